What follows belongs to an exercise in optimizing a design on an open flow for small area, a short achievable clock period and few clock cycles per item; a production flow would make more cautious choices. RTL that was checked went through simulation tests only; none was proved equivalent to the original. Order is by start time. A run may have started before the one above it ended, and the first run may already hold edits. The series may have gaps, and a smaller design here may also do less where the tests do not look. No functional check of the RTL was part of runs 5 to 9.

--- flow/design.v ---
module pi_inc_mux #(
  parameter int                  CH       = 4,
  parameter int                  W        = 32,
  parameter int                  SCALE_SH = 7,
  parameter logic signed [W-1:0] DEADBAND = 32,
  parameter logic [7:0]          IR_MASK  = 8'h01,
  parameter logic signed [W-1:0] IR_SET   = -40,
  parameter bit                  ACCUM    = 1'b0,
  parameter logic signed [W-1:0] OUT_MAX  = {1'b0, {(W-1){1'b1}}},
  parameter logic signed [W-1:0] OUT_MIN  = {1'b1, {(W-1){1'b0}}},
  parameter logic signed [W-1:0] KA_RST   = 360,
  parameter logic signed [W-1:0] KB_RST   = 210
) (
  input  logic            clk,
  input  logic            rst_n,
  input  logic            start,
  input  logic [CH*W-1:0] set,
  input  logic [CH*W-1:0] feedback,
  input  logic            infrain,
  input  logic            gain_we,
  input  logic [W-1:0]    ka_in,
  input  logic [W-1:0]    kb_in,
  input  logic            clr,
  output logic            busy,
  output logic            done,
  output logic [CH*W-1:0] result,
  output logic [CH-1:0]   sat
);
  localparam logic [47:0] ENC_RST = 48'h001e0001fff6;
  function automatic logic [47:0] booth(input logic [31:0] v, input logic flip);
    logic [15:0] o, t, n;
    logic [32:0] x;
    x = {v, 1'b0};
    for (int k = 0; k < 16; k++) begin
      o[k] = x[2*k+1] ^ x[2*k];
      t[k] = (x[2*k+2] & ~x[2*k+1] & ~x[2*k]) | (~x[2*k+2] & x[2*k+1] & x[2*k]);
      n[k] = x[2*k+2] ^ flip;
    end
    booth = {o, t, n};
  endfunction
  logic            done_q, acc;
  logic [W-1:0]    ka_sh_q, kb_sh_q, kb_sh_d;
  logic [47:0]     enc_q;
  logic [W-1:0]    prev_q[CH];
  logic [W-1:0]    res_q [CH];
  logic [W-1:0]    ni_q  [CH];
  logic [CH-1:0]   sat_q;
  logic [W-1:0]    err   [CH];
  logic [W-1:0]    pa    [CH];
  logic [W-1:0]    res_n [CH];
  logic [CH-1:0]   clip;
  assign acc     = start && !clr && !done_q;
  assign kb_sh_d = gain_we ? kb_in : kb_sh_q;
  for (genvar c = 0; c < CH; c++) begin : g_ch
    logic [W-1:0] s, e, sum, ni;
    logic         d, pos, negv;
    always_comb begin
      s = set[c*W +: W];
      if (infrain && IR_MASK[c] && (s != '0)) s = IR_SET;
      e = (s << SCALE_SH) - feedback[c*W +: W];
      if (($signed(e) > -DEADBAND) && ($signed(e) < DEADBAND)) e = '0;
      err[c] = e;
    end
    assign ni = ni_q[c] & {W{done_q}};
    pi_mac u_mac (
      .bo(enc_q[47:32]), .bt(enc_q[31:16]), .bn(enc_q[15:0]),
      .m(prev_q[c]), .ni(ni), .r(res_q[c]), .pa(pa[c]), .s(sum));
    assign d    = pa[c][W-1];
    assign pos  = !res_q[c][W-1] && !d &&  sum[W-1];
    assign negv =  res_q[c][W-1] &&  d && !sum[W-1];
    assign clip[c]  = pos || negv;
    assign res_n[c] = pos ? OUT_MAX : negv ? OUT_MIN : sum;
    assign result[c*W +: W] = done_q ? res_n[c] : res_q[c];
  end
  always_ff @(posedge clk or negedge rst_n) begin
    if (!rst_n) begin
      done_q  <= 1'b0;
      ka_sh_q <= KA_RST;
      kb_sh_q <= KB_RST;
      enc_q   <= ENC_RST;
      sat_q   <= '0;
      for (int i = 0; i < CH; i++) begin
        prev_q[i] <= '0;
        res_q[i]  <= '0;
      end
    end else begin
      done_q  <= acc;
      kb_sh_q <= kb_sh_d;
      if (gain_we) ka_sh_q <= ka_in;
      enc_q   <= acc ? booth(ka_sh_q, 1'b0) : booth(kb_sh_d, 1'b1);
      if (clr) begin
        sat_q <= '0;
        for (int i = 0; i < CH; i++) begin
          prev_q[i] <= '0;
          res_q[i]  <= '0;
        end
      end else begin
        if (done_q) begin
          sat_q <= clip;
          for (int i = 0; i < CH; i++) res_q[i] <= res_n[i];
        end
        if (acc) begin
          for (int i = 0; i < CH; i++) prev_q[i] <= err[i];
        end
      end
    end
  end
  always_ff @(posedge clk) begin
    for (int i = 0; i < CH; i++) ni_q[i] <= pa[i];
  end
  assign busy = 1'b0;
  assign done = done_q;
  assign sat  = done_q ? clip : sat_q;
endmodule
module pi_mac (
  input  logic [15:0] bo, bt, bn,
  input  logic [31:0] m, ni, r,
  output logic [31:0] pa, s
);
  wire pp0_0 = ((bo[0] & m[0]) ^ bn[0]);
  wire pp0_1 = (((bo[0] & m[1]) | (bt[0] & m[0])) ^ bn[0]);
  wire pp0_2 = (((bo[0] & m[2]) | (bt[0] & m[1])) ^ bn[0]);
  wire pp0_3 = (((bo[0] & m[3]) | (bt[0] & m[2])) ^ bn[0]);
  wire pp0_4 = (((bo[0] & m[4]) | (bt[0] & m[3])) ^ bn[0]);
  wire pp0_5 = (((bo[0] & m[5]) | (bt[0] & m[4])) ^ bn[0]);
  wire pp0_6 = (((bo[0] & m[6]) | (bt[0] & m[5])) ^ bn[0]);
  wire pp0_7 = (((bo[0] & m[7]) | (bt[0] & m[6])) ^ bn[0]);
  wire pp0_8 = (((bo[0] & m[8]) | (bt[0] & m[7])) ^ bn[0]);
  wire pp0_9 = (((bo[0] & m[9]) | (bt[0] & m[8])) ^ bn[0]);
  wire pp0_10 = (((bo[0] & m[10]) | (bt[0] & m[9])) ^ bn[0]);
  wire pp0_11 = (((bo[0] & m[11]) | (bt[0] & m[10])) ^ bn[0]);
  wire pp0_12 = (((bo[0] & m[12]) | (bt[0] & m[11])) ^ bn[0]);
  wire pp0_13 = (((bo[0] & m[13]) | (bt[0] & m[12])) ^ bn[0]);
  wire pp0_14 = (((bo[0] & m[14]) | (bt[0] & m[13])) ^ bn[0]);
  wire pp0_15 = (((bo[0] & m[15]) | (bt[0] & m[14])) ^ bn[0]);
  wire pp0_16 = (((bo[0] & m[16]) | (bt[0] & m[15])) ^ bn[0]);
  wire pp0_17 = (((bo[0] & m[17]) | (bt[0] & m[16])) ^ bn[0]);
  wire pp0_18 = (((bo[0] & m[18]) | (bt[0] & m[17])) ^ bn[0]);
  wire pp0_19 = (((bo[0] & m[19]) | (bt[0] & m[18])) ^ bn[0]);
  wire pp0_20 = (((bo[0] & m[20]) | (bt[0] & m[19])) ^ bn[0]);
  wire pp0_21 = (((bo[0] & m[21]) | (bt[0] & m[20])) ^ bn[0]);
  wire pp0_22 = (((bo[0] & m[22]) | (bt[0] & m[21])) ^ bn[0]);
  wire pp0_23 = (((bo[0] & m[23]) | (bt[0] & m[22])) ^ bn[0]);
  wire pp0_24 = (((bo[0] & m[24]) | (bt[0] & m[23])) ^ bn[0]);
  wire pp0_25 = (((bo[0] & m[25]) | (bt[0] & m[24])) ^ bn[0]);
  wire pp0_26 = (((bo[0] & m[26]) | (bt[0] & m[25])) ^ bn[0]);
  wire pp0_27 = (((bo[0] & m[27]) | (bt[0] & m[26])) ^ bn[0]);
  wire pp0_28 = (((bo[0] & m[28]) | (bt[0] & m[27])) ^ bn[0]);
  wire pp0_29 = (((bo[0] & m[29]) | (bt[0] & m[28])) ^ bn[0]);
  wire pp0_30 = (((bo[0] & m[30]) | (bt[0] & m[29])) ^ bn[0]);
  wire pp0_31 = (((bo[0] & m[31]) | (bt[0] & m[30])) ^ bn[0]);
  wire pp1_0 = ((bo[1] & m[0]) ^ bn[1]);
  wire pp1_1 = (((bo[1] & m[1]) | (bt[1] & m[0])) ^ bn[1]);
  wire pp1_2 = (((bo[1] & m[2]) | (bt[1] & m[1])) ^ bn[1]);
  wire pp1_3 = (((bo[1] & m[3]) | (bt[1] & m[2])) ^ bn[1]);
  wire pp1_4 = (((bo[1] & m[4]) | (bt[1] & m[3])) ^ bn[1]);
  wire pp1_5 = (((bo[1] & m[5]) | (bt[1] & m[4])) ^ bn[1]);
  wire pp1_6 = (((bo[1] & m[6]) | (bt[1] & m[5])) ^ bn[1]);
  wire pp1_7 = (((bo[1] & m[7]) | (bt[1] & m[6])) ^ bn[1]);
  wire pp1_8 = (((bo[1] & m[8]) | (bt[1] & m[7])) ^ bn[1]);
  wire pp1_9 = (((bo[1] & m[9]) | (bt[1] & m[8])) ^ bn[1]);
  wire pp1_10 = (((bo[1] & m[10]) | (bt[1] & m[9])) ^ bn[1]);
  wire pp1_11 = (((bo[1] & m[11]) | (bt[1] & m[10])) ^ bn[1]);
  wire pp1_12 = (((bo[1] & m[12]) | (bt[1] & m[11])) ^ bn[1]);
  wire pp1_13 = (((bo[1] & m[13]) | (bt[1] & m[12])) ^ bn[1]);
  wire pp1_14 = (((bo[1] & m[14]) | (bt[1] & m[13])) ^ bn[1]);
  wire pp1_15 = (((bo[1] & m[15]) | (bt[1] & m[14])) ^ bn[1]);
  wire pp1_16 = (((bo[1] & m[16]) | (bt[1] & m[15])) ^ bn[1]);
  wire pp1_17 = (((bo[1] & m[17]) | (bt[1] & m[16])) ^ bn[1]);
  wire pp1_18 = (((bo[1] & m[18]) | (bt[1] & m[17])) ^ bn[1]);
  wire pp1_19 = (((bo[1] & m[19]) | (bt[1] & m[18])) ^ bn[1]);
  wire pp1_20 = (((bo[1] & m[20]) | (bt[1] & m[19])) ^ bn[1]);
  wire pp1_21 = (((bo[1] & m[21]) | (bt[1] & m[20])) ^ bn[1]);
  wire pp1_22 = (((bo[1] & m[22]) | (bt[1] & m[21])) ^ bn[1]);
  wire pp1_23 = (((bo[1] & m[23]) | (bt[1] & m[22])) ^ bn[1]);
  wire pp1_24 = (((bo[1] & m[24]) | (bt[1] & m[23])) ^ bn[1]);
  wire pp1_25 = (((bo[1] & m[25]) | (bt[1] & m[24])) ^ bn[1]);
  wire pp1_26 = (((bo[1] & m[26]) | (bt[1] & m[25])) ^ bn[1]);
  wire pp1_27 = (((bo[1] & m[27]) | (bt[1] & m[26])) ^ bn[1]);
  wire pp1_28 = (((bo[1] & m[28]) | (bt[1] & m[27])) ^ bn[1]);
  wire pp1_29 = (((bo[1] & m[29]) | (bt[1] & m[28])) ^ bn[1]);
  wire pp2_0 = ((bo[2] & m[0]) ^ bn[2]);
  wire pp2_1 = (((bo[2] & m[1]) | (bt[2] & m[0])) ^ bn[2]);
  wire pp2_2 = (((bo[2] & m[2]) | (bt[2] & m[1])) ^ bn[2]);
  wire pp2_3 = (((bo[2] & m[3]) | (bt[2] & m[2])) ^ bn[2]);
  wire pp2_4 = (((bo[2] & m[4]) | (bt[2] & m[3])) ^ bn[2]);
  wire pp2_5 = (((bo[2] & m[5]) | (bt[2] & m[4])) ^ bn[2]);
  wire pp2_6 = (((bo[2] & m[6]) | (bt[2] & m[5])) ^ bn[2]);
  wire pp2_7 = (((bo[2] & m[7]) | (bt[2] & m[6])) ^ bn[2]);
  wire pp2_8 = (((bo[2] & m[8]) | (bt[2] & m[7])) ^ bn[2]);
  wire pp2_9 = (((bo[2] & m[9]) | (bt[2] & m[8])) ^ bn[2]);
  wire pp2_10 = (((bo[2] & m[10]) | (bt[2] & m[9])) ^ bn[2]);
  wire pp2_11 = (((bo[2] & m[11]) | (bt[2] & m[10])) ^ bn[2]);
  wire pp2_12 = (((bo[2] & m[12]) | (bt[2] & m[11])) ^ bn[2]);
  wire pp2_13 = (((bo[2] & m[13]) | (bt[2] & m[12])) ^ bn[2]);
  wire pp2_14 = (((bo[2] & m[14]) | (bt[2] & m[13])) ^ bn[2]);
  wire pp2_15 = (((bo[2] & m[15]) | (bt[2] & m[14])) ^ bn[2]);
  wire pp2_16 = (((bo[2] & m[16]) | (bt[2] & m[15])) ^ bn[2]);
  wire pp2_17 = (((bo[2] & m[17]) | (bt[2] & m[16])) ^ bn[2]);
  wire pp2_18 = (((bo[2] & m[18]) | (bt[2] & m[17])) ^ bn[2]);
  wire pp2_19 = (((bo[2] & m[19]) | (bt[2] & m[18])) ^ bn[2]);
  wire pp2_20 = (((bo[2] & m[20]) | (bt[2] & m[19])) ^ bn[2]);
  wire pp2_21 = (((bo[2] & m[21]) | (bt[2] & m[20])) ^ bn[2]);
  wire pp2_22 = (((bo[2] & m[22]) | (bt[2] & m[21])) ^ bn[2]);
  wire pp2_23 = (((bo[2] & m[23]) | (bt[2] & m[22])) ^ bn[2]);
  wire pp2_24 = (((bo[2] & m[24]) | (bt[2] & m[23])) ^ bn[2]);
  wire pp2_25 = (((bo[2] & m[25]) | (bt[2] & m[24])) ^ bn[2]);
  wire pp2_26 = (((bo[2] & m[26]) | (bt[2] & m[25])) ^ bn[2]);
  wire pp2_27 = (((bo[2] & m[27]) | (bt[2] & m[26])) ^ bn[2]);
  wire pp3_0 = ((bo[3] & m[0]) ^ bn[3]);
  wire pp3_1 = (((bo[3] & m[1]) | (bt[3] & m[0])) ^ bn[3]);
  wire pp3_2 = (((bo[3] & m[2]) | (bt[3] & m[1])) ^ bn[3]);
  wire pp3_3 = (((bo[3] & m[3]) | (bt[3] & m[2])) ^ bn[3]);
  wire pp3_4 = (((bo[3] & m[4]) | (bt[3] & m[3])) ^ bn[3]);
  wire pp3_5 = (((bo[3] & m[5]) | (bt[3] & m[4])) ^ bn[3]);
  wire pp3_6 = (((bo[3] & m[6]) | (bt[3] & m[5])) ^ bn[3]);
  wire pp3_7 = (((bo[3] & m[7]) | (bt[3] & m[6])) ^ bn[3]);
  wire pp3_8 = (((bo[3] & m[8]) | (bt[3] & m[7])) ^ bn[3]);
  wire pp3_9 = (((bo[3] & m[9]) | (bt[3] & m[8])) ^ bn[3]);
  wire pp3_10 = (((bo[3] & m[10]) | (bt[3] & m[9])) ^ bn[3]);
  wire pp3_11 = (((bo[3] & m[11]) | (bt[3] & m[10])) ^ bn[3]);
  wire pp3_12 = (((bo[3] & m[12]) | (bt[3] & m[11])) ^ bn[3]);
  wire pp3_13 = (((bo[3] & m[13]) | (bt[3] & m[12])) ^ bn[3]);
  wire pp3_14 = (((bo[3] & m[14]) | (bt[3] & m[13])) ^ bn[3]);
  wire pp3_15 = (((bo[3] & m[15]) | (bt[3] & m[14])) ^ bn[3]);
  wire pp3_16 = (((bo[3] & m[16]) | (bt[3] & m[15])) ^ bn[3]);
  wire pp3_17 = (((bo[3] & m[17]) | (bt[3] & m[16])) ^ bn[3]);
  wire pp3_18 = (((bo[3] & m[18]) | (bt[3] & m[17])) ^ bn[3]);
  wire pp3_19 = (((bo[3] & m[19]) | (bt[3] & m[18])) ^ bn[3]);
  wire pp3_20 = (((bo[3] & m[20]) | (bt[3] & m[19])) ^ bn[3]);
  wire pp3_21 = (((bo[3] & m[21]) | (bt[3] & m[20])) ^ bn[3]);
  wire pp3_22 = (((bo[3] & m[22]) | (bt[3] & m[21])) ^ bn[3]);
  wire pp3_23 = (((bo[3] & m[23]) | (bt[3] & m[22])) ^ bn[3]);
  wire pp3_24 = (((bo[3] & m[24]) | (bt[3] & m[23])) ^ bn[3]);
  wire pp3_25 = (((bo[3] & m[25]) | (bt[3] & m[24])) ^ bn[3]);
  wire pp4_0 = ((bo[4] & m[0]) ^ bn[4]);
  wire pp4_1 = (((bo[4] & m[1]) | (bt[4] & m[0])) ^ bn[4]);
  wire pp4_2 = (((bo[4] & m[2]) | (bt[4] & m[1])) ^ bn[4]);
  wire pp4_3 = (((bo[4] & m[3]) | (bt[4] & m[2])) ^ bn[4]);
  wire pp4_4 = (((bo[4] & m[4]) | (bt[4] & m[3])) ^ bn[4]);
  wire pp4_5 = (((bo[4] & m[5]) | (bt[4] & m[4])) ^ bn[4]);
  wire pp4_6 = (((bo[4] & m[6]) | (bt[4] & m[5])) ^ bn[4]);
  wire pp4_7 = (((bo[4] & m[7]) | (bt[4] & m[6])) ^ bn[4]);
  wire pp4_8 = (((bo[4] & m[8]) | (bt[4] & m[7])) ^ bn[4]);
  wire pp4_9 = (((bo[4] & m[9]) | (bt[4] & m[8])) ^ bn[4]);
  wire pp4_10 = (((bo[4] & m[10]) | (bt[4] & m[9])) ^ bn[4]);
  wire pp4_11 = (((bo[4] & m[11]) | (bt[4] & m[10])) ^ bn[4]);
  wire pp4_12 = (((bo[4] & m[12]) | (bt[4] & m[11])) ^ bn[4]);
  wire pp4_13 = (((bo[4] & m[13]) | (bt[4] & m[12])) ^ bn[4]);
  wire pp4_14 = (((bo[4] & m[14]) | (bt[4] & m[13])) ^ bn[4]);
  wire pp4_15 = (((bo[4] & m[15]) | (bt[4] & m[14])) ^ bn[4]);
  wire pp4_16 = (((bo[4] & m[16]) | (bt[4] & m[15])) ^ bn[4]);
  wire pp4_17 = (((bo[4] & m[17]) | (bt[4] & m[16])) ^ bn[4]);
  wire pp4_18 = (((bo[4] & m[18]) | (bt[4] & m[17])) ^ bn[4]);
  wire pp4_19 = (((bo[4] & m[19]) | (bt[4] & m[18])) ^ bn[4]);
  wire pp4_20 = (((bo[4] & m[20]) | (bt[4] & m[19])) ^ bn[4]);
  wire pp4_21 = (((bo[4] & m[21]) | (bt[4] & m[20])) ^ bn[4]);
  wire pp4_22 = (((bo[4] & m[22]) | (bt[4] & m[21])) ^ bn[4]);
  wire pp4_23 = (((bo[4] & m[23]) | (bt[4] & m[22])) ^ bn[4]);
  wire pp5_0 = ((bo[5] & m[0]) ^ bn[5]);
  wire pp5_1 = (((bo[5] & m[1]) | (bt[5] & m[0])) ^ bn[5]);
  wire pp5_2 = (((bo[5] & m[2]) | (bt[5] & m[1])) ^ bn[5]);
  wire pp5_3 = (((bo[5] & m[3]) | (bt[5] & m[2])) ^ bn[5]);
  wire pp5_4 = (((bo[5] & m[4]) | (bt[5] & m[3])) ^ bn[5]);
  wire pp5_5 = (((bo[5] & m[5]) | (bt[5] & m[4])) ^ bn[5]);
  wire pp5_6 = (((bo[5] & m[6]) | (bt[5] & m[5])) ^ bn[5]);
  wire pp5_7 = (((bo[5] & m[7]) | (bt[5] & m[6])) ^ bn[5]);
  wire pp5_8 = (((bo[5] & m[8]) | (bt[5] & m[7])) ^ bn[5]);
  wire pp5_9 = (((bo[5] & m[9]) | (bt[5] & m[8])) ^ bn[5]);
  wire pp5_10 = (((bo[5] & m[10]) | (bt[5] & m[9])) ^ bn[5]);
  wire pp5_11 = (((bo[5] & m[11]) | (bt[5] & m[10])) ^ bn[5]);
  wire pp5_12 = (((bo[5] & m[12]) | (bt[5] & m[11])) ^ bn[5]);
  wire pp5_13 = (((bo[5] & m[13]) | (bt[5] & m[12])) ^ bn[5]);
  wire pp5_14 = (((bo[5] & m[14]) | (bt[5] & m[13])) ^ bn[5]);
  wire pp5_15 = (((bo[5] & m[15]) | (bt[5] & m[14])) ^ bn[5]);
  wire pp5_16 = (((bo[5] & m[16]) | (bt[5] & m[15])) ^ bn[5]);
  wire pp5_17 = (((bo[5] & m[17]) | (bt[5] & m[16])) ^ bn[5]);
  wire pp5_18 = (((bo[5] & m[18]) | (bt[5] & m[17])) ^ bn[5]);
  wire pp5_19 = (((bo[5] & m[19]) | (bt[5] & m[18])) ^ bn[5]);
  wire pp5_20 = (((bo[5] & m[20]) | (bt[5] & m[19])) ^ bn[5]);
  wire pp5_21 = (((bo[5] & m[21]) | (bt[5] & m[20])) ^ bn[5]);
  wire pp6_0 = ((bo[6] & m[0]) ^ bn[6]);
  wire pp6_1 = (((bo[6] & m[1]) | (bt[6] & m[0])) ^ bn[6]);
  wire pp6_2 = (((bo[6] & m[2]) | (bt[6] & m[1])) ^ bn[6]);
  wire pp6_3 = (((bo[6] & m[3]) | (bt[6] & m[2])) ^ bn[6]);
  wire pp6_4 = (((bo[6] & m[4]) | (bt[6] & m[3])) ^ bn[6]);
  wire pp6_5 = (((bo[6] & m[5]) | (bt[6] & m[4])) ^ bn[6]);
  wire pp6_6 = (((bo[6] & m[6]) | (bt[6] & m[5])) ^ bn[6]);
  wire pp6_7 = (((bo[6] & m[7]) | (bt[6] & m[6])) ^ bn[6]);
  wire pp6_8 = (((bo[6] & m[8]) | (bt[6] & m[7])) ^ bn[6]);
  wire pp6_9 = (((bo[6] & m[9]) | (bt[6] & m[8])) ^ bn[6]);
  wire pp6_10 = (((bo[6] & m[10]) | (bt[6] & m[9])) ^ bn[6]);
  wire pp6_11 = (((bo[6] & m[11]) | (bt[6] & m[10])) ^ bn[6]);
  wire pp6_12 = (((bo[6] & m[12]) | (bt[6] & m[11])) ^ bn[6]);
  wire pp6_13 = (((bo[6] & m[13]) | (bt[6] & m[12])) ^ bn[6]);
  wire pp6_14 = (((bo[6] & m[14]) | (bt[6] & m[13])) ^ bn[6]);
  wire pp6_15 = (((bo[6] & m[15]) | (bt[6] & m[14])) ^ bn[6]);
  wire pp6_16 = (((bo[6] & m[16]) | (bt[6] & m[15])) ^ bn[6]);
  wire pp6_17 = (((bo[6] & m[17]) | (bt[6] & m[16])) ^ bn[6]);
  wire pp6_18 = (((bo[6] & m[18]) | (bt[6] & m[17])) ^ bn[6]);
  wire pp6_19 = (((bo[6] & m[19]) | (bt[6] & m[18])) ^ bn[6]);
  wire pp7_0 = ((bo[7] & m[0]) ^ bn[7]);
  wire pp7_1 = (((bo[7] & m[1]) | (bt[7] & m[0])) ^ bn[7]);
  wire pp7_2 = (((bo[7] & m[2]) | (bt[7] & m[1])) ^ bn[7]);
  wire pp7_3 = (((bo[7] & m[3]) | (bt[7] & m[2])) ^ bn[7]);
  wire pp7_4 = (((bo[7] & m[4]) | (bt[7] & m[3])) ^ bn[7]);
  wire pp7_5 = (((bo[7] & m[5]) | (bt[7] & m[4])) ^ bn[7]);
  wire pp7_6 = (((bo[7] & m[6]) | (bt[7] & m[5])) ^ bn[7]);
  wire pp7_7 = (((bo[7] & m[7]) | (bt[7] & m[6])) ^ bn[7]);
  wire pp7_8 = (((bo[7] & m[8]) | (bt[7] & m[7])) ^ bn[7]);
  wire pp7_9 = (((bo[7] & m[9]) | (bt[7] & m[8])) ^ bn[7]);
  wire pp7_10 = (((bo[7] & m[10]) | (bt[7] & m[9])) ^ bn[7]);
  wire pp7_11 = (((bo[7] & m[11]) | (bt[7] & m[10])) ^ bn[7]);
  wire pp7_12 = (((bo[7] & m[12]) | (bt[7] & m[11])) ^ bn[7]);
  wire pp7_13 = (((bo[7] & m[13]) | (bt[7] & m[12])) ^ bn[7]);
  wire pp7_14 = (((bo[7] & m[14]) | (bt[7] & m[13])) ^ bn[7]);
  wire pp7_15 = (((bo[7] & m[15]) | (bt[7] & m[14])) ^ bn[7]);
  wire pp7_16 = (((bo[7] & m[16]) | (bt[7] & m[15])) ^ bn[7]);
  wire pp7_17 = (((bo[7] & m[17]) | (bt[7] & m[16])) ^ bn[7]);
  wire pp8_0 = ((bo[8] & m[0]) ^ bn[8]);
  wire pp8_1 = (((bo[8] & m[1]) | (bt[8] & m[0])) ^ bn[8]);
  wire pp8_2 = (((bo[8] & m[2]) | (bt[8] & m[1])) ^ bn[8]);
  wire pp8_3 = (((bo[8] & m[3]) | (bt[8] & m[2])) ^ bn[8]);
  wire pp8_4 = (((bo[8] & m[4]) | (bt[8] & m[3])) ^ bn[8]);
  wire pp8_5 = (((bo[8] & m[5]) | (bt[8] & m[4])) ^ bn[8]);
  wire pp8_6 = (((bo[8] & m[6]) | (bt[8] & m[5])) ^ bn[8]);
  wire pp8_7 = (((bo[8] & m[7]) | (bt[8] & m[6])) ^ bn[8]);
  wire pp8_8 = (((bo[8] & m[8]) | (bt[8] & m[7])) ^ bn[8]);
  wire pp8_9 = (((bo[8] & m[9]) | (bt[8] & m[8])) ^ bn[8]);
  wire pp8_10 = (((bo[8] & m[10]) | (bt[8] & m[9])) ^ bn[8]);
  wire pp8_11 = (((bo[8] & m[11]) | (bt[8] & m[10])) ^ bn[8]);
  wire pp8_12 = (((bo[8] & m[12]) | (bt[8] & m[11])) ^ bn[8]);
  wire pp8_13 = (((bo[8] & m[13]) | (bt[8] & m[12])) ^ bn[8]);
  wire pp8_14 = (((bo[8] & m[14]) | (bt[8] & m[13])) ^ bn[8]);
  wire pp8_15 = (((bo[8] & m[15]) | (bt[8] & m[14])) ^ bn[8]);
  wire pp9_0 = ((bo[9] & m[0]) ^ bn[9]);
  wire pp9_1 = (((bo[9] & m[1]) | (bt[9] & m[0])) ^ bn[9]);
  wire pp9_2 = (((bo[9] & m[2]) | (bt[9] & m[1])) ^ bn[9]);
  wire pp9_3 = (((bo[9] & m[3]) | (bt[9] & m[2])) ^ bn[9]);
  wire pp9_4 = (((bo[9] & m[4]) | (bt[9] & m[3])) ^ bn[9]);
  wire pp9_5 = (((bo[9] & m[5]) | (bt[9] & m[4])) ^ bn[9]);
  wire pp9_6 = (((bo[9] & m[6]) | (bt[9] & m[5])) ^ bn[9]);
  wire pp9_7 = (((bo[9] & m[7]) | (bt[9] & m[6])) ^ bn[9]);
  wire pp9_8 = (((bo[9] & m[8]) | (bt[9] & m[7])) ^ bn[9]);
  wire pp9_9 = (((bo[9] & m[9]) | (bt[9] & m[8])) ^ bn[9]);
  wire pp9_10 = (((bo[9] & m[10]) | (bt[9] & m[9])) ^ bn[9]);
  wire pp9_11 = (((bo[9] & m[11]) | (bt[9] & m[10])) ^ bn[9]);
  wire pp9_12 = (((bo[9] & m[12]) | (bt[9] & m[11])) ^ bn[9]);
  wire pp9_13 = (((bo[9] & m[13]) | (bt[9] & m[12])) ^ bn[9]);
  wire pp10_0 = ((bo[10] & m[0]) ^ bn[10]);
  wire pp10_1 = (((bo[10] & m[1]) | (bt[10] & m[0])) ^ bn[10]);
  wire pp10_2 = (((bo[10] & m[2]) | (bt[10] & m[1])) ^ bn[10]);
  wire pp10_3 = (((bo[10] & m[3]) | (bt[10] & m[2])) ^ bn[10]);
  wire pp10_4 = (((bo[10] & m[4]) | (bt[10] & m[3])) ^ bn[10]);
  wire pp10_5 = (((bo[10] & m[5]) | (bt[10] & m[4])) ^ bn[10]);
  wire pp10_6 = (((bo[10] & m[6]) | (bt[10] & m[5])) ^ bn[10]);
  wire pp10_7 = (((bo[10] & m[7]) | (bt[10] & m[6])) ^ bn[10]);
  wire pp10_8 = (((bo[10] & m[8]) | (bt[10] & m[7])) ^ bn[10]);
  wire pp10_9 = (((bo[10] & m[9]) | (bt[10] & m[8])) ^ bn[10]);
  wire pp10_10 = (((bo[10] & m[10]) | (bt[10] & m[9])) ^ bn[10]);
  wire pp10_11 = (((bo[10] & m[11]) | (bt[10] & m[10])) ^ bn[10]);
  wire pp11_0 = ((bo[11] & m[0]) ^ bn[11]);
  wire pp11_1 = (((bo[11] & m[1]) | (bt[11] & m[0])) ^ bn[11]);
  wire pp11_2 = (((bo[11] & m[2]) | (bt[11] & m[1])) ^ bn[11]);
  wire pp11_3 = (((bo[11] & m[3]) | (bt[11] & m[2])) ^ bn[11]);
  wire pp11_4 = (((bo[11] & m[4]) | (bt[11] & m[3])) ^ bn[11]);
  wire pp11_5 = (((bo[11] & m[5]) | (bt[11] & m[4])) ^ bn[11]);
  wire pp11_6 = (((bo[11] & m[6]) | (bt[11] & m[5])) ^ bn[11]);
  wire pp11_7 = (((bo[11] & m[7]) | (bt[11] & m[6])) ^ bn[11]);
  wire pp11_8 = (((bo[11] & m[8]) | (bt[11] & m[7])) ^ bn[11]);
  wire pp11_9 = (((bo[11] & m[9]) | (bt[11] & m[8])) ^ bn[11]);
  wire pp12_0 = ((bo[12] & m[0]) ^ bn[12]);
  wire pp12_1 = (((bo[12] & m[1]) | (bt[12] & m[0])) ^ bn[12]);
  wire pp12_2 = (((bo[12] & m[2]) | (bt[12] & m[1])) ^ bn[12]);
  wire pp12_3 = (((bo[12] & m[3]) | (bt[12] & m[2])) ^ bn[12]);
  wire pp12_4 = (((bo[12] & m[4]) | (bt[12] & m[3])) ^ bn[12]);
  wire pp12_5 = (((bo[12] & m[5]) | (bt[12] & m[4])) ^ bn[12]);
  wire pp12_6 = (((bo[12] & m[6]) | (bt[12] & m[5])) ^ bn[12]);
  wire pp12_7 = (((bo[12] & m[7]) | (bt[12] & m[6])) ^ bn[12]);
  wire pp13_0 = ((bo[13] & m[0]) ^ bn[13]);
  wire pp13_1 = (((bo[13] & m[1]) | (bt[13] & m[0])) ^ bn[13]);
  wire pp13_2 = (((bo[13] & m[2]) | (bt[13] & m[1])) ^ bn[13]);
  wire pp13_3 = (((bo[13] & m[3]) | (bt[13] & m[2])) ^ bn[13]);
  wire pp13_4 = (((bo[13] & m[4]) | (bt[13] & m[3])) ^ bn[13]);
  wire pp13_5 = (((bo[13] & m[5]) | (bt[13] & m[4])) ^ bn[13]);
  wire pp14_0 = ((bo[14] & m[0]) ^ bn[14]);
  wire pp14_1 = (((bo[14] & m[1]) | (bt[14] & m[0])) ^ bn[14]);
  wire pp14_2 = (((bo[14] & m[2]) | (bt[14] & m[1])) ^ bn[14]);
  wire pp14_3 = (((bo[14] & m[3]) | (bt[14] & m[2])) ^ bn[14]);
  wire pp15_0 = ((bo[15] & m[0]) ^ bn[15]);
  wire pp15_1 = (((bo[15] & m[1]) | (bt[15] & m[0])) ^ bn[15]);
  wire t1 = bn[11] ^ ni[22];
  wire t2 = bn[11] & ni[22];
  wire t3 = ni[23] ^ pp0_23;
  wire t4 = ni[23] & pp0_23;
  wire t5, t6;
  pi_fa u_t5 (.a(bn[12]), .b(ni[24]), .c(pp0_24), .s(t5), .co(t6));
  wire t7 = pp1_22 ^ pp2_20;
  wire t8 = pp1_22 & pp2_20;
  wire t9, t10;
  pi_fa u_t9 (.a(ni[25]), .b(pp0_25), .c(pp1_23), .s(t9), .co(t10));
  wire t11 = pp2_21 ^ pp3_19;
  wire t12 = pp2_21 & pp3_19;
  wire t13, t14;
  pi_fa u_t13 (.a(bn[13]), .b(ni[26]), .c(pp0_26), .s(t13), .co(t14));
  wire t15, t16;
  pi_fa u_t15 (.a(pp1_24), .b(pp2_22), .c(pp3_20), .s(t15), .co(t16));
  wire t17 = pp4_18 ^ pp5_16;
  wire t18 = pp4_18 & pp5_16;
  wire t19, t20;
  pi_fa u_t19 (.a(ni[27]), .b(pp0_27), .c(pp1_25), .s(t19), .co(t20));
  wire t21, t22;
  pi_fa u_t21 (.a(pp2_23), .b(pp3_21), .c(pp4_19), .s(t21), .co(t22));
  wire t23 = pp5_17 ^ pp6_15;
  wire t24 = pp5_17 & pp6_15;
  wire t25, t26;
  pi_fa u_t25 (.a(bn[14]), .b(ni[28]), .c(pp0_28), .s(t25), .co(t26));
  wire t27, t28;
  pi_fa u_t27 (.a(pp1_26), .b(pp2_24), .c(pp3_22), .s(t27), .co(t28));
  wire t29, t30;
  pi_fa u_t29 (.a(pp4_20), .b(pp5_18), .c(pp6_16), .s(t29), .co(t30));
  wire t31 = pp7_14 ^ pp8_12;
  wire t32 = pp7_14 & pp8_12;
  wire t33, t34;
  pi_fa u_t33 (.a(ni[29]), .b(pp0_29), .c(pp1_27), .s(t33), .co(t34));
  wire t35, t36;
  pi_fa u_t35 (.a(pp2_25), .b(pp3_23), .c(pp4_21), .s(t35), .co(t36));
  wire t37, t38;
  pi_fa u_t37 (.a(pp5_19), .b(pp6_17), .c(pp7_15), .s(t37), .co(t38));
  wire t39 = pp8_13 ^ pp9_11;
  wire t40 = pp8_13 & pp9_11;
  wire t41, t42;
  pi_fa u_t41 (.a(bn[15]), .b(ni[30]), .c(pp0_30), .s(t41), .co(t42));
  wire t43, t44;
  pi_fa u_t43 (.a(pp1_28), .b(pp2_26), .c(pp3_24), .s(t43), .co(t44));
  wire t45, t46;
  pi_fa u_t45 (.a(pp4_22), .b(pp5_20), .c(pp6_18), .s(t45), .co(t46));
  wire t47, t48;
  pi_fa u_t47 (.a(pp7_16), .b(pp8_14), .c(pp9_12), .s(t47), .co(t48));
  wire t49 = pp10_10 ^ pp11_8;
  wire t50 = pp10_10 & pp11_8;
  wire t51 = ni[31] ^ pp0_31;
  wire t52 = pp1_29 ^ pp2_27;
  wire t53 = pp3_25 ^ pp4_23;
  wire t54 = pp5_21 ^ pp6_19;
  wire t55 = pp7_17 ^ pp8_15;
  wire t56 = pp9_13 ^ pp10_11;
  wire t57 = pp11_9 ^ pp12_7;
  wire t58 = pp13_5 ^ pp14_3;
  wire t59 = bn[7] ^ ni[14];
  wire t60 = bn[7] & ni[14];
  wire t61 = ni[15] ^ pp0_15;
  wire t62 = ni[15] & pp0_15;
  wire t63, t64;
  pi_fa u_t63 (.a(bn[8]), .b(ni[16]), .c(pp0_16), .s(t63), .co(t64));
  wire t65 = pp1_14 ^ pp2_12;
  wire t66 = pp1_14 & pp2_12;
  wire t67, t68;
  pi_fa u_t67 (.a(ni[17]), .b(pp0_17), .c(pp1_15), .s(t67), .co(t68));
  wire t69 = pp2_13 ^ pp3_11;
  wire t70 = pp2_13 & pp3_11;
  wire t71, t72;
  pi_fa u_t71 (.a(bn[9]), .b(ni[18]), .c(pp0_18), .s(t71), .co(t72));
  wire t73, t74;
  pi_fa u_t73 (.a(pp1_16), .b(pp2_14), .c(pp3_12), .s(t73), .co(t74));
  wire t75 = pp4_10 ^ pp5_8;
  wire t76 = pp4_10 & pp5_8;
  wire t77, t78;
  pi_fa u_t77 (.a(ni[19]), .b(pp0_19), .c(pp1_17), .s(t77), .co(t78));
  wire t79, t80;
  pi_fa u_t79 (.a(pp2_15), .b(pp3_13), .c(pp4_11), .s(t79), .co(t80));
  wire t81 = pp5_9 ^ pp6_7;
  wire t82 = pp5_9 & pp6_7;
  wire t83, t84;
  pi_fa u_t83 (.a(bn[10]), .b(ni[20]), .c(pp0_20), .s(t83), .co(t84));
  wire t85, t86;
  pi_fa u_t85 (.a(pp1_18), .b(pp2_16), .c(pp3_14), .s(t85), .co(t86));
  wire t87, t88;
  pi_fa u_t87 (.a(pp4_12), .b(pp5_10), .c(pp6_8), .s(t87), .co(t88));
  wire t89 = pp7_6 ^ pp8_4;
  wire t90 = pp7_6 & pp8_4;
  wire t91, t92;
  pi_fa u_t91 (.a(ni[21]), .b(pp0_21), .c(pp1_19), .s(t91), .co(t92));
  wire t93, t94;
  pi_fa u_t93 (.a(pp2_17), .b(pp3_15), .c(pp4_13), .s(t93), .co(t94));
  wire t95, t96;
  pi_fa u_t95 (.a(pp5_11), .b(pp6_9), .c(pp7_7), .s(t95), .co(t96));
  wire t97 = pp8_5 ^ pp9_3;
  wire t98 = pp8_5 & pp9_3;
  wire t99, t100;
  pi_fa u_t99 (.a(t1), .b(pp0_22), .c(pp1_20), .s(t99), .co(t100));
  wire t101, t102;
  pi_fa u_t101 (.a(pp2_18), .b(pp3_16), .c(pp4_14), .s(t101), .co(t102));
  wire t103, t104;
  pi_fa u_t103 (.a(pp5_12), .b(pp6_10), .c(pp7_8), .s(t103), .co(t104));
  wire t105, t106;
  pi_fa u_t105 (.a(pp8_6), .b(pp9_4), .c(pp10_2), .s(t105), .co(t106));
  wire t107, t108;
  pi_fa u_t107 (.a(t2), .b(pp1_21), .c(pp2_19), .s(t107), .co(t108));
  wire t109, t110;
  pi_fa u_t109 (.a(pp3_17), .b(pp4_15), .c(pp5_13), .s(t109), .co(t110));
  wire t111, t112;
  pi_fa u_t111 (.a(pp6_11), .b(pp7_9), .c(pp8_7), .s(t111), .co(t112));
  wire t113, t114;
  pi_fa u_t113 (.a(pp9_5), .b(pp10_3), .c(pp11_1), .s(t113), .co(t114));
  wire t115, t116;
  pi_fa u_t115 (.a(pp3_18), .b(pp4_16), .c(pp5_14), .s(t115), .co(t116));
  wire t117, t118;
  pi_fa u_t117 (.a(pp6_12), .b(pp7_10), .c(pp8_8), .s(t117), .co(t118));
  wire t119, t120;
  pi_fa u_t119 (.a(pp9_6), .b(pp10_4), .c(pp11_2), .s(t119), .co(t120));
  wire t121, t122;
  pi_fa u_t121 (.a(pp12_0), .b(t4), .c(t7), .s(t121), .co(t122));
  wire t123, t124;
  pi_fa u_t123 (.a(pp4_17), .b(pp5_15), .c(pp6_13), .s(t123), .co(t124));
  wire t125, t126;
  pi_fa u_t125 (.a(pp7_11), .b(pp8_9), .c(pp9_7), .s(t125), .co(t126));
  wire t127, t128;
  pi_fa u_t127 (.a(pp10_5), .b(pp11_3), .c(pp12_1), .s(t127), .co(t128));
  wire t129, t130;
  pi_fa u_t129 (.a(t8), .b(t11), .c(t6), .s(t129), .co(t130));
  wire t131, t132;
  pi_fa u_t131 (.a(pp6_14), .b(pp7_12), .c(pp8_10), .s(t131), .co(t132));
  wire t133, t134;
  pi_fa u_t133 (.a(pp9_8), .b(pp10_6), .c(pp11_4), .s(t133), .co(t134));
  wire t135, t136;
  pi_fa u_t135 (.a(pp12_2), .b(pp13_0), .c(t12), .s(t135), .co(t136));
  wire t137, t138;
  pi_fa u_t137 (.a(t17), .b(t10), .c(t13), .s(t137), .co(t138));
  wire t139, t140;
  pi_fa u_t139 (.a(pp7_13), .b(pp8_11), .c(pp9_9), .s(t139), .co(t140));
  wire t141, t142;
  pi_fa u_t141 (.a(pp10_7), .b(pp11_5), .c(pp12_3), .s(t141), .co(t142));
  wire t143, t144;
  pi_fa u_t143 (.a(pp13_1), .b(t18), .c(t23), .s(t143), .co(t144));
  wire t145, t146;
  pi_fa u_t145 (.a(t14), .b(t16), .c(t19), .s(t145), .co(t146));
  wire t147, t148;
  pi_fa u_t147 (.a(pp9_10), .b(pp10_8), .c(pp11_6), .s(t147), .co(t148));
  wire t149, t150;
  pi_fa u_t149 (.a(pp12_4), .b(pp13_2), .c(pp14_0), .s(t149), .co(t150));
  wire t151, t152;
  pi_fa u_t151 (.a(t24), .b(t31), .c(t20), .s(t151), .co(t152));
  wire t153, t154;
  pi_fa u_t153 (.a(t22), .b(t25), .c(t27), .s(t153), .co(t154));
  wire t155, t156;
  pi_fa u_t155 (.a(pp10_9), .b(pp11_7), .c(pp12_5), .s(t155), .co(t156));
  wire t157, t158;
  pi_fa u_t157 (.a(pp13_3), .b(pp14_1), .c(t32), .s(t157), .co(t158));
  wire t159, t160;
  pi_fa u_t159 (.a(t39), .b(t26), .c(t28), .s(t159), .co(t160));
  wire t161, t162;
  pi_fa u_t161 (.a(t30), .b(t33), .c(t35), .s(t161), .co(t162));
  wire t163, t164;
  pi_fa u_t163 (.a(pp12_6), .b(pp13_4), .c(pp14_2), .s(t163), .co(t164));
  wire t165, t166;
  pi_fa u_t165 (.a(pp15_0), .b(t40), .c(t49), .s(t165), .co(t166));
  wire t167, t168;
  pi_fa u_t167 (.a(t34), .b(t36), .c(t38), .s(t167), .co(t168));
  wire t169, t170;
  pi_fa u_t169 (.a(t41), .b(t43), .c(t45), .s(t169), .co(t170));
  wire t171 = pp15_1 ^ t50;
  wire t172 = t51 ^ t52;
  wire t173 = t53 ^ t54;
  wire t174 = t55 ^ t56;
  wire t175 = t57 ^ t58;
  wire t176 = t42 ^ t44;
  wire t177 = t46 ^ t48;
  wire t178 = bn[4] ^ ni[8];
  wire t179 = bn[4] & ni[8];
  wire t180 = ni[9] ^ pp0_9;
  wire t181 = ni[9] & pp0_9;
  wire t182, t183;
  pi_fa u_t182 (.a(bn[5]), .b(ni[10]), .c(pp0_10), .s(t182), .co(t183));
  wire t184 = pp1_8 ^ pp2_6;
  wire t185 = pp1_8 & pp2_6;
  wire t186, t187;
  pi_fa u_t186 (.a(ni[11]), .b(pp0_11), .c(pp1_9), .s(t186), .co(t187));
  wire t188 = pp2_7 ^ pp3_5;
  wire t189 = pp2_7 & pp3_5;
  wire t190, t191;
  pi_fa u_t190 (.a(bn[6]), .b(ni[12]), .c(pp0_12), .s(t190), .co(t191));
  wire t192, t193;
  pi_fa u_t192 (.a(pp1_10), .b(pp2_8), .c(pp3_6), .s(t192), .co(t193));
  wire t194 = pp4_4 ^ pp5_2;
  wire t195 = pp4_4 & pp5_2;
  wire t196, t197;
  pi_fa u_t196 (.a(ni[13]), .b(pp0_13), .c(pp1_11), .s(t196), .co(t197));
  wire t198, t199;
  pi_fa u_t198 (.a(pp2_9), .b(pp3_7), .c(pp4_5), .s(t198), .co(t199));
  wire t200 = pp5_3 ^ pp6_1;
  wire t201 = pp5_3 & pp6_1;
  wire t202, t203;
  pi_fa u_t202 (.a(t59), .b(pp0_14), .c(pp1_12), .s(t202), .co(t203));
  wire t204, t205;
  pi_fa u_t204 (.a(pp2_10), .b(pp3_8), .c(pp4_6), .s(t204), .co(t205));
  wire t206, t207;
  pi_fa u_t206 (.a(pp5_4), .b(pp6_2), .c(pp7_0), .s(t206), .co(t207));
  wire t208, t209;
  pi_fa u_t208 (.a(t60), .b(pp1_13), .c(pp2_11), .s(t208), .co(t209));
  wire t210, t211;
  pi_fa u_t210 (.a(pp3_9), .b(pp4_7), .c(pp5_5), .s(t210), .co(t211));
  wire t212, t213;
  pi_fa u_t212 (.a(pp6_3), .b(pp7_1), .c(t61), .s(t212), .co(t213));
  wire t214, t215;
  pi_fa u_t214 (.a(pp3_10), .b(pp4_8), .c(pp5_6), .s(t214), .co(t215));
  wire t216, t217;
  pi_fa u_t216 (.a(pp6_4), .b(pp7_2), .c(pp8_0), .s(t216), .co(t217));
  wire t218, t219;
  pi_fa u_t218 (.a(t62), .b(t65), .c(t63), .s(t218), .co(t219));
  wire t220, t221;
  pi_fa u_t220 (.a(pp4_9), .b(pp5_7), .c(pp6_5), .s(t220), .co(t221));
  wire t222, t223;
  pi_fa u_t222 (.a(pp7_3), .b(pp8_1), .c(t66), .s(t222), .co(t223));
  wire t224, t225;
  pi_fa u_t224 (.a(t69), .b(t64), .c(t67), .s(t224), .co(t225));
  wire t226, t227;
  pi_fa u_t226 (.a(pp6_6), .b(pp7_4), .c(pp8_2), .s(t226), .co(t227));
  wire t228, t229;
  pi_fa u_t228 (.a(pp9_0), .b(t70), .c(t75), .s(t228), .co(t229));
  wire t230, t231;
  pi_fa u_t230 (.a(t68), .b(t71), .c(t73), .s(t230), .co(t231));
  wire t232, t233;
  pi_fa u_t232 (.a(pp7_5), .b(pp8_3), .c(pp9_1), .s(t232), .co(t233));
  wire t234, t235;
  pi_fa u_t234 (.a(t76), .b(t81), .c(t72), .s(t234), .co(t235));
  wire t236, t237;
  pi_fa u_t236 (.a(t74), .b(t77), .c(t79), .s(t236), .co(t237));
  wire t238, t239;
  pi_fa u_t238 (.a(pp9_2), .b(pp10_0), .c(t82), .s(t238), .co(t239));
  wire t240, t241;
  pi_fa u_t240 (.a(t89), .b(t78), .c(t80), .s(t240), .co(t241));
  wire t242, t243;
  pi_fa u_t242 (.a(t83), .b(t85), .c(t87), .s(t242), .co(t243));
  wire t244, t245;
  pi_fa u_t244 (.a(pp10_1), .b(t90), .c(t97), .s(t244), .co(t245));
  wire t246, t247;
  pi_fa u_t246 (.a(t84), .b(t86), .c(t88), .s(t246), .co(t247));
  wire t248, t249;
  pi_fa u_t248 (.a(t91), .b(t93), .c(t95), .s(t248), .co(t249));
  wire t250, t251;
  pi_fa u_t250 (.a(pp11_0), .b(t98), .c(t92), .s(t250), .co(t251));
  wire t252, t253;
  pi_fa u_t252 (.a(t94), .b(t96), .c(t99), .s(t252), .co(t253));
  wire t254, t255;
  pi_fa u_t254 (.a(t101), .b(t103), .c(t105), .s(t254), .co(t255));
  wire t256, t257;
  pi_fa u_t256 (.a(t3), .b(t100), .c(t102), .s(t256), .co(t257));
  wire t258, t259;
  pi_fa u_t258 (.a(t104), .b(t106), .c(t107), .s(t258), .co(t259));
  wire t260, t261;
  pi_fa u_t260 (.a(t109), .b(t111), .c(t113), .s(t260), .co(t261));
  wire t262, t263;
  pi_fa u_t262 (.a(t108), .b(t110), .c(t112), .s(t262), .co(t263));
  wire t264, t265;
  pi_fa u_t264 (.a(t114), .b(t115), .c(t117), .s(t264), .co(t265));
  wire t266, t267;
  pi_fa u_t266 (.a(t119), .b(t5), .c(t121), .s(t266), .co(t267));
  wire t268, t269;
  pi_fa u_t268 (.a(t116), .b(t118), .c(t120), .s(t268), .co(t269));
  wire t270, t271;
  pi_fa u_t270 (.a(t123), .b(t125), .c(t127), .s(t270), .co(t271));
  wire t272, t273;
  pi_fa u_t272 (.a(t9), .b(t122), .c(t129), .s(t272), .co(t273));
  wire t274, t275;
  pi_fa u_t274 (.a(t124), .b(t126), .c(t128), .s(t274), .co(t275));
  wire t276, t277;
  pi_fa u_t276 (.a(t131), .b(t133), .c(t15), .s(t276), .co(t277));
  wire t278, t279;
  pi_fa u_t278 (.a(t135), .b(t130), .c(t137), .s(t278), .co(t279));
  wire t280, t281;
  pi_fa u_t280 (.a(t132), .b(t134), .c(t139), .s(t280), .co(t281));
  wire t282, t283;
  pi_fa u_t282 (.a(t141), .b(t21), .c(t136), .s(t282), .co(t283));
  wire t284, t285;
  pi_fa u_t284 (.a(t143), .b(t138), .c(t145), .s(t284), .co(t285));
  wire t286, t287;
  pi_fa u_t286 (.a(t140), .b(t142), .c(t147), .s(t286), .co(t287));
  wire t288, t289;
  pi_fa u_t288 (.a(t149), .b(t29), .c(t144), .s(t288), .co(t289));
  wire t290, t291;
  pi_fa u_t290 (.a(t146), .b(t151), .c(t153), .s(t290), .co(t291));
  wire t292, t293;
  pi_fa u_t292 (.a(t148), .b(t150), .c(t155), .s(t292), .co(t293));
  wire t294, t295;
  pi_fa u_t294 (.a(t37), .b(t157), .c(t152), .s(t294), .co(t295));
  wire t296, t297;
  pi_fa u_t296 (.a(t154), .b(t159), .c(t161), .s(t296), .co(t297));
  wire t298, t299;
  pi_fa u_t298 (.a(t156), .b(t163), .c(t47), .s(t298), .co(t299));
  wire t300, t301;
  pi_fa u_t300 (.a(t158), .b(t160), .c(t165), .s(t300), .co(t301));
  wire t302, t303;
  pi_fa u_t302 (.a(t162), .b(t167), .c(t169), .s(t302), .co(t303));
  wire t304 = t164 ^ t171;
  wire t305 = t172 ^ t173;
  wire t306 = t174 ^ t175;
  wire t307 = t166 ^ t176;
  wire t308 = t177 ^ t168;
  wire t309 = bn[2] ^ ni[4];
  wire t310 = bn[2] & ni[4];
  wire t311 = ni[5] ^ pp0_5;
  wire t312 = ni[5] & pp0_5;
  wire t313, t314;
  pi_fa u_t313 (.a(bn[3]), .b(ni[6]), .c(pp0_6), .s(t313), .co(t314));
  wire t315 = pp1_4 ^ pp2_2;
  wire t316 = pp1_4 & pp2_2;
  wire t317, t318;
  pi_fa u_t317 (.a(ni[7]), .b(pp0_7), .c(pp1_5), .s(t317), .co(t318));
  wire t319 = pp2_3 ^ pp3_1;
  wire t320 = pp2_3 & pp3_1;
  wire t321, t322;
  pi_fa u_t321 (.a(t178), .b(pp0_8), .c(pp1_6), .s(t321), .co(t322));
  wire t323, t324;
  pi_fa u_t323 (.a(pp2_4), .b(pp3_2), .c(pp4_0), .s(t323), .co(t324));
  wire t325, t326;
  pi_fa u_t325 (.a(t179), .b(pp1_7), .c(pp2_5), .s(t325), .co(t326));
  wire t327, t328;
  pi_fa u_t327 (.a(pp3_3), .b(pp4_1), .c(t180), .s(t327), .co(t328));
  wire t329, t330;
  pi_fa u_t329 (.a(pp3_4), .b(pp4_2), .c(pp5_0), .s(t329), .co(t330));
  wire t331, t332;
  pi_fa u_t331 (.a(t181), .b(t184), .c(t182), .s(t331), .co(t332));
  wire t333, t334;
  pi_fa u_t333 (.a(pp4_3), .b(pp5_1), .c(t185), .s(t333), .co(t334));
  wire t335, t336;
  pi_fa u_t335 (.a(t188), .b(t183), .c(t186), .s(t335), .co(t336));
  wire t337, t338;
  pi_fa u_t337 (.a(pp6_0), .b(t189), .c(t194), .s(t337), .co(t338));
  wire t339, t340;
  pi_fa u_t339 (.a(t187), .b(t190), .c(t192), .s(t339), .co(t340));
  wire t341, t342;
  pi_fa u_t341 (.a(t195), .b(t200), .c(t191), .s(t341), .co(t342));
  wire t343, t344;
  pi_fa u_t343 (.a(t193), .b(t196), .c(t198), .s(t343), .co(t344));
  wire t345, t346;
  pi_fa u_t345 (.a(t201), .b(t197), .c(t199), .s(t345), .co(t346));
  wire t347, t348;
  pi_fa u_t347 (.a(t202), .b(t204), .c(t206), .s(t347), .co(t348));
  wire t349, t350;
  pi_fa u_t349 (.a(t203), .b(t205), .c(t207), .s(t349), .co(t350));
  wire t351, t352;
  pi_fa u_t351 (.a(t208), .b(t210), .c(t212), .s(t351), .co(t352));
  wire t353, t354;
  pi_fa u_t353 (.a(t209), .b(t211), .c(t214), .s(t353), .co(t354));
  wire t355, t356;
  pi_fa u_t355 (.a(t216), .b(t213), .c(t218), .s(t355), .co(t356));
  wire t357, t358;
  pi_fa u_t357 (.a(t215), .b(t217), .c(t220), .s(t357), .co(t358));
  wire t359, t360;
  pi_fa u_t359 (.a(t222), .b(t219), .c(t224), .s(t359), .co(t360));
  wire t361, t362;
  pi_fa u_t361 (.a(t221), .b(t226), .c(t223), .s(t361), .co(t362));
  wire t363, t364;
  pi_fa u_t363 (.a(t228), .b(t225), .c(t230), .s(t363), .co(t364));
  wire t365, t366;
  pi_fa u_t365 (.a(t227), .b(t232), .c(t229), .s(t365), .co(t366));
  wire t367, t368;
  pi_fa u_t367 (.a(t231), .b(t234), .c(t236), .s(t367), .co(t368));
  wire t369, t370;
  pi_fa u_t369 (.a(t233), .b(t238), .c(t235), .s(t369), .co(t370));
  wire t371, t372;
  pi_fa u_t371 (.a(t237), .b(t240), .c(t242), .s(t371), .co(t372));
  wire t373, t374;
  pi_fa u_t373 (.a(t239), .b(t241), .c(t244), .s(t373), .co(t374));
  wire t375, t376;
  pi_fa u_t375 (.a(t243), .b(t246), .c(t248), .s(t375), .co(t376));
  wire t377, t378;
  pi_fa u_t377 (.a(t245), .b(t247), .c(t249), .s(t377), .co(t378));
  wire t379, t380;
  pi_fa u_t379 (.a(t250), .b(t252), .c(t254), .s(t379), .co(t380));
  wire t381, t382;
  pi_fa u_t381 (.a(t251), .b(t253), .c(t255), .s(t381), .co(t382));
  wire t383, t384;
  pi_fa u_t383 (.a(t256), .b(t258), .c(t260), .s(t383), .co(t384));
  wire t385, t386;
  pi_fa u_t385 (.a(t257), .b(t259), .c(t261), .s(t385), .co(t386));
  wire t387, t388;
  pi_fa u_t387 (.a(t262), .b(t264), .c(t266), .s(t387), .co(t388));
  wire t389, t390;
  pi_fa u_t389 (.a(t263), .b(t265), .c(t268), .s(t389), .co(t390));
  wire t391, t392;
  pi_fa u_t391 (.a(t270), .b(t267), .c(t272), .s(t391), .co(t392));
  wire t393, t394;
  pi_fa u_t393 (.a(t269), .b(t271), .c(t274), .s(t393), .co(t394));
  wire t395, t396;
  pi_fa u_t395 (.a(t276), .b(t273), .c(t278), .s(t395), .co(t396));
  wire t397, t398;
  pi_fa u_t397 (.a(t275), .b(t277), .c(t280), .s(t397), .co(t398));
  wire t399, t400;
  pi_fa u_t399 (.a(t282), .b(t279), .c(t284), .s(t399), .co(t400));
  wire t401, t402;
  pi_fa u_t401 (.a(t281), .b(t286), .c(t283), .s(t401), .co(t402));
  wire t403, t404;
  pi_fa u_t403 (.a(t288), .b(t285), .c(t290), .s(t403), .co(t404));
  wire t405, t406;
  pi_fa u_t405 (.a(t287), .b(t292), .c(t289), .s(t405), .co(t406));
  wire t407, t408;
  pi_fa u_t407 (.a(t294), .b(t291), .c(t296), .s(t407), .co(t408));
  wire t409, t410;
  pi_fa u_t409 (.a(t293), .b(t298), .c(t295), .s(t409), .co(t410));
  wire t411, t412;
  pi_fa u_t411 (.a(t300), .b(t297), .c(t302), .s(t411), .co(t412));
  wire t413 = t299 ^ t170;
  wire t414 = t304 ^ t305;
  wire t415 = t306 ^ t307;
  wire t416 = t308 ^ t301;
  wire t417 = bn[1] ^ ni[2];
  wire t418 = bn[1] & ni[2];
  wire t419 = ni[3] ^ pp0_3;
  wire t420 = ni[3] & pp0_3;
  wire t421, t422;
  pi_fa u_t421 (.a(t309), .b(pp0_4), .c(pp1_2), .s(t421), .co(t422));
  wire t423, t424;
  pi_fa u_t423 (.a(t310), .b(pp1_3), .c(pp2_1), .s(t423), .co(t424));
  wire t425, t426;
  pi_fa u_t425 (.a(pp3_0), .b(t312), .c(t315), .s(t425), .co(t426));
  wire t427, t428;
  pi_fa u_t427 (.a(t316), .b(t319), .c(t314), .s(t427), .co(t428));
  wire t429, t430;
  pi_fa u_t429 (.a(t320), .b(t318), .c(t321), .s(t429), .co(t430));
  wire t431, t432;
  pi_fa u_t431 (.a(t322), .b(t324), .c(t325), .s(t431), .co(t432));
  wire t433, t434;
  pi_fa u_t433 (.a(t326), .b(t329), .c(t328), .s(t433), .co(t434));
  wire t435, t436;
  pi_fa u_t435 (.a(t330), .b(t333), .c(t332), .s(t435), .co(t436));
  wire t437, t438;
  pi_fa u_t437 (.a(t334), .b(t337), .c(t336), .s(t437), .co(t438));
  wire t439, t440;
  pi_fa u_t439 (.a(t338), .b(t340), .c(t341), .s(t439), .co(t440));
  wire t441, t442;
  pi_fa u_t441 (.a(t342), .b(t344), .c(t345), .s(t441), .co(t442));
  wire t443, t444;
  pi_fa u_t443 (.a(t346), .b(t348), .c(t349), .s(t443), .co(t444));
  wire t445, t446;
  pi_fa u_t445 (.a(t350), .b(t353), .c(t352), .s(t445), .co(t446));
  wire t447, t448;
  pi_fa u_t447 (.a(t354), .b(t357), .c(t356), .s(t447), .co(t448));
  wire t449, t450;
  pi_fa u_t449 (.a(t358), .b(t361), .c(t360), .s(t449), .co(t450));
  wire t451, t452;
  pi_fa u_t451 (.a(t362), .b(t365), .c(t364), .s(t451), .co(t452));
  wire t453, t454;
  pi_fa u_t453 (.a(t366), .b(t369), .c(t368), .s(t453), .co(t454));
  wire t455, t456;
  pi_fa u_t455 (.a(t370), .b(t373), .c(t372), .s(t455), .co(t456));
  wire t457, t458;
  pi_fa u_t457 (.a(t374), .b(t376), .c(t377), .s(t457), .co(t458));
  wire t459, t460;
  pi_fa u_t459 (.a(t378), .b(t380), .c(t381), .s(t459), .co(t460));
  wire t461, t462;
  pi_fa u_t461 (.a(t382), .b(t384), .c(t385), .s(t461), .co(t462));
  wire t463, t464;
  pi_fa u_t463 (.a(t386), .b(t389), .c(t388), .s(t463), .co(t464));
  wire t465, t466;
  pi_fa u_t465 (.a(t390), .b(t393), .c(t392), .s(t465), .co(t466));
  wire t467, t468;
  pi_fa u_t467 (.a(t394), .b(t397), .c(t396), .s(t467), .co(t468));
  wire t469, t470;
  pi_fa u_t469 (.a(t398), .b(t401), .c(t400), .s(t469), .co(t470));
  wire t471, t472;
  pi_fa u_t471 (.a(t402), .b(t405), .c(t404), .s(t471), .co(t472));
  wire t473, t474;
  pi_fa u_t473 (.a(t406), .b(t409), .c(t408), .s(t473), .co(t474));
  wire t475 = t413 ^ t414;
  wire t476 = t303 ^ t415;
  wire t477 = t410 ^ t416;
  wire t478 = bn[0] ^ ni[0];
  wire t479 = bn[0] & ni[0];
  wire t480 = ni[1] ^ pp0_1;
  wire t481 = ni[1] & pp0_1;
  wire t482, t483;
  pi_fa u_t482 (.a(t417), .b(pp0_2), .c(pp1_0), .s(t482), .co(t483));
  wire t484, t485;
  pi_fa u_t484 (.a(t418), .b(pp1_1), .c(t419), .s(t484), .co(t485));
  wire t486, t487;
  pi_fa u_t486 (.a(pp2_0), .b(t420), .c(t421), .s(t486), .co(t487));
  wire t488, t489;
  pi_fa u_t488 (.a(t311), .b(t422), .c(t423), .s(t488), .co(t489));
  wire t490, t491;
  pi_fa u_t490 (.a(t424), .b(t313), .c(t425), .s(t490), .co(t491));
  wire t492, t493;
  pi_fa u_t492 (.a(t317), .b(t426), .c(t427), .s(t492), .co(t493));
  wire t494, t495;
  pi_fa u_t494 (.a(t323), .b(t428), .c(t429), .s(t494), .co(t495));
  wire t496, t497;
  pi_fa u_t496 (.a(t327), .b(t430), .c(t431), .s(t496), .co(t497));
  wire t498, t499;
  pi_fa u_t498 (.a(t432), .b(t331), .c(t433), .s(t498), .co(t499));
  wire t500, t501;
  pi_fa u_t500 (.a(t335), .b(t434), .c(t435), .s(t500), .co(t501));
  wire t502, t503;
  pi_fa u_t502 (.a(t339), .b(t436), .c(t437), .s(t502), .co(t503));
  wire t504, t505;
  pi_fa u_t504 (.a(t343), .b(t438), .c(t439), .s(t504), .co(t505));
  wire t506, t507;
  pi_fa u_t506 (.a(t347), .b(t440), .c(t441), .s(t506), .co(t507));
  wire t508, t509;
  pi_fa u_t508 (.a(t442), .b(t351), .c(t443), .s(t508), .co(t509));
  wire t510, t511;
  pi_fa u_t510 (.a(t444), .b(t355), .c(t445), .s(t510), .co(t511));
  wire t512, t513;
  pi_fa u_t512 (.a(t359), .b(t446), .c(t447), .s(t512), .co(t513));
  wire t514, t515;
  pi_fa u_t514 (.a(t363), .b(t448), .c(t449), .s(t514), .co(t515));
  wire t516, t517;
  pi_fa u_t516 (.a(t367), .b(t450), .c(t451), .s(t516), .co(t517));
  wire t518, t519;
  pi_fa u_t518 (.a(t371), .b(t452), .c(t453), .s(t518), .co(t519));
  wire t520, t521;
  pi_fa u_t520 (.a(t375), .b(t454), .c(t455), .s(t520), .co(t521));
  wire t522, t523;
  pi_fa u_t522 (.a(t379), .b(t456), .c(t457), .s(t522), .co(t523));
  wire t524, t525;
  pi_fa u_t524 (.a(t383), .b(t458), .c(t459), .s(t524), .co(t525));
  wire t526, t527;
  pi_fa u_t526 (.a(t460), .b(t387), .c(t461), .s(t526), .co(t527));
  wire t528, t529;
  pi_fa u_t528 (.a(t462), .b(t391), .c(t463), .s(t528), .co(t529));
  wire t530, t531;
  pi_fa u_t530 (.a(t395), .b(t464), .c(t465), .s(t530), .co(t531));
  wire t532, t533;
  pi_fa u_t532 (.a(t399), .b(t466), .c(t467), .s(t532), .co(t533));
  wire t534, t535;
  pi_fa u_t534 (.a(t403), .b(t468), .c(t469), .s(t534), .co(t535));
  wire t536, t537;
  pi_fa u_t536 (.a(t407), .b(t470), .c(t471), .s(t536), .co(t537));
  wire t538, t539;
  pi_fa u_t538 (.a(t411), .b(t472), .c(t473), .s(t538), .co(t539));
  wire t540 = t475 ^ t476;
  wire t541 = t412 ^ t477;
  wire t542 = t540 ^ t474;
  wire t543 = t541 ^ t542;
  wire [31:0] xa = {t539, t537, t535, t533, t531, t529, t527, t525, t523, t521, t519, t517, t515, t513, t511, t509, t507, t505, t503, t501, t499, t497, t495, t493, t491, t489, t487, t485, t483, t481, t479, t478};
  wire [31:0] xb = {t543, t538, t536, t534, t532, t530, t528, t526, t524, t522, t520, t518, t516, t514, t512, t510, t508, t506, t504, t502, t500, t498, t496, t494, t492, t490, t488, t486, t484, t482, t480, pp0_0};
  wire t544 = xa[0] & xb[0];
  wire t545 = xa[0] ^ xb[0];
  wire t546 = xa[1] & xb[1];
  wire t547 = xa[1] ^ xb[1];
  wire t548 = xa[2] & xb[2];
  wire t549 = xa[2] ^ xb[2];
  wire t550 = xa[3] & xb[3];
  wire t551 = xa[3] ^ xb[3];
  wire t552 = xa[4] & xb[4];
  wire t553 = xa[4] ^ xb[4];
  wire t554 = xa[5] & xb[5];
  wire t555 = xa[5] ^ xb[5];
  wire t556 = xa[6] & xb[6];
  wire t557 = xa[6] ^ xb[6];
  wire t558 = xa[7] & xb[7];
  wire t559 = xa[7] ^ xb[7];
  wire t560 = xa[8] & xb[8];
  wire t561 = xa[8] ^ xb[8];
  wire t562 = xa[9] & xb[9];
  wire t563 = xa[9] ^ xb[9];
  wire t564 = xa[10] & xb[10];
  wire t565 = xa[10] ^ xb[10];
  wire t566 = xa[11] & xb[11];
  wire t567 = xa[11] ^ xb[11];
  wire t568 = xa[12] & xb[12];
  wire t569 = xa[12] ^ xb[12];
  wire t570 = xa[13] & xb[13];
  wire t571 = xa[13] ^ xb[13];
  wire t572 = xa[14] & xb[14];
  wire t573 = xa[14] ^ xb[14];
  wire t574 = xa[15] & xb[15];
  wire t575 = xa[15] ^ xb[15];
  wire t576 = xa[16] & xb[16];
  wire t577 = xa[16] ^ xb[16];
  wire t578 = xa[17] & xb[17];
  wire t579 = xa[17] ^ xb[17];
  wire t580 = xa[18] & xb[18];
  wire t581 = xa[18] ^ xb[18];
  wire t582 = xa[19] & xb[19];
  wire t583 = xa[19] ^ xb[19];
  wire t584 = xa[20] & xb[20];
  wire t585 = xa[20] ^ xb[20];
  wire t586 = xa[21] & xb[21];
  wire t587 = xa[21] ^ xb[21];
  wire t588 = xa[22] & xb[22];
  wire t589 = xa[22] ^ xb[22];
  wire t590 = xa[23] & xb[23];
  wire t591 = xa[23] ^ xb[23];
  wire t592 = xa[24] & xb[24];
  wire t593 = xa[24] ^ xb[24];
  wire t594 = xa[25] & xb[25];
  wire t595 = xa[25] ^ xb[25];
  wire t596 = xa[26] & xb[26];
  wire t597 = xa[26] ^ xb[26];
  wire t598 = xa[27] & xb[27];
  wire t599 = xa[27] ^ xb[27];
  wire t600 = xa[28] & xb[28];
  wire t601 = xa[28] ^ xb[28];
  wire t602 = xa[29] & xb[29];
  wire t603 = xa[29] ^ xb[29];
  wire t604 = xa[30] & xb[30];
  wire t605 = xa[30] ^ xb[30];
  wire t606 = xa[31] & xb[31];
  wire t607 = xa[31] ^ xb[31];
  wire t608 = t546 | (t547 & t544);
  wire t609 = t547 & t545;
  wire t610 = t550 | (t551 & t548);
  wire t611 = t551 & t549;
  wire t612 = t554 | (t555 & t552);
  wire t613 = t555 & t553;
  wire t614 = t558 | (t559 & t556);
  wire t615 = t559 & t557;
  wire t616 = t562 | (t563 & t560);
  wire t617 = t563 & t561;
  wire t618 = t566 | (t567 & t564);
  wire t619 = t567 & t565;
  wire t620 = t570 | (t571 & t568);
  wire t621 = t571 & t569;
  wire t622 = t574 | (t575 & t572);
  wire t623 = t575 & t573;
  wire t624 = t578 | (t579 & t576);
  wire t625 = t579 & t577;
  wire t626 = t582 | (t583 & t580);
  wire t627 = t583 & t581;
  wire t628 = t586 | (t587 & t584);
  wire t629 = t587 & t585;
  wire t630 = t590 | (t591 & t588);
  wire t631 = t591 & t589;
  wire t632 = t594 | (t595 & t592);
  wire t633 = t595 & t593;
  wire t634 = t598 | (t599 & t596);
  wire t635 = t599 & t597;
  wire t636 = t602 | (t603 & t600);
  wire t637 = t603 & t601;
  wire t638 = t606 | (t607 & t604);
  wire t639 = t607 & t605;
  wire t640 = t548 | (t549 & t608);
  wire t641 = t549 & t609;
  wire t642 = t610 | (t611 & t608);
  wire t643 = t611 & t609;
  wire t644 = t556 | (t557 & t612);
  wire t645 = t557 & t613;
  wire t646 = t614 | (t615 & t612);
  wire t647 = t615 & t613;
  wire t648 = t564 | (t565 & t616);
  wire t649 = t565 & t617;
  wire t650 = t618 | (t619 & t616);
  wire t651 = t619 & t617;
  wire t652 = t572 | (t573 & t620);
  wire t653 = t573 & t621;
  wire t654 = t622 | (t623 & t620);
  wire t655 = t623 & t621;
  wire t656 = t580 | (t581 & t624);
  wire t657 = t581 & t625;
  wire t658 = t626 | (t627 & t624);
  wire t659 = t627 & t625;
  wire t660 = t588 | (t589 & t628);
  wire t661 = t589 & t629;
  wire t662 = t630 | (t631 & t628);
  wire t663 = t631 & t629;
  wire t664 = t596 | (t597 & t632);
  wire t665 = t597 & t633;
  wire t666 = t634 | (t635 & t632);
  wire t667 = t635 & t633;
  wire t668 = t604 | (t605 & t636);
  wire t669 = t605 & t637;
  wire t670 = t638 | (t639 & t636);
  wire t671 = t639 & t637;
  wire t672 = t552 | (t553 & t642);
  wire t673 = t553 & t643;
  wire t674 = t612 | (t613 & t642);
  wire t675 = t613 & t643;
  wire t676 = t644 | (t645 & t642);
  wire t677 = t645 & t643;
  wire t678 = t646 | (t647 & t642);
  wire t679 = t647 & t643;
  wire t680 = t568 | (t569 & t650);
  wire t681 = t569 & t651;
  wire t682 = t620 | (t621 & t650);
  wire t683 = t621 & t651;
  wire t684 = t652 | (t653 & t650);
  wire t685 = t653 & t651;
  wire t686 = t654 | (t655 & t650);
  wire t687 = t655 & t651;
  wire t688 = t584 | (t585 & t658);
  wire t689 = t585 & t659;
  wire t690 = t628 | (t629 & t658);
  wire t691 = t629 & t659;
  wire t692 = t660 | (t661 & t658);
  wire t693 = t661 & t659;
  wire t694 = t662 | (t663 & t658);
  wire t695 = t663 & t659;
  wire t696 = t600 | (t601 & t666);
  wire t697 = t601 & t667;
  wire t698 = t636 | (t637 & t666);
  wire t699 = t637 & t667;
  wire t700 = t668 | (t669 & t666);
  wire t701 = t669 & t667;
  wire t702 = t670 | (t671 & t666);
  wire t703 = t671 & t667;
  wire t704 = t560 | (t561 & t678);
  wire t705 = t561 & t679;
  wire t706 = t616 | (t617 & t678);
  wire t707 = t617 & t679;
  wire t708 = t648 | (t649 & t678);
  wire t709 = t649 & t679;
  wire t710 = t650 | (t651 & t678);
  wire t711 = t651 & t679;
  wire t712 = t680 | (t681 & t678);
  wire t713 = t681 & t679;
  wire t714 = t682 | (t683 & t678);
  wire t715 = t683 & t679;
  wire t716 = t684 | (t685 & t678);
  wire t717 = t685 & t679;
  wire t718 = t686 | (t687 & t678);
  wire t719 = t687 & t679;
  wire t720 = t592 | (t593 & t694);
  wire t721 = t593 & t695;
  wire t722 = t632 | (t633 & t694);
  wire t723 = t633 & t695;
  wire t724 = t664 | (t665 & t694);
  wire t725 = t665 & t695;
  wire t726 = t666 | (t667 & t694);
  wire t727 = t667 & t695;
  wire t728 = t696 | (t697 & t694);
  wire t729 = t697 & t695;
  wire t730 = t698 | (t699 & t694);
  wire t731 = t699 & t695;
  wire t732 = t700 | (t701 & t694);
  wire t733 = t701 & t695;
  wire t734 = t702 | (t703 & t694);
  wire t735 = t703 & t695;
  wire t736 = t576 | (t577 & t718);
  wire t737 = t577 & t719;
  wire t738 = t624 | (t625 & t718);
  wire t739 = t625 & t719;
  wire t740 = t656 | (t657 & t718);
  wire t741 = t657 & t719;
  wire t742 = t658 | (t659 & t718);
  wire t743 = t659 & t719;
  wire t744 = t688 | (t689 & t718);
  wire t745 = t689 & t719;
  wire t746 = t690 | (t691 & t718);
  wire t747 = t691 & t719;
  wire t748 = t692 | (t693 & t718);
  wire t749 = t693 & t719;
  wire t750 = t694 | (t695 & t718);
  wire t751 = t695 & t719;
  wire t752 = t720 | (t721 & t718);
  wire t753 = t721 & t719;
  wire t754 = t722 | (t723 & t718);
  wire t755 = t723 & t719;
  wire t756 = t724 | (t725 & t718);
  wire t757 = t725 & t719;
  wire t758 = t726 | (t727 & t718);
  wire t759 = t727 & t719;
  wire t760 = t728 | (t729 & t718);
  wire t761 = t729 & t719;
  wire t762 = t730 | (t731 & t718);
  wire t763 = t731 & t719;
  wire t764 = t732 | (t733 & t718);
  wire t765 = t733 & t719;
  wire t766 = t734 | (t735 & t718);
  wire t767 = t735 & t719;
  assign pa = {(t607 ^ t764), (t605 ^ t762), (t603 ^ t760), (t601 ^ t758), (t599 ^ t756), (t597 ^ t754), (t595 ^ t752), (t593 ^ t750), (t591 ^ t748), (t589 ^ t746), (t587 ^ t744), (t585 ^ t742), (t583 ^ t740), (t581 ^ t738), (t579 ^ t736), (t577 ^ t718), (t575 ^ t716), (t573 ^ t714), (t571 ^ t712), (t569 ^ t710), (t567 ^ t708), (t565 ^ t706), (t563 ^ t704), (t561 ^ t678), (t559 ^ t676), (t557 ^ t674), (t555 ^ t672), (t553 ^ t642), (t551 ^ t640), (t549 ^ t608), (t547 ^ t544), t545};
  wire [31:0] ys, yc0;
  pi_fa u_y[31:0] (.a(xa), .b(xb), .c(r), .s(ys), .co(yc0));
  wire [31:0] yc = {yc0[30:0], 1'b0};
  wire t768 = ys[0] & yc[0];
  wire t769 = ys[0] ^ yc[0];
  wire t770 = ys[1] & yc[1];
  wire t771 = ys[1] ^ yc[1];
  wire t772 = ys[2] & yc[2];
  wire t773 = ys[2] ^ yc[2];
  wire t774 = ys[3] & yc[3];
  wire t775 = ys[3] ^ yc[3];
  wire t776 = ys[4] & yc[4];
  wire t777 = ys[4] ^ yc[4];
  wire t778 = ys[5] & yc[5];
  wire t779 = ys[5] ^ yc[5];
  wire t780 = ys[6] & yc[6];
  wire t781 = ys[6] ^ yc[6];
  wire t782 = ys[7] & yc[7];
  wire t783 = ys[7] ^ yc[7];
  wire t784 = ys[8] & yc[8];
  wire t785 = ys[8] ^ yc[8];
  wire t786 = ys[9] & yc[9];
  wire t787 = ys[9] ^ yc[9];
  wire t788 = ys[10] & yc[10];
  wire t789 = ys[10] ^ yc[10];
  wire t790 = ys[11] & yc[11];
  wire t791 = ys[11] ^ yc[11];
  wire t792 = ys[12] & yc[12];
  wire t793 = ys[12] ^ yc[12];
  wire t794 = ys[13] & yc[13];
  wire t795 = ys[13] ^ yc[13];
  wire t796 = ys[14] & yc[14];
  wire t797 = ys[14] ^ yc[14];
  wire t798 = ys[15] & yc[15];
  wire t799 = ys[15] ^ yc[15];
  wire t800 = ys[16] & yc[16];
  wire t801 = ys[16] ^ yc[16];
  wire t802 = ys[17] & yc[17];
  wire t803 = ys[17] ^ yc[17];
  wire t804 = ys[18] & yc[18];
  wire t805 = ys[18] ^ yc[18];
  wire t806 = ys[19] & yc[19];
  wire t807 = ys[19] ^ yc[19];
  wire t808 = ys[20] & yc[20];
  wire t809 = ys[20] ^ yc[20];
  wire t810 = ys[21] & yc[21];
  wire t811 = ys[21] ^ yc[21];
  wire t812 = ys[22] & yc[22];
  wire t813 = ys[22] ^ yc[22];
  wire t814 = ys[23] & yc[23];
  wire t815 = ys[23] ^ yc[23];
  wire t816 = ys[24] & yc[24];
  wire t817 = ys[24] ^ yc[24];
  wire t818 = ys[25] & yc[25];
  wire t819 = ys[25] ^ yc[25];
  wire t820 = ys[26] & yc[26];
  wire t821 = ys[26] ^ yc[26];
  wire t822 = ys[27] & yc[27];
  wire t823 = ys[27] ^ yc[27];
  wire t824 = ys[28] & yc[28];
  wire t825 = ys[28] ^ yc[28];
  wire t826 = ys[29] & yc[29];
  wire t827 = ys[29] ^ yc[29];
  wire t828 = ys[30] & yc[30];
  wire t829 = ys[30] ^ yc[30];
  wire t830 = ys[31] & yc[31];
  wire t831 = ys[31] ^ yc[31];
  wire t832 = t770 | (t771 & t768);
  wire t833 = t771 & t769;
  wire t834 = t774 | (t775 & t772);
  wire t835 = t775 & t773;
  wire t836 = t778 | (t779 & t776);
  wire t837 = t779 & t777;
  wire t838 = t782 | (t783 & t780);
  wire t839 = t783 & t781;
  wire t840 = t786 | (t787 & t784);
  wire t841 = t787 & t785;
  wire t842 = t790 | (t791 & t788);
  wire t843 = t791 & t789;
  wire t844 = t794 | (t795 & t792);
  wire t845 = t795 & t793;
  wire t846 = t798 | (t799 & t796);
  wire t847 = t799 & t797;
  wire t848 = t802 | (t803 & t800);
  wire t849 = t803 & t801;
  wire t850 = t806 | (t807 & t804);
  wire t851 = t807 & t805;
  wire t852 = t810 | (t811 & t808);
  wire t853 = t811 & t809;
  wire t854 = t814 | (t815 & t812);
  wire t855 = t815 & t813;
  wire t856 = t818 | (t819 & t816);
  wire t857 = t819 & t817;
  wire t858 = t822 | (t823 & t820);
  wire t859 = t823 & t821;
  wire t860 = t826 | (t827 & t824);
  wire t861 = t827 & t825;
  wire t862 = t830 | (t831 & t828);
  wire t863 = t831 & t829;
  wire t864 = t772 | (t773 & t832);
  wire t865 = t773 & t833;
  wire t866 = t834 | (t835 & t832);
  wire t867 = t835 & t833;
  wire t868 = t780 | (t781 & t836);
  wire t869 = t781 & t837;
  wire t870 = t838 | (t839 & t836);
  wire t871 = t839 & t837;
  wire t872 = t788 | (t789 & t840);
  wire t873 = t789 & t841;
  wire t874 = t842 | (t843 & t840);
  wire t875 = t843 & t841;
  wire t876 = t796 | (t797 & t844);
  wire t877 = t797 & t845;
  wire t878 = t846 | (t847 & t844);
  wire t879 = t847 & t845;
  wire t880 = t804 | (t805 & t848);
  wire t881 = t805 & t849;
  wire t882 = t850 | (t851 & t848);
  wire t883 = t851 & t849;
  wire t884 = t812 | (t813 & t852);
  wire t885 = t813 & t853;
  wire t886 = t854 | (t855 & t852);
  wire t887 = t855 & t853;
  wire t888 = t820 | (t821 & t856);
  wire t889 = t821 & t857;
  wire t890 = t858 | (t859 & t856);
  wire t891 = t859 & t857;
  wire t892 = t828 | (t829 & t860);
  wire t893 = t829 & t861;
  wire t894 = t862 | (t863 & t860);
  wire t895 = t863 & t861;
  wire t896 = t776 | (t777 & t866);
  wire t897 = t777 & t867;
  wire t898 = t836 | (t837 & t866);
  wire t899 = t837 & t867;
  wire t900 = t868 | (t869 & t866);
  wire t901 = t869 & t867;
  wire t902 = t870 | (t871 & t866);
  wire t903 = t871 & t867;
  wire t904 = t792 | (t793 & t874);
  wire t905 = t793 & t875;
  wire t906 = t844 | (t845 & t874);
  wire t907 = t845 & t875;
  wire t908 = t876 | (t877 & t874);
  wire t909 = t877 & t875;
  wire t910 = t878 | (t879 & t874);
  wire t911 = t879 & t875;
  wire t912 = t808 | (t809 & t882);
  wire t913 = t809 & t883;
  wire t914 = t852 | (t853 & t882);
  wire t915 = t853 & t883;
  wire t916 = t884 | (t885 & t882);
  wire t917 = t885 & t883;
  wire t918 = t886 | (t887 & t882);
  wire t919 = t887 & t883;
  wire t920 = t824 | (t825 & t890);
  wire t921 = t825 & t891;
  wire t922 = t860 | (t861 & t890);
  wire t923 = t861 & t891;
  wire t924 = t892 | (t893 & t890);
  wire t925 = t893 & t891;
  wire t926 = t894 | (t895 & t890);
  wire t927 = t895 & t891;
  wire t928 = t784 | (t785 & t902);
  wire t929 = t785 & t903;
  wire t930 = t840 | (t841 & t902);
  wire t931 = t841 & t903;
  wire t932 = t872 | (t873 & t902);
  wire t933 = t873 & t903;
  wire t934 = t874 | (t875 & t902);
  wire t935 = t875 & t903;
  wire t936 = t904 | (t905 & t902);
  wire t937 = t905 & t903;
  wire t938 = t906 | (t907 & t902);
  wire t939 = t907 & t903;
  wire t940 = t908 | (t909 & t902);
  wire t941 = t909 & t903;
  wire t942 = t910 | (t911 & t902);
  wire t943 = t911 & t903;
  wire t944 = t816 | (t817 & t918);
  wire t945 = t817 & t919;
  wire t946 = t856 | (t857 & t918);
  wire t947 = t857 & t919;
  wire t948 = t888 | (t889 & t918);
  wire t949 = t889 & t919;
  wire t950 = t890 | (t891 & t918);
  wire t951 = t891 & t919;
  wire t952 = t920 | (t921 & t918);
  wire t953 = t921 & t919;
  wire t954 = t922 | (t923 & t918);
  wire t955 = t923 & t919;
  wire t956 = t924 | (t925 & t918);
  wire t957 = t925 & t919;
  wire t958 = t926 | (t927 & t918);
  wire t959 = t927 & t919;
  wire t960 = t800 | (t801 & t942);
  wire t961 = t801 & t943;
  wire t962 = t848 | (t849 & t942);
  wire t963 = t849 & t943;
  wire t964 = t880 | (t881 & t942);
  wire t965 = t881 & t943;
  wire t966 = t882 | (t883 & t942);
  wire t967 = t883 & t943;
  wire t968 = t912 | (t913 & t942);
  wire t969 = t913 & t943;
  wire t970 = t914 | (t915 & t942);
  wire t971 = t915 & t943;
  wire t972 = t916 | (t917 & t942);
  wire t973 = t917 & t943;
  wire t974 = t918 | (t919 & t942);
  wire t975 = t919 & t943;
  wire t976 = t944 | (t945 & t942);
  wire t977 = t945 & t943;
  wire t978 = t946 | (t947 & t942);
  wire t979 = t947 & t943;
  wire t980 = t948 | (t949 & t942);
  wire t981 = t949 & t943;
  wire t982 = t950 | (t951 & t942);
  wire t983 = t951 & t943;
  wire t984 = t952 | (t953 & t942);
  wire t985 = t953 & t943;
  wire t986 = t954 | (t955 & t942);
  wire t987 = t955 & t943;
  wire t988 = t956 | (t957 & t942);
  wire t989 = t957 & t943;
  wire t990 = t958 | (t959 & t942);
  wire t991 = t959 & t943;
  assign s = {(t831 ^ t988), (t829 ^ t986), (t827 ^ t984), (t825 ^ t982), (t823 ^ t980), (t821 ^ t978), (t819 ^ t976), (t817 ^ t974), (t815 ^ t972), (t813 ^ t970), (t811 ^ t968), (t809 ^ t966), (t807 ^ t964), (t805 ^ t962), (t803 ^ t960), (t801 ^ t942), (t799 ^ t940), (t797 ^ t938), (t795 ^ t936), (t793 ^ t934), (t791 ^ t932), (t789 ^ t930), (t787 ^ t928), (t785 ^ t902), (t783 ^ t900), (t781 ^ t898), (t779 ^ t896), (t777 ^ t866), (t775 ^ t864), (t773 ^ t832), (t771 ^ t768), t769};
endmodule
module pi_fa (input logic a, b, c, output logic s, co);
  assign s  = a ^ b ^ c;
  assign co = (a & b) | (a & c) | (b & c);
endmodule
module pi_ctrl (
  input  logic         clk,
  input  logic         rst_n,
  input  logic         start,
  input  logic [127:0] set,
  input  logic [127:0] feedback,
  input  logic         infrain,
  input  logic         gain_we,
  input  logic [31:0]  ka_in,
  input  logic [31:0]  kb_in,
  input  logic         clr,
  output logic         busy,
  output logic         done,
  output logic [127:0] result,
  output logic [3:0]   sat
);
  pi_inc_mux #(.CH(4), .W(32), .ACCUM(1'b1)) u_pi (
    .clk(clk), .rst_n(rst_n), .start(start), .set(set), .feedback(feedback),
    .infrain(infrain), .gain_we(gain_we), .ka_in(ka_in), .kb_in(kb_in), .clr(clr),
    .busy(busy), .done(done), .result(result), .sat(sat));
endmodule
--- flow/run.sh ---
#!/bin/bash
# synth_recipe.tcl (not shown) runs the flow's synth.tcl, then flattens the netlist and writes it again
# the make line also repeats each setting of config.mk as NAME=value (left out here)
make -C /OpenROAD-flow-scripts/flow DESIGN_CONFIG=/design/flow/config.mk WORK_HOME=/design/flow/orfs CLKGATE_MAP_FILE= SYNTH_SCRIPT=/design/flow/synth_recipe.tcl finish
--- flow/config.mk ---
export PLATFORM = sky130hd
export DESIGN_NAME = pi_ctrl
export DESIGN_NICKNAME = pi_ctrl
export VERILOG_FILES = /design/flow/design.v
export SDC_FILE = /design/flow/constraint.sdc
export NUM_CORES = 4
export LEC_CHECK = 0
export CAP_MARGIN = 20
export CORE_MARGIN = 2
export CORE_UTILIZATION = 40
export SLEW_MARGIN = 20
export SYNTH_HIERARCHICAL = 1
export SYNTH_MINIMUM_KEEP_SIZE = 0
--- flow/constraint.sdc ---
create_clock -name core_clock -period 11.0 [get_ports {clk}]
set_input_delay 2.2000 -clock core_clock [delete_from_list [all_inputs] [get_ports {clk}]]
set_output_delay 2.2000 -clock core_clock [all_outputs]
set_load 0.01 [all_outputs]
==> results of run 1 <==
per-layer routing:
| metal | wire length [um] | track usage, % |
|---|---|---|
| met1 | 116000 | 35.8 |
| met2 | 135000 | 44.9 |
| met3 | 21900 | 4.58 |
| met4 | 14900 | 13.3 |
| met5 | 49 | 0 |
cell families (layout without fill, tap and decap cells):
kind of cell	count (synthesis)	in the layout	synth area share, %
adder cells (fa/ha/maj)	1532	1532	34.2
XOR/XNOR	1548	1548	17.1
other	1	6	0.00472
buffers and inverters	1022	1261	5.02
AND/OR/NAND/NOR	1445	1445	9.12
multiplexers	69	69	0.944
flip-flops	501	501	15.0
AO/OA/AOI/OAI	2112	2112	18.6
critical path: cells and delay by family (launching register included):
kind / cells / cell delay [ns]
buf+inv: 8 / 1.58
flops: 1 / 0.72
xor+xnor: 2 / 0.37
compound gates: 7 / 1.16
fa+ha+maj: 8 / 3.57
simple gates: 3 / 0.36
flip-flops by register name, summed over array words and instances (netlist names):
signal        flops
u_pi.ni_q       128
u_pi.prev_q     128
u_pi.res_q      128
u_pi.enc_q       48
u_pi.ka_sh_q     32
u_pi.kb_sh_q     32
u_pi.sat_q        4
u_pi.done_q       1
cell type report:
type | count | area, um2
fillers | 18600 | 106000
multi-input cells | 6707 | 63700
clock buffers | 100 | 2020
clock inverters | 31 | 465
flip-flops and latches | 501 | 12000
repair buffers | 829 | 8450
well taps | 2640 | 3300
inverters | 301 | 1130
diodes | 5 | 12.5
cell usage in the layout (no fill, tap or decap), types with 58 or more instances in the layout:
master	n
nor2_1	313
nand2_1	422
clkbuf_16	76
ha_1	466
nand4_1	63
buf_12	69
xnor2_1	1404
a22oi_1	1026
buf_4	313
clkdlybuf4s50_1	390
dfxtp_1	128
o21ai_0	174
nor3_1	71
and2_1	147
inv_1	300
nand3_1	70
a22o_1	75
o21bai_1	58
nor2b_1	153
a21oi_1	387
dfrtp_1	327
a21o_1	80
fa_1	1060
xor2_1	142
worst paths after layout:
check                                    from            endpoint  slack [ns]  cells past startpoint
max                            u_pi.enc_q[34]           result[0]        0.26                     28
min                        u_pi.prev_q[1][31]  u_pi.prev_q[1][31]        0.51                      2
max reg2reg                     u_pi.enc_q[3]    u_pi.res_q[2][1]        3.49                     24
min reg2reg                u_pi.prev_q[1][31]  u_pi.prev_q[1][31]        0.51                      2
max in group asynchronous               rst_n      u_pi.enc_q[41]        7.51                      3
min in group asynchronous               rst_n   u_pi.res_q[1][16]        1.47                      1
per-module statistics from Yosys, one instance, submodules excluded, a selection:
module  flops+latches  cells inside  area, um2  times used
pi_fa               0             1       20.0        1028
pi_mac              0          1046       7970           4
Yosys cell counts (41+ instances only):
cell,count
a21o_1,80
nor3_1,71
buf_2,49
inv_1,300
xor2_1,142
o21ai_0,176
clkbuf_1,494
mux2_2,47
nand2b_1,50
fa_1,1064
nand2_1,423
o21bai_1,58
xnor2_1,1405
a21oi_1,417
a22o_1,75
nand4_1,63
dfxtp_1,128
a22oi_1,1026
ha_1,468
dfrtp_1,346
a31oi_1,41
buf_1,158
nor2b_1,155
nand3_1,70
and2_1,147
nor2_1,314
through the flow:
stage | setup slack [ns] | utilization [%] | std cells
finish | 0.256 | 46.2 | 11100
global route | -0.0633 | 46.2 | 11100
CTS | 0.00624 | 45.8 | 11100
detailed placement | 0.719 | 44.5 | 10900
global placement | 0.759 | 44.5 | 10900
floorplan | 1.47 | - | 8230
repair_timing:
action,CTS,global route
setup endpoints to repair,28,124
cloned,0,5
gates resized for setup,2,95
setup buffers,2,36
pin swaps,0,13
==> run summary, run 1 <==
Final setup viols 0; setup TNS 0 ns; clock sinks ~500; fin crit share about 98%; CP required between 8 and 9 ns; Synth area leaders fa_1, xnor2_1, dfrtp_1; DRC viols 0; Fin. Hold Viols 0; Area after DPL 0.0878 mm2; Synth Register Bits between 500 and 600; CTS tree built; Netlist Area Pre-Place 0.0794 mm2; Main synth FF type dfrtp_1; DP HPWL 217,000 um; share of layout cells above drive strength 1 approximately 8.3%; Slew Limit Headroom ~22%; Cell variety after synth 94; Die W roughly 450 um; worst-margin pin slew ~1.2 ns; Global Route Usage Sum roughly 28%; Initial Util around two fifths; Syn. warnings 18; first-pass GRT wire length about 430,000 um; Wirelength per Cell 25.9 um; H-tree depth 3; syn avg cell area ~9.6 um2; Worst-Skew Late Latency roughly 0.76 ns; GP Congestion roughly 0.93; Setup crit start kind flop; root buffer cell clkbuf_16; CP Data Arrival Time between 8 and 9 ns; Most common cell on crit path fa_1; Layout area overhead 14.8%; Synth top area share a little over a quarter; Routed Antenna Nets 0; routed vias 66.3k; # hold bufs at CTS 0; Non-Filler Cell Area, Final roughly 0.091 mm2; syn nets about 10k; fin nets slightly above 10k; Syn Inst Count between 8k and 9k; post-layout min period roughly 11 ns; TritonCTS buffer count slightly above 70; gr ovfl total 0; Post-synth EDFFs 0; Maximum Capacitance Violations 0; Post-synth ARST share 74.5%; CP peak stage delay between 0.7 and 0.8 ns; crit path capture type output pin; final wirelength about 290,000 um; port bufs about 440; Via-to-Cell Ratio a little under 6; clock slew at reported path FFs 0.06 ns; IO Count 460; Seq/Total Area, Yosys between 10% and 20%; DRT iter0 DRCs 6,836; status finished clean; worst hold path type reg -> reg; clk_skew roughly 0.07 ns; number of global-route vias before repair about 69k; drt pass-1 iters 7; FMAX just over 90 MHz; Max Fanout on Critical Path 17; Chip Height between 400 and 500 um; largest net degree at the start of global routing between 100 and 150; Final Max Slew Viols 0; initial antenna violation count 7; CP max-delay cell dfstp_4; Core Rows roughly 160; Yosys top cell by area fa_1; CTS max path bufs 3; Worst Path Class, Setup reg -> out; die area approximately 0.20 mm2; Placeable Area between 0.15 and 0.2 mm2; hold_ws about 0.51 ns
Testbench counts, summed over its fixed seeds: cycles 3,192, items 1,600.
Power of run 1 is left out: the tool's default activity adds up to more than one toggle a clock period on the data nets, which glitch-free logic cannot reach.
==> inputs of run 2 (changes only) <==
--- a/flow/config.mk
+++ b/flow/config.mk
@@ -10,2 +10,3 @@
 export CORE_UTILIZATION = 40
+export SETUP_SLACK_MARGIN = 0.6
 export SLEW_MARGIN = 20
==> run 2 against run 1 <==
Against the previous run:
- still clean
- utilization grew 0.49 points
- fmax up 5.0%
- clock skew is 0.0030 ns higher
- final cell count grew 0.57%
- via count up 1.4%
- synthesized area unchanged
- design area is 1.1% higher
- non-clock buffer count is 61 higher
- sequential share of layout area shrank 0.13 points
- largest cell class unchanged
- highest routed layer unchanged
==> run summary, run 2 <==
status finished clean; CTS tree built; Max Fanout on Critical Path 16 (-1); Yosys top cell by area fa_1; Final Max Slew Viols 0 (unchanged); syn nets 10.1k (unchanged); Chip Height 450 um (unchanged); syn avg cell area 9.65 um2 (unchanged); Setup crit start kind flop; Worst Path Class, Setup reg -> out; Most common cell on crit path fa_1; Syn. warnings 18 (unchanged); initial antenna violation count 6 (-1); final wirelength 295,000 um (+2.6%); reg2reg end u_pi.res_q[0][26]; clock sinks 501 (unchanged); Routed Antenna Nets 0 (unchanged); Placeable Area 0.197 mm2 (unchanged); die area 0.202 mm2 (unchanged); Worst Hold Depth 2 (unchanged); Final setup viols 0 (unchanged); CP max-delay cell dfstp_4; Seq/Total Area, Yosys 15.0% (unchanged); RSZ-0062 raised after global routing true; Worst-Skew Late Latency 0.78 ns (+0.02 ns); min-delay src u_pi.prev_q[1][31]; end of the worst hold path u_pi.prev_q[1][31]; fin nets 10.3k (+0.59%); CTS max path bufs 3 (unchanged); Layout area overhead 16.0%; Reg2Reg Launch Point u_pi.enc_q[33]; Non-Filler Instances 11.2k (+0.57%); clock slew at reported path FFs 0.06 ns (about the same); GP Congestion 0.927 (unchanged); Wirelength per Cell 26.4 um (+2.0%); Post-synth ARST share 74.5% (unchanged); synth cell count leaders xnor2_1, fa_1, a22oi_1; Maximum Capacitance Violations 0 (unchanged); Finished Core Util 46.7% (+0.49 points); CP peak stage delay 0.67 ns (-0.05 ns); top flop regs u_pi.ni_q (128), u_pi.prev_q (128), u_pi.res_q (128); gr ovfl total 0 (unchanged); DRT iter0 DRCs 6,628 (-3.0%); first-pass GRT wire length 443,000 um (+2.6%); Synth Register Bits 501 (unchanged); largest net degree at the start of global routing 129 (unchanged); Global Route Usage Sum 28.6% (+0.92 points); TritonCTS buffer count 71 (unchanged); R2R setup slack 3.60 ns (+0.11 ns); Area after DPL 0.0878 mm2 (unchanged); setup TNS 0 ns (unchanged); CP Data Arrival Time 8.03 ns (-0.51 ns); port bufs 437 (unchanged); H-tree depth 3 (unchanged); Syn Inst Count 8,230 (unchanged); Via-to-Cell Ratio 6.01 (+0.83%); FMAX 97.7 MHz (+5.0%); Die W 450 um (unchanged); Worst Reg-to-Reg Cells 29 (+21%); Netlist Area Pre-Place 0.0794 mm2 (unchanged); placed cells 10.9k (unchanged); count leader, synth xnor2_1; DRC viols 0 (unchanged); Main synth FF type dfrtp_1; fin crit share 93.0% (-4.6 points); Synth top area share 26.8% (unchanged); Non-Filler Cell Area, Final 0.0921 mm2 (+1.1%); CP required 8.80 ns (about the same); commonest non-fill, non-tap cell in the layout xnor2_1; worst-margin pin slew 1.28 ns (+0.122 ns); share of layout cells above drive strength 1 11.3% (+3.0 points); routed vias 67.2k (+1.4%); root buffer cell clkbuf_16; Slew Limit Headroom 13.3% (-8.5 points); Cell variety after synth 94 (unchanged); Initial Util 40.3% (unchanged); post-layout min period 10.23 ns (-0.510 ns); Post-synth EDFFs 0 (unchanged); Core Rows 163 (unchanged); clk_skew 0.0747 ns (+0.00300 ns); IO Count 460 (unchanged); number of global-route vias before repair 69.7k (+1.2%); drt pass-1 iters 7 (unchanged); crit path capture type output pin; Synth area leaders fa_1, xnor2_1, dfrtp_1; worst hold path type reg -> reg; Fin. Hold Viols 0 (unchanged); DP HPWL 217,000 um (unchanged); commonest cells after routing, fill and taps aside xnor2_1, fa_1, a22oi_1
[run 2: repair_timing]
action                     4_1_cts  5_1_grt
resized for setup              230      334
hold buffers                     0        0
setup endpoints to repair      132      131
pin swaps                       24       79
setup buffers                   65       23
gates cloned                    15        1
[run 2: metrics by stage]
step           hold slack, ns  setup WS (ns)
4_1_cts                 0.507          0.414
3_3_place_gp            0.483          0.759
6_report                0.505          0.766
2_1_floorplan           0.447           1.47
5_1_grt                 0.527          0.513
3_5_place_dp            0.491          0.719
[run 2: worst max-delay path by stage]
stage                         startpoint     endpoint  slack [ns]  depth (start not counted)
after floorplan            u_pi.enc_q[1]  result[100]        1.47                         24
after global placement    u_pi.enc_q[16]  result[124]        0.76                         23
after detailed placement  u_pi.enc_q[16]  result[124]        0.72                         23
after CTS                 u_pi.enc_q[33]  result[125]        0.41                         27
after global routing      u_pi.enc_q[33]   result[23]        0.51                         28
final                     u_pi.enc_q[33]  result[124]        0.77                         27
[run 2: area by class of cell]
type	count	area, um2
Clock buffer	100	2020
Multi-Input combinational cell	6707	64300
Clock inverter	31	465
Tap cell	2640	3300
Antenna cell	7	17.5
Fill cell	18500	105000
Sequential cell	501	12000
Timing Repair Buffer	890	8860
Inverter	301	1130
[run 2: per-module statistics from Yosys, one instance, submodules excluded, excerpt]
module | cells | flops+latches
pi_fa | 1 | 0
pi_mac | 1046 | 0
[run 2: cells by family after synthesis]
group / count (synthesis) / share of synthesized area (%)
adder cells (fa/ha/maj): 1532 / 34.2
multiplexers: 69 / 0.944
AND/OR/NAND/NOR: 1445 / 9.12
XOR/XNOR: 1548 / 17.1
AO/OA/AOI/OAI: 2112 / 18.6
other: 1 / 0.00472
buffers and inverters: 1022 / 5.02
flip-flops: 501 / 15.0
[run 2: layer usage]
metal	global-route usage (%)	part of all wire (%)
met4	15.0	5.8
met1	36.5	40
met3	5.43	8.0
met5	0	0.011
met2	45.9	46
[run 2: worst max-delay path: cells and delay by family (launching register included)]
family	cells	cell delay [ns]
simple gates	3	0.41
compound gates	7	1.18
xor+xnor	2	0.33
buf+inv	7	1.12
fa+ha+maj	8	3.52
flops	1	0.67
Power of run 2 is left out for the same reason.
==> inputs of run 3 (changes only) <==
--- a/flow/config.mk
+++ b/flow/config.mk
@@ -10,3 +10,3 @@
 export CORE_UTILIZATION = 40
-export SETUP_SLACK_MARGIN = 0.6
+export SETUP_SLACK_MARGIN = 2.0
 export SLEW_MARGIN = 20
==> run 3 against run 2 <==
Against the previous run:
- utilization up 2.1 points
- critical path depth down 2
- worst setup slack better by 0.18 ns
- die area unchanged
- routed wire length up 5.8%
- synthesized cell count unchanged
- sequential cell count unchanged
==> run summary, run 3 <==
clk_skew 0.0396 ns (-0.0351 ns); end of the worst hold path u_pi.prev_q[1][31]; number of global-route vias before repair 70.0k (+0.46%); gr ovfl total 0 (unchanged); Layout area overhead 21.1%; GP Congestion 0.960 (+3.6%); Setup crit start kind flop; Seq/Total Area, Yosys 15.0% (unchanged); TritonCTS buffer count 70 (-1.4%); Syn. warnings 18 (unchanged); H-tree depth 3 (unchanged); Cell variety after synth 94 (unchanged); Main synth FF type dfrtp_1; CP Data Arrival Time 7.85 ns (-0.18 ns); Yosys top cell by area fa_1; adder-cell share of the synthesized area 34.2% (unchanged); IO Count 460 (unchanged); Final setup viols 0 (unchanged); Via-to-Cell Ratio 6.02 (+0.12%); min-delay src u_pi.prev_q[1][31]; # fillers 18.1k (-2.4%); count leader, synth xnor2_1; first-pass GRT wire length 456,000 um (+2.9%); Worst Reg-to-Reg Cells 26 (-10%); Die W 450 um (unchanged); worst-margin pin slew 1.09 ns (-0.191 ns); CTS max path bufs 3 (unchanged); Global Route Usage Sum 29.6% (+1.1 points); Multi-input gate area 0.0659 mm2 (+2.6%); simple-gate portion of the synthesized area 9.12% (unchanged); Syn Inst Count 8,230 (unchanged); Synth Register Bits 501 (unchanged); CP required 8.80 ns (about the same); worst hold path type reg -> reg; Worst Hold Depth 2 (unchanged); port bufs 437 (unchanged); syn nets 10.1k (unchanged); post-layout min period 10.05 ns (-0.184 ns); Wirelength per Cell 27.4 um (+3.9%); Post-synth ARST share 74.5% (unchanged); DRC viols 0 (unchanged); drt pass-1 iters 6 (-1); Area after DPL 0.0876 mm2 (-0.25%); crit path capture type output pin; RSZ-0062 raised after global routing true; Synth top area share 26.8% (unchanged); clock slew at reported path FFs 0.06 ns (about the same); Reg2Reg Launch Point u_pi.enc_q[1]; Netlist Area Pre-Place 0.0794 mm2 (unchanged); hold_ws 0.491 ns (-0.0140 ns); Worst-Skew Late Latency 0.74 ns (-0.04 ns); setup TNS 0 ns (unchanged); Post-synth EDFFs 0 (unchanged); Core Rows 163 (unchanged); initial antenna violation count 22 (+16); reg2reg end u_pi.res_q[2][10]; R2R setup slack 3.67 ns (+0.07 ns); Maximum Capacitance Violations 0 (unchanged); # hold bufs at CTS 0 (unchanged); syn avg cell area 9.65 um2 (unchanged); Non-Filler Cell Area, Final 0.0962 mm2 (+4.5%); Routed Antenna Nets 0 (unchanged); FMAX 99.5 MHz (+1.8%); status finished clean; DP HPWL 223,000 um (+2.8%); Non-Filler Instances 11.4k (+1.8%); top flop regs u_pi.ni_q (128), u_pi.prev_q (128), u_pi.res_q (128); DRT iter0 DRCs 7,183 (+8.4%); Synth area leaders fa_1, xnor2_1, dfrtp_1; main combinational cell family by area after synthesis adder cells; commonest non-fill, non-tap cell in the layout xnor2_1; commonest cells after routing, fill and taps aside xnor2_1, a22oi_1, fa_1; synth cell count leaders xnor2_1, fa_1, a22oi_1; compound-gate portion of the synthesized area 18.6% (unchanged); mux share of post-synthesis cell area 0.944% (unchanged); Chip Height 450 um (unchanged); root buffer cell clkbuf_16; largest net degree at the start of global routing 77 (-40%); CTS tree built; fin crit share 91.4% (-1.7 points); placed cells 10.9k (unchanged); FF+latch area 0.0121 mm2 (+0.28%); share of layout cells above drive strength 1 17.2% (+5.8 points); Fin. Hold Viols 0 (unchanged); clock sinks 501 (unchanged); fin nets 10.5k (+1.9%); routed vias 68.5k (+1.9%); Max Fanout on Critical Path 19 (+3); Final Max Slew Viols 0 (unchanged); Placeable Area 0.197 mm2 (unchanged); XOR/XNOR Fraction of Synth Area 17.1% (unchanged); die area 0.202 mm2 (unchanged); final wirelength 312,000 um (+5.8%); Slew Limit Headroom 25.1% (+12 points); Worst Path Class, Setup reg -> out; Initial Util 40.3% (unchanged)
## run 3: cell counts after synthesis
No cell type changed its count.
## run 3: final cells by class
cell class,instances,area share (%)
Antenna cell,15,0.0390
Inverter,301,1.17
Multi-Input combinational cell,6707,68.5
Sequential cell,501,12.5
Tap cell,2640,3.43
Clock buffer,88,1.94
Timing Repair Buffer,1087,11.7
Clock inverter,41,0.589
## run 3: logic make-up after synthesis
family / count (synthesis)
fa+ha+maj: 1532
simple gates: 1445
xor+xnor: 1548
buf+inv: 1022
mux: 69
flops: 501
compound gates: 2112
other cells: 1
## run 3: through the flow
step	utilization, %	setup WS [ns]
after floorplan	-	2.05
after global placement	44.4	0.664
after detailed placement	44.4	0.627
after CTS	47.2	0.963
after global routing	48.8	0.764
final	48.8	0.950
## run 3: what timing repair did
action	4_1_cts	5_1_grt
setup buffers	151	115
setup endpoints to repair	132	132
cloned	17	17
resized for setup	754	544
pin swaps	145	229
hold endpoints to repair	0	0
## run 3: per-layer routing
layer | up-vias | track usage, % | wire length, um | share of wire (%)
li1 | 29400 | - | - | -
met1 | 34500 | 37.3 | 120000 | 38
met2 | 3707 | 46.3 | 141000 | 45
met3 | 897 | 6.10 | 28000 | 9.0
met4 | 12 | 19.1 | 23200 | 7.4
met5 | - | 0 | 82 | 0.026
## run 3: per-module statistics from Yosys, one instance, submodules excluded, a selection
module,flops+latches,cells inside
pi_fa,0,1
pi_mac,0,1046
## run 3: worst max-delay path, cell delays in order, from the launching register on
cell      delay (ns)
dfstp_4         0.74
buf_12          0.18
buf_12          0.20
buf_4           0.21
xnor2_1         0.15
fa_1            0.49
fa_1            0.55
fa_1            0.43
fa_1            0.46
fa_1            0.43
xor2_1          0.18
xnor2_2         0.29
xnor2_1         0.13
xnor2_1         0.25
xnor2_2         0.14
xnor2_2         0.28
fa_1            0.55
xor2_2          0.20
xnor2_2         0.21
buf_4           0.15
a21boi_4        0.07
buf_12          0.15
buf_6           0.12
buf_12          0.16
a21oi_4         0.22
buf_6           0.14
## run 3: worst max-delay path by stage
stage,slack (ns),end,start
2_1_floorplan,2.05,result[116],u_pi.done_q
3_3_place_gp,0.66,result[64],u_pi.enc_q[34]
3_5_place_dp,0.63,result[52],u_pi.done_q
4_1_cts,0.96,result[25],u_pi.enc_q[35]
5_1_grt,0.76,result[53],u_pi.enc_q[33]
6_report,0.95,result[64],u_pi.enc_q[1]
Power of run 3 is left out for the same reason.
==> inputs of run 4 (changes only) <==
--- a/flow/config.mk
+++ b/flow/config.mk
@@ -10,3 +10,3 @@
 export CORE_UTILIZATION = 40
-export SETUP_SLACK_MARGIN = 2.0
+export SETUP_SLACK_MARGIN = 1.2
 export SLEW_MARGIN = 20
==> run 4 against run 3 <==
Against the previous run:
- global-route usage shrank 0.80 points
- highest routed layer unchanged
- worst setup slack lost 0.27 ns
- fmax shrank 2.6%
- die area is the same
==> run summary, run 4 <==
status finished clean; top flop regs u_pi.ni_q (128), u_pi.prev_q (128), u_pi.res_q (128); synth cell count leaders xnor2_1, fa_1, a22oi_1; Initial Util 40.3% (unchanged); Wirelength per Cell 26.8 um (-2.3%); Maximum Capacitance Violations 0 (unchanged); # fillers 18.2k (+0.81%); largest net degree at the start of global routing 129 (+68%); Max Fanout on Critical Path 8 (-11); CP Data Arrival Time 8.12 ns (+0.27 ns); Core Rows 163 (unchanged); Post-synth ARST share 74.5% (unchanged); post-layout min period 10.32 ns (+0.268 ns); drt pass-1 iters 12 (+6); Setup crit start kind flop; CTS tree built; Cell variety after synth 94 (unchanged); FMAX 96.9 MHz (-2.6%); DP HPWL 217,000 um (-2.7%); DR WL met3 25,500 um (-8.9%); Placeable Area 0.197 mm2 (unchanged); TritonCTS buffer count 71 (+1.4%); Seq/Total Area, Yosys 15.0% (unchanged); Worst-Skew Late Latency 0.77 ns (+0.03 ns); Main synth FF type dfrtp_1; final wirelength 303,000 um (-3.0%); GP Congestion 0.927 (-3.5%); Synth top area share 26.8% (unchanged); WP buf/inv 11 (+3); crit path capture type output pin; RSZ-0062 raised after global routing true; Worst setup startpoint u_pi.enc_q[34]; CP required 8.80 ns (about the same); count leader, synth xnor2_1; initial antenna violation count 6 (-73%); Worst Path Class, Setup reg -> out; worst hold path type reg -> reg; DRT iter0 DRCs 6,911 (-3.8%); Die W 450 um (unchanged); Final Max Slew Viols 0 (unchanged); Syn. warnings 18 (unchanged); Yosys top cell by area fa_1; Chip Height 450 um (unchanged); IO Count 460 (unchanged); Fin. Hold Viols 0 (unchanged); Routed Antenna Nets 0 (unchanged); die area 0.202 mm2 (unchanged); syn avg cell area 9.65 um2 (unchanged); syn nets 10.1k (unchanged); worst-margin pin slew 1.23 ns (+0.135 ns); DRC viols 0 (unchanged); largest delay contributor family on the critical path adder cells; commonest non-fill, non-tap cell in the layout xnor2_1; Final setup viols 0 (unchanged); DR WL met2 140,000 um (-0.80%); share of layout cells above drive strength 1 14.8% (-2.3 points); CP peak stage delay 0.59 ns (-0.15 ns); Synth area leaders fa_1, xnor2_1, dfrtp_1; Most common cell on crit path fa_1; gr ovfl total 0 (unchanged); Netlist Area Pre-Place 0.0794 mm2 (unchanged); # hold bufs at CTS 0 (unchanged); Reg2Reg Launch Point u_pi.enc_q[34]; Via-to-Cell Ratio 6.02 (about the same); H-tree depth 3 (unchanged); Post-synth EDFFs 0 (unchanged); Slew Limit Headroom 17.1% (-8.0 points); root buffer cell clkbuf_16; Layout area overhead 19.7%; DR top layer met5; port bufs 437 (unchanged); clock slew at reported path FFs 0.06 ns (about the same); fin nets 10.5k (-0.66%); routed vias 68.0k (-0.76%); clock sinks 501 (unchanged); clk_skew 0.0724 ns (+0.0327 ns); met1 WL 120,000 um (about the same); fin crit share 93.8% (+2.4 points); number of global-route vias before repair 70.2k (+0.26%); Global Route Usage Sum 28.8% (-0.80 points); Synth Register Bits 501 (unchanged); first-pass GRT wire length 447,000 um (-2.0%); min-delay src u_pi.prev_q[1][31]; Syn Inst Count 8,230 (unchanged); CTS max path bufs 3 (unchanged); setup TNS 0 ns (unchanged); CP max-delay cell fa_1; commonest cells after routing, fill and taps aside xnor2_1, a22oi_1, fa_1
[run 4: cell counts after synthesis]
Identical to the previous run, type by type.
[run 4: layer usage]
layer  global-route usage, %  vias to the layer above
met5                       0                        -
met4                    15.3                        6
met3                    5.42                      778
met2                    46.4                     3546
met1                    36.7                    34400
li1                        -                    29200
[run 4: area by class of cell]
cell class                 instances  area, um2  share of cell area, %
antenna                            6       15.0                 0.0158
sequential                       501      12000                   12.7
timing repair buffer            1017      10600                   11.2
inverter                         301       1130                   1.19
clock inverter                    31        465                  0.490
multi-input combinational       6707      65500                   68.9
clock buffer                     100       2020                   2.12
tap                             2640       3300                   3.47
[run 4: kinds of logic after synthesis]
kind of cell	Yosys count	share of synthesized area (%)
xor+xnor	1548	17.1
fa+ha+maj	1532	34.2
other cells	1	0.00472
buf+inv	1022	5.02
mux	69	0.944
flops	501	15.0
compound gates	2112	18.6
simple gates	1445	9.12
[run 4: timing repair]
item	4_1_cts	5_1_grt
endpoints found under the setup margin	132	132
gates resized for setup	374	709
pin swaps	69	224
cloned	20	10
setup buffers	120	81
[run 4: worst paths after layout]
| kind | to | slack (ns) | cells after the start |
|---|---|---|---|
| worst max-delay path | result[40] | 0.68 | 29 |
| worst min-delay path | u_pi.prev_q[1][31] | 0.51 | 2 |
| worst max register to register | u_pi.res_q[1][24] | 3.40 | 30 |
| worst min register to register | u_pi.prev_q[1][31] | 0.51 | 2 |
| max in group asynchronous | u_pi.prev_q[0][4] | 7.46 | 3 |
| min in group asynchronous | u_pi.res_q[1][18] | 1.46 | 1 |
[run 4: per-stage QoR]
| step | cells | cell area (um2) | util [%] | worst slack [ns] | hold slack [ns] |
|---|---|---|---|---|---|
| CTS | 11200 | 92700 | 47.0 | 0.389 | 0.507 |
| finish | 11300 | 95100 | 48.2 | 0.683 | 0.511 |
| global placement | 10900 | 87800 | 44.5 | 0.759 | 0.483 |
| global route | 11300 | 95100 | 48.2 | 0.491 | 0.527 |
| detailed placement | 10900 | 87800 | 44.5 | 0.719 | 0.491 |
| floorplan | 8230 | 79400 | - | 1.47 | 0.447 |
[run 4: tightest hold or removal path: cells and delay by family, from the launching register on]
family	cells	cell delay [ns]
compound gates	1	0.06
flops	1	0.35
simple gates	1	0.05
[run 4: per-module statistics from Yosys, one instance, submodules excluded, a selection]
module | area [um2] | cells
pi_fa | 20.0 | 1
pi_mac | 7970 | 1046
Power of run 4 is left out for the same reason.
==> inputs of run 5 (changes only) <==
--- a/flow/design.v
+++ b/flow/design.v
@@ -28,3 +28,2 @@
 );
-  localparam logic [47:0] ENC_RST = 48'h001e0001fff6;
   function automatic logic [47:0] booth(input logic [31:0] v, input logic flip);
@@ -79,3 +78,2 @@
       kb_sh_q <= KB_RST;
-      enc_q   <= ENC_RST;
       sat_q   <= '0;
@@ -89,3 +87,2 @@
       if (gain_we) ka_sh_q <= ka_in;
-      enc_q   <= acc ? booth(ka_sh_q, 1'b0) : booth(kb_sh_d, 1'b1);
       if (clr) begin
@@ -108,2 +105,3 @@
   always_ff @(posedge clk) begin
+    enc_q <= acc ? booth(ka_sh_q, 1'b0) : booth(kb_sh_d, 1'b1);
     for (int i = 0; i < CH; i++) ni_q[i] <= pa[i];
--- a/flow/config.mk
+++ b/flow/config.mk
@@ -10,3 +10,3 @@
 export CORE_UTILIZATION = 40
-export SETUP_SLACK_MARGIN = 1.2
+export SETUP_SLACK_MARGIN = 0.6
 export SLEW_MARGIN = 20
==> run 5 against run 4 <==
Against the previous run:
- global-route usage hardly changed
- die area shrank 0.24%
- routed wire length is 1.4% lower
- worst setup slack worse by 0.045 ns
- critical path depth is 4 lower
- synthesized area down 0.25%
- utilization down 1.3 points
- via count shrank 1.7%
- clock skew shrank 0.0073 ns
- register-to-register slack better by 0.29 ns
- non-clock buffer count decreased by 113
- highest routed layer unchanged
==> run summary, run 5 <==
fin nets 10.3k (-1.4%); Worst setup startpoint u_pi.done_q; Main synth FF type dfrtp_1; mux share of post-synthesis cell area 0.932% (-0.012 points); Die W 449 um (-0.12%); RSZ-0062 raised after global routing true; Routed Antenna Nets 0 (unchanged); DRC viols 0 (unchanged); met2 Track Usage GR 46.1% (-0.38 points); crit path capture type output pin; worst hold path type reg -> reg; first-pass GRT wire length 443,000 um (-0.79%); # fillers 18.6k (+2.1%); TritonCTS buffer count 68 (-4.2%); Worst Reg-to-Reg Cells 25 (-17%); Non-Filler Cell Area, Final 0.0923 mm2 (-2.9%); post-layout min period 10.36 ns (+0.0453 ns); main combinational cell family by area after synthesis adder cells; GP Congestion 0.962 (+3.8%); Via-to-Cell Ratio 5.99 (-0.46%); Core Rows 163 (unchanged); worst-margin pin slew 1.28 ns (+0.0489 ns); Synth area leaders fa_1, xnor2_1, dfrtp_1; Initial Util 40.2% (-0.058 points); Placeable Area 0.197 mm2 (-0.10%); setup TNS 0 ns (unchanged); gr ovfl total 0 (unchanged); XOR/XNOR Fraction of Synth Area 16.9% (-0.15 points); Chip Height 449 um (-0.12%); met1 usage 35.7% (-1.0 points); die area 0.202 mm2 (-0.24%); compound-gate portion of the synthesized area 18.9% (+0.33 points); root buffer cell clkbuf_16; Global Route Usage Sum 28.8% (-0.043 points); Maximum Capacitance Violations 0 (unchanged); CP required 8.80 ns (about the same); Syn Inst Count 8,195 (-0.43%); DP HPWL 218,000 um (+0.76%); worst setup path endpoint result[0]; Final Max Slew Viols 0 (unchanged); Setup crit start kind flop; Yosys top cell by area fa_1; Layout area overhead 16.6%; hold_ws 0.505 ns (-0.00549 ns); share of layout cells above drive strength 1 10.8% (-4.1 points); CP Data Arrival Time 8.16 ns (+0.04 ns); Post-synth ARST share 64.9% (-9.6 points); top flop regs u_pi.ni_q (128), u_pi.prev_q (128), u_pi.res_q (128); number of global-route vias before repair 69.8k (-0.60%); Worst Path Class, Setup reg -> out; Seq/Total Area, Yosys 14.7% (-0.30 points); syn avg cell area 9.67 um2 (+0.18%); IO Count 460 (unchanged); CTS tree built; syn nets 10.1k (-0.35%); clock sinks 501 (unchanged); final wirelength 298,000 um (-1.4%); Synth Register Bits 501 (unchanged); reg2reg end u_pi.res_q[2][20]; simple-gate portion of the synthesized area 9.21% (+0.089 points); GR Util met3 5.59% (+0.17 points); Max Fanout on Critical Path 21 (+13); Wirelength per Cell 26.7 um (-0.19%); Final setup viols 0 (unchanged); fin crit share 94.2% (+0.41 points); Fin. Hold Viols 0 (unchanged); clk_skew 0.0651 ns (-0.00726 ns); port bufs 437 (unchanged); busiest grt layer met2; Area after DPL 0.0876 mm2 (-0.20%); commonest cells after routing, fill and taps aside xnor2_1, fa_1, a22oi_1; Reg2Reg Launch Point u_pi.done_q; adder-cell share of the synthesized area 34.3% (+0.085 points); status finished clean; clock slew at reported path FFs 0.07 ns (about the same); Multi-input gate area 0.0643 mm2 (-1.8%); H-tree depth 3 (unchanged); drt pass-1 iters 7 (-5); count leader, synth xnor2_1; routed vias 66.8k (-1.7%); R2R setup slack 3.69 ns (+0.29 ns); Slew Limit Headroom 14.4% (-2.7 points); largest net degree at the start of global routing 124 (-3.9%); synth cell count leaders xnor2_1, fa_1, a22oi_1; Netlist Area Pre-Place 0.0792 mm2 (-0.25%); initial antenna violation count 14 (+8); Post-synth EDFFs 0 (unchanged); FF+latch area 0.0119 mm2 (-1.5%); Worst-Skew Late Latency 0.75 ns (-0.02 ns); Cell variety after synth 95 (+1.1%); DRT iter0 DRCs 7,104 (+2.8%); CTS max path bufs 3 (unchanged); Syn. warnings 18 (unchanged); FMAX 96.5 MHz (-0.44%); Synth top area share 26.9% (+0.067 points); commonest non-fill, non-tap cell in the layout xnor2_1
-- run 5: changes by cell type after synthesis, moves of 29 or more --
cell,delta
clkbuf_1,-56
a22o_1,+30
dfrtp_1,-29
nor2_1,+56
and2_1,+128
dfxtp_1,+48
inv_1,-30
nand2_1,-37
nor2b_1,-132
o21bai_1,-30
o21a_1,+37
-- run 5: area by class of cell --
cell class | count | share of cell area, %
diodes | 16 | 0.0434
clock buffers | 85 | 2.00
clock inverters | 40 | 0.667
inverters | 270 | 1.10
multi-input cells | 6706 | 69.6
flip-flops and latches | 501 | 12.8
well taps | 2640 | 3.58
repair buffers | 904 | 10.1
-- run 5: kinds of logic (layout without fill, tap and decap cells) --
logic type / count (synthesis) / after routing
AOI/OAI and AO/OA: 2128 / 2128
adders and majority gates: 1532 / 1532
xor gates and xnor gates: 1528 / 1528
and+or+nand+nor: 1449 / 1449
buffers and inverters: 988 / 1299
DFF: 501 / 501
muxes: 68 / 68
other: 1 / 17
-- run 5: worst min path at each step --
stage,start,to,slack [ns],depth (start not counted)
CTS,u_pi.prev_q[0][31],u_pi.prev_q[0][31],0.51,2
floorplan,u_pi.prev_q[0][31],u_pi.prev_q[0][31],0.45,2
global placement,u_pi.prev_q[0][31],u_pi.prev_q[0][31],0.48,2
finish,u_pi.prev_q[0][31],u_pi.prev_q[0][31],0.51,2
detailed placement,u_pi.prev_q[0][31],u_pi.prev_q[0][31],0.49,2
global route,u_pi.prev_q[3][31],u_pi.prev_q[3][31],0.54,1
-- run 5: per-module statistics from Yosys (local to each module, per instance), excerpt --
module	cell area [um2]	cells inside	times used	flip-flops and latches
pi_fa	20.0	1	1028	0
pi_mac	8040	1050	4	0
-- run 5: worst max-delay path, cell delays in order, from the launching register on --
cell and delay (ns):
dfrtp_4 0.51, buf_4 0.16, buf_12 0.13, buf_4 0.18, and2_1 0.18, fa_1 0.53, fa_1 0.43, fa_1 0.40
fa_1 0.50, fa_2 0.58, fa_1 0.46, ha_4 0.28, a21o_1 0.17, a21o_2 0.21, a21oi_2 0.19, o21ai_4 0.15
a32oi_4 0.32, o31ai_4 0.14, o31ai_2 0.27, xnor2_2 0.20, nand3b_1 0.20, buf_12 0.15, buf_12 0.16, nand2_1 0.08
a21oi_2 0.23, clkdlybuf4s50_1 0.58
-- run 5: metal layers --
layer / share of wire, % / wire, um
met5: 0.0084 / 25
met4: 7.0 / 20800
met3: 8.6 / 25700
met2: 46 / 138000
met1: 38 / 114000
-- run 5: metrics by stage --
stage               setup slack, ns  utilization (%)  cells
global route                  0.368             46.9  11200
finish                        0.637             46.9  11200
global placement              0.833             44.5  10900
detailed placement            0.767             44.5  10900
CTS                           0.583             46.3  11100
floorplan                      1.82                -   8195
-- run 5: timing repair --
item	CTS	global route
pin swaps	19	48
hold buffers	0	0
setup buffers	48	31
gates cloned	6	5
gates resized for setup	88	208
setup endpoints to repair	132	128
Power of run 5 is left out for the same reason.
==> inputs of run 6 (changes only) <==
--- a/flow/config.mk
+++ b/flow/config.mk
@@ -9,3 +9,4 @@
 export CORE_MARGIN = 2
-export CORE_UTILIZATION = 40
+export CORE_UTILIZATION = 60
+export PLACE_DENSITY = 0.72
 export SETUP_SLACK_MARGIN = 0.6
==> run 6 against run 5 <==
Against the previous run:
- worst setup slack got worse by 0.0076 ns
- synthesized area unchanged
- sequential cell count unchanged
- sequential share of layout area increased by 0.28 points
- utilization increased by 22 points
- clock skew decreased by 0.039 ns
- die area decreased by 33%
- still clean on timing, DRC and antenna
- critical path type unchanged
- routed wire length decreased by 6.5%
==> run summary, run 6 <==
crit-path cells a22oi_1 -> xnor2_1 -> fa_1 -> fa_1 -> fa_1 -> fa_1 -> fa_1 -> ha_1 -> a21oi_1 -> o21ai_0 -> o21a_1 -> a41oi_1 -> a21o_1 -> o21ai_0 -> xnor2_2 -> nor2_1 -> a21boi_2 -> buf_4 -> a21oi_1 -> clkdlybuf4s50_1; status finished clean; FF+latch area 0.0118 mm2 (-0.18%); worst-margin pin slew 1.12 ns (-0.155 ns); routed vias 68.1k (+1.8%); DP Worst Slack 0.703 ns (-0.0649 ns); worst hold path type reg -> reg; CP max-delay cell dfrtp_2; fin nets 10.2k (-0.83%); final wirelength 279,000 um (-6.5%); largest net degree at the start of global routing 167 (+35%); DRC viols 0 (unchanged); CTS max path bufs 3 (unchanged); commonest cells after routing, fill and taps aside xnor2_1, fa_1, a22oi_1; WP buf/inv 2 (-4); DP HPWL 199,000 um (-8.9%); simple-gate portion of the synthesized area 9.21% (unchanged); Wirelength per Cell 27.4 um (+2.5%); Non-Filler Instances 10.2k (-8.8%); largest delay contributor family on the critical path adder cells; Synth Register Bits 501 (unchanged); Syn Inst Count 8,195 (unchanged); initial antenna violation count 17 (+3); Routed Antenna Nets 0 (unchanged); Seq/Total Area, Yosys 14.7% (unchanged); syn avg cell area 9.67 um2 (unchanged); TritonCTS buffer count 68 (unchanged); Cell variety after synth 95 (unchanged); main combinational cell family by area after synthesis adder cells; adder-cell share of the synthesized area 34.3% (unchanged); Worst Reg-to-Reg Cells 20 (-20%); setup TNS 0 ns (unchanged); share of layout cells above drive strength 1 9.54% (-1.3 points); compound-gate portion of the synthesized area 18.9% (unchanged); Worst Path Class, Setup reg -> out; number of global-route vias before repair 69.6k (-0.28%); CP Data Arrival Time 8.17 ns (about the same); Worst-Skew Late Latency 0.71 ns (-0.04 ns); Chip Height 367 um (-18%); fin crit share 94.3% (about the same); Setup crit start kind flop; top flop regs u_pi.ni_q (128), u_pi.prev_q (128), u_pi.res_q (128); synth cell count leaders xnor2_1, fa_1, a22oi_1; Synth top area share 26.9% (unchanged); clock sinks 501 (unchanged); hold_ws 0.485 ns (-0.0208 ns); CP required 8.80 ns (about the same); port bufs 437 (unchanged); count leader, synth xnor2_1; R2R setup slack 3.75 ns (+0.06 ns); DRT iter0 DRCs 8,999 (+27%); syn nets 10.1k (unchanged); root buffer cell clkbuf_16; # hold bufs at CTS 0 (unchanged); GR Util met3 16.1% (+10 points); Placeable Area 0.131 mm2 (-33%); Layout area overhead 13.9%; Post-synth EDFFs 0 (unchanged); commonest non-fill, non-tap cell in the layout xnor2_1; WP depth 20 (-20%); Via-to-Cell Ratio 6.68 (+12%); Die W 367 um (-18%); Final Max Slew Viols 0 (unchanged); Core Rows 133 (-18%); H-tree depth 3 (unchanged); Most common cell on crit path fa_1; Fin. Hold Viols 0 (unchanged); met2 Track Usage GR 60.5% (+14 points); FMAX 96.4 MHz (about the same); Slew Limit Headroom 25.3% (+11 points); Multi-input gate area 0.0641 mm2 (-0.28%); first-pass GRT wire length 419,000 um (-5.4%); Netlist Area Pre-Place 0.0792 mm2 (unchanged); Synth area leaders fa_1, xnor2_1, dfrtp_1; IO Count 460 (unchanged); CP peak stage delay 0.74 ns (+0.16 ns); Max Fanout on Critical Path 32 (+52%); XOR/XNOR Fraction of Synth Area 16.9% (unchanged); Worst Hold Depth 2 (unchanged); clk_skew 0.0263 ns (-0.0388 ns); Yosys top cell by area fa_1; met1 usage 52.0% (+16 points); drt pass-1 iters 10 (+3); Global Route Usage Sum 40.5% (+12 points); mux share of post-synthesis cell area 0.932% (unchanged); crit path capture type output pin; gr ovfl total 0 (unchanged); Maximum Capacitance Violations 0 (unchanged); RSZ-0062 raised after global routing true; setup ws final 0.630 ns (-0.00758 ns); Post-synth ARST share 64.9% (unchanged); post-layout min period 10.37 ns (+0.00758 ns); Main synth FF type dfrtp_1; die area 0.135 mm2 (-33%); clock slew at reported path FFs 0.06 ns (about the same); Final setup viols 0 (unchanged); busiest grt layer met2; placed cells 9,963 (-8.9%); CTS tree built; Initial Util 60.3% (+20 points); # fillers 10.2k (-45%); GP Congestion 1.03 (+7.5%); Syn. warnings 18 (unchanged)
run 6: per-layer routing:
metal | wire length (um) | vias up
met4 | 14100 | 10
met1 | 104000 | 33600
met2 | 121000 | 4665
met5 | 57 | -
met3 | 39700 | 995
li1 | - | 28800
run 6: kinds of logic (layout without fill, tap and decap cells):
family | after synthesis | count (layout)
multiplexers | 68 | 68
adder cells (fa/ha/maj) | 1532 | 1532
flip-flops | 501 | 501
AND/OR/NAND/NOR | 1449 | 1449
other | 1 | 10
buffers and inverters | 988 | 1213
XOR/XNOR | 1528 | 1528
AO/OA/AOI/OAI | 2128 | 2128
run 6: modules after synthesis, one instance, submodules excluded, excerpt:
module  cells  times used
pi_mac   1050           4
pi_fa       1        1028
run 6: worst reg2reg max path, stage by stage (launching register included):
cell and delay (ns):
dfrtp_2 0.74, a22oi_1 0.18, xnor2_1 0.28, fa_1 0.51, fa_1 0.49, fa_1 0.39, fa_1 0.46, fa_1 0.64
ha_1 0.33, a21oi_1 0.19, o21ai_0 0.15, o21a_1 0.22, a41oi_1 0.53, a21o_1 0.28, o21ai_0 0.18, xnor2_2 0.41
nor2_1 0.13, a21boi_2 0.15, buf_4 0.45, a21oi_1 0.24, and2_1 0.20
run 6: cell type report:
| class | instances | share of cell area [%] |
|---|---|---|
| Clock buffer | 86 | 2.10 |
| Sequential cell | 501 | 13.1 |
| Antenna cell | 9 | 0.0250 |
| Inverter | 270 | 1.13 |
| Multi-Input combinational cell | 6706 | 71.1 |
| Timing Repair Buffer | 818 | 9.57 |
| Clock inverter | 39 | 0.562 |
| Tap cell | 1755 | 2.43 |
run 6: through the flow:
stage | area (um2) | utilization [%]
finish | 90200 | 68.7
global route | 90200 | 68.7
CTS | 89400 | 68.1
detailed placement | 85800 | 65.4
global placement | 85800 | 65.4
floorplan | 79200 | -
run 6: path summary, 6_finish.rpt:
check / startpoint / end
setup / recovery: u_pi.prev_q[3][13] / result[111]
hold reg to reg: u_pi.prev_q[0][31] / u_pi.prev_q[0][31]
max in group asynchronous: rst_n / u_pi.prev_q[2][5]
hold / removal: u_pi.prev_q[0][31] / u_pi.prev_q[0][31]
setup reg to reg: u_pi.prev_q[3][13] / u_pi.res_q[3][15]
min in group asynchronous: rst_n / u_pi.res_q[3][13]
run 6: repair_timing:
action	in CTS	in global routing
pin swaps	2	23
setup buffers	63	19
endpoints found under the hold margin	0	0
endpoints found under the setup margin	131	130
cloned	2	3
gates resized for setup	51	144
Power of run 6 is left out for the same reason.
==> inputs of run 7 (changes only) <==
--- a/flow/design.v
+++ b/flow/design.v
@@ -62,3 +62,3 @@
     end
-    assign ni = ni_q[c] & {W{done_q}};
+    assign ni = ni_q[c];
     pi_mac u_mac (
@@ -106,3 +106,3 @@
     enc_q <= acc ? booth(ka_sh_q, 1'b0) : booth(kb_sh_d, 1'b1);
-    for (int i = 0; i < CH; i++) ni_q[i] <= pa[i];
+    for (int i = 0; i < CH; i++) ni_q[i] <= acc ? pa[i] : '0;
   end
--- a/flow/config.mk
+++ b/flow/config.mk
@@ -9,4 +9,3 @@
 export CORE_MARGIN = 2
-export CORE_UTILIZATION = 60
-export PLACE_DENSITY = 0.72
+export CORE_UTILIZATION = 40
 export SETUP_SLACK_MARGIN = 0.6
==> run 7 against run 6 <==
Against the previous run:
- sequential share of layout area decreased by 0.34 points
- register-to-register slack improved by 0.09 ns
- global-route usage decreased by 11 points
- worst hold slack better by 0.0072 ns
- synthesized cell count grew 1.3%
- non-clock buffer count grew 103
- die area rose by 51%
- worst setup slack worse by 0.023 ns
- sequential cell count unchanged
- routed wire length up 11%
- final cell count increased by 11%
- utilization down 22 points
==> run summary, run 7 <==
status finished clean; GP Congestion 0.961 (-7.1%); hold_ws 0.492 ns (+0.00725 ns); commonest non-fill, non-tap cell in the layout xnor2_1; fin nets 10.4k (+1.8%); Post-synth ARST share 64.9% (unchanged); Setup crit start kind flop; fin crit share 94.5% (+0.21 points); CP required 8.80 ns (about the same); IO Count 460 (unchanged); initial antenna violation count 23 (+6); WP buf/inv 4 (+2); Final Max Slew Viols 0 (unchanged); final wirelength 309,000 um (+11%); worst hold path type reg -> reg; number of global-route vias before repair 70.5k (+1.4%); Wirelength per Cell 27.4 um (about the same); placed cells 11.0k (+10%); Syn Inst Count 8,301 (+1.3%); die area 0.204 mm2 (+51%); synth cell count leaders xnor2_1, fa_1, a22oi_1; CP peak stage delay 0.66 ns (-0.08 ns); simple-gate portion of the synthesized area 9.69% (+0.48 points); Synth area leaders fa_1, xnor2_1, dfrtp_1; Syn. warnings 18 (unchanged); setup TNS 0 ns (unchanged); DP HPWL 223,000 um (+12%); Most common cell on crit path fa_1; Initial Util 40.2% (-20 points); Main synth FF type dfrtp_1; port bufs 437 (unchanged); mux share of post-synthesis cell area 0.990% (+0.058 points); clk_skew 0.0565 ns (+0.0302 ns); CP Data Arrival Time 8.19 ns (+0.02 ns); largest delay contributor family on the critical path adder cells; gr ovfl total 0 (unchanged); Synth Register Bits 501 (unchanged); Area after DPL 0.0881 mm2 (+2.6%); Non-Filler Cell Area, Final 0.0930 mm2 (+3.1%); Seq/Total Area, Yosys 14.6% (-0.15 points); crit-path cells buf_4 -> buf_16 -> a22oi_1 -> xnor2_1 -> fa_1 -> fa_1 -> fa_1 -> fa_1 -> fa_2 -> fa_1 -> ha_4 -> a21o_1 -> a21o_2 -> a21oi_2 -> o21ai_4 -> a32oi_4 -> o31ai_4 -> o31ai_4 -> xnor2_2 -> buf_4 -> nand2b_1 -> a21oi_1 -> nor2_1 -> clkdlybuf4s50_1; Non-Filler Instances 11.3k (+11%); # hold bufs at CTS 0 (unchanged); Netlist Area Pre-Place 0.0800 mm2 (+1.0%); Final setup viols 0 (unchanged); routed vias 68.7k (+0.92%); count leader, synth xnor2_1; Max Fanout on Critical Path 21 (-34%); crit path capture type output pin; XOR/XNOR Fraction of Synth Area 16.7% (-0.27 points); Worst-Skew Late Latency 0.74 ns (+0.03 ns); first-pass GRT wire length 453,000 um (+8.1%); TritonCTS buffer count 69 (+1.5%); Post-synth EDFFs 0 (unchanged); Maximum Capacitance Violations 0 (unchanged); Core Rows 164 (+23%); Routed Antenna Nets 0 (unchanged); syn avg cell area 9.64 um2 (-0.26%); CTS tree built; DRT iter0 DRCs 7,004 (-22%); Worst Path Class, Setup reg -> out; post-layout min period 10.39 ns (+0.0227 ns); root buffer cell clkbuf_16; CTS max path bufs 3 (unchanged); Fin. Hold Viols 0 (unchanged); Yosys top cell by area fa_1; syn nets 10.2k (+1.1%); adder-cell share of the synthesized area 33.9% (-0.35 points); Via-to-Cell Ratio 6.09 (-8.9%); Die W 451 um (+23%); top flop regs u_pi.ni_q (128), u_pi.prev_q (128), u_pi.res_q (128); Slew Limit Headroom 13.5% (-12 points); clock sinks 501 (unchanged); CP max-delay cell clkdlybuf4s50_1; drt pass-1 iters 9 (-1); commonest cells after routing, fill and taps aside xnor2_1, fa_1, a22oi_1; H-tree depth 3 (unchanged); FMAX 96.2 MHz (-0.22%); share of layout cells above drive strength 1 11.2% (+1.6 points); compound-gate portion of the synthesized area 19.0% (+0.067 points); Global Route Usage Sum 29.3% (-11 points); worst-margin pin slew 1.26 ns (+0.140 ns); Placeable Area 0.199 mm2 (+52%); main combinational cell family by area after synthesis adder cells; largest net degree at the start of global routing 106 (-37%); Chip Height 451 um (+23%); Cell variety after synth 117 (+23%); clock slew at reported path FFs 0.06 ns (about the same); Layout area overhead 16.2%; RSZ-0062 raised after global routing true; DRC viols 0 (unchanged); Synth top area share 26.6% (-0.28 points)
==> run 7: cell types whose count changed in the layout (fill, tap and decap cells not counted), sizes merged, moves of 39 or more <==
cell	delta
and2	-246
and3	+133
nor2b	+131
buf	+95
clkdlybuf4s50	-39
==> run 7: timing repair <==
| action | in CTS | in global routing |
|---|---|---|
| resized for setup | 70 | 196 |
| setup buffers | 49 | 70 |
| cloned | 3 | 11 |
| pin swaps | 2 | 32 |
| endpoints found under the setup margin | 131 | 131 |
==> run 7: cell type report <==
| cell class | count | area, um2 |
|---|---|---|
| fillers | 18600 | 106000 |
| multi-input cells | 6797 | 64800 |
| flip-flops and latches | 501 | 11900 |
| repair buffers | 921 | 9640 |
| well taps | 2656 | 3320 |
| clock buffers | 94 | 1900 |
| inverters | 262 | 985 |
| clock inverters | 33 | 402 |
| diodes | 16 | 40.0 |
==> run 7: modules after synthesis (local to each module, per instance), excerpt <==
module,flops+latches,cells inside
pi_mac,0,1050
pi_fa,0,1
==> run 7: kinds of logic after synthesis <==
| group | Yosys count |
|---|---|
| compound gates | 2145 |
| xor+xnor | 1520 |
| fa+ha+maj | 1532 |
| buf+inv | 1003 |
| flops | 501 |
| mux | 73 |
| other cells | 1 |
| simple gates | 1526 |
==> run 7: layer usage <==
metal	vias up	wire length (um)	GRT usage (%)
met5	-	107	0.117
met4	16	24300	20.1
met3	983	29900	6.71
met2	3961	139000	46.2
met1	34300	115000	35.7
li1	29400	-	-
==> run 7: final timing paths <==
path | startpoint | to | slack, ns | depth (start not counted)
worst max register to register | u_pi.prev_q[3][12] | u_pi.res_q[3][20] | 3.84 | 22
min in group asynchronous | rst_n | u_pi.prev_q[0][0] | 1.41 | 1
worst min-delay path | u_pi.prev_q[1][14] | u_pi.prev_q[1][14] | 0.49 | 1
max in group asynchronous | rst_n | u_pi.res_q[2][19] | 7.69 | 3
worst min register to register | u_pi.prev_q[1][14] | u_pi.prev_q[1][14] | 0.49 | 1
worst max-delay path | u_pi.enc_q[32] | result[31] | 0.61 | 24
==> run 7: through the flow <==
stage | util, % | setup slack (ns)
6_report | 46.7 | 0.607
5_1_grt | 46.7 | 0.490
4_1_cts | 45.8 | 0.595
3_5_place_dp | 44.2 | 0.823
3_3_place_gp | 44.2 | 0.959
2_1_floorplan | - | 1.82
Power of run 7 is left out for the same reason.
==> inputs of run 8 (changes only) <==
==> flow/flow/run.sh (new file) <==
#!/bin/bash
# The standard layout (standard synthesis unchanged), except that the port
# buffers that placement inserts on every input and output are buf_4 cells
# instead of the default smallest buffer (a slow delay buffer on sky130hd).
set -euo pipefail
export BUFFER_PORTS_ARGS="-buffer_cell sky130_fd_sc_hd__buf_4"
bash standard.sh > standard.log 2>&1
==> flow/standard.sh (new file) <==
#!/bin/bash
# synth_recipe.tcl (not shown) runs the flow's synth.tcl, then flattens the netlist and writes it again
# the make line also repeats each setting of config.mk as NAME=value (left out here)
make -C /OpenROAD-flow-scripts/flow DESIGN_CONFIG=/design/flow/config.mk WORK_HOME=/design/flow/orfs CLKGATE_MAP_FILE= SYNTH_SCRIPT=/design/flow/synth_recipe.tcl "${@:-finish}"
removed: flow/run.sh
==> run 8 against run 7 <==
Against the previous run:
- sequential share of layout area increased by 0.38 points
- fmax grew 1.6%
- synthesized area did not move
- clock-buffer cell count rose by 2
- clock skew down 0.0083 ns
- still clean on timing, DRC and antenna
- routed wire length decreased by 1.9%
- synthesized cell count unchanged
- die area unchanged
- design area is 3.3% lower
==> run summary, run 8 <==
count leader, synth xnor2_1; number of global-route vias before repair 70.5k (+0.026%); min-delay src u_pi.prev_q[2][31]; Synth area leaders fa_1, xnor2_1, dfrtp_1; commonest cells after routing, fill and taps aside xnor2_1, fa_1, a22oi_1; Max Fanout on Critical Path 29 (+38%); Initial Util 40.2% (unchanged); root buffer cell clkbuf_16; initial antenna violation count 21 (-8.7%); end of the worst hold path u_pi.prev_q[2][31]; Yosys top cell by area fa_1; share of layout cells above drive strength 1 13.7% (+2.5 points); CTS tree built; Setup crit start kind flop; Seq/Total Area, Yosys 14.6% (unchanged); setup TNS 0 ns (unchanged); largest net degree at the start of global routing 87 (-18%); final wirelength 303,000 um (-1.9%); first-pass GRT wire length 449,000 um (-0.94%); syn nets 10.2k (unchanged); Synth top area share 26.6% (unchanged); Final Max Slew Viols 0 (unchanged); Multi-input gate area 0.0644 mm2 (-0.70%); Syn. warnings 18 (unchanged); worst hold path type reg -> reg; Netlist Area Pre-Place 0.0800 mm2 (unchanged); commonest non-fill, non-tap cell in the layout xnor2_1; Cell variety after synth 117 (unchanged); CP Data Arrival Time 8.03 ns (-0.16 ns); DRT iter0 DRCs 7,451 (+6.4%); Die W 451 um (unchanged); DP HPWL 218,000 um (-2.4%); Worst Reg-to-Reg Cells 20 (-9.1%); H-tree depth 3 (unchanged); clk_skew 0.0482 ns (-0.00830 ns); routed vias 67.8k (-1.4%); fin nets 10.3k (-1.4%); RSZ-0062 raised after global routing false; Area after DPL 0.0863 mm2 (-2.0%); status finished clean; Main synth FF type dfrtp_1; Post-synth ARST share 64.9% (unchanged); Post-synth EDFFs 0 (unchanged); GP Congestion 0.954 (-0.68%); Chip Height 451 um (unchanged); clock sinks 501 (unchanged); Worst Hold Depth 2 (+1); top flop regs u_pi.ni_q (128), u_pi.prev_q (128), u_pi.res_q (128); Routed Antenna Nets 0 (unchanged); R2R setup slack 3.59 ns (-0.25 ns); IO Count 460 (unchanged); Core Rows 164 (unchanged); Slew Limit Headroom 26.0% (+12 points); Wirelength per Cell 27.2 um (-0.65%); Non-Filler Cell Area, Final 0.0899 mm2 (-3.3%); TritonCTS buffer count 69 (unchanged); syn avg cell area 9.64 um2 (unchanged); FMAX 97.7 MHz (+1.6%); CP required 8.80 ns (about the same); fin crit share 93.0% (-1.5 points); Maximum Capacitance Violations 0 (unchanged); FF+latch area 0.0118 mm2 (-0.41%); Layout area overhead 12.4%; Via-to-Cell Ratio 6.08 (about the same); synth cell count leaders xnor2_1, fa_1, a22oi_1; crit path capture type output pin; Global Route Usage Sum 29.0% (-0.36 points); Reg2Reg Launch Point u_pi.prev_q[0][12]; Final setup viols 0 (unchanged); gr ovfl total 0 (unchanged); worst-margin pin slew 1.11 ns (-0.152 ns); port bufs 437 (unchanged); clock slew at reported path FFs 0.06 ns (about the same); die area 0.204 mm2 (unchanged); post-layout min period 10.23 ns (-0.160 ns); Worst-Skew Late Latency 0.74 ns (about the same); DRC viols 0 (unchanged); Syn Inst Count 8,301 (unchanged); CTS max path bufs 3 (unchanged); Worst Path Class, Setup reg -> out; Synth Register Bits 501 (unchanged); Fin. Hold Viols 0 (unchanged); Placeable Area 0.199 mm2 (unchanged); drt pass-1 iters 7 (-2); reg2reg end u_pi.res_q[0][20]; # fillers 18.9k (+1.4%)
[run 8: cell counts after synthesis]
Identical to the previous run, type by type.
[run 8: worst max-delay path by stage]
stage,startpoint,slack (ns),to,depth (start not counted)
2_1_floorplan,u_pi.enc_q[6],1.82,result[100],21
3_3_place_gp,u_pi.prev_q[1][3],1.12,result[56],21
3_5_place_dp,u_pi.prev_q[1][3],1.01,result[56],21
4_1_cts,u_pi.prev_q[1][17],0.52,result[56],20
5_1_grt,u_pi.prev_q[2][0],0.54,result[64],22
6_report,u_pi.prev_q[1][13],0.77,result[56],22
[run 8: cell families after synthesis]
family / synth area share, %
AND/OR/NAND/NOR: 9.69
buffers and inverters: 5.13
XOR/XNOR: 16.7
flip-flops: 14.6
AO/OA/AOI/OAI: 19.0
adder cells (fa/ha/maj): 33.9
other: 0.00469
multiplexers: 0.990
[run 8: worst max-delay path, stage by stage (launching register included)]
cell and delay, ns:
dfrtp_1 0.69, buf_4 0.24, a22oi_1 0.08, xnor2_1 0.21, fa_1 0.47, fa_1 0.49, fa_1 0.42, fa_1 0.47
fa_1 0.61, fa_1 0.47, ha_1 0.37, a21o_1 0.20, a21o_2 0.21, a21o_2 0.22, a32oi_2 0.31, o31ai_4 0.15
o31ai_2 0.27, xnor2_1 0.22, nand3b_1 0.28, buf_6 0.29, nand2_1 0.11, a21oi_2 0.31, buf_4 0.19
[run 8: modules after synthesis (local to each module, per instance), excerpt]
| module | copies in the design | flops+latches |
|---|---|---|
| pi_fa | 1028 | 0 |
| pi_mac | 4 | 0 |
[run 8: cell type report]
type | count | area share, %
Antenna cell | 17 | 0.0473
Clock buffer | 96 | 2.15
Clock inverter | 31 | 0.502
Inverter | 262 | 1.09
Multi-Input combinational cell | 6797 | 71.6
Sequential cell | 501 | 13.1
Tap cell | 2656 | 3.69
Timing Repair Buffer | 775 | 7.78
[run 8: stage by stage]
stage               cells  utilization, %  hold WS, ns  worst slack [ns]
detailed placement  10900            43.3        0.477              1.01
floorplan            8301               -        0.443              1.82
global placement    10900            43.3        0.476              1.12
global route        11100            45.1        0.508             0.540
finish              11100            45.1        0.492             0.767
CTS                 11100            44.8        0.490             0.524
[run 8: repair_timing]
action,in CTS,in global routing
hold buffers,0,0
setup buffers,37,30
gates cloned,0,3
setup endpoints to repair,108,126
gates resized for setup,12,42
[run 8: metal layers]
layer / wire length, um / vias up / GRT usage [%]
li1: - / 29200 / -
met1: 114000 / 33800 / 35.7
met2: 135000 / 3893 / 44.8
met3: 28800 / 935 / 6.15
met4: 25000 / 10 / 21.1
met5: 69 / - / 0
Power of run 8 is left out for the same reason.
==> inputs of run 9 (changes only) <==
==> flow/flow/run.sh (replaced) <==
#!/bin/bash
# The standard layout (standard synthesis unchanged), except that the port
# buffers that placement inserts on every input and output are buf_2 cells
# instead of the default smallest buffer (a slow delay buffer on sky130hd).
set -euo pipefail
export BUFFER_PORTS_ARGS="-buffer_cell sky130_fd_sc_hd__buf_2"
bash standard.sh > standard.log 2>&1
==> run 9 against run 8 <==
Against the previous run:
- still clean on timing, DRC and antenna
- sequential share of layout area up 0.18 points
- worst setup slack about the same
- global-route usage rose by 0.22 points
- via count is 0.86% higher
- register-to-register slack got worse by 0.03 ns
- clock-buffer cell count is 2 lower
- design area down 1.3%
- clock skew is 0.0089 ns lower
- critical path type unchanged
==> run summary, run 9 <==
# fillers 18.9k (+0.25%); Post-synth ARST share 64.9% (unchanged); setup TNS 0 ns (unchanged); clock slew at reported path FFs 0.06 ns (about the same); RSZ-0062 raised after global routing true; Setup crit start kind flop; Synth area leaders fa_1, xnor2_1, dfrtp_1; Most common cell on crit path fa_1; Final setup viols 0 (unchanged); Maximum Capacitance Violations 0 (unchanged); commonest cells after routing, fill and taps aside xnor2_1, fa_1, a22oi_1; crit path capture type output pin; root buffer cell clkbuf_16; worst-margin pin slew 1.14 ns (+0.0259 ns); initial antenna violation count 23 (+9.5%); DP HPWL 215,000 um (-1.4%); syn nets 10.2k (unchanged); Slew Limit Headroom 24.3% (-1.6 points); CP Data Arrival Time 8.03 ns (about the same); number of global-route vias before repair 70.3k (-0.31%); port bufs 437 (unchanged); CP required 8.80 ns (about the same); largest delay contributor family on the critical path adder cells; Layout area overhead 11.0%; Main synth FF type dfrtp_1; worst hold path type reg -> reg; Via-to-Cell Ratio 6.13 (+0.83%); Fin. Hold Viols 0 (unchanged); Seq/Total Area, Yosys 14.6% (unchanged); fin nets 10.3k (+0.068%); routed vias 68.3k (+0.86%); CTS tree built; Netlist Area Pre-Place 0.0800 mm2 (unchanged); Synth Register Bits 501 (unchanged); H-tree depth 3 (unchanged); syn avg cell area 9.64 um2 (unchanged); Cell variety after synth 117 (unchanged); Post-synth EDFFs 0 (unchanged); die area 0.204 mm2 (unchanged); commonest non-fill, non-tap cell in the layout xnor2_1; WP buf/inv 3 (unchanged); gr ovfl total 0 (unchanged); clock sinks 501 (unchanged); Yosys top cell by area fa_1; top flop regs u_pi.ni_q (128), u_pi.prev_q (128), u_pi.res_q (128); IO Count 460 (unchanged); DRC viols 0 (unchanged); FMAX 97.7 MHz (about the same); Worst-Skew Late Latency 0.72 ns (-0.02 ns); Wirelength per Cell 27.5 um (+1.0%); Worst Path Class, Setup reg -> out; post-layout min period 10.23 ns (-0.000206 ns); # hold bufs at CTS 0 (unchanged); drt pass-1 iters 7 (unchanged); Syn. warnings 18 (unchanged); Syn Inst Count 8,301 (unchanged); GP Congestion 0.945 (-0.93%); Global Route Usage Sum 29.2% (+0.22 points); count leader, synth xnor2_1; CP peak stage delay 0.72 ns (+0.03 ns); DRT iter0 DRCs 8,020 (+7.6%); synth cell count leaders xnor2_1, fa_1, a22oi_1; TritonCTS buffer count 69 (unchanged); Chip Height 451 um (unchanged); status finished clean; crit-path cells buf_12 -> a22oi_1 -> xnor2_1 -> fa_1 -> fa_1 -> fa_1 -> fa_1 -> fa_1 -> fa_1 -> ha_1 -> a21o_1 -> a21oi_1 -> nor2_1 -> a21oi_1 -> o31ai_4 -> o31ai_2 -> xnor2_2 -> nand3b_1 -> buf_12 -> nand2_1 -> a21oi_1 -> buf_2; first-pass GRT wire length 451,000 um (+0.39%); Max Fanout on Critical Path 38 (+31%); Synth top area share 26.6% (unchanged); Placeable Area 0.199 mm2 (unchanged); Core Rows 164 (unchanged); Final Max Slew Viols 0 (unchanged); fin crit share 93.0% (about the same); CP max-delay cell dfxtp_2; Initial Util 40.2% (unchanged); share of layout cells above drive strength 1 13.9% (+0.24 points); CTS max path bufs 3 (unchanged); largest net degree at the start of global routing 97 (+11%); final wirelength 306,000 um (+1.1%); Die W 451 um (unchanged); clk_skew 0.0393 ns (-0.00888 ns); Routed Antenna Nets 0 (unchanged)
[run 9: cell counts after synthesis]
No cell type changed its count.
[run 9: final timing paths]
| path | from | depth (start not counted) | slack, ns | endpoint |
|---|---|---|---|---|
| max in group asynchronous | rst_n | 3 | 7.36 | u_pi.done_q |
| min reg2reg | u_pi.prev_q[3][2] | 2 | 0.50 | u_pi.prev_q[3][2] |
| max | u_pi.enc_q[40] | 22 | 0.77 | result[56] |
| min | u_pi.prev_q[3][2] | 2 | 0.50 | u_pi.prev_q[3][2] |
| max reg2reg | u_pi.enc_q[40] | 24 | 3.56 | u_pi.res_q[0][29] |
| min in group asynchronous | rst_n | 1 | 1.41 | u_pi.res_q[0][18] |
[run 9: cells by family after synthesis]
group           count (synthesis)  share of synthesized area [%]
flops                         501                           14.6
buf+inv                      1003                           5.13
mux                            73                          0.990
compound gates               2145                           19.0
simple gates                 1526                           9.69
other cells                     1                        0.00469
xor+xnor                     1520                           16.7
fa+ha+maj                    1532                           33.9
[run 9: final cells by class]
class                           count  area [um2]  share of cell area (%)
Sequential cell                   501       11800                    13.3
Clock inverter                     31         385                   0.434
Antenna cell                       16        40.0                  0.0451
Clock buffer                       94        1950                    2.20
Inverter                          262         985                    1.11
Multi-Input combinational cell   6797       64400                    72.5
Tap cell                         2656        3320                    3.74
Timing Repair Buffer              782        5870                    6.61
[run 9: tightest hold or removal path: cells and delay by family, from the launching register on]
| kind | cells | cell delay, ns |
|---|---|---|
| compound gates | 1 | 0.05 |
| flops | 1 | 0.35 |
| simple gates | 1 | 0.06 |
[run 9: metal layers]
layer | global-route usage (%) | wire length (um) | part of all wire (%) | up-vias
li1 | - | - | - | 29200
met3 | 7.19 | 31900 | 10 | 987
met1 | 35.8 | 114000 | 37 | 34000
met4 | 20.7 | 25300 | 8.3 | 12
met2 | 44.9 | 135000 | 44 | 4162
met5 | 0 | 80 | 0.026 | -
[run 9: per-stage QoR]
step | setup WS [ns] | utilization (%) | std cells | hold WS, ns | area, um2
6_report | 0.767 | 44.6 | 11100 | 0.497 | 88800
5_1_grt | 0.560 | 44.6 | 11100 | 0.525 | 88800
4_1_cts | 0.601 | 44.1 | 11100 | 0.496 | 87800
3_5_place_dp | 1.09 | 42.7 | 10900 | 0.483 | 85100
3_3_place_gp | 1.14 | 42.7 | 10900 | 0.474 | 85100
2_1_floorplan | 1.82 | - | 8301 | 0.443 | 80000
[run 9: Yosys stat by module (local to each module, per instance), excerpt]
module,copies in the design,cells,area [um2],flip-flops and latches
pi_fa,1028,1,20.0,0
pi_mac,4,1050,8070,0
[run 9: what timing repair did]
action	in CTS	in global routing
endpoints found under the setup margin	122	129
cloned	0	1
setup buffers	21	64
pin swaps	0	0
gates resized for setup	13	53
Power of run 9 is left out for the same reason.
==> inputs of run 10 (changes only) <==
--- a/flow/design.v
+++ b/flow/design.v
@@ -87,16 +87,6 @@
       if (gain_we) ka_sh_q <= ka_in;
-      if (clr) begin
-        sat_q <= '0;
-        for (int i = 0; i < CH; i++) begin
-          prev_q[i] <= '0;
-          res_q[i]  <= '0;
-        end
-      end else begin
-        if (done_q) begin
-          sat_q <= clip;
-          for (int i = 0; i < CH; i++) res_q[i] <= res_n[i];
-        end
-        if (acc) begin
-          for (int i = 0; i < CH; i++) prev_q[i] <= err[i];
-        end
+      sat_q <= clr ? '0 : sat;
+      for (int i = 0; i < CH; i++) begin
+        res_q[i]  <= clr ? '0 : result[i*W +: W];
+        prev_q[i] <= clr ? '0 : acc ? err[i] : prev_q[i];
       end
==> run 10 against run 9 <==
Against the previous run:
- via count shrank 0.80%
- routed wire length shrank 2.1%
- design area is essentially flat
- critical path type unchanged
- largest cell class unchanged
- worst hold slack lost 0.020 ns
==> run summary, run 10 <==
root buffer cell clkbuf_16; CP max-delay cell dfrtp_1; Cell variety after synth 105 (-10%); CTS tree built; Wirelength per Cell 26.9 um (-2.2%); Final setup viols 0 (unchanged); mux share of post-synthesis cell area 0.991% (+0.0017 points); simple-gate portion of the synthesized area 9.47% (-0.22 points); post-layout min period 10.17 ns (-0.0640 ns); die area 0.203 mm2 (-0.48%); adder-cell share of the synthesized area 34.1% (+0.17 points); setup TNS 0 ns (unchanged); FMAX 98.3 MHz (+0.63%); fin nets 10.3k (+0.26%); Main synth FF type dfrtp_1; Slew Limit Headroom 19.0% (-5.3 points); Worst Hold Depth 1 (-1); IO Count 460 (unchanged); share of layout cells above drive strength 1 13.7% (-0.20 points); clock slew at reported path FFs 0.06 ns (about the same); Seq/Total Area, Yosys 14.6% (+0.071 points); Worst-Skew Late Latency 0.76 ns (+0.04 ns); routed vias 67.8k (-0.80%); Post-synth EDFFs 0 (unchanged); min-delay src u_pi.prev_q[1][31]; CP Data Arrival Time 7.97 ns (-0.06 ns); Chip Height 450 um (-0.24%); Die W 450 um (-0.24%); Post-synth ARST share 64.9% (unchanged); clock sinks 501 (unchanged); number of global-route vias before repair 69.9k (-0.58%); TritonCTS buffer count 72 (+4.3%); final wirelength 300,000 um (-2.1%); Initial Util 40.3% (+0.13 points); Setup crit start kind flop; Core Rows 163 (-0.61%); Reg2Reg Launch Point u_pi.prev_q[1][17]; Synth area leaders fa_1, xnor2_1, dfrtp_1; status finished clean; DRT iter0 DRCs 7,325 (-8.7%); CP peak stage delay 0.89 ns (+0.17 ns); Max Fanout on Critical Path 32 (-16%); Most common cell on crit path fa_1; Worst Path Class, Setup reg -> out; initial antenna violation count 13 (-43%); Syn Inst Count 8,282 (-0.23%); Netlist Area Pre-Place 0.0796 mm2 (-0.49%); DP HPWL 216,000 um (+0.38%); crit-path cells buf_4 -> a22oi_1 -> xnor2_1 -> fa_1 -> fa_1 -> fa_1 -> fa_1 -> fa_1 -> fa_1 -> ha_1 -> nand2_1 -> nor2_1 -> a21oi_1 -> o31ai_4 -> o31ai_2 -> xnor2_1 -> nand3b_1 -> buf_6 -> nand2_1 -> a21oi_2 -> buf_2; Yosys top cell by area fa_1; Layout area overhead 11.5%; worst hold path type reg -> reg; main combinational cell family by area after synthesis adder cells; Routed Antenna Nets 0 (unchanged); synth cell count leaders xnor2_1, fa_1, a22oi_1; RSZ-0062 raised after global routing false; commonest cells after routing, fill and taps aside xnor2_1, fa_1, a22oi_1; Global Route Usage Sum 28.7% (-0.51 points); first-pass GRT wire length 444,000 um (-1.5%); port bufs 437 (unchanged); compound-gate portion of the synthesized area 19.0% (about the same); R2R setup slack 3.66 ns (+0.10 ns); Maximum Capacitance Violations 0 (unchanged); fin crit share 92.4% (-0.58 points); Via-to-Cell Ratio 6.08 (-0.85%); syn avg cell area 9.62 um2 (-0.26%); GP Congestion 0.959 (+1.5%); Synth top area share 26.7% (+0.13 points); Fin. Hold Viols 0 (unchanged); Final Max Slew Viols 0 (unchanged); clk_skew 0.0486 ns (+0.00923 ns); reg2reg end u_pi.res_q[1][0]; worst-margin pin slew 1.21 ns (+0.0783 ns); syn nets 10.1k (-0.19%); CTS max path bufs 3 (unchanged); top flop regs u_pi.ni_q (128), u_pi.prev_q (128), u_pi.res_q (128); XOR/XNOR Fraction of Synth Area 16.7% (+0.081 points); drt pass-1 iters 7 (unchanged); CP required 8.80 ns (about the same); commonest non-fill, non-tap cell in the layout xnor2_1; H-tree depth 3 (unchanged); Worst Reg-to-Reg Cells 22 (-8.3%); end of the worst hold path u_pi.prev_q[1][31]; Placeable Area 0.198 mm2 (-0.81%); largest net degree at the start of global routing 104 (+7.2%); gr ovfl total 0 (unchanged); crit path capture type output pin; DRC viols 0 (unchanged); Synth Register Bits 501 (unchanged); Syn. warnings 18 (unchanged); count leader, synth xnor2_1
-- run 10: stage by stage --
step | hold WS (ns) | setup WS, ns | utilization (%) | std cells | area [um2]
floorplan | 0.443 | 1.88 | - | 8282 | 79600
global placement | 0.483 | 1.07 | 43.1 | 10900 | 85200
detailed placement | 0.467 | 0.996 | 43.1 | 10900 | 85300
CTS | 0.479 | 0.601 | 44.6 | 11100 | 88100
global route | 0.515 | 0.608 | 44.9 | 11100 | 88800
finish | 0.477 | 0.831 | 44.9 | 11100 | 88800
-- run 10: layer usage --
metal	part of all wire, %	GRT usage (%)	vias to the layer above
li1	-	-	29100
met1	38	36.2	33800
met3	10	6.51	884
met5	0.010	0	-
met2	44	44.2	3918
met4	7.3	18.5	4
-- run 10: layout make-up --
class | count | area, um2
Fill cell | 18800 | 109000
Multi-Input combinational cell | 6784 | 64200
Sequential cell | 501 | 11800
Antenna cell | 6 | 15.0
Clock buffer | 100 | 2020
Inverter | 265 | 995
Timing Repair Buffer | 816 | 6030
Tap cell | 2640 | 3300
Clock inverter | 32 | 402
-- run 10: timing repair --
| item | in CTS | in global routing |
|---|---|---|
| gates resized for setup | 14 | 51 |
| cloned | 0 | 1 |
| endpoints found under the hold margin | 0 | 0 |
| setup endpoints to repair | 114 | 120 |
| hold buffers | 0 | 0 |
| setup buffers | 26 | 35 |
| pin swaps | 0 | 4 |
-- run 10: modules after synthesis (local to each module, per instance), excerpt --
module	times used	flops+latches	area, um2	cells inside
pi_mac	4	0	8030	1050
pi_fa	1028	0	20.0	1
-- run 10: how the worst max path moves through the flow --
stage | from | end | slack, ns | depth (start not counted)
2_1_floorplan | u_pi.enc_q[1] | result[100] | 1.88 | 23
3_3_place_gp | u_pi.enc_q[32] | result[121] | 1.07 | 22
3_5_place_dp | u_pi.enc_q[32] | result[0] | 1.0 | 23
4_1_cts | u_pi.enc_q[19] | result[124] | 0.60 | 23
5_1_grt | u_pi.enc_q[16] | result[93] | 0.61 | 23
6_report | u_pi.prev_q[3][11] | result[125] | 0.83 | 21
-- run 10: worst max-delay path, delay by kind of cell (launching register included) --
kind	cells	cell delay (ns)
compound gates	5	1.03
xor+xnor	2	0.45
fa+ha+maj	7	3.53
buf+inv	3	0.81
flops	1	0.89
simple gates	4	0.48
-- run 10: logic make-up (layout without fill, tap and decap cells) --
group,after synthesis,after routing
simple gates,1512,1512
fa+ha+maj,1532,1532
xor+xnor,1523,1523
mux,73,73
compound gates,2143,2143
buf+inv,997,1213
flops,501,501
other cells,1,7
Testbench counts for the RTL of run 10, summed over its fixed seeds: cycles 3,192, items 1,600.
Power of run 10 is left out for the same reason.
==> inputs of run 11 (changes only) <==
--- a/flow/config.mk
+++ b/flow/config.mk
@@ -10,3 +10,3 @@
 export CORE_UTILIZATION = 40
-export SETUP_SLACK_MARGIN = 0.6
+export SETUP_SLACK_MARGIN = 1.2
 export SLEW_MARGIN = 20
==> run 11 against run 10 <==
Against the previous run:
- still clean
- worst hold slack gained 0.0035 ns
- register-to-register slack gained 0.25 ns
- die area is the same
- non-clock buffer count grew 204
- sequential share of layout area shrank 0.64 points
- clock-buffer cell count is the same
- fmax grew 3.2%
- critical endpoint is now result[112]
==> run summary, run 11 <==
Main synth FF type dfrtp_1; reg2reg end u_pi.res_q[3][23]; commonest non-fill, non-tap cell in the layout xnor2_1; Via-to-Cell Ratio 6.14 (+0.95%); die area 0.203 mm2 (unchanged); final wirelength 319,000 um (+6.5%); Setup crit start kind flop; Post-synth EDFFs 0 (unchanged); status finished clean; Initial Util 40.3% (unchanged); Synth top area share 26.7% (unchanged); Wirelength per Cell 28.1 um (+4.5%); top flop regs u_pi.ni_q (128), u_pi.prev_q (128), u_pi.res_q (128); Yosys top cell by area fa_1; Reg2Reg Launch Point u_pi.enc_q[16]; Worst setup startpoint u_pi.enc_q[16]; Placeable Area 0.198 mm2 (unchanged); setup ws final 1.15 ns (+0.315 ns); RSZ-0062 raised after global routing true; R2R setup slack 3.91 ns (+0.25 ns); fin nets 10.5k (+2.0%); CTS max path bufs 3 (unchanged); Synth area leaders fa_1, xnor2_1, dfrtp_1; root buffer cell clkbuf_16; share of layout cells above drive strength 1 20.1% (+6.4 points); worst hold path type reg -> reg; min-delay src u_pi.prev_q[1][31]; Worst-Skew Late Latency 0.78 ns (+0.02 ns); Cell variety after synth 105 (unchanged); Worst Reg-to-Reg Cells 24 (+9.1%); crit path capture type output pin; IO Count 460 (unchanged); CP Data Arrival Time 7.65 ns (-0.32 ns); gr ovfl total 0 (unchanged); Synth Register Bits 501 (unchanged); Core Rows 163 (unchanged); Area after DPL 0.0853 mm2 (unchanged); setup TNS 0 ns (unchanged); TritonCTS buffer count 72 (unchanged); worst-margin pin slew 1.18 ns (-0.0327 ns); clk_skew 0.0505 ns (+0.00195 ns); DR WL met3 33,300 um (+11%); met1 WL 120,000 um (+4.5%); port bufs 437 (unchanged); syn avg cell area 9.62 um2 (unchanged); number of global-route vias before repair 70.8k (+1.3%); Worst Path Class, Setup reg -> out; Global Route Usage Sum 29.6% (+0.88 points); synth cell count leaders xnor2_1, fa_1, a22oi_1; count leader, synth xnor2_1; H-tree depth 3 (unchanged); Chip Height 450 um (unchanged); Final Max Slew Viols 0 (unchanged); Slew Limit Headroom 20.7% (+1.7 points); largest net degree at the start of global routing 104 (unchanged); DR top layer met5; Routed Antenna Nets 0 (unchanged); Syn Inst Count 8,282 (unchanged); GP Congestion 0.959 (unchanged); Non-Filler Cell Area, Final 0.0941 mm2 (+6.0%); Max Fanout on Critical Path 8 (-75%); Maximum Capacitance Violations 0 (unchanged); commonest cells after routing, fill and taps aside xnor2_1, fa_1, a22oi_1; DR WL met2 139,000 um (+4.4%); syn nets 10.1k (unchanged); Layout area overhead 18.1%; clock slew at reported path FFs 0.06 ns (about the same); Final setup viols 0 (unchanged); Netlist Area Pre-Place 0.0796 mm2 (unchanged); first-pass GRT wire length 455,000 um (+2.4%); Post-synth ARST share 64.9% (unchanged); CP required 8.80 ns (about the same); DP HPWL 216,000 um (unchanged); drt pass-1 iters 7 (unchanged); post-layout min period 9.85 ns (-0.315 ns); routed vias 69.7k (+2.8%); Die W 450 um (unchanged); DP Worst Slack 0.996 ns (unchanged); Seq/Total Area, Yosys 14.6% (unchanged); CTS tree built; DRC viols 0 (unchanged); Syn. warnings 18 (unchanged); worst setup path endpoint result[112]; DRT iter0 DRCs 8,446 (+15%); fin crit share 89.6% (-2.9 points); initial antenna violation count 17 (+4); clock sinks 501 (unchanged); FMAX 101 MHz (+3.2%); Fin. Hold Viols 0 (unchanged)
## run 11: cell counts after synthesis
Identical to the previous run, type by type.
## run 11: cell families after synthesis
group / count (synthesis) / synth area share [%]
buffers and inverters: 997 / 5.03
AND/OR/NAND/NOR: 1512 / 9.47
other: 1 / 0.00471
adder cells (fa/ha/maj): 1532 / 34.1
AO/OA/AOI/OAI: 2143 / 19.0
XOR/XNOR: 1523 / 16.7
flip-flops: 501 / 14.6
multiplexers: 73 / 0.991
## run 11: layer usage
| metal | track usage, % | up-vias |
|---|---|---|
| met5 | 0 | - |
| met4 | 20.2 | 10 |
| met3 | 7.17 | 1100 |
| met2 | 45.0 | 4192 |
| met1 | 37.0 | 34800 |
| li1 | - | 29600 |
## run 11: modules after synthesis (local to each module, per instance), a selection
module  area, um2  cells inside  flops+latches  times used
pi_fa        20.0             1              0        1028
pi_mac       8030          1050              0           4
## run 11: critical path: stages (launching register included)
cell	delay [ns]
dfxtp_4	0.38
buf_12	0.20
buf_16	0.21
buf_4	0.15
a22oi_1	0.07
xnor2_1	0.32
fa_1	0.50
fa_1	0.53
fa_1	0.43
fa_1	0.40
fa_1	0.49
fa_2	0.65
fa_1	0.44
ha_1	0.24
or2_2	0.32
o31ai_4	0.29
xnor2_2	0.18
nand3b_1	0.28
buf_6	0.19
clkbuf_16	0.17
nand2_1	0.07
a21oi_2	0.21
buf_2	0.18
## run 11: layout make-up
type	count	area, um2
timing repair buffer	1020	9230
tap	2640	3300
fill	18300	104000
multi-input combinational	6784	66200
inverter	265	995
sequential	501	11900
clock buffer	100	2020
clock inverter	32	402
antenna	11	27.5
## run 11: how the worst min path moves through the flow
stage                    endpoint  cells past startpoint
6_report       u_pi.prev_q[1][31]                      1
5_1_grt        u_pi.prev_q[1][31]                      1
4_1_cts        u_pi.prev_q[1][31]                      1
3_5_place_dp   u_pi.prev_q[1][31]                      1
3_3_place_gp   u_pi.prev_q[1][31]                      1
2_1_floorplan  u_pi.prev_q[1][22]                      2
## run 11: timing repair
action / CTS / global route
setup buffers: 104 / 126
resized for setup: 204 / 455
setup endpoints to repair: 132 / 132
hold buffers: 0 / 0
pin swaps: 41 / 203
cloned: 10 / 27
## run 11: through the flow
| stage | utilization, % | hold slack (ns) | cells |
|---|---|---|---|
| floorplan | - | 0.443 | 8282 |
| finish | 47.6 | 0.481 | 11400 |
| CTS | 45.6 | 0.479 | 11200 |
| global placement | 43.1 | 0.483 | 10900 |
| global route | 47.6 | 0.515 | 11300 |
| detailed placement | 43.1 | 0.467 | 10900 |
Power of run 11 is left out for the same reason.
==> inputs of run 12 (changes only) <==
--- a/flow/config.mk
+++ b/flow/config.mk
@@ -10,3 +10,3 @@
 export CORE_UTILIZATION = 40
-export SETUP_SLACK_MARGIN = 1.2
+export SETUP_SLACK_MARGIN = 0.85
 export SLEW_MARGIN = 20
==> run 12 against run 11 <==
Against the previous run:
- utilization is 2.4 points lower
- non-clock buffer count decreased by 183
- critical path type unchanged
- fmax down 1.9%
- sequential cell count unchanged
- global-route usage decreased by 0.59 points
- critical path depth shrank 1
- clock skew decreased by 0.0024 ns
- worst setup slack got worse by 0.19 ns
- critical endpoint is now result[125]
- still clean on timing, DRC and antenna
- synthesized cell count is the same
==> run summary, run 12 <==
Cell variety after synth 105 (unchanged); port bufs 437 (unchanged); Via-to-Cell Ratio 6.09 (-0.86%); Slew Limit Headroom 18.3% (-2.4 points); FMAX 99.6 MHz (-1.9%); Synth top area share 26.7% (unchanged); routed vias 68.0k (-2.5%); DP HPWL 216,000 um (unchanged); DRT iter0 DRCs 7,737 (-8.4%); syn nets 10.1k (unchanged); CP Data Arrival Time 7.84 ns (+0.19 ns); Setup crit start kind flop; Max Fanout on Critical Path 32 (+24); worst hold path type reg -> reg; clock sinks 501 (unchanged); Main synth FF type dfrtp_1; commonest cells after routing, fill and taps aside xnor2_1, fa_1, a22oi_1; Reg2Reg Launch Point u_pi.prev_q[1][20]; initial antenna violation count 15 (-2); Die W 450 um (unchanged); TritonCTS buffer count 72 (unchanged); Post-synth EDFFs 0 (unchanged); top flop regs u_pi.ni_q (128), u_pi.prev_q (128), u_pi.res_q (128); worst-margin pin slew 1.22 ns (+0.0425 ns); clock slew at reported path FFs 0.05 ns (about the same); GP Congestion 0.959 (unchanged); Synth area leaders fa_1, xnor2_1, dfrtp_1; largest net degree at the start of global routing 104 (unchanged); fin crit share 91.3% (+1.7 points); Chip Height 450 um (unchanged); number of global-route vias before repair 70.3k (-0.66%); Wirelength per Cell 27.0 um (-4.1%); Synth Register Bits 501 (unchanged); Global Route Usage Sum 29.0% (-0.59 points); final wirelength 301,000 um (-5.6%); setup TNS 0 ns (unchanged); Syn Inst Count 8,282 (unchanged); commonest non-fill, non-tap cell in the layout xnor2_1; Yosys top cell by area fa_1; fin nets 10.3k (-1.7%); post-layout min period 10.04 ns (+0.190 ns); Layout area overhead 12.2%; gr ovfl total 0 (unchanged); min-delay src u_pi.prev_q[1][31]; synth cell count leaders xnor2_1, fa_1, a22oi_1; clk_skew 0.0481 ns (-0.00240 ns); die area 0.203 mm2 (unchanged); crit path capture type output pin; Worst Path Class, Setup reg -> out; root buffer cell clkbuf_16; Syn. warnings 18 (unchanged); DR top layer met5; CP required 8.80 ns (about the same); DR WL met3 28,900 um (-13%); Routed Antenna Nets 0 (unchanged); H-tree depth 3 (unchanged); Final setup viols 0 (unchanged); Post-synth ARST share 64.9% (unchanged); Seq/Total Area, Yosys 14.6% (unchanged); count leader, synth xnor2_1; Worst setup startpoint u_pi.prev_q[3][2]; Initial Util 40.3% (unchanged); Core Rows 163 (unchanged); DR WL met2 133,000 um (-4.0%); share of layout cells above drive strength 1 14.5% (-5.6 points); Final Max Slew Viols 0 (unchanged); DRC viols 0 (unchanged); Worst-Skew Late Latency 0.77 ns (about the same); syn avg cell area 9.62 um2 (unchanged); met1 WL 117,000 um (-2.8%); Fin. Hold Viols 0 (unchanged); RSZ-0062 raised after global routing true; IO Count 460 (unchanged); drt pass-1 iters 7 (unchanged); CTS tree built; Placeable Area 0.198 mm2 (unchanged); Maximum Capacitance Violations 0 (unchanged); first-pass GRT wire length 447,000 um (-1.7%); CTS max path bufs 3 (unchanged); Netlist Area Pre-Place 0.0796 mm2 (unchanged); status finished clean
## run 12: cell types whose count changed in the layout (fill, tap and decap cells not counted), sizes merged
cell / change
buf: -158
diode: -3
clkbuf: -24
bufbuf: -1
## run 12: per-module statistics from Yosys (local to each module, per instance), a selection
module | flip-flops and latches | area [um2] | cells | copies in the design
pi_fa | 0 | 20.0 | 1 | 1028
pi_mac | 0 | 8030 | 1050 | 4
## run 12: worst max-delay path, stage by stage (launching register included)
cell	delay (ns)
dfrtp_1	0.88
buf_4	0.28
a22oi_1	0.09
xnor2_1	0.27
fa_1	0.49
fa_1	0.54
fa_1	0.47
fa_1	0.43
fa_1	0.73
fa_1	0.49
ha_1	0.35
nand2_1	0.14
nor2_1	0.05
a21oi_1	0.20
o31ai_4	0.13
o31ai_2	0.35
xnor2_2	0.19
nand3b_1	0.19
buf_12	0.21
nand2_1	0.09
a21oi_2	0.30
buf_2	0.20
## run 12: through the flow
step / instance area [um2] / worst slack, ns / hold WS, ns / util, % / cells
floorplan: 79600 / 1.88 / 0.443 / - / 8282
global placement: 85200 / 1.07 / 0.483 / 43.1 / 10900
detailed placement: 85300 / 0.996 / 0.467 / 43.1 / 10900
CTS: 88700 / 0.827 / 0.479 / 44.9 / 11100
global route: 89300 / 0.723 / 0.515 / 45.2 / 11200
finish: 89400 / 0.957 / 0.482 / 45.2 / 11200
## run 12: kinds of logic after synthesis
kind of cell / after synthesis / synth area share (%)
mux: 73 / 0.991
fa+ha+maj: 1532 / 34.1
simple gates: 1512 / 9.47
xor+xnor: 1523 / 16.7
flops: 501 / 14.6
other cells: 1 / 0.00471
buf+inv: 997 / 5.03
compound gates: 2143 / 19.0
## run 12: repair_timing
| action | in CTS | in global routing |
|---|---|---|
| endpoints found under the hold margin | 0 | 0 |
| hold buffers | 0 | 0 |
| setup endpoints to repair | 132 | 132 |
| gates cloned | 1 | 1 |
| pin swaps | 3 | 19 |
| resized for setup | 56 | 77 |
| setup buffers | 63 | 18 |
## run 12: worst paths after layout
check	end	depth (start not counted)	slack, ns
worst max-delay path	result[125]	21	0.96
worst min-delay path	u_pi.prev_q[1][31]	1	0.48
worst max register to register	u_pi.res_q[1][0]	22	3.77
worst min register to register	u_pi.prev_q[1][31]	1	0.48
max in group asynchronous	u_pi.res_q[3][2]	3	7.80
min in group asynchronous	u_pi.res_q[1][19]	1	1.30
## run 12: area by class of cell
cell class	count	area, um2
multi-input combinational	6784	64400
timing repair buffer	837	6370
fill	18700	108000
sequential	501	11900
inverter	265	995
clock buffer	100	2020
clock inverter	32	402
tap	2640	3300
antenna	8	20.0
## run 12: per-layer routing
metal / global-route usage (%) / up-vias
met5: 0 / -
met4: 19.3 / 6
met3: 6.62 / 932
met2: 44.2 / 3912
met1: 36.6 / 33900
li1: - / 29200
Power of run 12 is left out for the same reason.

-- separate check: timing with driven ports --
In the flow no input, the clock included, has a driving cell. The finished layouts below were timed again as built, in two steps. Step 1 (the two cells are an assumption about what drives the block):
set clk [get_ports {clk}]
set_driving_cell -lib_cell sky130_fd_sc_hd__clkbuf_16 $clk
set_driving_cell -lib_cell sky130_fd_sc_hd__buf_2 [delete_from_list [all_inputs] $clk]
Step 2 times the ports against the registers' clock, not the clock port: input delays grow and output delays shrink by t, the midpoint of the rising clock arrivals with the driver on. Three values: no drivers, after step 1, after step 2; two values: the first two.
run	shift t [ns]	setup WS [ns]	clock arrival spread, ns
run 1	0.819	0.256 / 0.163 / 0.981	0.072 / 0.073
run 2	0.825	0.766 / 0.686 / 1.511	0.076 / 0.076
run 3	0.811	0.950 / 0.859 / 1.670	0.043 / 0.044
run 4	0.822	0.683 / 0.592 / 1.414	0.073 / 0.074
run 5	0.803	0.637 / 0.548 / 1.351	0.069 / 0.069
run 6	0.774	0.630 / 0.550 / 1.324	0.030 / 0.030
run 7	0.810	0.607 / 0.511 / 1.322	0.057 / 0.057
run 8	0.809	0.767 / 0.680 / 1.490	0.055 / 0.055
run 9	0.791	0.767 / 0.678 / 1.469	0.040 / 0.040
run 10	0.820	0.831 / 0.745 / 1.565	0.052 / 0.052
run 11	0.830	1.146 / 1.069 / 1.899	0.056 / 0.056
run 12	0.822	0.957 / 0.881 / 1.703	0.050 / 0.050
After both steps setup and hold are still met in every run listed.
